Context: an optimization exercise on an open-source flow, tuned for small area, a short achievable clock period and few clock cycles. The choices shown serve that exercise and are no tape-out recipe. The RTL was checked by simulation tests, not by an equivalence proof against the original design. The runs stand in the order in which they began. Some may have run side by side, so a run need not build on the results above it, and the first need not be the original design. Not every run is shown, and edits may drop behaviour that the tests do not exercise.

File: config.mk
export PLATFORM = sky130hd
export DESIGN_NAME = fast_inverse_sqrt_top
export DESIGN_NICKNAME = fast_inverse_sqrt_top
export VERILOG_FILES = /design/flow/design.v
export SDC_FILE = /design/flow/constraint.sdc
export NUM_CORES = 4
export LEC_CHECK = 0
export CAP_MARGIN = 20
export CORE_MARGIN = 2
export CORE_UTILIZATION = 40
export SLEW_MARGIN = 20
File: design.v
`default_nettype none
package fisr_pkg;
   localparam logic [31:0] RSQRT_MAGIC = 32'h5f3759df;
   localparam logic [31:0] CANON_NAN   = 32'h7FC00000;
   localparam logic [31:0] FP_HALF     = 32'h3F000000;
   localparam logic [31:0] FP_ONE_HALF = 32'h3FC00000;
   localparam logic [7:0]  EXP_MAX     = 8'hFF;
   function automatic logic [31:0] fp_mul(input logic [31:0] a, input logic [31:0] b);
      logic        sr;
      logic [7:0]  ea, eb, ea_e, eb_e;
      logic [22:0] fa, fb;
      logic        nan_a, nan_b, inf_a, inf_b, zero_a, zero_b;
      logic [47:0] prod, pn, sh;
      logic [5:0]  lead;
      logic signed [10:0] be;
      logic [9:0]  be_eff, rs, bx;
      logic        lost, g, st;
      logic [23:0] mant;
      logic [24:0] mr;
      logic [32:0] w;
      logic [31:0] res;
      sr = a[31] ^ b[31];
      ea = a[30:23];
      eb = b[30:23];
      fa = a[22:0];
      fb = b[22:0];
      nan_a  = (ea == EXP_MAX) && (fa != '0);
      nan_b  = (eb == EXP_MAX) && (fb != '0);
      inf_a  = (ea == EXP_MAX) && (fa == '0);
      inf_b  = (eb == EXP_MAX) && (fb == '0);
      zero_a = (ea == '0) && (fa == '0);
      zero_b = (eb == '0) && (fb == '0);
      ea_e = (ea == '0) ? 8'd1 : ea;
      eb_e = (eb == '0) ? 8'd1 : eb;
      prod = {(ea != '0), fa} * {(eb != '0), fb};
      lead = '0;
      for (int i = 0; i < 48; i++) begin
         if (prod[i]) lead = 6'(i);
      end
      pn = prod << (6'd47 - lead);
      be = $signed({3'b0, ea_e}) + $signed({3'b0, eb_e}) - 11'sd173
           + $signed({5'b0, lead});
      if (be < 11'sd1) begin
         rs     = 10'(11'sd1 - be);
         be_eff = 10'd1;
      end else begin
         rs     = '0;
         be_eff = 10'(be);
      end
      if (rs >= 10'd48) begin
         sh   = '0;
         lost = |pn;
      end else begin
         sh   = pn >> rs;
         lost = |(pn & ((48'd1 << rs) - 48'd1));
      end
      mant = sh[47:24];
      g    = sh[23];
      st   = (|sh[22:0]) | lost;
      mr   = {1'b0, mant} + 25'(g & (st | mant[0]));
      bx   = be_eff - 10'd1;
      w    = {bx, 23'b0} + 33'(mr);
      if (nan_a || nan_b || (inf_a && zero_b) || (inf_b && zero_a)) begin
         res = CANON_NAN;
      end else if (inf_a || inf_b) begin
         res = {sr, EXP_MAX, 23'b0};
      end else if (zero_a || zero_b) begin
         res = {sr, 31'b0};
      end else if (w[32:23] >= 10'd255) begin
         res = {sr, EXP_MAX, 23'b0};
      end else begin
         res = {sr, w[30:0]};
      end
      fp_mul = res;
   endfunction
   function automatic logic [31:0] fp_add(input logic [31:0] a, input logic [31:0] b);
      logic [31:0] big, sml, res;
      logic [7:0]  ea, eb, eg, es, d;
      logic        nan_a, nan_b, inf_a, inf_b, zero_a, zero_b, sub;
      logic [26:0] a27, s27, bs;
      logic [27:0] sum;
      logic [4:0]  lead, lsh;
      logic [26:0] n27;
      logic [9:0]  be, bx;
      logic        g, st;
      logic [23:0] mant;
      logic [24:0] mr;
      logic [32:0] w;
      ea = a[30:23];
      eb = b[30:23];
      nan_a  = (ea == EXP_MAX) && (a[22:0] != '0);
      nan_b  = (eb == EXP_MAX) && (b[22:0] != '0);
      inf_a  = (ea == EXP_MAX) && (a[22:0] == '0);
      inf_b  = (eb == EXP_MAX) && (b[22:0] == '0);
      zero_a = (a[30:0] == '0);
      zero_b = (b[30:0] == '0);
      if (a[30:0] >= b[30:0]) begin
         big = a;
         sml = b;
      end else begin
         big = b;
         sml = a;
      end
      eg = (big[30:23] == '0) ? 8'd1 : big[30:23];
      es = (sml[30:23] == '0) ? 8'd1 : sml[30:23];
      d  = eg - es;
      a27 = {(big[30:23] != '0), big[22:0], 3'b0};
      s27 = {(sml[30:23] != '0), sml[22:0], 3'b0};
      if (d >= 8'd27) begin
         bs = 27'd1;
      end else begin
         bs = (s27 >> d) | 27'((s27 & ((27'd1 << d) - 27'd1)) != '0);
      end
      sub = big[31] ^ sml[31];
      sum = sub ? ({1'b0, a27} - {1'b0, bs}) : ({1'b0, a27} + {1'b0, bs});
      lead = '0;
      for (int i = 0; i < 28; i++) begin
         if (sum[i]) lead = 5'(i);
      end
      lsh = '0;
      if (lead == 5'd27) begin
         n27 = {sum[27:2], sum[1] | sum[0]};
         be  = {2'b0, eg} + 10'd1;
      end else begin
         lsh = 5'd26 - lead;
         if ({3'b0, lsh} <= eg - 8'd1) begin
            n27 = sum[26:0] << lsh;
            be  = {2'b0, eg} - {5'b0, lsh};
         end else begin
            n27 = sum[26:0] << (eg - 8'd1);
            be  = 10'd1;
         end
      end
      mant = n27[26:3];
      g    = n27[2];
      st   = |n27[1:0];
      mr   = {1'b0, mant} + 25'(g & (st | mant[0]));
      bx   = be - 10'd1;
      w    = {bx, 23'b0} + 33'(mr);
      if (nan_a || nan_b || (inf_a && inf_b && (a[31] != b[31]))) begin
         res = CANON_NAN;
      end else if (inf_a) begin
         res = a;
      end else if (inf_b) begin
         res = b;
      end else if (zero_a && zero_b) begin
         res = {a[31] & b[31], 31'b0};
      end else if (zero_b) begin
         res = a;
      end else if (zero_a) begin
         res = b;
      end else if (sum == '0) begin
         res = '0;
      end else if (w[32:23] >= 10'd255) begin
         res = {big[31], EXP_MAX, 23'b0};
      end else begin
         res = {big[31], w[30:0]};
      end
      fp_add = res;
   endfunction
endpackage
`default_nettype wire
`default_nettype none
module fast_inverse_sqrt_top (
   input  wire         clock,
   input  wire         reset,
   input  wire         req_valid,
   output wire         req_ready,
   input  wire  [31:0] req_value_bits,
   output wire         rsp_valid,
   input  wire         rsp_ready,
   output wire  [31:0] rsp_inv_sqrt_bits
);
   logic        en;
   logic        v1_ff, v2_ff, v3_ff, v4_ff, v5_ff;
   logic        v1_in, v2_in, v3_in, v4_in, v5_in;
   logic [31:0] x2_ff, y1_ff, p2_ff, y2_ff, t3_ff, y3_ff, d4_ff, y4_ff, r5_ff;
   logic [31:0] x2_in, y1_in, p2_in, t3_in, d4_in, r_raw, r5_in;
   assign en        = !v5_ff || rsp_ready;
   assign req_ready = en;
   always_comb begin
      v1_in = req_valid;
      v2_in = v1_ff;
      v3_in = v2_ff;
      v4_in = v3_ff;
      v5_in = v4_ff;
      x2_in = fisr_pkg::fp_mul(req_value_bits, fisr_pkg::FP_HALF);
      y1_in = fisr_pkg::RSQRT_MAGIC - {req_value_bits[31], req_value_bits[31:1]};
      p2_in = fisr_pkg::fp_mul(x2_ff, y1_ff);
      t3_in = fisr_pkg::fp_mul(p2_ff, y2_ff);
      d4_in = fisr_pkg::fp_add(fisr_pkg::FP_ONE_HALF, {~t3_ff[31], t3_ff[30:0]});
      r_raw = fisr_pkg::fp_mul(y4_ff, d4_ff);
      r5_in = ((r_raw[30:23] == fisr_pkg::EXP_MAX) && (r_raw[22:0] != '0)) ? fisr_pkg::CANON_NAN : r_raw;
   end
   always_ff @(posedge clock) begin
      if (reset) begin
         v1_ff <= 1'b0;
         v2_ff <= 1'b0;
         v3_ff <= 1'b0;
         v4_ff <= 1'b0;
         v5_ff <= 1'b0;
      end else if (en) begin
         v1_ff <= v1_in;
         v2_ff <= v2_in;
         v3_ff <= v3_in;
         v4_ff <= v4_in;
         v5_ff <= v5_in;
      end
   end
   always_ff @(posedge clock) begin
      if (en) begin
         x2_ff <= x2_in;
         y1_ff <= y1_in;
         p2_ff <= p2_in;
         y2_ff <= y1_ff;
         t3_ff <= t3_in;
         y3_ff <= y2_ff;
         d4_ff <= d4_in;
         y4_ff <= y3_ff;
         r5_ff <= r5_in;
      end
   end
   assign rsp_valid         = v5_ff;
   assign rsp_inv_sqrt_bits = r5_ff;
endmodule
`default_nettype wire
File: constraint.sdc
create_clock -name core_clock -period 18.0 [get_ports {clock}]
set_input_delay 3.6000 -clock core_clock [delete_from_list [all_inputs] [get_ports {clock}]]
set_output_delay 3.6000 -clock core_clock [all_outputs]
set_load 0.01 [all_outputs]
File: run.sh
#!/bin/bash
# synth_recipe.tcl (not shown) runs the flow's synth.tcl, then flattens the netlist and writes it again
# the make line also repeats each setting of config.mk as NAME=value (left out here)
make -C /OpenROAD-flow-scripts/flow DESIGN_CONFIG=/design/flow/config.mk WORK_HOME=/design/flow/orfs CLKGATE_MAP_FILE= SYNTH_SCRIPT=/design/flow/synth_recipe.tcl finish
==> run summary, run 1 <==
Detailed Place HPWL=roughly 390000 µm; core area=299000 µm²; critical path data arrival time=17.62 ns; register area share after synthesis=7.29%; Hold Crit Class=flip-flop to flip-flop; Worst EP required=18.38 ns; DRC Markers=0; Fill cells=approximately 31000; CP most frequent cell=fa_1; max cap viols=0; share of cells above drive strength 1=6.58%; Seq. cell area=8750 µm²; EDFF count, synth=288; remaining antenna violation count after routing=0; first-pass GRT wire length=739000 µm; Worst-path clk slew=0.07 ns; area growth from synthesis to layout=5.65%; CTS max path bufs=3; CTS tree=done; WL final=481000 µm; Sink Count=around 290; Max Slew Vio Count=0; Yosys reg bits=293; status=timing/DRC/antenna clean; worst slew pin tran=1.25 ns; kind of critical path=flip-flop to flip-flop; Compound-Gate Fraction of Synth Area=22.6%; Tmin final=around 17 ns; IO Pins=70; synth warn=1; largest net degree at the start of global routing=64; Die ar.=just over 300000 µm²; Hold Fails Final Rpt=0; cell row count=201; initial drt markers=13905; nets=17244; footprint of the multi-input gates=100000 µm²; chip height=552 µm; Gate Count Post-Synth=between 15000 and 20000; TNS Setup=0 ns; port bufs=69; DR pass1 iterations=7; mux cell area share after synthesis=2.58%; Worst setup EP type=flip-flop; Vias/cell=6.28; simple-gate share of the synthesized area=23.5%; clock latency on the worst-skew pair=0.70 ns; adder-cell share of the synthesized area=about a third; vias in the first global route=118291; GRT Overall Usage=31.1%; clock tree root buffer cell=clkbuf_16; die width=between 500 and 600 µm; synthesized cell area=120000 µm²; drt wl/cell=25.2 µm; CP max-delay cell=nor3b_1; initial antenna violation count=12; main combinational cell family by area after synthesis=adder cells; Mapped Avg Cell Area=a little under 8 µm²; Starting Density=40.1%; Netlist cell types=149; Synth async-reset ratio=0%; unrepaired setup endpoints after global routing=no; Vias=119699; Rel. slew slack=15.9%; Final setup viols=0; Setup crit start kind=flip-flop; XOR/XNOR Fraction of Synth Area=3.40%; overflow left after global routing=0; CP peak stage delay=0.65 ns; fmax=0.0580 GHz; Num CTS Buffers=38; Clock H-tree levels=2; Final Skew=roughly 0.064 ns; CP max FO=36; period utilization=95.8%; Final GP Congestion=just over 1; Post-synth top flop=edfxtp_1
[worst max-delay path, delay by kind of cell, from the launching register on]
family / cells / cell delay [ns]
xor gates and xnor gates: 2 / 0.64
adders and majority gates: 11 / 4.89
and+or+nand+nor: 18 / 3.77
DFF: 1 / 0.61
AOI/OAI and AO/OA: 15 / 5.01
muxes: 3 / 0.97
buffers and inverters: 6 / 0.99
[Yosys cell counts (all sizes together) (88+ instances only)]
cell type | instances | area share, %
mux2i | 188 | 1.6
o21ai | 649 | 2.7
nand2 | 1880 | 5.9
nor2 | 985 | 3.1
a21o | 183 | 1.1
or3 | 101 | 0.53
and3 | 132 | 0.69
a21oi | 740 | 3.1
and2 | 990 | 5.2
a22oi | 97 | 0.62
xor2 | 171 | 1.2
nand2b | 99 | 0.52
a221oi | 88 | 0.68
o21a | 104 | 0.65
nor3 | 416 | 1.8
o221ai | 95 | 0.71
ha | 679 | 7.1
nand3 | 353 | 1.5
xnor2 | 288 | 2.1
clkbuf | 725 | 2.3
a211oi | 223 | 1.4
edfxtp | 288 | 7.2
fa | 1459 | 24
o31ai | 110 | 0.72
or2 | 89 | 0.46
buf | 238 | 1.1
o22ai | 167 | 0.89
nor4 | 213 | 1.3
a31oi | 139 | 0.76
nand4 | 154 | 0.81
inv | 1832 | 5.7
o211ai | 187 | 1.2
[state kept, by name, summed over array words and instances, names as in the netlist]
register  flops
v3_ff         1
x2_ff        32
y2_ff        32
y4_ff        32
r5_ff        32
v1_ff         1
v4_ff         1
v5_ff         1
p2_ff        32
v2_ff         1
t3_ff        32
y3_ff        32
d4_ff        32
y1_ff        32
[worst paths after layout]
path,endpoint,slack [ns],depth (start not counted),startpoint
max reg2reg,t3_ff[14],0.76,55,p2_ff[26]
min reg2reg,y4_ff[3],0.41,0,y3_ff[3]
min,y4_ff[3],0.41,0,y3_ff[3]
max,t3_ff[14],0.76,55,p2_ff[26]
[cell families after synthesis]
| logic type | after synthesis |
|---|---|
| adders and majority gates | 2138 |
| AOI/OAI and AO/OA | 3813 |
| buffers and inverters | 2800 |
| other | 1 |
| xor gates and xnor gates | 461 |
| DFF | 293 |
| and+or+nand+nor | 5672 |
| muxes | 275 |
[area by class of cell]
class / instances / area share [%]
clock buffer: 41 / 0.759
sequential: 293 / 6.90
clock inverter: 27 / 0.245
inverter: 1837 / 5.45
antenna: 12 / 0.0237
multi-input combinational: 12361 / 79.3
tap: 3958 / 3.91
timing repair buffer: 539 / 3.42
[layout by cell type, fill, tap and decap left out, types with 79 or more instances in the layout]
| cell type | instances |
|---|---|
| a21oi_1 | 725 |
| and2_1 | 980 |
| nand2b_1 | 99 |
| nand2_1 | 1878 |
| o22ai_1 | 164 |
| o221ai_1 | 91 |
| fa_1 | 1458 |
| a221oi_1 | 82 |
| or3_1 | 101 |
| nor3_1 | 401 |
| or2_2 | 81 |
| and3_1 | 131 |
| nor4_1 | 177 |
| o21ai_0 | 597 |
| ha_1 | 679 |
| a31oi_1 | 131 |
| edfxtp_1 | 288 |
| a21o_1 | 183 |
| a211o_1 | 79 |
| o31ai_1 | 102 |
| o21a_1 | 104 |
| xnor2_1 | 286 |
| a22oi_1 | 95 |
| mux2i_1 | 187 |
| xor2_1 | 169 |
| buf_4 | 454 |
| o211ai_1 | 185 |
| nand3_1 | 349 |
| inv_1 | 1814 |
| nand4_1 | 153 |
| nor2_1 | 967 |
| a211oi_1 | 212 |
[per-layer routing]
| layer | track usage (%) | wire, µm |
|---|---|---|
| met3 | 5.39 | 42100 |
| met5 | 0 | 13 |
| met1 | 40.6 | 196000 |
| met2 | 50.6 | 219000 |
| met4 | 13.4 | 24500 |
[through the flow]
stage / std cells / cell area [µm²] / setup WS [ns] / util (%) / hold WS [ns]
after detailed placement: 18978 / 125000 / 0.735 / 41.9 / 0.406
after global routing: 19059 / 127000 / 0.0499 / 42.4 / 0.424
after CTS: 19046 / 127000 / 0.642 / 42.3 / 0.395
final: 19068 / 127000 / 0.760 / 42.4 / 0.411
after floorplan: 15454 / 120000 / 2.57 / - / 0.400
after global placement: 18971 / 125000 / 0.691 / 41.8 / 0.402
[what timing repair did]
| action | 4_1_cts | 5_1_grt |
|---|---|---|
| setup buffers | 0 | 3 |
| hold buffers | 0 | 0 |
| endpoints found under the setup margin | 0 | 46 |
| gates resized for setup | 0 | 7 |
Testbench counts, summed over its fixed seeds: cycles 24,040.
Power of run 1 is left out: the tool's default activity adds up to more than one toggle a clock period on the data nets, which glitch-free logic cannot reach.
==> run 2, diff against run 1 <==
==> design.v (replaced) <==
`default_nettype none
package fisr_pkg;
   localparam logic [31:0] RSQRT_MAGIC = 32'h5f3759df;
   localparam logic [31:0] CANON_NAN   = 32'h7FC00000;
   localparam logic [31:0] FP_HALF     = 32'h3F000000;
   localparam logic [31:0] FP_ONE_HALF = 32'h3FC00000;
   localparam logic [7:0]  EXP_MAX     = 8'hFF;
   function automatic logic [28:0] norm24(input logic [23:0] v);
      logic [23:0] x;
      logic [4:0]  k;
      x = v;
      k = '0;
      if (x[23:8] == '0) begin x = {x[7:0], 16'b0}; k[4] = 1'b1; end
      if (x[23:16] == '0) begin x = {x[15:0], 8'b0}; k[3] = 1'b1; end
      if (x[23:20] == '0) begin x = {x[19:0], 4'b0}; k[2] = 1'b1; end
      if (x[23:22] == '0) begin x = {x[21:0], 2'b0}; k[1] = 1'b1; end
      if (x[23] == 1'b0)  begin x = {x[22:0], 1'b0}; k[0] = 1'b1; end
      norm24 = {k, x};
   endfunction
endpackage
`default_nettype wire
module fisr_mul_cs (
   input  wire [23:0] a,
   input  wire [23:0] b,
   output wire [47:0] ra,
   output wire [47:0] rb
);
   wire cf1;
   wire cf2;
   wire cf3;
   wire cf4;
   wire cf5;
   wire cf6;
   wire cf7;
   wire cf8;
   wire cf9;
   wire cf10;
   wire cf11;
   wire cf12;
   wire s13;
   wire c14;
   wire s15;
   wire c16;
   wire s17;
   wire c18;
   wire s19;
   wire c20;
   wire s21;
   wire c22;
   wire s23;
   wire c24;
   wire s25;
   wire c26;
   wire s27;
   wire c28;
   wire s29;
   wire c30;
   wire s31;
   wire c32;
   wire s33;
   wire c34;
   wire s35;
   wire c36;
   wire s37;
   wire c38;
   wire s39;
   wire c40;
   wire s41;
   wire c42;
   wire s43;
   wire c44;
   wire s45;
   wire c46;
   wire s47;
   wire c48;
   wire s49;
   wire c50;
   wire s51;
   wire c52;
   wire s53;
   wire c54;
   wire s55;
   wire c56;
   wire s57;
   wire c58;
   wire s59;
   wire c60;
   wire s61;
   wire c62;
   wire s63;
   wire c64;
   wire s65;
   wire c66;
   wire s67;
   wire c68;
   wire s69;
   wire c70;
   wire s71;
   wire c72;
   wire s73;
   wire c74;
   wire s75;
   wire c76;
   wire s77;
   wire c78;
   wire s79;
   wire c80;
   wire s81;
   wire c82;
   wire s83;
   wire c84;
   wire s85;
   wire c86;
   wire s87;
   wire c88;
   wire s89;
   wire c90;
   wire s91;
   wire c92;
   wire s93;
   wire c94;
   wire s95;
   wire c96;
   wire s97;
   wire c98;
   wire s99;
   wire c100;
   wire s101;
   wire c102;
   wire s103;
   wire c104;
   wire s105;
   wire c106;
   wire s107;
   wire c108;
   wire s109;
   wire c110;
   wire s111;
   wire c112;
   wire s113;
   wire c114;
   wire s115;
   wire c116;
   wire s117;
   wire c118;
   wire s119;
   wire c120;
   wire s121;
   wire c122;
   wire s123;
   wire c124;
   wire s125;
   wire c126;
   wire s127;
   wire c128;
   wire s129;
   wire c130;
   wire s131;
   wire c132;
   wire s133;
   wire c134;
   wire s135;
   wire c136;
   wire s137;
   wire c138;
   wire s139;
   wire c140;
   wire s141;
   wire c142;
   wire s143;
   wire c144;
   wire s145;
   wire c146;
   wire s147;
   wire c148;
   wire s149;
   wire c150;
   wire s151;
   wire c152;
   wire s153;
   wire c154;
   wire s155;
   wire c156;
   wire s157;
   wire c158;
   wire s159;
   wire c160;
   wire s161;
   wire c162;
   wire s163;
   wire c164;
   wire s165;
   wire c166;
   wire s167;
   wire c168;
   wire s169;
   wire c170;
   wire s171;
   wire c172;
   wire s173;
   wire c174;
   wire s175;
   wire c176;
   wire s177;
   wire c178;
   wire s179;
   wire c180;
   wire s181;
   wire c182;
   wire s183;
   wire c184;
   wire s185;
   wire c186;
   wire s187;
   wire c188;
   wire s189;
   wire c190;
   wire s191;
   wire c192;
   wire s193;
   wire c194;
   wire s195;
   wire c196;
   wire s197;
   wire c198;
   wire s199;
   wire c200;
   wire s201;
   wire c202;
   wire s203;
   wire c204;
   wire s205;
   wire c206;
   wire s207;
   wire c208;
   wire s209;
   wire c210;
   wire s211;
   wire c212;
   wire s213;
   wire c214;
   wire s215;
   wire c216;
   wire s217;
   wire c218;
   wire s219;
   wire c220;
   wire s221;
   wire c222;
   wire s223;
   wire c224;
   wire s225;
   wire c226;
   wire s227;
   wire c228;
   wire s229;
   wire c230;
   wire s231;
   wire c232;
   wire s233;
   wire c234;
   wire s235;
   wire c236;
   wire s237;
   wire c238;
   wire s239;
   wire c240;
   wire s241;
   wire c242;
   wire s243;
   wire c244;
   wire s245;
   wire c246;
   wire s247;
   wire c248;
   wire s249;
   wire c250;
   wire s251;
   wire c252;
   wire s253;
   wire c254;
   wire s255;
   wire c256;
   wire s257;
   wire c258;
   wire s259;
   wire c260;
   wire s261;
   wire c262;
   wire s263;
   wire c264;
   wire s265;
   wire c266;
   wire s267;
   wire c268;
   wire s269;
   wire c270;
   wire s271;
   wire c272;
   wire s273;
   wire c274;
   wire s275;
   wire c276;
   wire s277;
   wire c278;
   wire s279;
   wire c280;
   wire s281;
   wire c282;
   wire s283;
   wire c284;
   wire s285;
   wire c286;
   wire s287;
   wire c288;
   wire s289;
   wire c290;
   wire s291;
   wire c292;
   wire s293;
   wire c294;
   wire s295;
   wire c296;
   wire s297;
   wire c298;
   wire s299;
   wire c300;
   wire s301;
   wire c302;
   wire s303;
   wire c304;
   wire s305;
   wire c306;
   wire s307;
   wire c308;
   wire s309;
   wire c310;
   wire s311;
   wire c312;
   wire s313;
   wire c314;
   wire s315;
   wire c316;
   wire s317;
   wire c318;
   wire s319;
   wire c320;
   wire s321;
   wire c322;
   wire s323;
   wire c324;
   wire s325;
   wire c326;
   wire s327;
   wire c328;
   wire s329;
   wire c330;
   wire s331;
   wire c332;
   wire s333;
   wire c334;
   wire s335;
   wire c336;
   wire s337;
   wire c338;
   wire s339;
   wire c340;
   wire s341;
   wire c342;
   wire s343;
   wire c344;
   wire s345;
   wire c346;
   wire s347;
   wire c348;
   wire s349;
   wire c350;
   wire s351;
   wire c352;
   wire s353;
   wire c354;
   wire s355;
   wire c356;
   wire s357;
   wire c358;
   wire s359;
   wire c360;
   wire s361;
   wire c362;
   wire s363;
   wire c364;
   wire s365;
   wire c366;
   wire s367;
   wire c368;
   wire s369;
   wire c370;
   wire s371;
   wire c372;
   wire s373;
   wire c374;
   wire s375;
   wire c376;
   wire s377;
   wire c378;
   wire s379;
   wire c380;
   wire s381;
   wire c382;
   wire s383;
   wire c384;
   wire s385;
   wire c386;
   wire s387;
   wire c388;
   wire s389;
   wire c390;
   wire s391;
   wire c392;
   wire s393;
   wire c394;
   wire s395;
   wire c396;
   wire s397;
   wire c398;
   wire s399;
   wire c400;
   wire s401;
   wire c402;
   wire s403;
   wire c404;
   wire s405;
   wire c406;
   wire s407;
   wire c408;
   wire s409;
   wire c410;
   wire s411;
   wire c412;
   wire s413;
   wire c414;
   wire s415;
   wire c416;
   wire s417;
   wire c418;
   wire s419;
   wire c420;
   wire s421;
   wire c422;
   wire s423;
   wire c424;
   wire s425;
   wire c426;
   wire s427;
   wire c428;
   wire s429;
   wire c430;
   wire s431;
   wire c432;
   wire s433;
   wire c434;
   wire s435;
   wire c436;
   wire s437;
   wire c438;
   wire s439;
   wire c440;
   wire s441;
   wire c442;
   wire s443;
   wire c444;
   wire s445;
   wire c446;
   wire s447;
   wire c448;
   wire s449;
   wire c450;
   wire s451;
   wire c452;
   wire s453;
   wire c454;
   wire s455;
   wire c456;
   wire s457;
   wire c458;
   wire s459;
   wire c460;
   wire s461;
   wire c462;
   wire s463;
   wire c464;
   wire s465;
   wire c466;
   wire s467;
   wire c468;
   wire s469;
   wire c470;
   wire s471;
   wire c472;
   wire s473;
   wire c474;
   wire s475;
   wire c476;
   wire s477;
   wire c478;
   wire s479;
   wire c480;
   wire s481;
   wire c482;
   wire s483;
   wire c484;
   wire s485;
   wire c486;
   wire s487;
   wire c488;
   wire s489;
   wire c490;
   wire s491;
   wire c492;
   wire s493;
   wire c494;
   wire s495;
   wire c496;
   wire s497;
   wire c498;
   wire s499;
   wire c500;
   wire s501;
   wire c502;
   wire s503;
   wire c504;
   wire s505;
   wire c506;
   wire s507;
   wire c508;
   wire s509;
   wire c510;
   wire s511;
   wire c512;
   wire s513;
   wire c514;
   wire s515;
   wire c516;
   wire s517;
   wire c518;
   wire s519;
   wire c520;
   wire s521;
   wire c522;
   wire s523;
   wire c524;
   wire s525;
   wire c526;
   wire s527;
   wire c528;
   wire s529;
   wire c530;
   wire s531;
   wire c532;
   wire s533;
   wire c534;
   wire s535;
   wire c536;
   wire s537;
   wire c538;
   wire s539;
   wire c540;
   wire s541;
   wire c542;
   wire s543;
   wire c544;
   wire s545;
   wire c546;
   wire s547;
   wire c548;
   wire s549;
   wire c550;
   wire s551;
   wire c552;
   wire s553;
   wire c554;
   wire s555;
   wire c556;
   wire s557;
   wire c558;
   wire s559;
   wire c560;
   wire s561;
   wire c562;
   wire s563;
   wire c564;
   wire s565;
   wire c566;
   wire s567;
   wire c568;
   wire s569;
   wire c570;
   wire s571;
   wire c572;
   wire s573;
   wire c574;
   wire s575;
   wire c576;
   wire s577;
   wire c578;
   wire s579;
   wire c580;
   wire s581;
   wire c582;
   wire s583;
   wire c584;
   wire s585;
   wire c586;
   wire s587;
   wire c588;
   wire s589;
   wire c590;
   wire s591;
   wire c592;
   wire s593;
   wire c594;
   wire s595;
   wire c596;
   wire s597;
   wire c598;
   wire s599;
   wire c600;
   wire s601;
   wire c602;
   wire s603;
   wire c604;
   wire s605;
   wire c606;
   wire s607;
   wire c608;
   wire s609;
   wire c610;
   wire s611;
   wire c612;
   wire s613;
   wire c614;
   wire s615;
   wire c616;
   wire s617;
   wire c618;
   wire s619;
   wire c620;
   wire s621;
   wire c622;
   wire s623;
   wire c624;
   wire s625;
   wire c626;
   wire s627;
   wire c628;
   wire s629;
   wire c630;
   wire s631;
   wire c632;
   wire one0 = 1'b0 ^ b[0];
   wire two0 = (b[1] & ~b[0] & ~1'b0) | (~b[1] & b[0] & 1'b0);
   wire neg0 = b[1] & ~(b[0] & 1'b0);
   wire one1 = b[1] ^ b[2];
   wire two1 = (b[3] & ~b[2] & ~b[1]) | (~b[3] & b[2] & b[1]);
   wire neg1 = b[3] & ~(b[2] & b[1]);
   wire one2 = b[3] ^ b[4];
   wire two2 = (b[5] & ~b[4] & ~b[3]) | (~b[5] & b[4] & b[3]);
   wire neg2 = b[5] & ~(b[4] & b[3]);
   wire one3 = b[5] ^ b[6];
   wire two3 = (b[7] & ~b[6] & ~b[5]) | (~b[7] & b[6] & b[5]);
   wire neg3 = b[7] & ~(b[6] & b[5]);
   wire one4 = b[7] ^ b[8];
   wire two4 = (b[9] & ~b[8] & ~b[7]) | (~b[9] & b[8] & b[7]);
   wire neg4 = b[9] & ~(b[8] & b[7]);
   wire one5 = b[9] ^ b[10];
   wire two5 = (b[11] & ~b[10] & ~b[9]) | (~b[11] & b[10] & b[9]);
   wire neg5 = b[11] & ~(b[10] & b[9]);
   wire one6 = b[11] ^ b[12];
   wire two6 = (b[13] & ~b[12] & ~b[11]) | (~b[13] & b[12] & b[11]);
   wire neg6 = b[13] & ~(b[12] & b[11]);
   wire one7 = b[13] ^ b[14];
   wire two7 = (b[15] & ~b[14] & ~b[13]) | (~b[15] & b[14] & b[13]);
   wire neg7 = b[15] & ~(b[14] & b[13]);
   wire one8 = b[15] ^ b[16];
   wire two8 = (b[17] & ~b[16] & ~b[15]) | (~b[17] & b[16] & b[15]);
   wire neg8 = b[17] & ~(b[16] & b[15]);
   wire one9 = b[17] ^ b[18];
   wire two9 = (b[19] & ~b[18] & ~b[17]) | (~b[19] & b[18] & b[17]);
   wire neg9 = b[19] & ~(b[18] & b[17]);
   wire one10 = b[19] ^ b[20];
   wire two10 = (b[21] & ~b[20] & ~b[19]) | (~b[21] & b[20] & b[19]);
   wire neg10 = b[21] & ~(b[20] & b[19]);
   wire one11 = b[21] ^ b[22];
   wire two11 = (b[23] & ~b[22] & ~b[21]) | (~b[23] & b[22] & b[21]);
   wire neg11 = b[23] & ~(b[22] & b[21]);
   wire one12 = b[23] ^ 1'b0;
   wire two12 = (1'b0 & ~1'b0 & ~b[23]) | (~1'b0 & 1'b0 & b[23]);
   wire neg12 = 1'b0 & ~(1'b0 & b[23]);
   wire pp0_0 = ((one0 & a[0]) | (two0 & 1'b0)) ^ neg0;
   wire pp0_1 = ((one0 & a[1]) | (two0 & a[0])) ^ neg0;
   wire pp0_2 = ((one0 & a[2]) | (two0 & a[1])) ^ neg0;
   wire pp0_3 = ((one0 & a[3]) | (two0 & a[2])) ^ neg0;
   wire pp0_4 = ((one0 & a[4]) | (two0 & a[3])) ^ neg0;
   wire pp0_5 = ((one0 & a[5]) | (two0 & a[4])) ^ neg0;
   wire pp0_6 = ((one0 & a[6]) | (two0 & a[5])) ^ neg0;
   wire pp0_7 = ((one0 & a[7]) | (two0 & a[6])) ^ neg0;
   wire pp0_8 = ((one0 & a[8]) | (two0 & a[7])) ^ neg0;
   wire pp0_9 = ((one0 & a[9]) | (two0 & a[8])) ^ neg0;
   wire pp0_10 = ((one0 & a[10]) | (two0 & a[9])) ^ neg0;
   wire pp0_11 = ((one0 & a[11]) | (two0 & a[10])) ^ neg0;
   wire pp0_12 = ((one0 & a[12]) | (two0 & a[11])) ^ neg0;
   wire pp0_13 = ((one0 & a[13]) | (two0 & a[12])) ^ neg0;
   wire pp0_14 = ((one0 & a[14]) | (two0 & a[13])) ^ neg0;
   wire pp0_15 = ((one0 & a[15]) | (two0 & a[14])) ^ neg0;
   wire pp0_16 = ((one0 & a[16]) | (two0 & a[15])) ^ neg0;
   wire pp0_17 = ((one0 & a[17]) | (two0 & a[16])) ^ neg0;
   wire pp0_18 = ((one0 & a[18]) | (two0 & a[17])) ^ neg0;
   wire pp0_19 = ((one0 & a[19]) | (two0 & a[18])) ^ neg0;
   wire pp0_20 = ((one0 & a[20]) | (two0 & a[19])) ^ neg0;
   wire pp0_21 = ((one0 & a[21]) | (two0 & a[20])) ^ neg0;
   wire pp0_22 = ((one0 & a[22]) | (two0 & a[21])) ^ neg0;
   wire pp0_23 = ((one0 & a[23]) | (two0 & a[22])) ^ neg0;
   wire pp0_24 = ((one0 & 1'b0) | (two0 & a[23])) ^ neg0;
   wire nn0 = ~neg0;
   wire pp1_0 = ((one1 & a[0]) | (two1 & 1'b0)) ^ neg1;
   wire pp1_1 = ((one1 & a[1]) | (two1 & a[0])) ^ neg1;
   wire pp1_2 = ((one1 & a[2]) | (two1 & a[1])) ^ neg1;
   wire pp1_3 = ((one1 & a[3]) | (two1 & a[2])) ^ neg1;
   wire pp1_4 = ((one1 & a[4]) | (two1 & a[3])) ^ neg1;
   wire pp1_5 = ((one1 & a[5]) | (two1 & a[4])) ^ neg1;
   wire pp1_6 = ((one1 & a[6]) | (two1 & a[5])) ^ neg1;
   wire pp1_7 = ((one1 & a[7]) | (two1 & a[6])) ^ neg1;
   wire pp1_8 = ((one1 & a[8]) | (two1 & a[7])) ^ neg1;
   wire pp1_9 = ((one1 & a[9]) | (two1 & a[8])) ^ neg1;
   wire pp1_10 = ((one1 & a[10]) | (two1 & a[9])) ^ neg1;
   wire pp1_11 = ((one1 & a[11]) | (two1 & a[10])) ^ neg1;
   wire pp1_12 = ((one1 & a[12]) | (two1 & a[11])) ^ neg1;
   wire pp1_13 = ((one1 & a[13]) | (two1 & a[12])) ^ neg1;
   wire pp1_14 = ((one1 & a[14]) | (two1 & a[13])) ^ neg1;
   wire pp1_15 = ((one1 & a[15]) | (two1 & a[14])) ^ neg1;
   wire pp1_16 = ((one1 & a[16]) | (two1 & a[15])) ^ neg1;
   wire pp1_17 = ((one1 & a[17]) | (two1 & a[16])) ^ neg1;
   wire pp1_18 = ((one1 & a[18]) | (two1 & a[17])) ^ neg1;
   wire pp1_19 = ((one1 & a[19]) | (two1 & a[18])) ^ neg1;
   wire pp1_20 = ((one1 & a[20]) | (two1 & a[19])) ^ neg1;
   wire pp1_21 = ((one1 & a[21]) | (two1 & a[20])) ^ neg1;
   wire pp1_22 = ((one1 & a[22]) | (two1 & a[21])) ^ neg1;
   wire pp1_23 = ((one1 & a[23]) | (two1 & a[22])) ^ neg1;
   wire pp1_24 = ((one1 & 1'b0) | (two1 & a[23])) ^ neg1;
   wire nn1 = ~neg1;
   wire pp2_0 = ((one2 & a[0]) | (two2 & 1'b0)) ^ neg2;
   wire pp2_1 = ((one2 & a[1]) | (two2 & a[0])) ^ neg2;
   wire pp2_2 = ((one2 & a[2]) | (two2 & a[1])) ^ neg2;
   wire pp2_3 = ((one2 & a[3]) | (two2 & a[2])) ^ neg2;
   wire pp2_4 = ((one2 & a[4]) | (two2 & a[3])) ^ neg2;
   wire pp2_5 = ((one2 & a[5]) | (two2 & a[4])) ^ neg2;
   wire pp2_6 = ((one2 & a[6]) | (two2 & a[5])) ^ neg2;
   wire pp2_7 = ((one2 & a[7]) | (two2 & a[6])) ^ neg2;
   wire pp2_8 = ((one2 & a[8]) | (two2 & a[7])) ^ neg2;
   wire pp2_9 = ((one2 & a[9]) | (two2 & a[8])) ^ neg2;
   wire pp2_10 = ((one2 & a[10]) | (two2 & a[9])) ^ neg2;
   wire pp2_11 = ((one2 & a[11]) | (two2 & a[10])) ^ neg2;
   wire pp2_12 = ((one2 & a[12]) | (two2 & a[11])) ^ neg2;
   wire pp2_13 = ((one2 & a[13]) | (two2 & a[12])) ^ neg2;
   wire pp2_14 = ((one2 & a[14]) | (two2 & a[13])) ^ neg2;
   wire pp2_15 = ((one2 & a[15]) | (two2 & a[14])) ^ neg2;
   wire pp2_16 = ((one2 & a[16]) | (two2 & a[15])) ^ neg2;
   wire pp2_17 = ((one2 & a[17]) | (two2 & a[16])) ^ neg2;
   wire pp2_18 = ((one2 & a[18]) | (two2 & a[17])) ^ neg2;
   wire pp2_19 = ((one2 & a[19]) | (two2 & a[18])) ^ neg2;
   wire pp2_20 = ((one2 & a[20]) | (two2 & a[19])) ^ neg2;
   wire pp2_21 = ((one2 & a[21]) | (two2 & a[20])) ^ neg2;
   wire pp2_22 = ((one2 & a[22]) | (two2 & a[21])) ^ neg2;
   wire pp2_23 = ((one2 & a[23]) | (two2 & a[22])) ^ neg2;
   wire pp2_24 = ((one2 & 1'b0) | (two2 & a[23])) ^ neg2;
   wire nn2 = ~neg2;
   wire pp3_0 = ((one3 & a[0]) | (two3 & 1'b0)) ^ neg3;
   wire pp3_1 = ((one3 & a[1]) | (two3 & a[0])) ^ neg3;
   wire pp3_2 = ((one3 & a[2]) | (two3 & a[1])) ^ neg3;
   wire pp3_3 = ((one3 & a[3]) | (two3 & a[2])) ^ neg3;
   wire pp3_4 = ((one3 & a[4]) | (two3 & a[3])) ^ neg3;
   wire pp3_5 = ((one3 & a[5]) | (two3 & a[4])) ^ neg3;
   wire pp3_6 = ((one3 & a[6]) | (two3 & a[5])) ^ neg3;
   wire pp3_7 = ((one3 & a[7]) | (two3 & a[6])) ^ neg3;
   wire pp3_8 = ((one3 & a[8]) | (two3 & a[7])) ^ neg3;
   wire pp3_9 = ((one3 & a[9]) | (two3 & a[8])) ^ neg3;
   wire pp3_10 = ((one3 & a[10]) | (two3 & a[9])) ^ neg3;
   wire pp3_11 = ((one3 & a[11]) | (two3 & a[10])) ^ neg3;
   wire pp3_12 = ((one3 & a[12]) | (two3 & a[11])) ^ neg3;
   wire pp3_13 = ((one3 & a[13]) | (two3 & a[12])) ^ neg3;
   wire pp3_14 = ((one3 & a[14]) | (two3 & a[13])) ^ neg3;
   wire pp3_15 = ((one3 & a[15]) | (two3 & a[14])) ^ neg3;
   wire pp3_16 = ((one3 & a[16]) | (two3 & a[15])) ^ neg3;
   wire pp3_17 = ((one3 & a[17]) | (two3 & a[16])) ^ neg3;
   wire pp3_18 = ((one3 & a[18]) | (two3 & a[17])) ^ neg3;
   wire pp3_19 = ((one3 & a[19]) | (two3 & a[18])) ^ neg3;
   wire pp3_20 = ((one3 & a[20]) | (two3 & a[19])) ^ neg3;
   wire pp3_21 = ((one3 & a[21]) | (two3 & a[20])) ^ neg3;
   wire pp3_22 = ((one3 & a[22]) | (two3 & a[21])) ^ neg3;
   wire pp3_23 = ((one3 & a[23]) | (two3 & a[22])) ^ neg3;
   wire pp3_24 = ((one3 & 1'b0) | (two3 & a[23])) ^ neg3;
   wire nn3 = ~neg3;
   wire pp4_0 = ((one4 & a[0]) | (two4 & 1'b0)) ^ neg4;
   wire pp4_1 = ((one4 & a[1]) | (two4 & a[0])) ^ neg4;
   wire pp4_2 = ((one4 & a[2]) | (two4 & a[1])) ^ neg4;
   wire pp4_3 = ((one4 & a[3]) | (two4 & a[2])) ^ neg4;
   wire pp4_4 = ((one4 & a[4]) | (two4 & a[3])) ^ neg4;
   wire pp4_5 = ((one4 & a[5]) | (two4 & a[4])) ^ neg4;
   wire pp4_6 = ((one4 & a[6]) | (two4 & a[5])) ^ neg4;
   wire pp4_7 = ((one4 & a[7]) | (two4 & a[6])) ^ neg4;
   wire pp4_8 = ((one4 & a[8]) | (two4 & a[7])) ^ neg4;
   wire pp4_9 = ((one4 & a[9]) | (two4 & a[8])) ^ neg4;
   wire pp4_10 = ((one4 & a[10]) | (two4 & a[9])) ^ neg4;
   wire pp4_11 = ((one4 & a[11]) | (two4 & a[10])) ^ neg4;
   wire pp4_12 = ((one4 & a[12]) | (two4 & a[11])) ^ neg4;
   wire pp4_13 = ((one4 & a[13]) | (two4 & a[12])) ^ neg4;
   wire pp4_14 = ((one4 & a[14]) | (two4 & a[13])) ^ neg4;
   wire pp4_15 = ((one4 & a[15]) | (two4 & a[14])) ^ neg4;
   wire pp4_16 = ((one4 & a[16]) | (two4 & a[15])) ^ neg4;
   wire pp4_17 = ((one4 & a[17]) | (two4 & a[16])) ^ neg4;
   wire pp4_18 = ((one4 & a[18]) | (two4 & a[17])) ^ neg4;
   wire pp4_19 = ((one4 & a[19]) | (two4 & a[18])) ^ neg4;
   wire pp4_20 = ((one4 & a[20]) | (two4 & a[19])) ^ neg4;
   wire pp4_21 = ((one4 & a[21]) | (two4 & a[20])) ^ neg4;
   wire pp4_22 = ((one4 & a[22]) | (two4 & a[21])) ^ neg4;
   wire pp4_23 = ((one4 & a[23]) | (two4 & a[22])) ^ neg4;
   wire pp4_24 = ((one4 & 1'b0) | (two4 & a[23])) ^ neg4;
   wire nn4 = ~neg4;
   wire pp5_0 = ((one5 & a[0]) | (two5 & 1'b0)) ^ neg5;
   wire pp5_1 = ((one5 & a[1]) | (two5 & a[0])) ^ neg5;
   wire pp5_2 = ((one5 & a[2]) | (two5 & a[1])) ^ neg5;
   wire pp5_3 = ((one5 & a[3]) | (two5 & a[2])) ^ neg5;
   wire pp5_4 = ((one5 & a[4]) | (two5 & a[3])) ^ neg5;
   wire pp5_5 = ((one5 & a[5]) | (two5 & a[4])) ^ neg5;
   wire pp5_6 = ((one5 & a[6]) | (two5 & a[5])) ^ neg5;
   wire pp5_7 = ((one5 & a[7]) | (two5 & a[6])) ^ neg5;
   wire pp5_8 = ((one5 & a[8]) | (two5 & a[7])) ^ neg5;
   wire pp5_9 = ((one5 & a[9]) | (two5 & a[8])) ^ neg5;
   wire pp5_10 = ((one5 & a[10]) | (two5 & a[9])) ^ neg5;
   wire pp5_11 = ((one5 & a[11]) | (two5 & a[10])) ^ neg5;
   wire pp5_12 = ((one5 & a[12]) | (two5 & a[11])) ^ neg5;
   wire pp5_13 = ((one5 & a[13]) | (two5 & a[12])) ^ neg5;
   wire pp5_14 = ((one5 & a[14]) | (two5 & a[13])) ^ neg5;
   wire pp5_15 = ((one5 & a[15]) | (two5 & a[14])) ^ neg5;
   wire pp5_16 = ((one5 & a[16]) | (two5 & a[15])) ^ neg5;
   wire pp5_17 = ((one5 & a[17]) | (two5 & a[16])) ^ neg5;
   wire pp5_18 = ((one5 & a[18]) | (two5 & a[17])) ^ neg5;
   wire pp5_19 = ((one5 & a[19]) | (two5 & a[18])) ^ neg5;
   wire pp5_20 = ((one5 & a[20]) | (two5 & a[19])) ^ neg5;
   wire pp5_21 = ((one5 & a[21]) | (two5 & a[20])) ^ neg5;
   wire pp5_22 = ((one5 & a[22]) | (two5 & a[21])) ^ neg5;
   wire pp5_23 = ((one5 & a[23]) | (two5 & a[22])) ^ neg5;
   wire pp5_24 = ((one5 & 1'b0) | (two5 & a[23])) ^ neg5;
   wire nn5 = ~neg5;
   wire pp6_0 = ((one6 & a[0]) | (two6 & 1'b0)) ^ neg6;
   wire pp6_1 = ((one6 & a[1]) | (two6 & a[0])) ^ neg6;
   wire pp6_2 = ((one6 & a[2]) | (two6 & a[1])) ^ neg6;
   wire pp6_3 = ((one6 & a[3]) | (two6 & a[2])) ^ neg6;
   wire pp6_4 = ((one6 & a[4]) | (two6 & a[3])) ^ neg6;
   wire pp6_5 = ((one6 & a[5]) | (two6 & a[4])) ^ neg6;
   wire pp6_6 = ((one6 & a[6]) | (two6 & a[5])) ^ neg6;
   wire pp6_7 = ((one6 & a[7]) | (two6 & a[6])) ^ neg6;
   wire pp6_8 = ((one6 & a[8]) | (two6 & a[7])) ^ neg6;
   wire pp6_9 = ((one6 & a[9]) | (two6 & a[8])) ^ neg6;
   wire pp6_10 = ((one6 & a[10]) | (two6 & a[9])) ^ neg6;
   wire pp6_11 = ((one6 & a[11]) | (two6 & a[10])) ^ neg6;
   wire pp6_12 = ((one6 & a[12]) | (two6 & a[11])) ^ neg6;
   wire pp6_13 = ((one6 & a[13]) | (two6 & a[12])) ^ neg6;
   wire pp6_14 = ((one6 & a[14]) | (two6 & a[13])) ^ neg6;
   wire pp6_15 = ((one6 & a[15]) | (two6 & a[14])) ^ neg6;
   wire pp6_16 = ((one6 & a[16]) | (two6 & a[15])) ^ neg6;
   wire pp6_17 = ((one6 & a[17]) | (two6 & a[16])) ^ neg6;
   wire pp6_18 = ((one6 & a[18]) | (two6 & a[17])) ^ neg6;
   wire pp6_19 = ((one6 & a[19]) | (two6 & a[18])) ^ neg6;
   wire pp6_20 = ((one6 & a[20]) | (two6 & a[19])) ^ neg6;
   wire pp6_21 = ((one6 & a[21]) | (two6 & a[20])) ^ neg6;
   wire pp6_22 = ((one6 & a[22]) | (two6 & a[21])) ^ neg6;
   wire pp6_23 = ((one6 & a[23]) | (two6 & a[22])) ^ neg6;
   wire pp6_24 = ((one6 & 1'b0) | (two6 & a[23])) ^ neg6;
   wire nn6 = ~neg6;
   wire pp7_0 = ((one7 & a[0]) | (two7 & 1'b0)) ^ neg7;
   wire pp7_1 = ((one7 & a[1]) | (two7 & a[0])) ^ neg7;
   wire pp7_2 = ((one7 & a[2]) | (two7 & a[1])) ^ neg7;
   wire pp7_3 = ((one7 & a[3]) | (two7 & a[2])) ^ neg7;
   wire pp7_4 = ((one7 & a[4]) | (two7 & a[3])) ^ neg7;
   wire pp7_5 = ((one7 & a[5]) | (two7 & a[4])) ^ neg7;
   wire pp7_6 = ((one7 & a[6]) | (two7 & a[5])) ^ neg7;
   wire pp7_7 = ((one7 & a[7]) | (two7 & a[6])) ^ neg7;
   wire pp7_8 = ((one7 & a[8]) | (two7 & a[7])) ^ neg7;
   wire pp7_9 = ((one7 & a[9]) | (two7 & a[8])) ^ neg7;
   wire pp7_10 = ((one7 & a[10]) | (two7 & a[9])) ^ neg7;
   wire pp7_11 = ((one7 & a[11]) | (two7 & a[10])) ^ neg7;
   wire pp7_12 = ((one7 & a[12]) | (two7 & a[11])) ^ neg7;
   wire pp7_13 = ((one7 & a[13]) | (two7 & a[12])) ^ neg7;
   wire pp7_14 = ((one7 & a[14]) | (two7 & a[13])) ^ neg7;
   wire pp7_15 = ((one7 & a[15]) | (two7 & a[14])) ^ neg7;
   wire pp7_16 = ((one7 & a[16]) | (two7 & a[15])) ^ neg7;
   wire pp7_17 = ((one7 & a[17]) | (two7 & a[16])) ^ neg7;
   wire pp7_18 = ((one7 & a[18]) | (two7 & a[17])) ^ neg7;
   wire pp7_19 = ((one7 & a[19]) | (two7 & a[18])) ^ neg7;
   wire pp7_20 = ((one7 & a[20]) | (two7 & a[19])) ^ neg7;
   wire pp7_21 = ((one7 & a[21]) | (two7 & a[20])) ^ neg7;
   wire pp7_22 = ((one7 & a[22]) | (two7 & a[21])) ^ neg7;
   wire pp7_23 = ((one7 & a[23]) | (two7 & a[22])) ^ neg7;
   wire pp7_24 = ((one7 & 1'b0) | (two7 & a[23])) ^ neg7;
   wire nn7 = ~neg7;
   wire pp8_0 = ((one8 & a[0]) | (two8 & 1'b0)) ^ neg8;
   wire pp8_1 = ((one8 & a[1]) | (two8 & a[0])) ^ neg8;
   wire pp8_2 = ((one8 & a[2]) | (two8 & a[1])) ^ neg8;
   wire pp8_3 = ((one8 & a[3]) | (two8 & a[2])) ^ neg8;
   wire pp8_4 = ((one8 & a[4]) | (two8 & a[3])) ^ neg8;
   wire pp8_5 = ((one8 & a[5]) | (two8 & a[4])) ^ neg8;
   wire pp8_6 = ((one8 & a[6]) | (two8 & a[5])) ^ neg8;
   wire pp8_7 = ((one8 & a[7]) | (two8 & a[6])) ^ neg8;
   wire pp8_8 = ((one8 & a[8]) | (two8 & a[7])) ^ neg8;
   wire pp8_9 = ((one8 & a[9]) | (two8 & a[8])) ^ neg8;
   wire pp8_10 = ((one8 & a[10]) | (two8 & a[9])) ^ neg8;
   wire pp8_11 = ((one8 & a[11]) | (two8 & a[10])) ^ neg8;
   wire pp8_12 = ((one8 & a[12]) | (two8 & a[11])) ^ neg8;
   wire pp8_13 = ((one8 & a[13]) | (two8 & a[12])) ^ neg8;
   wire pp8_14 = ((one8 & a[14]) | (two8 & a[13])) ^ neg8;
   wire pp8_15 = ((one8 & a[15]) | (two8 & a[14])) ^ neg8;
   wire pp8_16 = ((one8 & a[16]) | (two8 & a[15])) ^ neg8;
   wire pp8_17 = ((one8 & a[17]) | (two8 & a[16])) ^ neg8;
   wire pp8_18 = ((one8 & a[18]) | (two8 & a[17])) ^ neg8;
   wire pp8_19 = ((one8 & a[19]) | (two8 & a[18])) ^ neg8;
   wire pp8_20 = ((one8 & a[20]) | (two8 & a[19])) ^ neg8;
   wire pp8_21 = ((one8 & a[21]) | (two8 & a[20])) ^ neg8;
   wire pp8_22 = ((one8 & a[22]) | (two8 & a[21])) ^ neg8;
   wire pp8_23 = ((one8 & a[23]) | (two8 & a[22])) ^ neg8;
   wire pp8_24 = ((one8 & 1'b0) | (two8 & a[23])) ^ neg8;
   wire nn8 = ~neg8;
   wire pp9_0 = ((one9 & a[0]) | (two9 & 1'b0)) ^ neg9;
   wire pp9_1 = ((one9 & a[1]) | (two9 & a[0])) ^ neg9;
   wire pp9_2 = ((one9 & a[2]) | (two9 & a[1])) ^ neg9;
   wire pp9_3 = ((one9 & a[3]) | (two9 & a[2])) ^ neg9;
   wire pp9_4 = ((one9 & a[4]) | (two9 & a[3])) ^ neg9;
   wire pp9_5 = ((one9 & a[5]) | (two9 & a[4])) ^ neg9;
   wire pp9_6 = ((one9 & a[6]) | (two9 & a[5])) ^ neg9;
   wire pp9_7 = ((one9 & a[7]) | (two9 & a[6])) ^ neg9;
   wire pp9_8 = ((one9 & a[8]) | (two9 & a[7])) ^ neg9;
   wire pp9_9 = ((one9 & a[9]) | (two9 & a[8])) ^ neg9;
   wire pp9_10 = ((one9 & a[10]) | (two9 & a[9])) ^ neg9;
   wire pp9_11 = ((one9 & a[11]) | (two9 & a[10])) ^ neg9;
   wire pp9_12 = ((one9 & a[12]) | (two9 & a[11])) ^ neg9;
   wire pp9_13 = ((one9 & a[13]) | (two9 & a[12])) ^ neg9;
   wire pp9_14 = ((one9 & a[14]) | (two9 & a[13])) ^ neg9;
   wire pp9_15 = ((one9 & a[15]) | (two9 & a[14])) ^ neg9;
   wire pp9_16 = ((one9 & a[16]) | (two9 & a[15])) ^ neg9;
   wire pp9_17 = ((one9 & a[17]) | (two9 & a[16])) ^ neg9;
   wire pp9_18 = ((one9 & a[18]) | (two9 & a[17])) ^ neg9;
   wire pp9_19 = ((one9 & a[19]) | (two9 & a[18])) ^ neg9;
   wire pp9_20 = ((one9 & a[20]) | (two9 & a[19])) ^ neg9;
   wire pp9_21 = ((one9 & a[21]) | (two9 & a[20])) ^ neg9;
   wire pp9_22 = ((one9 & a[22]) | (two9 & a[21])) ^ neg9;
   wire pp9_23 = ((one9 & a[23]) | (two9 & a[22])) ^ neg9;
   wire pp9_24 = ((one9 & 1'b0) | (two9 & a[23])) ^ neg9;
   wire nn9 = ~neg9;
   wire pp10_0 = ((one10 & a[0]) | (two10 & 1'b0)) ^ neg10;
   wire pp10_1 = ((one10 & a[1]) | (two10 & a[0])) ^ neg10;
   wire pp10_2 = ((one10 & a[2]) | (two10 & a[1])) ^ neg10;
   wire pp10_3 = ((one10 & a[3]) | (two10 & a[2])) ^ neg10;
   wire pp10_4 = ((one10 & a[4]) | (two10 & a[3])) ^ neg10;
   wire pp10_5 = ((one10 & a[5]) | (two10 & a[4])) ^ neg10;
   wire pp10_6 = ((one10 & a[6]) | (two10 & a[5])) ^ neg10;
   wire pp10_7 = ((one10 & a[7]) | (two10 & a[6])) ^ neg10;
   wire pp10_8 = ((one10 & a[8]) | (two10 & a[7])) ^ neg10;
   wire pp10_9 = ((one10 & a[9]) | (two10 & a[8])) ^ neg10;
   wire pp10_10 = ((one10 & a[10]) | (two10 & a[9])) ^ neg10;
   wire pp10_11 = ((one10 & a[11]) | (two10 & a[10])) ^ neg10;
   wire pp10_12 = ((one10 & a[12]) | (two10 & a[11])) ^ neg10;
   wire pp10_13 = ((one10 & a[13]) | (two10 & a[12])) ^ neg10;
   wire pp10_14 = ((one10 & a[14]) | (two10 & a[13])) ^ neg10;
   wire pp10_15 = ((one10 & a[15]) | (two10 & a[14])) ^ neg10;
   wire pp10_16 = ((one10 & a[16]) | (two10 & a[15])) ^ neg10;
   wire pp10_17 = ((one10 & a[17]) | (two10 & a[16])) ^ neg10;
   wire pp10_18 = ((one10 & a[18]) | (two10 & a[17])) ^ neg10;
   wire pp10_19 = ((one10 & a[19]) | (two10 & a[18])) ^ neg10;
   wire pp10_20 = ((one10 & a[20]) | (two10 & a[19])) ^ neg10;
   wire pp10_21 = ((one10 & a[21]) | (two10 & a[20])) ^ neg10;
   wire pp10_22 = ((one10 & a[22]) | (two10 & a[21])) ^ neg10;
   wire pp10_23 = ((one10 & a[23]) | (two10 & a[22])) ^ neg10;
   wire pp10_24 = ((one10 & 1'b0) | (two10 & a[23])) ^ neg10;
   wire nn10 = ~neg10;
   wire pp11_0 = ((one11 & a[0]) | (two11 & 1'b0)) ^ neg11;
   wire pp11_1 = ((one11 & a[1]) | (two11 & a[0])) ^ neg11;
   wire pp11_2 = ((one11 & a[2]) | (two11 & a[1])) ^ neg11;
   wire pp11_3 = ((one11 & a[3]) | (two11 & a[2])) ^ neg11;
   wire pp11_4 = ((one11 & a[4]) | (two11 & a[3])) ^ neg11;
   wire pp11_5 = ((one11 & a[5]) | (two11 & a[4])) ^ neg11;
   wire pp11_6 = ((one11 & a[6]) | (two11 & a[5])) ^ neg11;
   wire pp11_7 = ((one11 & a[7]) | (two11 & a[6])) ^ neg11;
   wire pp11_8 = ((one11 & a[8]) | (two11 & a[7])) ^ neg11;
   wire pp11_9 = ((one11 & a[9]) | (two11 & a[8])) ^ neg11;
   wire pp11_10 = ((one11 & a[10]) | (two11 & a[9])) ^ neg11;
   wire pp11_11 = ((one11 & a[11]) | (two11 & a[10])) ^ neg11;
   wire pp11_12 = ((one11 & a[12]) | (two11 & a[11])) ^ neg11;
   wire pp11_13 = ((one11 & a[13]) | (two11 & a[12])) ^ neg11;
   wire pp11_14 = ((one11 & a[14]) | (two11 & a[13])) ^ neg11;
   wire pp11_15 = ((one11 & a[15]) | (two11 & a[14])) ^ neg11;
   wire pp11_16 = ((one11 & a[16]) | (two11 & a[15])) ^ neg11;
   wire pp11_17 = ((one11 & a[17]) | (two11 & a[16])) ^ neg11;
   wire pp11_18 = ((one11 & a[18]) | (two11 & a[17])) ^ neg11;
   wire pp11_19 = ((one11 & a[19]) | (two11 & a[18])) ^ neg11;
   wire pp11_20 = ((one11 & a[20]) | (two11 & a[19])) ^ neg11;
   wire pp11_21 = ((one11 & a[21]) | (two11 & a[20])) ^ neg11;
   wire pp11_22 = ((one11 & a[22]) | (two11 & a[21])) ^ neg11;
   wire pp11_23 = ((one11 & a[23]) | (two11 & a[22])) ^ neg11;
   wire pp11_24 = ((one11 & 1'b0) | (two11 & a[23])) ^ neg11;
   wire nn11 = ~neg11;
   wire pp12_0 = ((one12 & a[0]) | (two12 & 1'b0)) ^ neg12;
   wire pp12_1 = ((one12 & a[1]) | (two12 & a[0])) ^ neg12;
   wire pp12_2 = ((one12 & a[2]) | (two12 & a[1])) ^ neg12;
   wire pp12_3 = ((one12 & a[3]) | (two12 & a[2])) ^ neg12;
   wire pp12_4 = ((one12 & a[4]) | (two12 & a[3])) ^ neg12;
   wire pp12_5 = ((one12 & a[5]) | (two12 & a[4])) ^ neg12;
   wire pp12_6 = ((one12 & a[6]) | (two12 & a[5])) ^ neg12;
   wire pp12_7 = ((one12 & a[7]) | (two12 & a[6])) ^ neg12;
   wire pp12_8 = ((one12 & a[8]) | (two12 & a[7])) ^ neg12;
   wire pp12_9 = ((one12 & a[9]) | (two12 & a[8])) ^ neg12;
   wire pp12_10 = ((one12 & a[10]) | (two12 & a[9])) ^ neg12;
   wire pp12_11 = ((one12 & a[11]) | (two12 & a[10])) ^ neg12;
   wire pp12_12 = ((one12 & a[12]) | (two12 & a[11])) ^ neg12;
   wire pp12_13 = ((one12 & a[13]) | (two12 & a[12])) ^ neg12;
   wire pp12_14 = ((one12 & a[14]) | (two12 & a[13])) ^ neg12;
   wire pp12_15 = ((one12 & a[15]) | (two12 & a[14])) ^ neg12;
   wire pp12_16 = ((one12 & a[16]) | (two12 & a[15])) ^ neg12;
   wire pp12_17 = ((one12 & a[17]) | (two12 & a[16])) ^ neg12;
   wire pp12_18 = ((one12 & a[18]) | (two12 & a[17])) ^ neg12;
   wire pp12_19 = ((one12 & a[19]) | (two12 & a[18])) ^ neg12;
   wire pp12_20 = ((one12 & a[20]) | (two12 & a[19])) ^ neg12;
   wire pp12_21 = ((one12 & a[21]) | (two12 & a[20])) ^ neg12;
   wire pp12_22 = ((one12 & a[22]) | (two12 & a[21])) ^ neg12;
   wire pp12_23 = ((one12 & a[23]) | (two12 & a[22])) ^ neg12;
   wire pp12_24 = ((one12 & 1'b0) | (two12 & a[23])) ^ neg12;
   assign cf1 = ~pp12_1;
   assign cf2 = ~pp12_1;
   assign cf3 = ~pp12_4;
   assign cf4 = ~pp12_6;
   assign cf5 = ~pp12_8;
   assign cf6 = ~pp12_10;
   assign cf7 = ~pp12_12;
   assign cf8 = ~pp12_14;
   assign cf9 = ~pp12_16;
   assign cf10 = ~pp12_18;
   assign cf11 = ~pp12_20;
   assign cf12 = ~pp12_22;
   assign {c14, s13} = pp0_24 + pp1_22;
   assign {c16, s15} = nn0 + pp1_23;
   assign {c18, s17} = pp1_24 + pp2_22;
   assign {c20, s19} = nn1 + pp2_23;
   assign {c22, s21} = pp0_16 + pp1_14;
   assign {c24, s23} = pp0_17 + pp1_15;
   assign {c26, s25} = pp0_18 + pp1_16 + pp2_14;
   assign {c28, s27} = pp3_12 + pp4_10;
   assign {c30, s29} = pp0_19 + pp1_17 + pp2_15;
   assign {c32, s31} = pp3_13 + pp4_11;
   assign {c34, s33} = pp0_20 + pp1_18 + pp2_16;
   assign {c36, s35} = pp3_14 + pp4_12 + pp5_10;
   assign {c38, s37} = pp6_8 + pp7_6;
   assign {c40, s39} = pp0_21 + pp1_19 + pp2_17;
   assign {c42, s41} = pp3_15 + pp4_13 + pp5_11;
   assign {c44, s43} = pp6_9 + pp7_7;
   assign {c46, s45} = pp0_22 + pp1_20 + pp2_18;
   assign {c48, s47} = pp3_16 + pp4_14 + pp5_12;
   assign {c50, s49} = pp6_10 + pp7_8 + pp8_6;
   assign {c52, s51} = pp9_4 + pp10_2;
   assign {c54, s53} = pp0_23 + pp1_21 + pp2_19;
   assign {c56, s55} = pp3_17 + pp4_15 + pp5_13;
   assign {c58, s57} = pp6_11 + pp7_9 + pp8_7;
   assign {c60, s59} = pp9_5 + pp10_3;
   assign {c62, s61} = s13 + pp2_20 + pp3_18;
   assign {c64, s63} = pp4_16 + pp5_14 + pp6_12;
   assign {c66, s65} = pp7_10 + pp8_8 + pp9_6;
   assign {c68, s67} = pp10_4 + pp11_2 + pp12_0;
   assign {c70, s69} = c14 + s15 + pp2_21;
   assign {c72, s71} = pp3_19 + pp4_17 + pp5_15;
   assign {c74, s73} = pp6_13 + pp7_11 + pp8_9;
   assign {c76, s75} = pp9_7 + pp10_5 + pp11_3;
   assign {c78, s77} = c16 + s17 + pp3_20;
   assign {c80, s79} = pp4_18 + pp5_16 + pp6_14;
   assign {c82, s81} = pp7_12 + pp8_10 + pp9_8;
   assign {c84, s83} = pp10_6 + pp11_4 + pp12_2;
   assign {c86, s85} = c18 + s19 + pp3_21;
   assign {c88, s87} = pp4_19 + pp5_17 + pp6_15;
   assign {c90, s89} = pp7_13 + pp8_11 + pp9_9;
   assign {c92, s91} = pp10_7 + pp11_5 + pp12_3;
   assign {c94, s93} = c20 + pp2_24 + pp3_22;
   assign {c96, s95} = pp4_20 + pp5_18 + pp6_16;
   assign {c98, s97} = pp7_14 + pp8_12 + pp9_10;
   assign {c100, s99} = pp10_8 + pp11_6;
   assign {c102, s101} = nn2 + pp3_23 + pp4_21;
   assign {c104, s103} = pp5_19 + pp6_17 + pp7_15;
   assign {c106, s105} = pp8_13 + pp9_11 + pp10_9;
   assign {c108, s107} = pp11_7 + pp12_5;
   assign {c110, s109} = pp3_24 + pp4_22 + pp5_20;
   assign {c112, s111} = pp6_18 + pp7_16 + pp8_14;
   assign {c114, s113} = pp9_12 + pp10_10;
   assign {c116, s115} = nn3 + pp4_23 + pp5_21;
   assign {c118, s117} = pp6_19 + pp7_17 + pp8_15;
   assign {c120, s119} = pp9_13 + pp10_11;
   assign {c122, s121} = pp4_24 + pp5_22 + pp6_20;
   assign {c124, s123} = pp7_18 + pp8_16;
   assign {c126, s125} = nn4 + pp5_23 + pp6_21;
   assign {c128, s127} = pp7_19 + pp8_17;
   assign {c130, s129} = pp5_24 + pp6_22;
   assign {c132, s131} = nn5 + pp6_23;
   assign {c134, s133} = pp0_10 + pp1_8;
   assign {c136, s135} = pp0_11 + pp1_9;
   assign {c138, s137} = pp0_12 + pp1_10 + pp2_8;
   assign {c140, s139} = pp3_6 + pp4_4;
   assign {c142, s141} = pp0_13 + pp1_11 + pp2_9;
   assign {c144, s143} = pp3_7 + pp4_5;
   assign {c146, s145} = pp0_14 + pp1_12 + pp2_10;
   assign {c148, s147} = pp3_8 + pp4_6 + pp5_4;
   assign {c150, s149} = pp6_2 + pp7_0;
   assign {c152, s151} = pp0_15 + pp1_13 + pp2_11;
   assign {c154, s153} = pp3_9 + pp4_7 + pp5_5;
   assign {c156, s155} = pp6_3 + pp7_1;
   assign {c158, s157} = s21 + pp2_12 + pp3_10;
   assign {c160, s159} = pp4_8 + pp5_6 + pp6_4;
   assign {c162, s161} = pp7_2 + pp8_0 + neg8;
   assign {c164, s163} = c22 + s23 + pp2_13;
   assign {c166, s165} = pp3_11 + pp4_9 + pp5_7;
   assign {c168, s167} = pp6_5 + pp7_3 + pp8_1;
   assign {c170, s169} = c24 + s25 + s27;
   assign {c172, s171} = pp5_8 + pp6_6 + pp7_4;
   assign {c174, s173} = pp8_2 + pp9_0 + neg9;
   assign {c176, s175} = c26 + c28 + s29;
   assign {c178, s177} = s31 + pp5_9 + pp6_7;
   assign {c180, s179} = pp7_5 + pp8_3 + pp9_1;
   assign {c182, s181} = c30 + c32 + s33;
   assign {c184, s183} = s35 + s37 + pp8_4;
   assign {c186, s185} = pp9_2 + pp10_0 + neg10;
   assign {c188, s187} = c34 + c36 + c38;
   assign {c190, s189} = s39 + s41 + s43;
   assign {c192, s191} = pp8_5 + pp9_3 + pp10_1;
   assign {c194, s193} = c40 + c42 + c44;
   assign {c196, s195} = s45 + s47 + s49;
   assign {c198, s197} = s51 + pp11_0 + neg11;
   assign {c200, s199} = c46 + c48 + c50;
   assign {c202, s201} = c52 + s53 + s55;
   assign {c204, s203} = s57 + s59 + pp11_1;
   assign {c206, s205} = c54 + c56 + c58;
   assign {c208, s207} = c60 + s61 + s63;
   assign {c210, s209} = s65 + s67 + neg12;
   assign {c212, s211} = c62 + c64 + c66;
   assign {c214, s213} = c68 + s69 + s71;
   assign {c216, s215} = s73 + s75 + cf1;
   assign {c218, s217} = c70 + c72 + c74;
   assign {c220, s219} = c76 + s77 + s79;
   assign {c222, s221} = s81 + s83 + cf2;
   assign {c224, s223} = c78 + c80 + c82;
   assign {c226, s225} = c84 + s85 + s87;
   assign {c228, s227} = s89 + s91 + pp12_1;
   assign {c230, s229} = c86 + c88 + c90;
   assign {c232, s231} = c92 + s93 + s95;
   assign {c234, s233} = s97 + s99 + cf3;
   assign {c236, s235} = c94 + c96 + c98;
   assign {c238, s237} = c100 + s101 + s103;
   assign {c240, s239} = s105 + s107 + pp12_4;
   assign {c242, s241} = c102 + c104 + c106;
   assign {c244, s243} = c108 + s109 + s111;
   assign {c246, s245} = s113 + pp11_8 + cf4;
   assign {c248, s247} = c110 + c112 + c114;
   assign {c250, s249} = s115 + s117 + s119;
   assign {c252, s251} = pp11_9 + pp12_7 + pp12_6;
   assign {c254, s253} = c116 + c118 + c120;
   assign {c256, s255} = s121 + s123 + pp9_14;
   assign {c258, s257} = pp10_12 + pp11_10 + cf5;
   assign {c260, s259} = c122 + c124 + s125;
   assign {c262, s261} = s127 + pp9_15 + pp10_13;
   assign {c264, s263} = pp11_11 + pp12_9 + pp12_8;
   assign {c266, s265} = c126 + c128 + s129;
   assign {c268, s267} = pp7_20 + pp8_18 + pp9_16;
   assign {c270, s269} = pp10_14 + pp11_12 + cf6;
   assign {c272, s271} = c130 + s131 + pp7_21;
   assign {c274, s273} = pp8_19 + pp9_17 + pp10_15;
   assign {c276, s275} = pp11_13 + pp12_11 + pp12_10;
   assign {c278, s277} = c132 + pp6_24 + pp7_22;
   assign {c280, s279} = pp8_20 + pp9_18 + pp10_16;
   assign {c282, s281} = pp11_14 + cf7;
   assign {c284, s283} = nn6 + pp7_23 + pp8_21;
   assign {c286, s285} = pp9_19 + pp10_17 + pp11_15;
   assign {c288, s287} = pp12_13 + pp12_12;
   assign {c290, s289} = pp7_24 + pp8_22 + pp9_20;
   assign {c292, s291} = pp10_18 + pp11_16;
   assign {c294, s293} = nn7 + pp8_23 + pp9_21;
   assign {c296, s295} = pp10_19 + pp11_17;
   assign {c298, s297} = pp8_24 + pp9_22;
   assign {c300, s299} = nn8 + pp9_23;
   assign {c302, s301} = pp0_6 + pp1_4;
   assign {c304, s303} = pp0_7 + pp1_5;
   assign {c306, s305} = pp0_8 + pp1_6 + pp2_4;
   assign {c308, s307} = pp3_2 + pp4_0;
   assign {c310, s309} = pp0_9 + pp1_7 + pp2_5;
   assign {c312, s311} = pp3_3 + pp4_1;
   assign {c314, s313} = s133 + pp2_6 + pp3_4;
   assign {c316, s315} = pp4_2 + pp5_0 + neg5;
   assign {c318, s317} = c134 + s135 + pp2_7;
   assign {c320, s319} = pp3_5 + pp4_3 + pp5_1;
   assign {c322, s321} = c136 + s137 + s139;
   assign {c324, s323} = pp5_2 + pp6_0 + neg6;
   assign {c326, s325} = c138 + c140 + s141;
   assign {c328, s327} = s143 + pp5_3 + pp6_1;
   assign {c330, s329} = c142 + c144 + s145;
   assign {c332, s331} = s147 + s149 + neg7;
   assign {c334, s333} = c146 + c148 + c150;
   assign {c336, s335} = s151 + s153 + s155;
   assign {c338, s337} = c152 + c154 + c156;
   assign {c340, s339} = s157 + s159 + s161;
   assign {c342, s341} = c158 + c160 + c162;
   assign {c344, s343} = s163 + s165 + s167;
   assign {c346, s345} = c164 + c166 + c168;
   assign {c348, s347} = s169 + s171 + s173;
   assign {c350, s349} = c170 + c172 + c174;
   assign {c352, s351} = s175 + s177 + s179;
   assign {c354, s353} = c176 + c178 + c180;
   assign {c356, s355} = s181 + s183 + s185;
   assign {c358, s357} = c182 + c184 + c186;
   assign {c360, s359} = s187 + s189 + s191;
   assign {c362, s361} = c188 + c190 + c192;
   assign {c364, s363} = s193 + s195 + s197;
   assign {c366, s365} = c194 + c196 + c198;
   assign {c368, s367} = s199 + s201 + s203;
   assign {c370, s369} = c200 + c202 + c204;
   assign {c372, s371} = s205 + s207 + s209;
   assign {c374, s373} = c206 + c208 + c210;
   assign {c376, s375} = s211 + s213 + s215;
   assign {c378, s377} = c212 + c214 + c216;
   assign {c380, s379} = s217 + s219 + s221;
   assign {c382, s381} = c218 + c220 + c222;
   assign {c384, s383} = s223 + s225 + s227;
   assign {c386, s385} = c224 + c226 + c228;
   assign {c388, s387} = s229 + s231 + s233;
   assign {c390, s389} = c230 + c232 + c234;
   assign {c392, s391} = s235 + s237 + s239;
   assign {c394, s393} = c236 + c238 + c240;
   assign {c396, s395} = s241 + s243 + s245;
   assign {c398, s397} = c242 + c244 + c246;
   assign {c400, s399} = s247 + s249 + s251;
   assign {c402, s401} = c248 + c250 + c252;
   assign {c404, s403} = s253 + s255 + s257;
   assign {c406, s405} = c254 + c256 + c258;
   assign {c408, s407} = s259 + s261 + s263;
   assign {c410, s409} = c260 + c262 + c264;
   assign {c412, s411} = s265 + s267 + s269;
   assign {c414, s413} = c266 + c268 + c270;
   assign {c416, s415} = s271 + s273 + s275;
   assign {c418, s417} = c272 + c274 + c276;
   assign {c420, s419} = s277 + s279 + s281;
   assign {c422, s421} = c278 + c280 + c282;
   assign {c424, s423} = s283 + s285 + s287;
   assign {c426, s425} = c284 + c286 + c288;
   assign {c428, s427} = s289 + s291 + cf8;
   assign {c430, s429} = c290 + c292 + s293;
   assign {c432, s431} = s295 + pp12_15 + pp12_14;
   assign {c434, s433} = c294 + c296 + s297;
   assign {c436, s435} = pp10_20 + pp11_18 + cf9;
   assign {c438, s437} = c298 + s299 + pp10_21;
   assign {c440, s439} = pp11_19 + pp12_17 + pp12_16;
   assign {c442, s441} = c300 + pp9_24 + pp10_22;
   assign {c444, s443} = pp11_20 + cf10;
   assign {c446, s445} = nn9 + pp10_23 + pp11_21;
   assign {c448, s447} = pp12_19 + pp12_18;
   assign {c450, s449} = pp10_24 + pp11_22;
   assign {c452, s451} = nn10 + pp11_23;
   assign {c454, s453} = pp0_4 + pp1_2;
   assign {c456, s455} = pp0_5 + pp1_3;
   assign {c458, s457} = s301 + pp2_2 + pp3_0;
   assign {c460, s459} = c302 + s303 + pp2_3;
   assign {c462, s461} = c304 + s305 + s307;
   assign {c464, s463} = c306 + c308 + s309;
   assign {c466, s465} = c310 + c312 + s313;
   assign {c468, s467} = c314 + c316 + s317;
   assign {c470, s469} = c318 + c320 + s321;
   assign {c472, s471} = c322 + c324 + s325;
   assign {c474, s473} = c326 + c328 + s329;
   assign {c476, s475} = c330 + c332 + s333;
   assign {c478, s477} = c334 + c336 + s337;
   assign {c480, s479} = c338 + c340 + s341;
   assign {c482, s481} = c342 + c344 + s345;
   assign {c484, s483} = c346 + c348 + s349;
   assign {c486, s485} = c350 + c352 + s353;
   assign {c488, s487} = c354 + c356 + s357;
   assign {c490, s489} = c358 + c360 + s361;
   assign {c492, s491} = c362 + c364 + s365;
   assign {c494, s493} = c366 + c368 + s369;
   assign {c496, s495} = c370 + c372 + s373;
   assign {c498, s497} = c374 + c376 + s377;
   assign {c500, s499} = c378 + c380 + s381;
   assign {c502, s501} = c382 + c384 + s385;
   assign {c504, s503} = c386 + c388 + s389;
   assign {c506, s505} = c390 + c392 + s393;
   assign {c508, s507} = c394 + c396 + s397;
   assign {c510, s509} = c398 + c400 + s401;
   assign {c512, s511} = c402 + c404 + s405;
   assign {c514, s513} = c406 + c408 + s409;
   assign {c516, s515} = c410 + c412 + s413;
   assign {c518, s517} = c414 + c416 + s417;
   assign {c520, s519} = c418 + c420 + s421;
   assign {c522, s521} = c422 + c424 + s425;
   assign {c524, s523} = c426 + c428 + s429;
   assign {c526, s525} = c430 + c432 + s433;
   assign {c528, s527} = c434 + c436 + s437;
   assign {c530, s529} = c438 + c440 + s441;
   assign {c532, s531} = c442 + c444 + s445;
   assign {c534, s533} = c446 + c448 + s449;
   assign {c536, s535} = c450 + s451 + pp12_21;
   assign {c538, s537} = c452 + pp11_24;
   assign {c540, s539} = nn11 + pp12_23;
   assign {c542, s541} = pp0_2 + pp1_0;
   assign {c544, s543} = pp0_3 + pp1_1;
   assign {c546, s545} = s453 + pp2_0 + neg2;
   assign {c548, s547} = c454 + s455 + pp2_1;
   assign {c550, s549} = c456 + s457 + neg3;
   assign {c552, s551} = c458 + s459 + pp3_1;
   assign {c554, s553} = c460 + s461 + neg4;
   assign {c556, s555} = c462 + s463 + s311;
   assign {c558, s557} = c464 + s465 + s315;
   assign {c560, s559} = c466 + s467 + s319;
   assign {c562, s561} = c468 + s469 + s323;
   assign {c564, s563} = c470 + s471 + s327;
   assign {c566, s565} = c472 + s473 + s331;
   assign {c568, s567} = c474 + s475 + s335;
   assign {c570, s569} = c476 + s477 + s339;
   assign {c572, s571} = c478 + s479 + s343;
   assign {c574, s573} = c480 + s481 + s347;
   assign {c576, s575} = c482 + s483 + s351;
   assign {c578, s577} = c484 + s485 + s355;
   assign {c580, s579} = c486 + s487 + s359;
   assign {c582, s581} = c488 + s489 + s363;
   assign {c584, s583} = c490 + s491 + s367;
   assign {c586, s585} = c492 + s493 + s371;
   assign {c588, s587} = c494 + s495 + s375;
   assign {c590, s589} = c496 + s497 + s379;
   assign {c592, s591} = c498 + s499 + s383;
   assign {c594, s593} = c500 + s501 + s387;
   assign {c596, s595} = c502 + s503 + s391;
   assign {c598, s597} = c504 + s505 + s395;
   assign {c600, s599} = c506 + s507 + s399;
   assign {c602, s601} = c508 + s509 + s403;
   assign {c604, s603} = c510 + s511 + s407;
   assign {c606, s605} = c512 + s513 + s411;
   assign {c608, s607} = c514 + s515 + s415;
   assign {c610, s609} = c516 + s517 + s419;
   assign {c612, s611} = c518 + s519 + s423;
   assign {c614, s613} = c520 + s521 + s427;
   assign {c616, s615} = c522 + s523 + s431;
   assign {c618, s617} = c524 + s525 + s435;
   assign {c620, s619} = c526 + s527 + s439;
   assign {c622, s621} = c528 + s529 + s443;
   assign {c624, s623} = c530 + s531 + s447;
   assign {c626, s625} = c532 + s533 + cf11;
   assign {c628, s627} = c534 + s535 + pp12_20;
   assign {c630, s629} = c536 + s537 + cf12;
   assign {c632, s631} = c538 + s539 + pp12_22;
   assign ra[0] = pp0_0;
   assign rb[0] = neg0;
   assign ra[1] = pp0_1;
   assign rb[1] = 1'b0;
   assign ra[2] = s541;
   assign rb[2] = neg1;
   assign ra[3] = c542;
   assign rb[3] = s543;
   assign ra[4] = c544;
   assign rb[4] = s545;
   assign ra[5] = c546;
   assign rb[5] = s547;
   assign ra[6] = c548;
   assign rb[6] = s549;
   assign ra[7] = c550;
   assign rb[7] = s551;
   assign ra[8] = c552;
   assign rb[8] = s553;
   assign ra[9] = c554;
   assign rb[9] = s555;
   assign ra[10] = c556;
   assign rb[10] = s557;
   assign ra[11] = c558;
   assign rb[11] = s559;
   assign ra[12] = c560;
   assign rb[12] = s561;
   assign ra[13] = c562;
   assign rb[13] = s563;
   assign ra[14] = c564;
   assign rb[14] = s565;
   assign ra[15] = c566;
   assign rb[15] = s567;
   assign ra[16] = c568;
   assign rb[16] = s569;
   assign ra[17] = c570;
   assign rb[17] = s571;
   assign ra[18] = c572;
   assign rb[18] = s573;
   assign ra[19] = c574;
   assign rb[19] = s575;
   assign ra[20] = c576;
   assign rb[20] = s577;
   assign ra[21] = c578;
   assign rb[21] = s579;
   assign ra[22] = c580;
   assign rb[22] = s581;
   assign ra[23] = c582;
   assign rb[23] = s583;
   assign ra[24] = c584;
   assign rb[24] = s585;
   assign ra[25] = c586;
   assign rb[25] = s587;
   assign ra[26] = c588;
   assign rb[26] = s589;
   assign ra[27] = c590;
   assign rb[27] = s591;
   assign ra[28] = c592;
   assign rb[28] = s593;
   assign ra[29] = c594;
   assign rb[29] = s595;
   assign ra[30] = c596;
   assign rb[30] = s597;
   assign ra[31] = c598;
   assign rb[31] = s599;
   assign ra[32] = c600;
   assign rb[32] = s601;
   assign ra[33] = c602;
   assign rb[33] = s603;
   assign ra[34] = c604;
   assign rb[34] = s605;
   assign ra[35] = c606;
   assign rb[35] = s607;
   assign ra[36] = c608;
   assign rb[36] = s609;
   assign ra[37] = c610;
   assign rb[37] = s611;
   assign ra[38] = c612;
   assign rb[38] = s613;
   assign ra[39] = c614;
   assign rb[39] = s615;
   assign ra[40] = c616;
   assign rb[40] = s617;
   assign ra[41] = c618;
   assign rb[41] = s619;
   assign ra[42] = c620;
   assign rb[42] = s621;
   assign ra[43] = c622;
   assign rb[43] = s623;
   assign ra[44] = c624;
   assign rb[44] = s625;
   assign ra[45] = c626;
   assign rb[45] = s627;
   assign ra[46] = c628;
   assign rb[46] = s629;
   assign ra[47] = c630;
   assign rb[47] = s631;
endmodule
`default_nettype none
module fisr_mul_a (
   input  wire  [35:0] fa,
   input  wire  [35:0] fb,
   output logic [25:0] hi_a,
   output logic [25:0] hi_b,
   output logic        c22,
   output logic        stlo,
   output logic [9:0]  es,
   output logic        sgn,
   output logic        nan,
   output logic        inf,
   output logic        zero
);
   logic [47:0] ra, rb;
   logic [22:0] lo;
   fisr_mul_cs u_cs (.a({1'b1, fa[22:0]}), .b({1'b1, fb[22:0]}), .ra(ra), .rb(rb));
   always_comb begin
      lo   = {1'b0, ra[21:0]} + {1'b0, rb[21:0]};
      c22  = lo[22];
      stlo = |lo[21:0];
      hi_a = ra[47:22];
      hi_b = rb[47:22];
      es   = {fa[31], fa[31:23]} + {fb[31], fb[31:23]} - 10'd127;
      sgn  = fa[32] ^ fb[32];
      nan  = fa[35] | fb[35] | (fa[34] & fb[33]) | (fb[34] & fa[33]);
      inf  = fa[34] | fb[34];
      zero = fa[33] | fb[33];
   end
endmodule
module fisr_mul_b (
   input  wire  [25:0] hi_a,
   input  wire  [25:0] hi_b,
   input  wire         c22,
   input  wire         stlo,
   input  wire  [9:0]  es,
   input  wire         sgn,
   input  wire         nan,
   input  wire         inf,
   input  wire         zero,
   output logic [35:0] f,
   output logic [31:0] w
);
   logic [25:0] s;
   logic        n, g, st, guard, lsb, sticky, rnd, carry, zfin, ovf;
   logic [23:0] u, um, r, mask, ush;
   logic [24:0] x, inc;
   logic [9:0]  er, eo, nsh;
   logic [4:0]  sh;
   logic [30:0] z, zw;
   always_comb begin
      s  = hi_a + hi_b + {25'b0, c22};
      n  = s[25];
      u  = n ? s[25:2] : s[24:1];
      g  = n ? s[1] : s[0];
      st = stlo | (n & s[0]);
      er = es + {9'b0, n};
      nsh = 10'd1 - er;
      if (!er[9] && er != 10'd0) sh = 5'd0;
      else if (nsh > 10'd25) sh = 5'd25;
      else sh = nsh[4:0];
      x = {u, g};
      for (int i = 0; i < 24; i++) mask[i] = (i < sh);
      guard  = 1'b0;
      lsb    = 1'b0;
      sticky = st;
      for (int i = 0; i < 25; i++) begin
         if (i == sh) guard = x[i];
         if (i < sh) sticky = sticky | x[i];
      end
      for (int i = 0; i < 24; i++) begin
         if (i == sh) lsb = u[i];
      end
      rnd   = guard & (sticky | lsb);
      um    = u | mask;
      inc   = {1'b0, um} + 25'd1;
      carry = rnd & inc[24];
      r     = (rnd ? inc[23:0] : u) & ~mask;
      eo    = er + {9'b0, carry};
      zfin  = !carry && (sh >= 5'd24);
      ovf   = !eo[9] && (eo >= 10'd255);
      f[35] = nan;
      f[34] = !nan && (inf || (!zero && ovf));
      f[33] = !nan && !inf && (zero || zfin);
      f[32] = sgn;
      f[31:23] = eo[8:0];
      f[22:0]  = r[22:0];
      ush = u >> sh;
      if (sh == 5'd0) z = {er[7:0], u[22:0]};
      else z = {8'b0, ush[22:0]};
      zw = z + {30'b0, rnd};
      if (nan) w = fisr_pkg::CANON_NAN;
      else if (inf) w = {sgn, 8'hFF, 23'b0};
      else if (zero) w = {sgn, 31'b0};
      else if (!er[9] && er >= 10'd255) w = {sgn, 8'hFF, 23'b0};
      else w = {sgn, zw};
   end
endmodule
module fast_inverse_sqrt_top (
   input  wire         clock,
   input  wire         reset,
   input  wire         req_valid,
   output wire         req_ready,
   input  wire  [31:0] req_value_bits,
   output wire         rsp_valid,
   input  wire         rsp_ready,
   output wire  [31:0] rsp_inv_sqrt_bits
);
   logic        en;
   logic        o_v, k_v;
   logic [31:0] o_d, k_d;
   logic        s0_v, s1_v, s2_v, s3_v, s4_v, s5_v, s6_v, s7_v, s8_v;
   assign en        = ~k_v;
   assign req_ready = en;
   assign rsp_valid = o_v;
   assign rsp_inv_sqrt_bits = o_d;
   logic [31:0] s0_x;
   logic [35:0] s1_hx, s1_y;
   logic [25:0] s2_ha, s2_hb;
   logic        s2_c22, s2_stlo, s2_sgn, s2_nan, s2_inf, s2_zero;
   logic [9:0]  s2_es;
   logic [35:0] s2_y;
   logic [35:0] s3_p, s3_y;
   logic [25:0] s4_ha, s4_hb;
   logic        s4_c22, s4_stlo, s4_sgn, s4_nan, s4_inf, s4_zero;
   logic [9:0]  s4_es;
   logic [35:0] s4_y;
   logic [35:0] s5_t, s5_y;
   logic [27:0] s6_sum;
   logic [7:0]  s6_eg;
   logic        s6_sgn, s6_nan, s6_inf;
   logic [35:0] s6_y;
   logic [35:0] s7_d, s7_y;
   logic [25:0] s8_ha, s8_hb;
   logic        s8_c22, s8_stlo, s8_sgn, s8_nan, s8_inf, s8_zero;
   logic [9:0]  s8_es;
   logic [7:0]  xe;
   logic [22:0] xf;
   logic [31:0] yr;
   logic        x_nan, x_inf, x_zero, hx_small, y_sub;
   logic [23:0] q2, nin, nout;
   logic [4:0]  nk;
   logic [28:0] nres;
   logic [35:0] hx1, y1;
   always_comb begin
      xe = s0_x[30:23];
      xf = s0_x[22:0];
      x_nan  = (xe == 8'hFF) && (xf != '0);
      x_inf  = (xe == 8'hFF) && (xf == '0);
      x_zero = (xe == 8'h00) && (xf == '0);
      hx_small = (xe[7:1] == 7'd0);
      q2 = {2'b0, xe[0], xf[22:1]} + {23'b0, xf[0] & xf[1]};
      yr = fisr_pkg::RSQRT_MAGIC - {s0_x[31], s0_x[31:1]};
      y_sub = (yr[30:23] == 8'h00) && (yr[22:0] != '0);
      nin  = y_sub ? {1'b0, yr[22:0]} : q2;
      nres = fisr_pkg::norm24(nin);
      nk   = nres[28:24];
      nout = nres[23:0];
      hx1[35] = x_nan;
      hx1[34] = x_inf;
      hx1[33] = x_zero || (hx_small && (q2 == '0));
      hx1[32] = s0_x[31];
      if (hx_small) begin
         hx1[31:23] = 9'd1 - {4'b0, nk};
         hx1[22:0]  = nout[22:0];
      end else begin
         hx1[31:23] = {1'b0, xe} - 9'd1;
         hx1[22:0]  = xf;
      end
      y1[35] = (yr[30:23] == 8'hFF) && (yr[22:0] != '0);
      y1[34] = (yr[30:23] == 8'hFF) && (yr[22:0] == '0);
      y1[33] = (yr[30:0] == '0);
      y1[32] = yr[31];
      if (y_sub) begin
         y1[31:23] = 9'd1 - {4'b0, nk};
         y1[22:0]  = nout[22:0];
      end else begin
         y1[31:23] = {1'b0, yr[30:23]};
         y1[22:0]  = yr[22:0];
      end
   end
   logic [25:0] m2_ha, m2_hb;
   logic        m2_c22, m2_stlo, m2_sgn, m2_nan, m2_inf, m2_zero;
   logic [9:0]  m2_es;
   logic [35:0] p3;
   logic [31:0] p3_w;
   fisr_mul_a u_pa (.fa(s1_hx), .fb(s1_y), .hi_a(m2_ha), .hi_b(m2_hb), .c22(m2_c22),
                    .stlo(m2_stlo), .es(m2_es), .sgn(m2_sgn), .nan(m2_nan), .inf(m2_inf),
                    .zero(m2_zero));
   fisr_mul_b u_pb (.hi_a(s2_ha), .hi_b(s2_hb), .c22(s2_c22), .stlo(s2_stlo), .es(s2_es),
                    .sgn(s2_sgn), .nan(s2_nan), .inf(s2_inf), .zero(s2_zero), .f(p3), .w(p3_w));
   logic [25:0] m4_ha, m4_hb;
   logic        m4_c22, m4_stlo, m4_sgn, m4_nan, m4_inf, m4_zero;
   logic [9:0]  m4_es;
   logic [35:0] t5;
   logic [31:0] t5_w;
   fisr_mul_a u_ta (.fa(s3_p), .fb(s3_y), .hi_a(m4_ha), .hi_b(m4_hb), .c22(m4_c22),
                    .stlo(m4_stlo), .es(m4_es), .sgn(m4_sgn), .nan(m4_nan), .inf(m4_inf),
                    .zero(m4_zero));
   fisr_mul_b u_tb (.hi_a(s4_ha), .hi_b(s4_hb), .c22(s4_c22), .stlo(s4_stlo), .es(s4_es),
                    .sgn(s4_sgn), .nan(s4_nan), .inf(s4_inf), .zero(s4_zero), .f(t5), .w(t5_w));
   logic        t_big, t_sub;
   logic [9:0]  te, dd;
   logic [26:0] a27, s27, bs, smask;
   logic [27:0] sum6;
   logic [7:0]  eg6;
   logic        sgn6;
   always_comb begin
      te    = {s5_t[31], s5_t[31:23]};
      t_big = !s5_t[33] && !te[9] && ((te > 10'd127) || ((te == 10'd127) && (s5_t[22:0] > 23'h400000)));
      t_sub = ~s5_t[32];
      if (t_big) begin
         eg6 = te[7:0];
         dd  = te - 10'd127;
         a27 = {1'b1, s5_t[22:0], 3'b0};
         s27 = {1'b1, 23'h400000, 3'b0};
      end else begin
         eg6 = 8'd127;
         dd  = 10'd127 - te;
         a27 = {1'b1, 23'h400000, 3'b0};
         s27 = {1'b1, s5_t[22:0], 3'b0};
      end
      smask = (27'd1 << dd[4:0]) - 27'd1;
      if (s5_t[33]) begin
         bs = '0;
      end else if (dd >= 10'd27) begin
         bs = 27'd1;
      end else begin
         bs = (s27 >> dd[4:0]) | {26'b0, (s27 & smask) != '0};
      end
      sum6 = t_sub ? ({1'b0, a27} - {1'b0, bs}) : ({1'b0, a27} + {1'b0, bs});
      sgn6 = s5_t[34] ? t_sub : (t_big & t_sub);
   end
   logic [28:0] n7;
   logic [26:0] n27;
   logic [9:0]  be;
   logic [24:0] mr;
   logic        g7, st7;
   logic [35:0] d7;
   logic [9:0]  e7;
   always_comb begin
      n7  = fisr_pkg::norm24(s6_sum[26:3]);
      if (s6_sum[27]) begin
         n27 = {s6_sum[27:2], s6_sum[1] | s6_sum[0]};
         be  = {2'b0, s6_eg} + 10'd1;
      end else begin
         n27 = s6_sum[26:0] << n7[28:24];
         be  = {2'b0, s6_eg} - {5'b0, n7[28:24]};
      end
      g7  = n27[2];
      st7 = n27[1] | n27[0];
      mr  = {1'b0, n27[26:3]} + {24'b0, g7 & (st7 | n27[3])};
      e7  = be + {9'b0, mr[24]};
      d7[35] = s6_nan;
      d7[34] = !s6_nan && (s6_inf || (!e7[9] && e7 >= 10'd255));
      d7[33] = !s6_nan && !s6_inf && (s6_sum == '0);
      d7[32] = s6_inf ? s6_sgn : (s6_sgn && (s6_sum != '0));
      d7[31:23] = e7[8:0];
      d7[22:0]  = mr[22:0];
   end
   logic [25:0] m8_ha, m8_hb;
   logic        m8_c22, m8_stlo, m8_sgn, m8_nan, m8_inf, m8_zero;
   logic [9:0]  m8_es;
   logic [35:0] r9_f;
   logic [31:0] r9;
   fisr_mul_a u_ra (.fa(s7_y), .fb(s7_d), .hi_a(m8_ha), .hi_b(m8_hb), .c22(m8_c22),
                    .stlo(m8_stlo), .es(m8_es), .sgn(m8_sgn), .nan(m8_nan), .inf(m8_inf),
                    .zero(m8_zero));
   fisr_mul_b u_rb (.hi_a(s8_ha), .hi_b(s8_hb), .c22(s8_c22), .stlo(s8_stlo), .es(s8_es),
                    .sgn(s8_sgn), .nan(s8_nan), .inf(s8_inf), .zero(s8_zero), .f(r9_f), .w(r9));
   logic push;
   assign push = en & s8_v;
   always_ff @(posedge clock) begin
      if (reset) begin
         s0_v <= 1'b0;
         s1_v <= 1'b0;
         s2_v <= 1'b0;
         s3_v <= 1'b0;
         s4_v <= 1'b0;
         s5_v <= 1'b0;
         s6_v <= 1'b0;
         s7_v <= 1'b0;
         s8_v <= 1'b0;
         o_v  <= 1'b0;
         k_v  <= 1'b0;
      end else begin
         if (en) begin
            s0_v <= req_valid;
            s1_v <= s0_v;
            s2_v <= s1_v;
            s3_v <= s2_v;
            s4_v <= s3_v;
            s5_v <= s4_v;
            s6_v <= s5_v;
            s7_v <= s6_v;
            s8_v <= s7_v;
         end
         o_v <= (o_v & ~rsp_ready) | k_v | push;
         k_v <= (k_v | push) & o_v & ~rsp_ready;
      end
   end
   always_ff @(posedge clock) begin
      if (!o_v || rsp_ready) o_d <= k_v ? k_d : r9;
      if (en) begin
         k_d    <= r9;
         s0_x   <= req_value_bits;
         s1_hx  <= hx1;
         s1_y   <= y1;
         s2_ha  <= m2_ha;
         s2_hb  <= m2_hb;
         s2_c22 <= m2_c22;
         s2_stlo <= m2_stlo;
         s2_es  <= m2_es;
         s2_sgn <= m2_sgn;
         s2_nan <= m2_nan;
         s2_inf <= m2_inf;
         s2_zero <= m2_zero;
         s2_y   <= s1_y;
         s3_p   <= p3;
         s3_y   <= s2_y;
         s4_ha  <= m4_ha;
         s4_hb  <= m4_hb;
         s4_c22 <= m4_c22;
         s4_stlo <= m4_stlo;
         s4_es  <= m4_es;
         s4_sgn <= m4_sgn;
         s4_nan <= m4_nan;
         s4_inf <= m4_inf;
         s4_zero <= m4_zero;
         s4_y   <= s3_y;
         s5_t   <= t5;
         s5_y   <= s4_y;
         s6_sum <= sum6;
         s6_eg  <= eg6;
         s6_sgn <= sgn6;
         s6_nan <= s5_t[35];
         s6_inf <= s5_t[34];
         s6_y   <= s5_y;
         s7_d   <= d7;
         s7_y   <= s6_y;
         s8_ha  <= m8_ha;
         s8_hb  <= m8_hb;
         s8_c22 <= m8_c22;
         s8_stlo <= m8_stlo;
         s8_es  <= m8_es;
         s8_sgn <= m8_sgn;
         s8_nan <= m8_nan;
         s8_inf <= m8_inf;
         s8_zero <= m8_zero;
      end
   end
endmodule
`default_nettype wire
==> run 2 against run 1 <==
Against the previous run:
- global-route usage shrank 4.6 points
- register-to-register slack improved by 5.5 ns
- worst hold slack improved by 0.00060 ns
- critical path type unchanged
==> run summary, run 2 <==
Hold Fails Final Rpt=0; overflow left after global routing=0; largest net degree at the start of global routing=161; chip height=482 µm; CP most frequent cell=ha_1; GRT Overall Usage=roughly a quarter; nets=between 10000 and 15000; post-synth top area cell=edfxtp_1; status=timing/DRC/antenna clean; CP peak stage delay=between 0.8 and 0.9 ns; DRC Markers=0; synthesized cell area=around 91000 µm²; critical path data arrival time=about 12 ns; Crit path max-delay family=compound AO/OA/AOI/OAI gates; Vias/cell=6.14; CTS Hold Bufs=0; Die ar.=232000 µm²; Worst EP required=18.42 ns; Post-Route Hold Slack=between 0.4 and 0.5 ns; worst slew pin tran=1.12 ns; Sink Count=746; final core utilization=43.1%; CTS max path bufs=3; Worst setup EP type=flip-flop; drt wl/cell=between 20 and 30 µm; Hold Crit Class=flip-flop to flip-flop; Synth area leaders=edfxtp_1, fa_1, xnor2_1; Detailed Place HPWL=228000 µm; Fill cells=approximately 22000; cell row count=175; period utilization=about two thirds; Max Slew Vio Count=0; DR pass1 iterations=7; RR Startpoint=s8_ha[8]; CP Launch Point=s8_ha[8]; Final Skew=0.0356 ns; ant diodes=0; kind of critical path=flip-flop to flip-flop; Post-synth top flop=edfxtp_1; clock tree root buffer cell=clkbuf_16; Place WS=6.19 ns; synth warn=3; Yosys reg bits=746; worst setup margin=6.28 ns; die width=482 µm; Final GP Congestion=0.968; Num CTS Buffers=86; first-pass GRT wire length=~480000 µm; Final setup viols=0; Netlist cell types=126; setup bufs post-CTS=0; TNS Setup=0 ns; CP max FO=26; commonest non-fill, non-tap cell in the layout=inv_1; Clock H-tree levels=3; remaining antenna violation count after routing=0; top-count cell post-synth=inv_1; unrepaired setup endpoints after global routing=no; Setup crit start kind=flip-flop; CP max-delay cell=a21oi_1; origin of the worst min-delay path=s2_y[13]; clock latency on the worst-skew pair=between 0.7 and 0.8 ns; initial antenna violation count=5; Rel. slew slack=24.3%; WL final=316000 µm; area growth from synthesis to layout=7.22%; post-synth top area share=23.1%; port bufs=slightly below 70; Vias=77505; Mapped Avg Cell Area=9.28 µm²; EDFF count, synth=703; CTS tree=done; max cap viols=0; commonest cells in the netlist=inv_1, fa_1, a22oi_1, edfxtp_1, xnor2_1; Gate Count Post-Synth=9849; core area=227000 µm²; Worst Path Buf+Inv=3; vias in the first global route=around 78000; initial drt markers=7853; Worst-path clk slew=around 0.070 ns; fmax=0.0853 GHz; Starting Density=40.2%; register area share after synthesis=between 20% and 30%; Tmin final=11.72 ns; PostCTS Resize Cnt=0; IO Pins=70; most frequent cells in the layout=inv_1, fa_1, a22oi_1; Synth async-reset ratio=0%; share of cells above drive strength 1=6.81%
run 2: cell types whose count changed after synthesis, sizes merged, moves of 415 or more:
cell and change:
nand2 -1280, and2 -901, inv -896, fa -683, a22oi +666, nor2 -475
edfxtp +415
run 2: cells by family (layout without fill, tap and decap cells):
family / count (synthesis) / after routing / synth area share [%]
DFF: 746 / 746 / 24.0
xor gates and xnor gates: 1163 / 1163 / 11.1
AOI/OAI and AO/OA: 2592 / 2592 / 19.9
muxes: 266 / 266 / 3.13
buffers and inverters: 1669 / 1426 / 7.07
adders and majority gates: 1204 / 1204 / 22.8
and+or+nand+nor: 2209 / 2209 / 11.9
run 2: final timing paths:
check                           depth (start not counted)  endpoint  slack (ns)
worst max register to register                         35   o_d[24]        6.28
worst max-delay path                                   35   o_d[24]        6.28
worst min register to register                          0  s3_y[13]        0.41
worst min-delay path                                    0  s3_y[13]        0.41
run 2: routing by layer:
| metal | track usage [%] | up-vias | part of all wire (%) |
|---|---|---|---|
| met2 | 45.2 | 3696 | 48 |
| met3 | 3.85 | 895 | 7.3 |
| met4 | 12.2 | 2 | 5.1 |
| met1 | 33.3 | 38497 | 39 |
| met5 | 0 | - | 0.0035 |
| li1 | - | 34415 | - |
run 2: final cells by class:
class	count	area, µm²	share of cell area [%]
clock inverters	55	622	0.634
repair buffers	323	2630	2.69
inverters	947	3580	3.65
flip-flops and latches	746	22000	22.4
clock buffers	101	2230	2.27
well taps	3009	3760	3.84
multi-input cells	7434	63300	64.5
run 2: metrics by stage:
step	std cells	cell area (µm²)
2_1_floorplan	9849	91400
3_3_place_gp	12457	95200
3_5_place_dp	12459	95200
4_1_cts	12615	98000
5_1_grt	12615	98100
6_report	12615	98100
Testbench counts for the RTL of run 2, summed over its fixed seeds: cycles 24,080.
Power of run 2 is left out for the same reason.
==> run 3, diff against run 2 <==
--- a/design.v
+++ b/design.v
@@ -17,6 +17,22 @@
       if (x[23] == 1'b0)  begin x = {x[22:0], 1'b0}; k[0] = 1'b1; end
       norm24 = {k, x};
    endfunction
+   function automatic logic [4:0] lzc24(input logic [23:0] v);
+      logic [4:0] k;
+      k = 5'd24;
+      for (int i = 0; i < 24; i++) begin
+         if (v[i]) k = 5'(23 - i);
+      end
+      lzc24 = k;
+   endfunction
+   function automatic logic [4:0] tzc24(input logic [23:0] v);
+      logic [4:0] k;
+      k = '0;
+      for (int i = 23; i >= 0; i--) begin
+         if (v[i]) k = 5'(i);
+      end
+      tzc24 = k;
+   endfunction
 endpackage
 `default_nettype wire
 module fisr_mul_cs (
@@ -1468,11 +1484,13 @@
 );
    logic [47:0] ra, rb;
    logic [22:0] lo;
+   logic [5:0]  tz;
    fisr_mul_cs u_cs (.a({1'b1, fa[22:0]}), .b({1'b1, fb[22:0]}), .ra(ra), .rb(rb));
    always_comb begin
       lo   = {1'b0, ra[21:0]} + {1'b0, rb[21:0]};
       c22  = lo[22];
-      stlo = |lo[21:0];
+      tz   = {1'b0, fisr_pkg::tzc24({1'b1, fa[22:0]})} + {1'b0, fisr_pkg::tzc24({1'b1, fb[22:0]})};
+      stlo = (tz < 6'd22);
       hi_a = ra[47:22];
       hi_b = rb[47:22];
       es   = {fa[31], fa[31:23]} + {fb[31], fb[31:23]} - 10'd127;
@@ -1492,62 +1510,69 @@
    input  wire         nan,
    input  wire         inf,
    input  wire         zero,
-   output logic [35:0] f,
-   output logic [31:0] w
+   output logic [35:0] f
 );
+   logic [27:0] sx;
    logic [25:0] s;
    logic        n, g, st, guard, lsb, sticky, rnd, carry, zfin, ovf;
-   logic [23:0] u, um, r, mask, ush;
-   logic [24:0] x, inc;
-   logic [9:0]  er, eo, nsh;
-   logic [4:0]  sh;
-   logic [30:0] z, zw;
+   logic [23:0] u, r, mask, mask0, mask1, um0, um1;
+   logic [24:0] x, inc, inc0, inc1, th, th0, th1, oh, oh0, oh1;
+   logic [9:0]  er, eo, er1, er2;
+   logic        ov0, ov0c, ov1, ov1c;
+   logic [4:0]  sh, sh0, sh1;
    always_comb begin
-      s  = hi_a + hi_b + {25'b0, c22};
+      sx = {1'b0, hi_a, 1'b1} + {1'b0, hi_b, c22};
+      s  = sx[26:1];
       n  = s[25];
-      u  = n ? s[25:2] : s[24:1];
-      g  = n ? s[1] : s[0];
-      st = stlo | (n & s[0]);
-      er = es + {9'b0, n};
-      nsh = 10'd1 - er;
-      if (!er[9] && er != 10'd0) sh = 5'd0;
-      else if (nsh > 10'd25) sh = 5'd25;
-      else sh = nsh[4:0];
-      x = {u, g};
-      for (int i = 0; i < 24; i++) mask[i] = (i < sh);
-      guard  = 1'b0;
-      lsb    = 1'b0;
-      sticky = st;
+      er1 = es + 10'd1;
+      er2 = es + 10'd2;
+      ov0  = !es[9] && (es >= 10'd255);
+      ov0c = !es[9] && (es >= 10'd254);
+      ov1  = !es[9] && (es >= 10'd254);
+      ov1c = !es[9] && (es >= 10'd253);
+      if (!es[9] && es != 10'd0) sh0 = 5'd0;
+      else if ($signed(es) < -10'sd24) sh0 = 5'd25;
+      else sh0 = 5'(10'd1 - es);
+      if (!er1[9] && er1 != 10'd0) sh1 = 5'd0;
+      else if ($signed(er1) < -10'sd24) sh1 = 5'd25;
+      else sh1 = 5'(10'd1 - er1);
       for (int i = 0; i < 25; i++) begin
-         if (i == sh) guard = x[i];
-         if (i < sh) sticky = sticky | x[i];
-      end
-      for (int i = 0; i < 24; i++) begin
-         if (i == sh) lsb = u[i];
+         th0[i] = (i < sh0);
+         th1[i] = (i < sh1);
+         oh0[i] = (i == sh0);
+         oh1[i] = (i == sh1);
       end
-      rnd   = guard & (sticky | lsb);
-      um    = u | mask;
-      inc   = {1'b0, um} + 25'd1;
-      carry = rnd & inc[24];
-      r     = (rnd ? inc[23:0] : u) & ~mask;
-      eo    = er + {9'b0, carry};
-      zfin  = !carry && (sh >= 5'd24);
-      ovf   = !eo[9] && (eo >= 10'd255);
+      mask0 = th0[23:0];
+      mask1 = th1[23:0];
+      um0   = s[24:1] | mask0;
+      um1   = s[25:2] | mask1;
+      inc0  = {1'b0, um0} + 25'd1;
+      inc1  = {1'b0, um1} + 25'd1;
+      u    = n ? s[25:2] : s[24:1];
+      g    = n ? s[1] : s[0];
+      st   = stlo | (n & s[0]);
+      er   = n ? er1 : es;
+      sh   = n ? sh1 : sh0;
+      th   = n ? th1 : th0;
+      oh   = n ? oh1 : oh0;
+      mask = n ? mask1 : mask0;
+      inc  = n ? inc1 : inc0;
+      x      = {u, g};
+      guard  = |(x & oh);
+      lsb    = |(u & oh[23:0]);
+      sticky = st | (|(x & th));
+      rnd    = guard & (sticky | lsb);
+      carry  = rnd & inc[24];
+      r      = (rnd ? inc[23:0] : u) & ~mask;
+      eo     = carry ? (n ? er2 : er1) : er;
+      zfin   = !carry && (sh >= 5'd24);
+      ovf    = n ? (carry ? ov1c : ov1) : (carry ? ov0c : ov0);
       f[35] = nan;
       f[34] = !nan && (inf || (!zero && ovf));
       f[33] = !nan && !inf && (zero || zfin);
       f[32] = sgn;
       f[31:23] = eo[8:0];
       f[22:0]  = r[22:0];
-      ush = u >> sh;
-      if (sh == 5'd0) z = {er[7:0], u[22:0]};
-      else z = {8'b0, ush[22:0]};
-      zw = z + {30'b0, rnd};
-      if (nan) w = fisr_pkg::CANON_NAN;
-      else if (inf) w = {sgn, 8'hFF, 23'b0};
-      else if (zero) w = {sgn, 31'b0};
-      else if (!er[9] && er >= 10'd255) w = {sgn, 8'hFF, 23'b0};
-      else w = {sgn, zw};
    end
 endmodule
 module fast_inverse_sqrt_top (
@@ -1563,12 +1588,17 @@
    logic        en;
    logic        o_v, k_v;
    logic [31:0] o_d, k_d;
-   logic        s0_v, s1_v, s2_v, s3_v, s4_v, s5_v, s6_v, s7_v, s8_v;
+   logic        s0_v, sa_v, s1_v, s2_v, s3_v, s4_v, s5_v, s6_v, s7_v, s8_v, s9_v;
    assign en        = ~k_v;
    assign req_ready = en;
    assign rsp_valid = o_v;
    assign rsp_inv_sqrt_bits = o_d;
    logic [31:0] s0_x;
+   logic [31:0] sa_yr;
+   logic [23:0] sa_hm;
+   logic [7:0]  sa_xe;
+   logic [4:0]  sa_k;
+   logic        sa_xs, sa_nan, sa_inf, sa_zero, sa_small, sa_ysel;
    logic [35:0] s1_hx, s1_y;
    logic [25:0] s2_ha, s2_hb;
    logic        s2_c22, s2_stlo, s2_sgn, s2_nan, s2_inf, s2_zero;
@@ -1588,145 +1618,160 @@
    logic [25:0] s8_ha, s8_hb;
    logic        s8_c22, s8_stlo, s8_sgn, s8_nan, s8_inf, s8_zero;
    logic [9:0]  s8_es;
+   logic [35:0] s9_r;
    logic [7:0]  xe;
    logic [22:0] xf;
-   logic [31:0] yr;
-   logic        x_nan, x_inf, x_zero, hx_small, y_sub;
-   logic [23:0] q2, nin, nout;
-   logic [4:0]  nk;
-   logic [28:0] nres;
-   logic [35:0] hx1, y1;
+   logic        a_small, a_ysel;
+   logic [23:0] a_q2, a_hm, a_nin;
+   logic [31:0] a_yr;
    always_comb begin
       xe = s0_x[30:23];
       xf = s0_x[22:0];
-      x_nan  = (xe == 8'hFF) && (xf != '0);
-      x_inf  = (xe == 8'hFF) && (xf == '0);
-      x_zero = (xe == 8'h00) && (xf == '0);
-      hx_small = (xe[7:1] == 7'd0);
-      q2 = {2'b0, xe[0], xf[22:1]} + {23'b0, xf[0] & xf[1]};
-      yr = fisr_pkg::RSQRT_MAGIC - {s0_x[31], s0_x[31:1]};
-      y_sub = (yr[30:23] == 8'h00) && (yr[22:0] != '0);
-      nin  = y_sub ? {1'b0, yr[22:0]} : q2;
-      nres = fisr_pkg::norm24(nin);
-      nk   = nres[28:24];
-      nout = nres[23:0];
-      hx1[35] = x_nan;
-      hx1[34] = x_inf;
-      hx1[33] = x_zero || (hx_small && (q2 == '0));
-      hx1[32] = s0_x[31];
-      if (hx_small) begin
-         hx1[31:23] = 9'd1 - {4'b0, nk};
+      a_small = (xe[7:1] == 7'd0);
+      a_q2 = {2'b0, xe[0], xf[22:1]} + {23'b0, xf[0] & xf[1]};
+      a_hm = a_small ? a_q2 : {1'b1, xf};
+      a_yr = fisr_pkg::RSQRT_MAGIC - {s0_x[31], s0_x[31:1]};
+      a_ysel = s0_x[31] && !a_small;
+      a_nin  = a_ysel ? {1'b0, a_yr[22:0]} : a_q2;
+   end
+   logic        y_sub;
+   logic [23:0] nout;
+   logic [35:0] hx1, y1;
+   always_comb begin
+      nout  = (sa_ysel ? {1'b0, sa_yr[22:0]} : sa_hm) << sa_k;
+      y_sub = (sa_yr[30:23] == 8'h00) && (sa_yr[22:0] != '0);
+      hx1[35] = (sa_xe == 8'hFF) && sa_nan;
+      hx1[34] = (sa_xe == 8'hFF) && !sa_nan;
+      hx1[33] = sa_zero || (sa_small && (sa_hm == '0));
+      hx1[32] = sa_xs;
+      if (sa_small) begin
+         hx1[31:23] = 9'd1 - {4'b0, sa_k};
          hx1[22:0]  = nout[22:0];
       end else begin
-         hx1[31:23] = {1'b0, xe} - 9'd1;
-         hx1[22:0]  = xf;
+         hx1[31:23] = {1'b0, sa_xe} - 9'd1;
+         hx1[22:0]  = sa_hm[22:0];
       end
-      y1[35] = (yr[30:23] == 8'hFF) && (yr[22:0] != '0);
-      y1[34] = (yr[30:23] == 8'hFF) && (yr[22:0] == '0);
-      y1[33] = (yr[30:0] == '0);
-      y1[32] = yr[31];
+      y1[35] = (sa_yr[30:23] == 8'hFF) && (sa_yr[22:0] != '0);
+      y1[34] = (sa_yr[30:23] == 8'hFF) && (sa_yr[22:0] == '0);
+      y1[33] = (sa_yr[30:0] == '0);
+      y1[32] = sa_yr[31];
       if (y_sub) begin
-         y1[31:23] = 9'd1 - {4'b0, nk};
+         y1[31:23] = 9'd1 - {4'b0, sa_k};
          y1[22:0]  = nout[22:0];
       end else begin
-         y1[31:23] = {1'b0, yr[30:23]};
-         y1[22:0]  = yr[22:0];
+         y1[31:23] = {1'b0, sa_yr[30:23]};
+         y1[22:0]  = sa_yr[22:0];
       end
    end
    logic [25:0] m2_ha, m2_hb;
    logic        m2_c22, m2_stlo, m2_sgn, m2_nan, m2_inf, m2_zero;
    logic [9:0]  m2_es;
    logic [35:0] p3;
-   logic [31:0] p3_w;
    fisr_mul_a u_pa (.fa(s1_hx), .fb(s1_y), .hi_a(m2_ha), .hi_b(m2_hb), .c22(m2_c22),
                     .stlo(m2_stlo), .es(m2_es), .sgn(m2_sgn), .nan(m2_nan), .inf(m2_inf),
                     .zero(m2_zero));
    fisr_mul_b u_pb (.hi_a(s2_ha), .hi_b(s2_hb), .c22(s2_c22), .stlo(s2_stlo), .es(s2_es),
-                    .sgn(s2_sgn), .nan(s2_nan), .inf(s2_inf), .zero(s2_zero), .f(p3), .w(p3_w));
+                    .sgn(s2_sgn), .nan(s2_nan), .inf(s2_inf), .zero(s2_zero), .f(p3));
    logic [25:0] m4_ha, m4_hb;
    logic        m4_c22, m4_stlo, m4_sgn, m4_nan, m4_inf, m4_zero;
    logic [9:0]  m4_es;
    logic [35:0] t5;
-   logic [31:0] t5_w;
    fisr_mul_a u_ta (.fa(s3_p), .fb(s3_y), .hi_a(m4_ha), .hi_b(m4_hb), .c22(m4_c22),
                     .stlo(m4_stlo), .es(m4_es), .sgn(m4_sgn), .nan(m4_nan), .inf(m4_inf),
                     .zero(m4_zero));
    fisr_mul_b u_tb (.hi_a(s4_ha), .hi_b(s4_hb), .c22(s4_c22), .stlo(s4_stlo), .es(s4_es),
-                    .sgn(s4_sgn), .nan(s4_nan), .inf(s4_inf), .zero(s4_zero), .f(t5), .w(t5_w));
-   logic        t_big, t_sub;
-   logic [9:0]  te, dd;
-   logic [26:0] a27, s27, bs, smask;
+                    .sgn(s4_sgn), .nan(s4_nan), .inf(s4_inf), .zero(s4_zero), .f(t5));
+   logic [8:0]  te;
+   logic        t_big, t_sub, t_far;
+   logic [4:0]  dt, dc;
+   logic [26:0] tsh, csh, tmask, cmask, a27, bs;
    logic [27:0] sum6;
    logic [7:0]  eg6;
    logic        sgn6;
    always_comb begin
-      te    = {s5_t[31], s5_t[31:23]};
-      t_big = !s5_t[33] && !te[9] && ((te > 10'd127) || ((te == 10'd127) && (s5_t[22:0] > 23'h400000)));
+      te    = s5_t[31:23];
+      t_big = !s5_t[33] && !te[8] && ((te > 9'd127) || ((te == 9'd127) && (s5_t[22:0] > 23'h400000)));
       t_sub = ~s5_t[32];
+      dt    = ~te[4:0];
+      t_far = te[8] || (te < 9'd101);
+      tsh   = {1'b1, s5_t[22:0], 3'b0} >> dt;
+      tmask = (27'd1 << dt) - 27'd1;
+      dc    = te[4:0] + 5'd1;
+      csh   = {2'b11, 25'b0} >> dc;
+      cmask = (27'd1 << dc) - 27'd1;
       if (t_big) begin
          eg6 = te[7:0];
-         dd  = te - 10'd127;
          a27 = {1'b1, s5_t[22:0], 3'b0};
-         s27 = {1'b1, 23'h400000, 3'b0};
+         if (te >= 9'd154) bs = 27'd1;
+         else bs = csh | {26'b0, ({2'b11, 25'b0} & cmask) != '0};
       end else begin
          eg6 = 8'd127;
-         dd  = 10'd127 - te;
-         a27 = {1'b1, 23'h400000, 3'b0};
-         s27 = {1'b1, s5_t[22:0], 3'b0};
-      end
-      smask = (27'd1 << dd[4:0]) - 27'd1;
-      if (s5_t[33]) begin
-         bs = '0;
-      end else if (dd >= 10'd27) begin
-         bs = 27'd1;
-      end else begin
-         bs = (s27 >> dd[4:0]) | {26'b0, (s27 & smask) != '0};
+         a27 = {2'b11, 25'b0};
+         if (s5_t[33]) bs = '0;
+         else if (t_far) bs = 27'd1;
+         else bs = tsh | {26'b0, ({1'b1, s5_t[22:0], 3'b0} & tmask) != '0};
       end
       sum6 = t_sub ? ({1'b0, a27} - {1'b0, bs}) : ({1'b0, a27} + {1'b0, bs});
       sgn6 = s5_t[34] ? t_sub : (t_big & t_sub);
    end
-   logic [28:0] n7;
-   logic [26:0] n27;
-   logic [9:0]  be;
+   logic [26:0] f27, nn27;
+   logic [9:0]  fbe, nbe, e7;
+   logic [4:0]  lz7;
+   logic        near7, g7, st7;
    logic [24:0] mr;
-   logic        g7, st7;
    logic [35:0] d7;
-   logic [9:0]  e7;
    always_comb begin
-      n7  = fisr_pkg::norm24(s6_sum[26:3]);
       if (s6_sum[27]) begin
-         n27 = {s6_sum[27:2], s6_sum[1] | s6_sum[0]};
-         be  = {2'b0, s6_eg} + 10'd1;
+         f27 = {s6_sum[27:2], s6_sum[1] | s6_sum[0]};
+         fbe = {2'b0, s6_eg} + 10'd1;
+      end else if (s6_sum[26]) begin
+         f27 = s6_sum[26:0];
+         fbe = {2'b0, s6_eg};
       end else begin
-         n27 = s6_sum[26:0] << n7[28:24];
-         be  = {2'b0, s6_eg} - {5'b0, n7[28:24]};
+         f27 = {s6_sum[25:0], 1'b0};
+         fbe = {2'b0, s6_eg} - 10'd1;
       end
-      g7  = n27[2];
-      st7 = n27[1] | n27[0];
-      mr  = {1'b0, n27[26:3]} + {24'b0, g7 & (st7 | n27[3])};
-      e7  = be + {9'b0, mr[24]};
+      g7  = f27[2];
+      st7 = f27[1] | f27[0];
+      mr  = {1'b0, f27[26:3]} + {24'b0, g7 & (st7 | f27[3])};
+      near7 = (s6_sum[27:25] == 3'b000);
+      lz7  = fisr_pkg::lzc24(s6_sum[26:3]);
+      nn27 = s6_sum[26:0] << lz7;
+      nbe  = {2'b0, s6_eg} - {5'b0, lz7};
+      if (near7) e7 = nbe;
+      else e7 = fbe + {9'b0, mr[24]};
       d7[35] = s6_nan;
       d7[34] = !s6_nan && (s6_inf || (!e7[9] && e7 >= 10'd255));
       d7[33] = !s6_nan && !s6_inf && (s6_sum == '0);
       d7[32] = s6_inf ? s6_sgn : (s6_sgn && (s6_sum != '0));
       d7[31:23] = e7[8:0];
-      d7[22:0]  = mr[22:0];
+      d7[22:0]  = near7 ? nn27[25:3] : mr[22:0];
    end
    logic [25:0] m8_ha, m8_hb;
    logic        m8_c22, m8_stlo, m8_sgn, m8_nan, m8_inf, m8_zero;
    logic [9:0]  m8_es;
-   logic [35:0] r9_f;
-   logic [31:0] r9;
+   logic [35:0] r9;
    fisr_mul_a u_ra (.fa(s7_y), .fb(s7_d), .hi_a(m8_ha), .hi_b(m8_hb), .c22(m8_c22),
                     .stlo(m8_stlo), .es(m8_es), .sgn(m8_sgn), .nan(m8_nan), .inf(m8_inf),
                     .zero(m8_zero));
    fisr_mul_b u_rb (.hi_a(s8_ha), .hi_b(s8_hb), .c22(s8_c22), .stlo(s8_stlo), .es(s8_es),
-                    .sgn(s8_sgn), .nan(s8_nan), .inf(s8_inf), .zero(s8_zero), .f(r9_f), .w(r9));
+                    .sgn(s8_sgn), .nan(s8_nan), .inf(s8_inf), .zero(s8_zero), .f(r9));
+   logic [23:0] rfrac;
+   logic [31:0] rw;
+   always_comb begin
+      rfrac = {1'b1, s9_r[22:0]} >> (5'd1 - s9_r[27:23]);
+      if (s9_r[35]) rw = fisr_pkg::CANON_NAN;
+      else if (s9_r[34]) rw = {s9_r[32], 8'hFF, 23'b0};
+      else if (s9_r[33]) rw = {s9_r[32], 31'b0};
+      else if (s9_r[31] || s9_r[31:23] == 9'd0) rw = {s9_r[32], 8'h00, rfrac[22:0]};
+      else rw = {s9_r[32], s9_r[30:0]};
+   end
    logic push;
-   assign push = en & s8_v;
+   assign push = en & s9_v;
    always_ff @(posedge clock) begin
       if (reset) begin
          s0_v <= 1'b0;
+         sa_v <= 1'b0;
          s1_v <= 1'b0;
          s2_v <= 1'b0;
          s3_v <= 1'b0;
@@ -1735,12 +1780,14 @@
          s6_v <= 1'b0;
          s7_v <= 1'b0;
          s8_v <= 1'b0;
+         s9_v <= 1'b0;
          o_v  <= 1'b0;
          k_v  <= 1'b0;
       end else begin
          if (en) begin
             s0_v <= req_valid;
-            s1_v <= s0_v;
+            sa_v <= s0_v;
+            s1_v <= sa_v;
             s2_v <= s1_v;
             s3_v <= s2_v;
             s4_v <= s3_v;
@@ -1748,59 +1795,70 @@
             s6_v <= s5_v;
             s7_v <= s6_v;
             s8_v <= s7_v;
+            s9_v <= s8_v;
          end
          o_v <= (o_v & ~rsp_ready) | k_v | push;
          k_v <= (k_v | push) & o_v & ~rsp_ready;
       end
    end
    always_ff @(posedge clock) begin
-      if (!o_v || rsp_ready) o_d <= k_v ? k_d : r9;
+      if (!o_v || rsp_ready) o_d <= k_v ? k_d : rw;
       if (en) begin
-         k_d    <= r9;
-         s0_x   <= req_value_bits;
-         s1_hx  <= hx1;
-         s1_y   <= y1;
-         s2_ha  <= m2_ha;
-         s2_hb  <= m2_hb;
-         s2_c22 <= m2_c22;
-         s2_stlo <= m2_stlo;
-         s2_es  <= m2_es;
-         s2_sgn <= m2_sgn;
-         s2_nan <= m2_nan;
-         s2_inf <= m2_inf;
-         s2_zero <= m2_zero;
-         s2_y   <= s1_y;
-         s3_p   <= p3;
-         s3_y   <= s2_y;
-         s4_ha  <= m4_ha;
-         s4_hb  <= m4_hb;
-         s4_c22 <= m4_c22;
-         s4_stlo <= m4_stlo;
-         s4_es  <= m4_es;
-         s4_sgn <= m4_sgn;
-         s4_nan <= m4_nan;
-         s4_inf <= m4_inf;
-         s4_zero <= m4_zero;
-         s4_y   <= s3_y;
-         s5_t   <= t5;
-         s5_y   <= s4_y;
-         s6_sum <= sum6;
-         s6_eg  <= eg6;
-         s6_sgn <= sgn6;
-         s6_nan <= s5_t[35];
-         s6_inf <= s5_t[34];
-         s6_y   <= s5_y;
-         s7_d   <= d7;
-         s7_y   <= s6_y;
-         s8_ha  <= m8_ha;
-         s8_hb  <= m8_hb;
-         s8_c22 <= m8_c22;
-         s8_stlo <= m8_stlo;
-         s8_es  <= m8_es;
-         s8_sgn <= m8_sgn;
-         s8_nan <= m8_nan;
-         s8_inf <= m8_inf;
-         s8_zero <= m8_zero;
+         k_d      <= rw;
+         s0_x     <= req_value_bits;
+         sa_yr    <= a_yr;
+         sa_hm    <= a_hm;
+         sa_xe    <= xe;
+         sa_k     <= fisr_pkg::lzc24(a_nin);
+         sa_xs    <= s0_x[31];
+         sa_nan   <= (xf != '0);
+         sa_zero  <= (xe == 8'h00) && (xf == '0);
+         sa_small <= a_small;
+         sa_ysel  <= a_ysel;
+         s1_hx    <= hx1;
+         s1_y     <= y1;
+         s2_ha    <= m2_ha;
+         s2_hb    <= m2_hb;
+         s2_c22   <= m2_c22;
+         s2_stlo  <= m2_stlo;
+         s2_es    <= m2_es;
+         s2_sgn   <= m2_sgn;
+         s2_nan   <= m2_nan;
+         s2_inf   <= m2_inf;
+         s2_zero  <= m2_zero;
+         s2_y     <= s1_y;
+         s3_p     <= p3;
+         s3_y     <= s2_y;
+         s4_ha    <= m4_ha;
+         s4_hb    <= m4_hb;
+         s4_c22   <= m4_c22;
+         s4_stlo  <= m4_stlo;
+         s4_es    <= m4_es;
+         s4_sgn   <= m4_sgn;
+         s4_nan   <= m4_nan;
+         s4_inf   <= m4_inf;
+         s4_zero  <= m4_zero;
+         s4_y     <= s3_y;
+         s5_t     <= t5;
+         s5_y     <= s4_y;
+         s6_sum   <= sum6;
+         s6_eg    <= eg6;
+         s6_sgn   <= sgn6;
+         s6_nan   <= s5_t[35];
+         s6_inf   <= s5_t[34];
+         s6_y     <= s5_y;
+         s7_d     <= d7;
+         s7_y     <= s6_y;
+         s8_ha    <= m8_ha;
+         s8_hb    <= m8_hb;
+         s8_c22   <= m8_c22;
+         s8_stlo  <= m8_stlo;
+         s8_es    <= m8_es;
+         s8_sgn   <= m8_sgn;
+         s8_nan   <= m8_nan;
+         s8_inf   <= m8_inf;
+         s8_zero  <= m8_zero;
+         s9_r     <= r9;
       end
    end
 endmodule
==> flow/run.sh (new file) <==
#!/bin/bash
# The standard layout, with timing repair aimed at a tighter setup slack
# than the 18 ns clock needs, so that the achieved period shrinks. The clock
# period and all constraints are the design's own.
set -euo pipefail
cd "$(dirname "$0")/.."
bash standard.sh SETUP_SLACK_MARGIN=12 finish > make_finish.log 2>&1
==> standard.sh (new file) <==
#!/bin/bash
# synth_recipe.tcl (not shown) runs the flow's synth.tcl, then flattens the netlist and writes it again
# the make line also repeats each setting of config.mk as NAME=value (left out here)
make -C /OpenROAD-flow-scripts/flow DESIGN_CONFIG=/design/flow/config.mk WORK_HOME=/design/flow/orfs CLKGATE_MAP_FILE= SYNTH_SCRIPT=/design/flow/synth_recipe.tcl "${@:-finish}"
removed: run.sh
==> run 3 against run 2 <==
Against the previous run:
- still clean on timing, DRC and antenna
- sequential share of layout area rose by 0.65 points
- sequential cell count rose by 112
- register-to-register slack improved by 4.7 ns
- synthesized cell count rose by 10%
- largest cell class unchanged
==> run summary, run 3 <==
status=timing/DRC/antenna clean; TNS Setup=0 ns; Mapped Avg Cell Area=9.16 µm²; footprint of the multi-input gates=69000 µm²; Fill cells=~24000; origin of the worst min-delay path=s4_y[11]; Setup crit start kind=flip-flop; EDFF count, synth=813; busiest grt layer=met2; Num CTS Buffers=92; core area=248000 µm²; GR Layer Usage met1=between 30% and 40%; area growth from synthesis to layout=10.4%; post-synth top area cell=edfxtp_1; GRT Overall Usage=26.9%; Worst setup EP type=flip-flop; worst slew pin tran=1.19 ns; drt wl/cell=roughly 25 µm; top-count cell post-synth=inv_1; hold path cells=0; max cap viols=0; port bufs=69; internal reg-to-reg setup slack=11.00 ns; Tmin final=about 7 ns; clock latency on the worst-skew pair=0.77 ns; Netlist cell types=~120; commonest cells in the netlist=inv_1, nand2_1, edfxtp_1, a22oi_1, fa_1; Synth area leaders=edfxtp_1, fa_1, xnor2_1; chip height=503 µm; Synth async-reset ratio=0%; Yosys reg bits=~860; worst r2r path cells=35; largest net degree at the start of global routing=~220; share of cells above drive strength 1=between 10% and 20%; DR pass1 iterations=6; fin area=110000 µm²; commonest non-fill, non-tap cell in the layout=inv_1; Worst EP required=between 15 and 20 ns; Rel. slew slack=between 20% and 30%; Hold Crit Class=flip-flop to flip-flop; Final GP Congestion=0.981; WL final=350000 µm; Place WS=8.52 ns; placed instance area=103000 µm²; fmax=about 0.14 GHz; cell row count=183; overflow left after global routing=0; most frequent cells in the layout=inv_1, nand2_1, edfxtp_1; Seq. cell area=between 20000 and 30000 µm²; Starting Density=40.1%; critical path data arrival time=approximately 7.5 ns; DRC Markers=0; initial antenna violation count=7; period utilization=38.9%; RR Endpoint=s6_sum[22]; vias in the first global route=between 80000 and 90000; IO Pins=70; post-synth top area share=24.6%; CP peak stage delay=0.43 ns; clock tree root buffer cell=clkbuf_16; CTS Hold Bufs=0; Die ar.=approximately 250000 µm²; nets=11897; CTS max path bufs=3; hold worst-path end=s5_y[11]; worst setup margin=11.00 ns; met3 Use GR=4.58%; Final setup viols=0; Hold Fails Final Rpt=0; CP max-delay cell=or4_4; Vias/cell=6.14; Worst-path clk slew=0.06 ns; remaining antenna violation count after routing=0; RR Startpoint=s5_t[23]; Clock H-tree levels=3; Final Skew=0.0625 ns; CTS tree=done; Gate Count Post-Synth=10851; unrepaired setup endpoints after global routing=yes; Vias=86102; Post-synth top flop=edfxtp_1; Sink Count=858; CP max FO=8; register area share after synthesis=25.5%; kind of critical path=flip-flop to flip-flop; Post-Route Hold Slack=0.414 ns; Detailed Place HPWL=roughly 250000 µm; synthesized cell area=roughly 99000 µm²; Max Slew Vio Count=0; die width=503 µm; initial drt markers=9240; synth warn=3; first-pass GRT wire length=529000 µm; GR met2 Demand/Resource=a little under half
## run 3: cell type report
type | instances | area share (%)
Antenna cell | 1 | 0.00228
Clock buffer | 107 | 2.18
Clock inverter | 62 | 0.638
Inverter | 955 | 3.32
Multi-Input combinational cell | 8205 | 62.9
Sequential cell | 858 | 23.1
Tap cell | 3330 | 3.80
Timing Repair Buffer | 514 | 4.13
## run 3: cell families after synthesis
family	count (synthesis)	synth area share [%]
AOI/OAI and AO/OA	2809	19.2
xor gates and xnor gates	1226	10.8
adders and majority gates	1238	21.4
buffers and inverters	1797	6.90
DFF	858	25.5
muxes	302	3.55
and+or+nand+nor	2621	12.6
## run 3: what timing repair did
action                                  in CTS  in global routing
endpoints found under the setup margin     130                103
gates cloned                                 7                  6
setup buffers                              123                 55
gates resized for setup                    183                223
pin swaps                                   51                 48
## run 3: through the flow
| stage | cells | util (%) |
|---|---|---|
| floorplan | 10851 | - |
| global placement | 13670 | 41.6 |
| detailed placement | 13670 | 41.6 |
| CTS | 13969 | 43.6 |
| global route | 14031 | 44.3 |
| finish | 14032 | 44.3 |
## run 3: how the worst max path moves through the flow
stage | end | depth (start not counted) | startpoint
after floorplan | o_d[23] | 4 | k_v
after global placement | s6_sum[26] | 32 | s5_t[23]
after detailed placement | s6_sum[26] | 31 | s5_t[23]
after CTS | s6_sum[22] | 33 | s5_t[23]
after global routing | s6_sum[22] | 35 | s5_t[23]
final | s6_sum[22] | 35 | s5_t[23]
## run 3: worst max-delay path, delay by kind of cell (launching register included)
| kind | cells | cell delay (ns) |
|---|---|---|
| simple gates | 7 | 1.56 |
| xor+xnor | 2 | 0.24 |
| flops | 1 | 0.39 |
| buf+inv | 6 | 0.88 |
| fa+ha+maj | 3 | 0.74 |
| compound gates | 17 | 2.90 |
## run 3: metal layers
layer  wire length (µm)  share of wire, %  vias to the layer above
met1             137000                39                    42709
li1                   -                 -                    38101
met3              27800               7.9                     1022
met4              17900               5.1                        2
met5                 13            0.0037                        -
met2             167000                48                     4268
Testbench counts for the RTL of run 3, summed over its fixed seeds: cycles 24,096.
Power of run 3 is left out for the same reason.
==> run 4, diff against run 3 <==
--- a/design.v
+++ b/design.v
@@ -1472,8 +1472,8 @@
 module fisr_mul_a (
    input  wire  [35:0] fa,
    input  wire  [35:0] fb,
-   output logic [25:0] hi_a,
-   output logic [25:0] hi_b,
+   output logic [35:0] hi_a,
+   output logic [35:0] hi_b,
    output logic        c22,
    output logic        stlo,
    output logic [9:0]  es,
@@ -1483,16 +1483,16 @@
    output logic        zero
 );
    logic [47:0] ra, rb;
-   logic [22:0] lo;
+   logic [12:0] lo;
    logic [5:0]  tz;
    fisr_mul_cs u_cs (.a({1'b1, fa[22:0]}), .b({1'b1, fb[22:0]}), .ra(ra), .rb(rb));
    always_comb begin
-      lo   = {1'b0, ra[21:0]} + {1'b0, rb[21:0]};
-      c22  = lo[22];
+      lo   = {1'b0, ra[11:0]} + {1'b0, rb[11:0]};
+      c22  = lo[12];
       tz   = {1'b0, fisr_pkg::tzc24({1'b1, fa[22:0]})} + {1'b0, fisr_pkg::tzc24({1'b1, fb[22:0]})};
       stlo = (tz < 6'd22);
-      hi_a = ra[47:22];
-      hi_b = rb[47:22];
+      hi_a = ra[47:12];
+      hi_b = rb[47:12];
       es   = {fa[31], fa[31:23]} + {fb[31], fb[31:23]} - 10'd127;
       sgn  = fa[32] ^ fb[32];
       nan  = fa[35] | fb[35] | (fa[34] & fb[33]) | (fb[34] & fa[33]);
@@ -1501,8 +1501,8 @@
    end
 endmodule
 module fisr_mul_b (
-   input  wire  [25:0] hi_a,
-   input  wire  [25:0] hi_b,
+   input  wire  [35:0] hi_a,
+   input  wire  [35:0] hi_b,
    input  wire         c22,
    input  wire         stlo,
    input  wire  [9:0]  es,
@@ -1512,7 +1512,7 @@
    input  wire         zero,
    output logic [35:0] f
 );
-   logic [27:0] sx;
+   logic [37:0] sx;
    logic [25:0] s;
    logic        n, g, st, guard, lsb, sticky, rnd, carry, zfin, ovf;
    logic [23:0] u, r, mask, mask0, mask1, um0, um1;
@@ -1522,7 +1522,7 @@
    logic [4:0]  sh, sh0, sh1;
    always_comb begin
       sx = {1'b0, hi_a, 1'b1} + {1'b0, hi_b, c22};
-      s  = sx[26:1];
+      s  = sx[36:11];
       n  = s[25];
       er1 = es + 10'd1;
       er2 = es + 10'd2;
@@ -1588,9 +1588,10 @@
    logic        en;
    logic        o_v, k_v;
    logic [31:0] o_d, k_d;
-   logic        s0_v, sa_v, s1_v, s2_v, s3_v, s4_v, s5_v, s6_v, s7_v, s8_v, s9_v;
+   logic        s0_v, sa_v, s1_v, s2_v, s3_v, s4_v, s5_v, s6_v, s6b_v, s7_v, s8_v, s9_v;
+   logic        rr;
    assign en        = ~k_v;
-   assign req_ready = en;
+   assign req_ready = rr;
    assign rsp_valid = o_v;
    assign rsp_inv_sqrt_bits = o_d;
    logic [31:0] s0_x;
@@ -1600,22 +1601,26 @@
    logic [4:0]  sa_k;
    logic        sa_xs, sa_nan, sa_inf, sa_zero, sa_small, sa_ysel;
    logic [35:0] s1_hx, s1_y;
-   logic [25:0] s2_ha, s2_hb;
+   logic [35:0] s2_ha, s2_hb;
    logic        s2_c22, s2_stlo, s2_sgn, s2_nan, s2_inf, s2_zero;
    logic [9:0]  s2_es;
    logic [35:0] s2_y;
    logic [35:0] s3_p, s3_y;
-   logic [25:0] s4_ha, s4_hb;
+   logic [35:0] s4_ha, s4_hb;
    logic        s4_c22, s4_stlo, s4_sgn, s4_nan, s4_inf, s4_zero;
    logic [9:0]  s4_es;
    logic [35:0] s4_y;
    logic [35:0] s5_t, s5_y;
-   logic [27:0] s6_sum;
+   logic [26:0] s6_a27, s6_bs;
    logic [7:0]  s6_eg;
-   logic        s6_sgn, s6_nan, s6_inf;
+   logic        s6_sub, s6_sgn, s6_nan, s6_inf;
    logic [35:0] s6_y;
+   logic [27:0] s6b_sum;
+   logic [7:0]  s6b_eg;
+   logic        s6b_sgn, s6b_nan, s6b_inf;
+   logic [35:0] s6b_y;
    logic [35:0] s7_d, s7_y;
-   logic [25:0] s8_ha, s8_hb;
+   logic [35:0] s8_ha, s8_hb;
    logic        s8_c22, s8_stlo, s8_sgn, s8_nan, s8_inf, s8_zero;
    logic [9:0]  s8_es;
    logic [35:0] s9_r;
@@ -1663,7 +1668,7 @@
          y1[22:0]  = sa_yr[22:0];
       end
    end
-   logic [25:0] m2_ha, m2_hb;
+   logic [35:0] m2_ha, m2_hb;
    logic        m2_c22, m2_stlo, m2_sgn, m2_nan, m2_inf, m2_zero;
    logic [9:0]  m2_es;
    logic [35:0] p3;
@@ -1672,7 +1677,7 @@
                     .zero(m2_zero));
    fisr_mul_b u_pb (.hi_a(s2_ha), .hi_b(s2_hb), .c22(s2_c22), .stlo(s2_stlo), .es(s2_es),
                     .sgn(s2_sgn), .nan(s2_nan), .inf(s2_inf), .zero(s2_zero), .f(p3));
-   logic [25:0] m4_ha, m4_hb;
+   logic [35:0] m4_ha, m4_hb;
    logic        m4_c22, m4_stlo, m4_sgn, m4_nan, m4_inf, m4_zero;
    logic [9:0]  m4_es;
    logic [35:0] t5;
@@ -1711,9 +1716,9 @@
          else if (t_far) bs = 27'd1;
          else bs = tsh | {26'b0, ({1'b1, s5_t[22:0], 3'b0} & tmask) != '0};
       end
-      sum6 = t_sub ? ({1'b0, a27} - {1'b0, bs}) : ({1'b0, a27} + {1'b0, bs});
       sgn6 = s5_t[34] ? t_sub : (t_big & t_sub);
    end
+   assign sum6 = s6_sub ? ({1'b0, s6_a27} - {1'b0, s6_bs}) : ({1'b0, s6_a27} + {1'b0, s6_bs});
    logic [26:0] f27, nn27;
    logic [9:0]  fbe, nbe, e7;
    logic [4:0]  lz7;
@@ -1721,33 +1726,33 @@
    logic [24:0] mr;
    logic [35:0] d7;
    always_comb begin
-      if (s6_sum[27]) begin
-         f27 = {s6_sum[27:2], s6_sum[1] | s6_sum[0]};
-         fbe = {2'b0, s6_eg} + 10'd1;
-      end else if (s6_sum[26]) begin
-         f27 = s6_sum[26:0];
-         fbe = {2'b0, s6_eg};
+      if (s6b_sum[27]) begin
+         f27 = {s6b_sum[27:2], s6b_sum[1] | s6b_sum[0]};
+         fbe = {2'b0, s6b_eg} + 10'd1;
+      end else if (s6b_sum[26]) begin
+         f27 = s6b_sum[26:0];
+         fbe = {2'b0, s6b_eg};
       end else begin
-         f27 = {s6_sum[25:0], 1'b0};
-         fbe = {2'b0, s6_eg} - 10'd1;
+         f27 = {s6b_sum[25:0], 1'b0};
+         fbe = {2'b0, s6b_eg} - 10'd1;
       end
       g7  = f27[2];
       st7 = f27[1] | f27[0];
       mr  = {1'b0, f27[26:3]} + {24'b0, g7 & (st7 | f27[3])};
-      near7 = (s6_sum[27:25] == 3'b000);
-      lz7  = fisr_pkg::lzc24(s6_sum[26:3]);
-      nn27 = s6_sum[26:0] << lz7;
-      nbe  = {2'b0, s6_eg} - {5'b0, lz7};
+      near7 = (s6b_sum[27:25] == 3'b000);
+      lz7  = fisr_pkg::lzc24(s6b_sum[26:3]);
+      nn27 = s6b_sum[26:0] << lz7;
+      nbe  = {2'b0, s6b_eg} - {5'b0, lz7};
       if (near7) e7 = nbe;
       else e7 = fbe + {9'b0, mr[24]};
-      d7[35] = s6_nan;
-      d7[34] = !s6_nan && (s6_inf || (!e7[9] && e7 >= 10'd255));
-      d7[33] = !s6_nan && !s6_inf && (s6_sum == '0);
-      d7[32] = s6_inf ? s6_sgn : (s6_sgn && (s6_sum != '0));
+      d7[35] = s6b_nan;
+      d7[34] = !s6b_nan && (s6b_inf || (!e7[9] && e7 >= 10'd255));
+      d7[33] = !s6b_nan && !s6b_inf && (s6b_sum == '0);
+      d7[32] = s6b_inf ? s6b_sgn : (s6b_sgn && (s6b_sum != '0));
       d7[31:23] = e7[8:0];
       d7[22:0]  = near7 ? nn27[25:3] : mr[22:0];
    end
-   logic [25:0] m8_ha, m8_hb;
+   logic [35:0] m8_ha, m8_hb;
    logic        m8_c22, m8_stlo, m8_sgn, m8_nan, m8_inf, m8_zero;
    logic [9:0]  m8_es;
    logic [35:0] r9;
@@ -1778,11 +1783,13 @@
          s4_v <= 1'b0;
          s5_v <= 1'b0;
          s6_v <= 1'b0;
+         s6b_v <= 1'b0;
          s7_v <= 1'b0;
          s8_v <= 1'b0;
          s9_v <= 1'b0;
          o_v  <= 1'b0;
          k_v  <= 1'b0;
+         rr   <= 1'b1;
       end else begin
          if (en) begin
             s0_v <= req_valid;
@@ -1793,12 +1800,14 @@
             s4_v <= s3_v;
             s5_v <= s4_v;
             s6_v <= s5_v;
-            s7_v <= s6_v;
+            s6b_v <= s6_v;
+            s7_v <= s6b_v;
             s8_v <= s7_v;
             s9_v <= s8_v;
          end
          o_v <= (o_v & ~rsp_ready) | k_v | push;
          k_v <= (k_v | push) & o_v & ~rsp_ready;
+         rr  <= ~((k_v | push) & o_v & ~rsp_ready);
       end
    end
    always_ff @(posedge clock) begin
@@ -1841,14 +1850,22 @@
          s4_y     <= s3_y;
          s5_t     <= t5;
          s5_y     <= s4_y;
-         s6_sum   <= sum6;
+         s6_a27   <= a27;
+         s6_bs    <= bs;
+         s6_sub   <= t_sub;
          s6_eg    <= eg6;
          s6_sgn   <= sgn6;
          s6_nan   <= s5_t[35];
          s6_inf   <= s5_t[34];
          s6_y     <= s5_y;
          s7_d     <= d7;
-         s7_y     <= s6_y;
+         s6b_sum  <= sum6;
+         s6b_eg   <= s6_eg;
+         s6b_sgn  <= s6_sgn;
+         s6b_nan  <= s6_nan;
+         s6b_inf  <= s6_inf;
+         s6b_y    <= s6_y;
+         s7_y     <= s6b_y;
          s8_ha    <= m8_ha;
          s8_hb    <= m8_hb;
          s8_c22   <= m8_c22;
--- a/flow/run.sh
+++ b/flow/run.sh
@@ -4,4 +4,4 @@
 # period and all constraints are the design's own.
 set -euo pipefail
 cd "$(dirname "$0")/.."
-bash standard.sh SETUP_SLACK_MARGIN=12 finish > make_finish.log 2>&1
+bash standard.sh SETUP_SLACK_MARGIN=12.3 finish > make_finish.log 2>&1
==> run 4 against run 3 <==
Against the previous run:
- sequential cell count is 160 higher
- synthesized area is 7.8% higher
- register-to-register slack better by 1.3 ns
- maximum frequency is 24% higher
- global-route usage is 0.14 points higher
- highest routed layer unchanged
- clock skew is 0.0065 ns higher
- die area is 7.8% higher
- critical path depth is 17 lower
- synthesized cell count is 6.0% higher
- utilization is 0.15 points higher
==> run summary, run 4 <==
status=timing/DRC/antenna clean; clock latency on the worst-skew pair=between 0.8 and 0.9 ns; chip height=522 µm; worst r2r path cells=18; most frequent cells in the layout=inv_1, edfxtp_1, nand2_1; DRC Markers=0; post-synth top area share=27.2%; worst slew pin tran=1.17 ns; overflow left after global routing=0; kind of critical path=flip-flop to flip-flop; Setup crit start kind=flip-flop; core area=between 200000 and 300000 µm²; Hold Fails Final Rpt=0; synthesized cell area=approximately 110000 µm²; max cap viols=0; Post-Route Hold Slack=0.409 ns; synth warn=3; area growth from synthesis to layout=10.7%; internal reg-to-reg setup slack=around 12 ns; Worst-path clk slew=roughly 0.060 ns; Compound-Gate Fraction of Synth Area=19.0%; RR Startpoint=s4_es[0]; vias in the first global route=about 91000; Detailed Place HPWL=272000 µm; remaining antenna violation count after routing=0; Hold Crit Class=flip-flop to flip-flop; unrepaired setup endpoints after global routing=no; Sink Count=roughly 1000; CTS max path bufs=4; port bufs=69; Num CTS Buffers=122; Rel. slew slack=a little over a fifth; Final Skew=0.0690 ns; Vias=91207; Yosys reg bits=1018; DR pass1 iterations=6; cell row count=190; TNS Setup=0 ns; Gate Count Post-Synth=11506; Vias/cell=6.12; CP Launch Point=s4_es[0]; Mapped Avg Cell Area=9.32 µm²; Netlist cell types=141; clock tree root buffer cell=clkbuf_16; Post-synth top flop=edfxtp_1; drt wl/cell=25.6 µm; XOR/XNOR Fraction of Synth Area=9.93%; critical path data arrival time=approximately 6.3 ns; simple-gate share of the synthesized area=12.7%; Synth area leaders=edfxtp_1, fa_1, xnor2_1; hold path cells=0; post-synth top area cell=edfxtp_1; CTS Hold Bufs=0; Final setup viols=0; Synth async-reset ratio=0%; initial drt markers=9878; worst setup margin=12.33 ns; CP max FO=16; origin of the worst min-delay path=s2_y[10]; placed instance area=111000 µm²; die width=522 µm; Starting Density=about two fifths; busiest grt layer=met2; GRT Overall Usage=between 20% and 30%; Tmin final=approximately 5.7 ns; Place WS=10.44 ns; Worst EP required=approximately 19 ns; Die ar.=272000 µm²; Clock H-tree levels=3; Max Slew Vio Count=0; fin area=119000 µm²; GR met2 Demand/Resource=44.9%; fmax=0.176 GHz; mux cell area share after synthesis=3.34%; commonest cells in the netlist=inv_1, edfxtp_1, nand2_1, fa_1, a22oi_1; CTS tree=done; period utilization=31.5%; register area share after synthesis=28.1%; WL final=382000 µm; nets=12536; top-count cell post-synth=inv_1; met3 Use GR=4.25%; initial antenna violation count=14; share of cells above drive strength 1=about a tenth; first-pass GRT wire length=570000 µm; main combinational cell family by area after synthesis=adder cells; Final GP Congestion=0.992; Worst setup EP type=flip-flop; largest net degree at the start of global routing=94; EDFF count, synth=~970; IO Pins=70; adder-cell share of the synthesized area=about a fifth; GR Layer Usage met1=34.3%; commonest non-fill, non-tap cell in the layout=inv_1
==> run 4: cell types whose count changed after synthesis, sizes merged, moves of 26 or more <==
cell,previous run,this run
inv,943,999
a31oi,111,73
buf,177,252
nor2,615,685
o221ai,11,37
a211oi,110,145
nor3,239,292
edfxtp,813,971
nand2,834,867
nand3,183,219
a21oi,529,633
==> run 4: critical path, stage by stage, from the launching register on <==
cell       delay, ns
edfxtp_1        0.47
buf_4           0.29
ha_4            0.25
inv_2           0.13
or3_1           0.46
a21oi_4         0.38
a21oi_4         0.15
buf_4           0.20
nor2_4          0.26
nand2_1         0.11
nor4_1          0.61
nand2_1         0.24
nand4_1         0.20
a2bb2oi_1       0.09
o2111a_1        0.19
and3_1          0.28
or2_4           0.30
o311a_1         0.29
or4_1           0.51
==> run 4: cell type report <==
cell class                      instances  area, µm²
Tap cell                             3552       4440
Inverter                             1011       3830
Timing Repair Buffer                  514       4420
Clock inverter                         80        946
Clock buffer                          143       3160
Multi-Input combinational cell       8582      71800
Antenna cell                            1       2.50
Fill cell                           25635     149000
Sequential cell                      1018      30100
==> run 4: metrics by stage <==
| step | instances | utilization (%) |
|---|---|---|
| 6_report | 14901 | 44.4 |
| 5_1_grt | 14901 | 44.4 |
| 4_1_cts | 14784 | 43.6 |
| 3_5_place_dp | 14503 | 41.6 |
| 3_3_place_gp | 14502 | 41.6 |
| 2_1_floorplan | 11506 | - |
==> run 4: final timing paths <==
path	end
max	s5_t[27]
max reg2reg	s5_t[27]
min	s3_y[10]
min reg2reg	s3_y[10]
==> run 4: cells by family (layout without fill, tap and decap cells) <==
logic type	count (synthesis)	after routing
compound gates	2981	2983
simple gates	2824	2826
buf+inv	1910	1748
fa+ha+maj	1252	1252
xor+xnor	1211	1211
flops	1018	1018
mux	310	310
other cells	0	1
==> run 4: timing repair <==
action                     in CTS  in global routing
pin swaps                      18                 54
setup endpoints to repair     109                106
resized for setup             181                240
gates cloned                    5                  6
setup buffers                  53                110
==> run 4: per-layer routing <==
| layer | up-vias | part of all wire (%) |
|---|---|---|
| met1 | 45205 | 40 |
| met5 | - | 0.0052 |
| li1 | 40499 | - |
| met3 | 1069 | 7.6 |
| met4 | 2 | 5.3 |
| met2 | 4432 | 47 |
Testbench counts for the RTL of run 4, summed over its fixed seeds: cycles 24,104.
Power of run 4 is left out for the same reason.
==> run 5, diff against run 4 <==
--- a/design.v
+++ b/design.v
@@ -1477,12 +1477,15 @@
    output logic        c22,
    output logic        stlo,
    output logic [9:0]  es,
+   output logic [4:0]  sh0,
+   output logic [4:0]  sh1,
    output logic        sgn,
    output logic        nan,
    output logic        inf,
    output logic        zero
 );
    logic [47:0] ra, rb;
+   logic [9:0]  er1;
    logic [12:0] lo;
    logic [5:0]  tz;
    fisr_mul_cs u_cs (.a({1'b1, fa[22:0]}), .b({1'b1, fb[22:0]}), .ra(ra), .rb(rb));
@@ -1494,6 +1497,13 @@
       hi_a = ra[47:12];
       hi_b = rb[47:12];
       es   = {fa[31], fa[31:23]} + {fb[31], fb[31:23]} - 10'd127;
+      er1  = es + 10'd1;
+      if (!es[9] && es != 10'd0) sh0 = 5'd0;
+      else if ($signed(es) < -10'sd24) sh0 = 5'd25;
+      else sh0 = 5'(10'd1 - es);
+      if (!er1[9] && er1 != 10'd0) sh1 = 5'd0;
+      else if ($signed(er1) < -10'sd24) sh1 = 5'd25;
+      else sh1 = 5'(10'd1 - er1);
       sgn  = fa[32] ^ fb[32];
       nan  = fa[35] | fb[35] | (fa[34] & fb[33]) | (fb[34] & fa[33]);
       inf  = fa[34] | fb[34];
@@ -1506,6 +1516,8 @@
    input  wire         c22,
    input  wire         stlo,
    input  wire  [9:0]  es,
+   input  wire  [4:0]  sh0,
+   input  wire  [4:0]  sh1,
    input  wire         sgn,
    input  wire         nan,
    input  wire         inf,
@@ -1519,7 +1531,7 @@
    logic [24:0] x, inc, inc0, inc1, th, th0, th1, oh, oh0, oh1;
    logic [9:0]  er, eo, er1, er2;
    logic        ov0, ov0c, ov1, ov1c;
-   logic [4:0]  sh, sh0, sh1;
+   logic [4:0]  sh;
    always_comb begin
       sx = {1'b0, hi_a, 1'b1} + {1'b0, hi_b, c22};
       s  = sx[36:11];
@@ -1530,12 +1542,6 @@
       ov0c = !es[9] && (es >= 10'd254);
       ov1  = !es[9] && (es >= 10'd254);
       ov1c = !es[9] && (es >= 10'd253);
-      if (!es[9] && es != 10'd0) sh0 = 5'd0;
-      else if ($signed(es) < -10'sd24) sh0 = 5'd25;
-      else sh0 = 5'(10'd1 - es);
-      if (!er1[9] && er1 != 10'd0) sh1 = 5'd0;
-      else if ($signed(er1) < -10'sd24) sh1 = 5'd25;
-      else sh1 = 5'(10'd1 - er1);
       for (int i = 0; i < 25; i++) begin
          th0[i] = (i < sh0);
          th1[i] = (i < sh1);
@@ -1604,11 +1610,13 @@
    logic [35:0] s2_ha, s2_hb;
    logic        s2_c22, s2_stlo, s2_sgn, s2_nan, s2_inf, s2_zero;
    logic [9:0]  s2_es;
+   logic [4:0]  s2_sh0, s2_sh1;
    logic [35:0] s2_y;
    logic [35:0] s3_p, s3_y;
    logic [35:0] s4_ha, s4_hb;
    logic        s4_c22, s4_stlo, s4_sgn, s4_nan, s4_inf, s4_zero;
    logic [9:0]  s4_es;
+   logic [4:0]  s4_sh0, s4_sh1;
    logic [35:0] s4_y;
    logic [35:0] s5_t, s5_y;
    logic [26:0] s6_a27, s6_bs;
@@ -1623,6 +1631,7 @@
    logic [35:0] s8_ha, s8_hb;
    logic        s8_c22, s8_stlo, s8_sgn, s8_nan, s8_inf, s8_zero;
    logic [9:0]  s8_es;
+   logic [4:0]  s8_sh0, s8_sh1;
    logic [35:0] s9_r;
    logic [7:0]  xe;
    logic [22:0] xf;
@@ -1671,21 +1680,23 @@
    logic [35:0] m2_ha, m2_hb;
    logic        m2_c22, m2_stlo, m2_sgn, m2_nan, m2_inf, m2_zero;
    logic [9:0]  m2_es;
+   logic [4:0]  m2_sh0, m2_sh1;
    logic [35:0] p3;
    fisr_mul_a u_pa (.fa(s1_hx), .fb(s1_y), .hi_a(m2_ha), .hi_b(m2_hb), .c22(m2_c22),
-                    .stlo(m2_stlo), .es(m2_es), .sgn(m2_sgn), .nan(m2_nan), .inf(m2_inf),
+                    .stlo(m2_stlo), .es(m2_es), .sh0(m2_sh0), .sh1(m2_sh1), .sgn(m2_sgn), .nan(m2_nan), .inf(m2_inf),
                     .zero(m2_zero));
    fisr_mul_b u_pb (.hi_a(s2_ha), .hi_b(s2_hb), .c22(s2_c22), .stlo(s2_stlo), .es(s2_es),
-                    .sgn(s2_sgn), .nan(s2_nan), .inf(s2_inf), .zero(s2_zero), .f(p3));
+                    .sh0(s2_sh0), .sh1(s2_sh1), .sgn(s2_sgn), .nan(s2_nan), .inf(s2_inf), .zero(s2_zero), .f(p3));
    logic [35:0] m4_ha, m4_hb;
    logic        m4_c22, m4_stlo, m4_sgn, m4_nan, m4_inf, m4_zero;
    logic [9:0]  m4_es;
+   logic [4:0]  m4_sh0, m4_sh1;
    logic [35:0] t5;
    fisr_mul_a u_ta (.fa(s3_p), .fb(s3_y), .hi_a(m4_ha), .hi_b(m4_hb), .c22(m4_c22),
-                    .stlo(m4_stlo), .es(m4_es), .sgn(m4_sgn), .nan(m4_nan), .inf(m4_inf),
+                    .stlo(m4_stlo), .es(m4_es), .sh0(m4_sh0), .sh1(m4_sh1), .sgn(m4_sgn), .nan(m4_nan), .inf(m4_inf),
                     .zero(m4_zero));
    fisr_mul_b u_tb (.hi_a(s4_ha), .hi_b(s4_hb), .c22(s4_c22), .stlo(s4_stlo), .es(s4_es),
-                    .sgn(s4_sgn), .nan(s4_nan), .inf(s4_inf), .zero(s4_zero), .f(t5));
+                    .sh0(s4_sh0), .sh1(s4_sh1), .sgn(s4_sgn), .nan(s4_nan), .inf(s4_inf), .zero(s4_zero), .f(t5));
    logic [8:0]  te;
    logic        t_big, t_sub, t_far;
    logic [4:0]  dt, dc;
@@ -1755,12 +1766,13 @@
    logic [35:0] m8_ha, m8_hb;
    logic        m8_c22, m8_stlo, m8_sgn, m8_nan, m8_inf, m8_zero;
    logic [9:0]  m8_es;
+   logic [4:0]  m8_sh0, m8_sh1;
    logic [35:0] r9;
    fisr_mul_a u_ra (.fa(s7_y), .fb(s7_d), .hi_a(m8_ha), .hi_b(m8_hb), .c22(m8_c22),
-                    .stlo(m8_stlo), .es(m8_es), .sgn(m8_sgn), .nan(m8_nan), .inf(m8_inf),
+                    .stlo(m8_stlo), .es(m8_es), .sh0(m8_sh0), .sh1(m8_sh1), .sgn(m8_sgn), .nan(m8_nan), .inf(m8_inf),
                     .zero(m8_zero));
    fisr_mul_b u_rb (.hi_a(s8_ha), .hi_b(s8_hb), .c22(s8_c22), .stlo(s8_stlo), .es(s8_es),
-                    .sgn(s8_sgn), .nan(s8_nan), .inf(s8_inf), .zero(s8_zero), .f(r9));
+                    .sh0(s8_sh0), .sh1(s8_sh1), .sgn(s8_sgn), .nan(s8_nan), .inf(s8_inf), .zero(s8_zero), .f(r9));
    logic [23:0] rfrac;
    logic [31:0] rw;
    always_comb begin
@@ -1831,6 +1843,8 @@
          s2_c22   <= m2_c22;
          s2_stlo  <= m2_stlo;
          s2_es    <= m2_es;
+         s2_sh0  <= m2_sh0;
+         s2_sh1  <= m2_sh1;
          s2_sgn   <= m2_sgn;
          s2_nan   <= m2_nan;
          s2_inf   <= m2_inf;
@@ -1843,6 +1857,8 @@
          s4_c22   <= m4_c22;
          s4_stlo  <= m4_stlo;
          s4_es    <= m4_es;
+         s4_sh0  <= m4_sh0;
+         s4_sh1  <= m4_sh1;
          s4_sgn   <= m4_sgn;
          s4_nan   <= m4_nan;
          s4_inf   <= m4_inf;
@@ -1871,6 +1887,8 @@
          s8_c22   <= m8_c22;
          s8_stlo  <= m8_stlo;
          s8_es    <= m8_es;
+         s8_sh0  <= m8_sh0;
+         s8_sh1  <= m8_sh1;
          s8_sgn   <= m8_sgn;
          s8_nan   <= m8_nan;
          s8_inf   <= m8_inf;
--- a/flow/run.sh
+++ b/flow/run.sh
@@ -4,4 +4,4 @@
 # period and all constraints are the design's own.
 set -euo pipefail
 cd "$(dirname "$0")/.."
-bash standard.sh SETUP_SLACK_MARGIN=12.3 finish > make_finish.log 2>&1
+bash standard.sh SETUP_SLACK_MARGIN=12.5 finish > make_finish.log 2>&1
==> run 5 against run 4 <==
Against the previous run:
- synthesized cell count is 3.7% lower
- sequential share of layout area is 1.7 points higher
- still clean on timing, DRC and antenna
- sequential cell count is 30 higher
- worst hold slack worse by 0.027 ns
==> run summary, run 5 <==
Die ar.=267000 µm²; share of cells above drive strength 1=8.15%; commonest cells in the netlist=edfxtp_1, inv_1, a22oi_1, fa_1, nand2_1; Yosys reg bits=1048; critical path data arrival time=5.93 ns; GRT Overall Usage=25.2%; initial antenna violation count=9; Mapped Avg Cell Area=roughly 9.5 µm²; clock latency on the worst-skew pair=0.82 ns; Sink Count=1048; max cap viols=0; DRC Markers=0; cell row count=~190; Worst-path clk slew=0.06 ns; Vias=86495; Rel. slew slack=16.0%; IO Pins=70; synthesized cell area=105000 µm²; area growth from synthesis to layout=9.22%; CP max-delay cell=edfxtp_1; vias in the first global route=86776; Worst setup EP type=flip-flop; WL final=345000 µm; register area share after synthesis=29.5%; Netlist cell types=117; status=timing/DRC/antenna clean; Vias/cell=approximately 6.0; largest net degree at the start of global routing=~180; most frequent cells in the layout=edfxtp_1, inv_1, a22oi_1; unrepaired setup endpoints after global routing=yes; Hold Crit Class=flip-flop to flip-flop; TNS Setup=0 ns; Detailed Place HPWL=around 240000 µm; Synth async-reset ratio=0%; simple-gate share of the synthesized area=a little under an eighth; commonest non-fill, non-tap cell in the layout=edfxtp_1; die width=516 µm; CP peak stage delay=between 0.6 and 0.7 ns; Fill cells=between 20000 and 30000; nets=between 10000 and 15000; Worst EP required=18.53 ns; Final Skew=0.0936 ns; CTS max path bufs=3; Tmin final=5.40 ns; remaining antenna violation count after routing=0; port bufs=69; period utilization=30.0%; Hold Fails Final Rpt=0; CP most frequent cell=fa_1; XOR/XNOR Fraction of Synth Area=9.96%; post-synth top area share=~29%; top-count cell post-synth=edfxtp_1; final core utilization=approximately 44%; adder-cell share of the synthesized area=20.5%; post-synth top area cell=edfxtp_1; DR pass1 iterations=7; Num CTS Buffers=118; Worst Path Buf+Inv=2; Gate Count Post-Synth=11078; drt wl/cell=24.0 µm; main combinational cell family by area after synthesis=adder cells; mux cell area share after synthesis=about 3.4%; first-pass GRT wire length=527000 µm; Max Slew Vio Count=0; Setup crit start kind=flip-flop; Final setup viols=0; CP max FO=24; EDFF count, synth=1001; CTS tree=done; Final GP Congestion=0.982; fmax=0.185 GHz; clock tree root buffer cell=clkbuf_16; Crit path max-delay family=adder cells; synth warn=3; overflow left after global routing=0; Starting Density=40.1%; chip height=516 µm; kind of critical path=flip-flop to flip-flop; initial drt markers=9192; Post-Route Hold Slack=0.382 ns; Clock H-tree levels=3; Synth area leaders=edfxtp_1, fa_1, ha_1; Compound-Gate Fraction of Synth Area=between 15 and 20%; Post-synth top flop=edfxtp_1; worst slew pin tran=1.26 ns; core area=~260000 µm²; critical path cell sequence=ha_1, nor2b_1, inv_2, xnor2_1, fa_1, fa_1, fa_1, fa_1, fa_1, inv_1
==> run 5: cell count changes after synthesis, moves of 26 or more <==
cell / change
nand2_1: -94
o21ai_1: -26
clkbuf_1: +26
nand3_1: -27
nand2b_1: +26
buf_2: -48
a211oi_1: -39
edfxtp_1: +30
o211ai_1: -31
o21ai_0: +46
nor2_1: -66
nor2b_1: +29
==> run 5: layout make-up <==
cell class / instances / area, µm² / share of cell area (%)
Tap cell: 3515 / 4400 / 3.84
Clock buffer: 131 / 3000 / 2.62
Timing Repair Buffer: 408 / 3620 / 3.16
Multi-Input combinational cell: 8176 / 67900 / 59.2
Antenna cell: 3 / 7.51 / 0.00655
Clock inverter: 88 / 918 / 0.801
Timing Repair inverter: 1 / 5.00 / 0.00437
Inverter: 1017 / 3830 / 3.34
Sequential cell: 1048 / 31000 / 27.0
==> run 5: per-layer routing <==
layer / wire [µm] / part of all wire [%] / global-route usage, % / up-vias
met2: 165000 / 48 / 42.1 / 4306
li1: - / - / - / 38654
met1: 137000 / 40 / 31.9 / 42599
met5: 13 / 0.0038 / 0 / -
met3: 26600 / 7.7 / 4.12 / 934
met4: 17200 / 5.0 / 11.7 / 2
==> run 5: worst paths after layout <==
| check | to | slack (ns) | start | depth (start not counted) |
|---|---|---|---|---|
| setup / recovery | s2_hb[15] | 12.60 | s1_y[9] | 10 |
| hold / removal | s6b_y[10] | 0.38 | s6_y[10] | 0 |
| setup reg to reg | s2_hb[15] | 12.60 | s1_y[9] | 10 |
| hold reg to reg | s6b_y[10] | 0.38 | s6_y[10] | 0 |
==> run 5: cells by family (layout without fill, tap and decap cells) <==
logic type                 after synthesis  after routing
AOI/OAI and AO/OA                     2817           2817
xor gates and xnor gates              1193           1193
adders and majority gates             1260           1260
buffers and inverters                 1857           1645
DFF                                   1048           1048
muxes                                  310            311
other                                    0              3
and+or+nand+nor                       2593           2595
==> run 5: stage by stage <==
step / cells / area [µm²] / setup WS [ns]
3_3_place_gp: 14085 / 109000 / 11.46
4_1_cts: 14338 / 114000 / 12.50
3_5_place_dp: 14086 / 109000 / 11.28
5_1_grt: 14385 / 115000 / 12.41
6_report: 14387 / 115000 / 12.60
2_1_floorplan: 11078 / 105000 / 2.53
==> run 5: what timing repair did <==
action / 4_1_cts / 5_1_grt
setup buffers: 26 / 42
endpoints found under the setup margin: 345 / 355
gates resized for setup: 94 / 89
hold buffers: 0 / 0
cloned: 7 / 4
pin swaps: 15 / 29
hold endpoints to repair: 0 / 0
Testbench counts for the RTL of run 5, summed over its fixed seeds: cycles 24,104.
Power of run 5 is left out for the same reason.
==> run 6, diff against run 5 <==
--- a/flow/run.sh
+++ b/flow/run.sh
@@ -4,4 +4,4 @@
 # period and all constraints are the design's own.
 set -euo pipefail
 cd "$(dirname "$0")/.."
-bash standard.sh SETUP_SLACK_MARGIN=12.5 finish > make_finish.log 2>&1
+bash standard.sh SETUP_SLACK_MARGIN=13 finish > make_finish.log 2>&1
==> run 6 against run 5 <==
Against the previous run:
- sequential cell count is the same
- final area grew 2.4%
- sequential share of layout area shrank 0.62 points
- register-to-register slack gained 0.35 ns
- synthesized cell count is the same
- clock skew shrank 0.024 ns
- wire length grew 1.2%
- die area is the same
- utilization grew 1.0 points
- worst hold slack gained 0.011 ns
- largest cell class unchanged
==> run summary, run 6 <==
status=timing/DRC/antenna clean; clock latency on the worst-skew pair=0.79 ns; WL final=349000 µm; Sink Count=roughly 1000; Vias=87844; max cap viols=0; CP max FO=6; remaining antenna violation count after routing=0; kind of critical path=flip-flop to flip-flop; hold path cells=0; unrepaired setup endpoints after global routing=yes; critical path cell sequence=ha_4, or3_1, or3_1, o21a_4, o21a_4, a31oi_4, buf_6, mux2_8, buf_16, buf_8, nor3_4, a31oi_4, ha_4, nand3b_4, or4_4, nor4_4, nand3_4, maj3_2, nand2b_4, xnor2_1; Num CTS Buffers=117; top-count cell post-synth=edfxtp_1; synth warn=3; largest net degree at the start of global routing=161; fin area=117000 µm²; Worst EP required=approximately 19 ns; Final setup viols=0; Tmin final=5.05 ns; CTS Hold Bufs=0; core area=about 260000 µm²; die width=between 500 and 600 µm; EDFF count, synth=1001; Clock H-tree levels=3; XOR/XNOR Fraction of Synth Area=9.96%; Hold Crit Class=flip-flop to flip-flop; period utilization=~28%; drt wl/cell=~24 µm; overflow left after global routing=0; Synth async-reset ratio=0%; Yosys reg bits=1048; commonest cells in the netlist=edfxtp_1, inv_1, a22oi_1, fa_1, nand2_1; Hold Fails Final Rpt=0; chip height=516 µm; post-synth top area cell=edfxtp_1; TNS Setup=0 ns; CP max-delay cell=or4_4; worst slew pin tran=1.10 ns; post-synth top area share=28.6%; nets=~12000; Final GP Congestion=0.951; Rel. slew slack=26.4%; most frequent cells in the layout=edfxtp_1, inv_1, a22oi_1; DRC Markers=0; IO Pins=70; area growth from synthesis to layout=11.8%; adder-cell share of the synthesized area=20.5%; CTS tree=done; Setup crit start kind=flip-flop; Detailed Place HPWL=242000 µm; Gate Count Post-Synth=11078; Synth area leaders=edfxtp_1, fa_1, ha_1; Mapped Avg Cell Area=9.47 µm²; Starting Density=40.1%; Compound-Gate Fraction of Synth Area=approximately 18%; Vias/cell=6.05; synthesized cell area=105000 µm²; initial antenna violation count=12; main combinational cell family by area after synthesis=adder cells; Final Skew=~0.070 ns; fmax=0.198 GHz; GRT Overall Usage=25.4%; share of cells above drive strength 1=11.2%; Netlist cell types=117; CP peak stage delay=0.54 ns; cell row count=188; worst r2r path cells=20; first-pass GRT wire length=530000 µm; placed instance area=109000 µm²; register area share after synthesis=29.5%; Fill cells=roughly 25000; Worst-path clk slew=0.06 ns; initial drt markers=approximately 9300; simple-gate share of the synthesized area=11.9%; Die ar.=approximately 270000 µm²; port bufs=69; critical path data arrival time=5.56 ns; Worst setup EP type=flip-flop; Post-synth top flop=edfxtp_1; mux cell area share after synthesis=3.42%; Max Slew Vio Count=0; DR pass1 iterations=8; CTS max path bufs=3; vias in the first global route=just under 90000; commonest non-fill, non-tap cell in the layout=edfxtp_1; clock tree root buffer cell=clkbuf_16
## run 6: per-layer routing
metal	vias to the layer above	part of all wire (%)	global-route usage (%)	routed length [µm]
li1	38848	-	-	-
met1	43236	39	32.4	138000
met2	4615	47	42.4	166000
met3	1139	7.9	3.80	27700
met4	6	5.2	11.7	18200
met5	-	0.0089	0	31
## run 6: critical path, delay by kind of cell (launching register included)
family,cells,cell delay [ns]
AND/OR/NAND/NOR,8,1.87
AO/OA/AOI/OAI,4,0.97
adder cells (fa/ha/maj),3,0.75
flip-flops,1,0.43
buffers and inverters,3,0.41
multiplexers,1,0.19
XOR/XNOR,1,0.12
## run 6: cells by family (layout without fill, tap and decap cells)
| logic type | count (synthesis) | in the layout |
|---|---|---|
| AO/OA/AOI/OAI | 2817 | 2817 |
| XOR/XNOR | 1193 | 1193 |
| adder cells (fa/ha/maj) | 1260 | 1260 |
| buffers and inverters | 1857 | 1764 |
| flip-flops | 1048 | 1048 |
| multiplexers | 310 | 312 |
| other | 0 | 3 |
| AND/OR/NAND/NOR | 2593 | 2596 |
## run 6: layout make-up
cell class | instances | area, µm² | area share (%)
Multi-Input combinational cell | 8178 | 69400 | 59.2
Sequential cell | 1048 | 31000 | 26.4
Timing Repair Buffer | 531 | 4710 | 4.01
Tap cell | 3515 | 4400 | 3.75
Inverter | 1017 | 3840 | 3.27
Clock buffer | 137 | 3110 | 2.65
Clock inverter | 79 | 850 | 0.724
Antenna cell | 3 | 7.51 | 0.00640
## run 6: what timing repair did
item,4_1_cts,5_1_grt
setup buffers,102,77
gates resized for setup,401,245
pin swaps,70,102
endpoints found under the setup margin,284,236
cloned,15,6
hold endpoints to repair,0,0
## run 6: final timing paths
path                               start         to  slack (ns)
worst max register to register  s4_hb[4]   s5_t[26]       12.95
worst max-delay path            s4_hb[4]   s5_t[26]       12.95
worst min register to register  s6_y[11]  s6b_y[11]        0.39
worst min-delay path            s6_y[11]  s6b_y[11]        0.39
## run 6: per-stage QoR
| stage | worst slack (ns) | hold WS (ns) | cells | util (%) |
|---|---|---|---|---|
| after global placement | 11.58 | 0.400 | 14088 | 41.7 |
| final | 12.95 | 0.393 | 14508 | 44.9 |
| after floorplan | 2.53 | 0.400 | 11078 | - |
| after detailed placement | 11.50 | 0.405 | 14089 | 41.7 |
| after global routing | 12.84 | 0.419 | 14506 | 44.9 |
| after CTS | 12.91 | 0.400 | 14422 | 44.1 |
Power of run 6 is left out for the same reason.
==> run 7, diff against run 6 <==
--- a/design.v
+++ b/design.v
@@ -1472,8 +1472,8 @@
 module fisr_mul_a (
    input  wire  [35:0] fa,
    input  wire  [35:0] fb,
-   output logic [35:0] hi_a,
-   output logic [35:0] hi_b,
+   output logic [29:0] hi_a,
+   output logic [29:0] hi_b,
    output logic        c22,
    output logic        stlo,
    output logic [9:0]  es,
@@ -1486,16 +1486,16 @@
 );
    logic [47:0] ra, rb;
    logic [9:0]  er1;
-   logic [12:0] lo;
+   logic [18:0] lo;
    logic [5:0]  tz;
    fisr_mul_cs u_cs (.a({1'b1, fa[22:0]}), .b({1'b1, fb[22:0]}), .ra(ra), .rb(rb));
    always_comb begin
-      lo   = {1'b0, ra[11:0]} + {1'b0, rb[11:0]};
-      c22  = lo[12];
+      lo   = {1'b0, ra[17:0]} + {1'b0, rb[17:0]};
+      c22  = lo[18];
       tz   = {1'b0, fisr_pkg::tzc24({1'b1, fa[22:0]})} + {1'b0, fisr_pkg::tzc24({1'b1, fb[22:0]})};
       stlo = (tz < 6'd22);
-      hi_a = ra[47:12];
-      hi_b = rb[47:12];
+      hi_a = ra[47:18];
+      hi_b = rb[47:18];
       es   = {fa[31], fa[31:23]} + {fb[31], fb[31:23]} - 10'd127;
       er1  = es + 10'd1;
       if (!es[9] && es != 10'd0) sh0 = 5'd0;
@@ -1511,8 +1511,8 @@
    end
 endmodule
 module fisr_mul_b (
-   input  wire  [35:0] hi_a,
-   input  wire  [35:0] hi_b,
+   input  wire  [29:0] hi_a,
+   input  wire  [29:0] hi_b,
    input  wire         c22,
    input  wire         stlo,
    input  wire  [9:0]  es,
@@ -1524,7 +1524,7 @@
    input  wire         zero,
    output logic [35:0] f
 );
-   logic [37:0] sx;
+   logic [31:0] sx;
    logic [25:0] s;
    logic        n, g, st, guard, lsb, sticky, rnd, carry, zfin, ovf;
    logic [23:0] u, r, mask, mask0, mask1, um0, um1;
@@ -1534,7 +1534,7 @@
    logic [4:0]  sh;
    always_comb begin
       sx = {1'b0, hi_a, 1'b1} + {1'b0, hi_b, c22};
-      s  = sx[36:11];
+      s  = sx[30:5];
       n  = s[25];
       er1 = es + 10'd1;
       er2 = es + 10'd2;
@@ -1607,13 +1607,13 @@
    logic [4:0]  sa_k;
    logic        sa_xs, sa_nan, sa_inf, sa_zero, sa_small, sa_ysel;
    logic [35:0] s1_hx, s1_y;
-   logic [35:0] s2_ha, s2_hb;
+   logic [29:0] s2_ha, s2_hb;
    logic        s2_c22, s2_stlo, s2_sgn, s2_nan, s2_inf, s2_zero;
    logic [9:0]  s2_es;
    logic [4:0]  s2_sh0, s2_sh1;
    logic [35:0] s2_y;
    logic [35:0] s3_p, s3_y;
-   logic [35:0] s4_ha, s4_hb;
+   logic [29:0] s4_ha, s4_hb;
    logic        s4_c22, s4_stlo, s4_sgn, s4_nan, s4_inf, s4_zero;
    logic [9:0]  s4_es;
    logic [4:0]  s4_sh0, s4_sh1;
@@ -1628,7 +1628,7 @@
    logic        s6b_sgn, s6b_nan, s6b_inf;
    logic [35:0] s6b_y;
    logic [35:0] s7_d, s7_y;
-   logic [35:0] s8_ha, s8_hb;
+   logic [29:0] s8_ha, s8_hb;
    logic        s8_c22, s8_stlo, s8_sgn, s8_nan, s8_inf, s8_zero;
    logic [9:0]  s8_es;
    logic [4:0]  s8_sh0, s8_sh1;
@@ -1677,7 +1677,7 @@
          y1[22:0]  = sa_yr[22:0];
       end
    end
-   logic [35:0] m2_ha, m2_hb;
+   logic [29:0] m2_ha, m2_hb;
    logic        m2_c22, m2_stlo, m2_sgn, m2_nan, m2_inf, m2_zero;
    logic [9:0]  m2_es;
    logic [4:0]  m2_sh0, m2_sh1;
@@ -1687,7 +1687,7 @@
                     .zero(m2_zero));
    fisr_mul_b u_pb (.hi_a(s2_ha), .hi_b(s2_hb), .c22(s2_c22), .stlo(s2_stlo), .es(s2_es),
                     .sh0(s2_sh0), .sh1(s2_sh1), .sgn(s2_sgn), .nan(s2_nan), .inf(s2_inf), .zero(s2_zero), .f(p3));
-   logic [35:0] m4_ha, m4_hb;
+   logic [29:0] m4_ha, m4_hb;
    logic        m4_c22, m4_stlo, m4_sgn, m4_nan, m4_inf, m4_zero;
    logic [9:0]  m4_es;
    logic [4:0]  m4_sh0, m4_sh1;
@@ -1763,7 +1763,7 @@
       d7[31:23] = e7[8:0];
       d7[22:0]  = near7 ? nn27[25:3] : mr[22:0];
    end
-   logic [35:0] m8_ha, m8_hb;
+   logic [29:0] m8_ha, m8_hb;
    logic        m8_c22, m8_stlo, m8_sgn, m8_nan, m8_inf, m8_zero;
    logic [9:0]  m8_es;
    logic [4:0]  m8_sh0, m8_sh1;
==> run 7 against run 6 <==
Against the previous run:
- still clean on timing, DRC and antenna
- final area up 0.72%
- critical path type is now flip-flop to output pin
- critical endpoint is now rsp_inv_sqrt_bits[31]
- wire length up 9.0%
- clock skew increased by 0.050 ns
- synthesized area is 0.18% lower
- worst hold slack gained 0.0094 ns
- final cell count increased by 1.4%
- critical path depth is 19 lower
==> run summary, run 7 <==
status=timing/DRC/antenna clean; post-synth top area share=between 20% and 30%; core area=260000 µm²; Num CTS Buffers=114; Worst setup EP type=output pin; Synth area leaders=edfxtp_1, fa_1, ha_1; Vias/cell=6.15; chip height=516 µm; nets=12415; unrepaired setup endpoints after global routing=yes; share of cells above drive strength 1=between 10% and 20%; post-synth top area cell=edfxtp_1; Synth async-reset ratio=0%; synth warn=3; Die ar.=266000 µm²; CP max-delay cell=edfxtp_1; Final Skew=0.120 ns; Mapped Avg Cell Area=9.32 µm²; Detailed Place HPWL=between 200000 and 300000 µm; DRC Markers=0; Place WS=11.47 ns; Setup crit start kind=flip-flop; Worst-path clk slew=0.06 ns; Max Slew Vio Count=0; top-count cell post-synth=inv_1; clock tree root buffer cell=clkbuf_16; Tmin final=5.14 ns; critical path data arrival time=around 1.5 ns; first-pass GRT wire length=567000 µm; Yosys reg bits=1012; EDFF count, synth=965; Crit path max-delay family=flip-flops; initial drt markers=9669; critical path cell sequence=buf_2; period utilization=between 20% and 30%; vias in the first global route=89970; area growth from synthesis to layout=12.8%; clock latency on the worst-skew pair=0.85 ns; Vias=90554; Final GP Congestion=0.975; commonest cells in the netlist=inv_1, edfxtp_1, nand2_1, fa_1, a22oi_1; CTS tree=done; Starting Density=between 40% and 50%; CP max FO=1; fin area=between 100000 and 150000 µm²; worst slew pin tran=1.13 ns; worst setup margin=roughly 13 ns; Hold Crit Class=flip-flop to flip-flop; Fill cells=24564; Hold Fails Final Rpt=0; synthesized cell area=105000 µm²; CTS max path bufs=3; largest net degree at the start of global routing=between 80 and 90; die width=516 µm; initial antenna violation count=9; port bufs=69; CP peak stage delay=0.55 ns; DR pass1 iterations=9; remaining antenna violation count after routing=0; drt wl/cell=~26 µm; Gate Count Post-Synth=11240; Netlist cell types=123; WL final=381000 µm; Post-synth top flop=edfxtp_1; placed instance area=109000 µm²; register area share after synthesis=28.6%; internal reg-to-reg setup slack=12.87 ns; commonest non-fill, non-tap cell in the layout=inv_1; fmax=0.195 GHz; most frequent cells in the layout=inv_1, edfxtp_1, nand2_1; GRT Overall Usage=27.7%; Clock H-tree levels=3; Final setup viols=0; footprint of the multi-input gates=70300 µm²; TNS Setup=0 ns; Post-Route Hold Slack=0.403 ns; CTS Hold Bufs=0; Worst Path Buf+Inv=1; max cap viols=0; overflow left after global routing=0; Worst EP required=14.40 ns; kind of critical path=flip-flop to output pin; cell row count=187; Sink Count=1012; Rel. slew slack=around a quarter; IO Pins=70; Seq. cell area=between 20000 and 30000 µm²
-- run 7: timing repair --
action / 4_1_cts / 5_1_grt
setup buffers: 123 / 135
hold endpoints to repair: 0 / 0
gates cloned: 20 / 12
resized for setup: 429 / 255
endpoints found under the setup margin: 351 / 319
pin swaps: 76 / 123
-- run 7: per-stage QoR --
stage                     std cells  util (%)
after floorplan               11240         -
after global placement        14212      41.9
after detailed placement      14212      41.9
after CTS                     14565      44.5
after global routing          14713      45.5
final                         14716      45.5
-- run 7: kinds of logic (layout without fill, tap and decap cells) --
group           Yosys count  after routing  share of synthesized area, %
simple gates           2715           2719                          12.3
mux                     283            283                          3.15
fa+ha+maj              1259           1259                          20.6
flops                  1012           1012                          28.6
xor+xnor               1183           1183                          9.89
buf+inv                1894           1863                          6.92
other cells               0              4                             0
compound gates         2894           2897                          18.6
-- run 7: cell type report --
| class | instances | area share [%] |
|---|---|---|
| timing repair buffer | 627 | 4.92 |
| multi-input combinational | 8341 | 59.5 |
| sequential | 1012 | 25.3 |
| inverter | 1026 | 3.32 |
| tap | 3496 | 3.70 |
| clock buffer | 134 | 2.50 |
| clock inverter | 76 | 0.739 |
| antenna | 4 | 0.00847 |
-- run 7: final timing paths --
kind                               start  cells after the start               endpoint
worst max-delay path             o_d[31]                      1  rsp_inv_sqrt_bits[31]
worst min-delay path            s6_y[13]                      0              s6b_y[13]
worst max register to register  s4_ha[0]                     16               s5_t[27]
worst min register to register  s6_y[13]                      0              s6b_y[13]
-- run 7: per-layer routing --
metal	share of wire (%)	global-route usage, %	routed length, µm	vias to the layer above
met5	0.0037	0	14	-
met4	6.1	14.4	23300	2
li1	-	-	-	39662
met3	8.8	5.53	33600	1241
met1	39	34.6	147000	44731
met2	46	45.4	177000	4918
Testbench counts for the RTL of run 7, summed over its fixed seeds: cycles 24,104.
Power of run 7 is left out for the same reason.
==> run 8, diff against run 7 <==
--- a/flow/run.sh
+++ b/flow/run.sh
@@ -4,4 +4,4 @@
 # period and all constraints are the design's own.
 set -euo pipefail
 cd "$(dirname "$0")/.."
-bash standard.sh SETUP_SLACK_MARGIN=13 finish > make_finish.log 2>&1
+bash standard.sh SETUP_SLACK_MARGIN=13.2 finish > make_finish.log 2>&1
--- a/config.mk
+++ b/config.mk
@@ -8,4 +8,6 @@
 export CAP_MARGIN = 20
 export CORE_MARGIN = 2
 export CORE_UTILIZATION = 40
+export CTS_CLUSTER_DIAMETER = 100
+export CTS_CLUSTER_SIZE = 30
 export SLEW_MARGIN = 20
==> run 8 against run 7 <==
Against the previous run:
- die area unchanged
- still clean on timing, DRC and antenna
- global-route usage up 0.27 points
- largest cell class unchanged
- utilization about the same
- maximum frequency up 1.1%
- non-clock buffer count up 74
- sequential cell count unchanged
==> run summary, run 8 <==
initial drt markers=slightly below 10000; Num CTS Buffers=53; commonest cells in the netlist=inv_1, edfxtp_1, nand2_1, fa_1, a22oi_1; Crit path max-delay family=flip-flops; Detailed Place HPWL=265000 µm; Final Skew=between 0.08 and 0.09 ns; fmax=~0.2 GHz; area growth from synthesis to layout=12.7%; port bufs=69; clock latency on the worst-skew pair=just under 0.8 ns; CP peak stage delay=0.55 ns; GRT Overall Usage=28.0%; DR pass1 iterations=7; Netlist cell types=123; Synth area leaders=edfxtp_1, fa_1, ha_1; CTS Hold Bufs=0; Sink Count=between 1000 and 1500; Final GP Congestion=around 0.97; Clock H-tree levels=2; post-synth top area share=27.7%; worst slew pin tran=1.32 ns; EDFF count, synth=965; commonest non-fill, non-tap cell in the layout=inv_1; critical path data arrival time=1.48 ns; max cap viols=0; share of cells above drive strength 1=12.9%; initial antenna violation count=9; status=timing/DRC/antenna clean; WL final=between 300000 and 400000 µm; Worst EP required=roughly 14 ns; TNS Setup=0 ns; top-count cell post-synth=inv_1; Mapped Avg Cell Area=9.32 µm²; Worst-path clk slew=0.12 ns; register area share after synthesis=28.6%; Yosys reg bits=1012; Worst setup EP type=output pin; overflow left after global routing=0; synthesized cell area=105000 µm²; post-synth top area cell=edfxtp_1; Vias=90600; remaining antenna violation count after routing=0; most frequent cells in the layout=inv_1, edfxtp_1, nand2_1; die width=516 µm; Setup crit start kind=flip-flop; Tmin final=5.08 ns; Rel. slew slack=11.2%; IO Pins=70; nets=12429; Gate Count Post-Synth=about 11000; unrepaired setup endpoints after global routing=yes; final core utilization=around 45%; cell row count=187; Vias/cell=approximately 6.2; Synth async-reset ratio=0%; synth warn=3; CTS tree=done; DRC Markers=0; vias in the first global route=90104; period utilization=28.2%; drt wl/cell=26.2 µm; placed instance area=~110000 µm²; first-pass GRT wire length=574000 µm; Max Slew Vio Count=0; core area=260000 µm²; CP max-delay cell=edfxtp_1; CP max FO=1; CTS max path bufs=3; Post-Route Hold Slack=0.377 ns; Hold Fails Final Rpt=0; Starting Density=between 40% and 50%; clock tree root buffer cell=clkbuf_16; critical path cell sequence=buf_6; Final setup viols=0; Hold Crit Class=flip-flop to flip-flop; largest net degree at the start of global routing=82; Die ar.=about 270000 µm²; Post-synth top flop=edfxtp_1; Worst Path Buf+Inv=1; chip height=roughly 520 µm; fin area=between 100000 and 150000 µm²; kind of critical path=flip-flop to output pin
-- run 8: cell counts after synthesis --
No cell type changed its count.
-- run 8: routing by layer --
metal	track usage [%]	routed length, µm	vias to the layer above
met5	0	27	-
met3	5.50	34700	1131
met2	45.8	179000	4938
li1	-	-	39589
met1	35.5	150000	44938
met4	13.2	20700	4
-- run 8: cell families (layout without fill, tap and decap cells) --
| kind of cell | count (synthesis) | after routing | share of synthesized area [%] |
|---|---|---|---|
| AO/OA/AOI/OAI | 2894 | 2897 | 18.6 |
| AND/OR/NAND/NOR | 2715 | 2719 | 12.3 |
| buffers and inverters | 1894 | 1822 | 6.92 |
| adder cells (fa/ha/maj) | 1259 | 1259 | 20.6 |
| XOR/XNOR | 1183 | 1183 | 9.89 |
| flip-flops | 1012 | 1012 | 28.6 |
| multiplexers | 283 | 283 | 3.15 |
| other | 0 | 1 | 0 |
-- run 8: timing repair --
action	in CTS	in global routing
setup buffers	205	122
gates resized for setup	629	274
setup endpoints to repair	271	178
pin swaps	150	183
cloned	31	7
-- run 8: per-stage QoR --
| step | setup slack, ns | instances |
|---|---|---|
| CTS | 12.89 | 14542 |
| global route | 12.82 | 14672 |
| finish | 12.92 | 14672 |
| detailed placement | 11.55 | 14212 |
| global placement | 11.66 | 14212 |
| floorplan | 3.07 | 11240 |
-- run 8: final cells by class --
type	count	area, µm²
repair inverters	1	5.00
multi-input cells	8341	71100
fillers	24598	142000
inverters	1026	3930
diodes	1	2.50
flip-flops and latches	1012	29900
clock inverters	33	562
repair buffers	701	6810
well taps	3496	4370
clock buffers	61	1390
-- run 8: path summary, 6_finish.rpt --
check | start | end | slack, ns | cells after the start
worst max-delay path | o_d[26] | rsp_inv_sqrt_bits[26] | 12.92 | 1
worst min-delay path | s4_y[21] | s5_y[21] | 0.38 | 0
worst max register to register | s4_ha[0] | s5_t[29] | 12.94 | 17
worst min register to register | s4_y[21] | s5_y[21] | 0.38 | 0
Power of run 8 is left out for the same reason.

==> re-timing with driven ports <==
The results above use ideal ports. As a check the final layouts listed here were re-extracted and re-timed, cells and wires unchanged. Step 1: set_driving_cell puts a clkbuf_16 on clock and a buf_2 on each other input, an assumption about the parent block. Step 2 adds t to the input delays and takes it off the output delays; t is the mean of the earliest and latest rising clock arrival at the registers after step 1. Input paths then give back, and output paths get back, about the clock's delay inside the block. Three values: ideal ports, drivers, drivers and shift; two values: the first two.
run	t, ns	slack for setup (ns)	latest minus earliest clock arrival (ns)	slew at the worst register clock pin (ns)
run 1	0.770	0.760 / 0.760 / 0.760	0.067 / 0.067	0.08 / 0.08
run 2	0.808	6.279 / 6.279 / 6.279	0.042 / 0.042	0.07 / 0.07
run 3	0.833	10.998 / 10.998 / 10.998	0.064 / 0.064	0.07 / 0.07
run 4	0.942	12.332 / 12.332 / 12.332	0.069 / 0.069	0.08 / 0.08
run 5	0.866	12.604 / 12.604 / 12.604	0.100 / 0.100	0.07 / 0.07
run 6	0.862	12.951 / 12.951 / 12.951	0.070 / 0.070	0.07 / 0.07
run 7	0.898	12.860 / 12.755 / 12.870	0.120 / 0.120	0.08 / 0.08
run 8	0.832	12.915 / 12.818 / 12.806	0.089 / 0.088	0.12 / 0.12
After both steps setup and hold are still met in every run listed. The setup slack of run 8, which loses most, moves by -0.097 ns with the drivers and by -0.109 ns with both steps.
